This design comes from an exercise in tuning for small area, a short achievable clock period and few clock cycles per item on the open sky130 flow, not from production work.
Where RTL was checked, it was by simulation tests only, not by an equivalence proof against the original.
Runs are listed by start time; runs that overlapped did not see each other's results, and the first one shown may already differ from the original design.
The series may have gaps, and a smaller design here may also do less where the tests do not look.
Only the layout flow was run in runs 2 to 10, 12 to 14 and 19; the RTL was not checked for function there.

<file path="flow/config.mk">
export PLATFORM = sky130hd
export DESIGN_NAME = queenSolver
export DESIGN_NICKNAME = queenSolver
export VERILOG_FILES = /design/flow/design.v
export SDC_FILE = /design/flow/constraint.sdc
export NUM_CORES = 4
export LEC_CHECK = 0
export CAP_MARGIN = 20
export CORE_MARGIN = 2
export CORE_UTILIZATION = 40
export SLEW_MARGIN = 20
</file>
<file path="flow/constraint.sdc">
create_clock -name core_clock -period 9.0 [get_ports {clk}]
set_input_delay 1.8000 -clock core_clock [delete_from_list [all_inputs] [get_ports {clk}]]
set_output_delay 1.8000 -clock core_clock [all_outputs]
set_load 0.01 [all_outputs]
</file>
<file path="flow/design.v">
`default_nettype none
package queenPkg;
	localparam int BoardSize = 12;
	typedef logic [3:0] coordT;
	typedef logic [BoardSize-1:0] maskT;
	typedef logic [2*BoardSize-2:0] diagT;
	typedef logic [3:0] stackDepthT;
	typedef enum logic [2:0] {
		sIdle,
		sLoad,
		sSearch,
		sBack,
		sOut
	} solverStateT;
	typedef enum logic [2:0] {
		opHold,
		opClear,
		opLoad,
		opPlace,
		opRemove
	} boardOpT;
endpackage
`default_nettype wire
`default_nettype none
module solverFsm (
	input  wire logic             clk,
	input  wire logic             rst_n,
	input  wire logic             inValid,
	input  wire logic             candFound,
	input  wire logic             colFull,
	input  wire logic             stackEmpty,
	input  wire logic             seqDone,
	output queenPkg::boardOpT     boardOp,
	output logic                  seqStart
);
	queenPkg::solverStateT state;
	queenPkg::solverStateT nextState;
	always_ff @(posedge clk or negedge rst_n) begin
		if (!rst_n) begin
			state <= queenPkg::sIdle;
		end else begin
			state <= nextState;
		end
	end
	always_comb begin
		nextState = state;
		boardOp = queenPkg::opHold;
		seqStart = 1'b0;
		case (state)
			queenPkg::sIdle: begin
				if (inValid) begin
					boardOp = queenPkg::opLoad;
					nextState = queenPkg::sLoad;
				end else begin
					boardOp = queenPkg::opClear;
				end
			end
			queenPkg::sLoad: begin
				if (inValid) begin
					boardOp = queenPkg::opLoad;
				end else begin
					nextState = queenPkg::sSearch;
				end
			end
			queenPkg::sSearch: begin
				if (colFull) begin
					seqStart = 1'b1;
					nextState = queenPkg::sOut;
				end else if (candFound) begin
					boardOp = queenPkg::opPlace;
				end else begin
					nextState = queenPkg::sBack;
				end
			end
			queenPkg::sBack: begin
				boardOp = queenPkg::opRemove;
				nextState = queenPkg::sSearch;
			end
			queenPkg::sOut: begin
				if (seqDone) begin
					boardOp = queenPkg::opClear;
					nextState = queenPkg::sIdle;
				end
			end
			default: begin
				nextState = queenPkg::sIdle;
			end
		endcase
	end
endmodule
`default_nettype wire
`default_nettype none
module queenBoard (
	input  wire logic              clk,
	input  wire logic              rst_n,
	input  wire queenPkg::boardOpT boardOp,
	input  wire queenPkg::coordT   row,
	input  wire queenPkg::coordT   col,
	input  wire queenPkg::coordT   topRow,
	input  wire queenPkg::coordT   topCol,
	input  wire queenPkg::coordT   outCol,
	output logic                   candFound,
	output logic                   colFull,
	output queenPkg::coordT        candRow,
	output queenPkg::coordT        candCol,
	output queenPkg::coordT        outRow
);
	queenPkg::maskT grid [queenPkg::BoardSize];
	queenPkg::coordT lowBound;
	queenPkg::maskT rowAtk;
	queenPkg::maskT colAtk;
	queenPkg::diagT riseAtk;
	queenPkg::diagT fallAtk;
	queenPkg::maskT freeRows;
	always_ff @(posedge clk or negedge rst_n) begin
		if (!rst_n) begin
			for (int r = 0; r < queenPkg::BoardSize; r++) begin
				grid[r] <= '0;
			end
			lowBound <= '0;
		end else begin
			case (boardOp)
				queenPkg::opClear: begin
					for (int r = 0; r < queenPkg::BoardSize; r++) begin
						grid[r] <= '0;
					end
					lowBound <= '0;
				end
				queenPkg::opLoad: begin
					grid[row][col] <= 1'b1;
				end
				queenPkg::opPlace: begin
					grid[candRow][candCol] <= 1'b1;
					lowBound <= '0;
				end
				queenPkg::opRemove: begin
					grid[topRow][topCol] <= 1'b0;
					lowBound <= topRow + queenPkg::coordT'(1);
				end
				default: begin
				end
			endcase
		end
	end
	always_comb begin
		rowAtk = '0;
		colAtk = '0;
		riseAtk = '0;
		fallAtk = '0;
		for (int r = 0; r < queenPkg::BoardSize; r++) begin
			for (int c = 0; c < queenPkg::BoardSize; c++) begin
				rowAtk[r] = rowAtk[r] | grid[r][c];
				colAtk[c] = colAtk[c] | grid[r][c];
				riseAtk[r + c] = riseAtk[r + c] | grid[r][c];
				fallAtk[r - c + queenPkg::BoardSize - 1] = fallAtk[r - c + queenPkg::BoardSize - 1] | grid[r][c];
			end
		end
	end
	assign colFull = &colAtk;
	always_comb begin
		candCol = '0;
		for (int c = queenPkg::BoardSize - 1; c >= 0; c--) begin
			if (!colAtk[c]) begin
				candCol = queenPkg::coordT'(c);
			end
		end
	end
	queenPkg::diagT riseSh;
	queenPkg::diagT fallSh;
	assign riseSh = riseAtk >> candCol;
	assign fallSh = fallAtk << candCol;
	always_comb begin
		for (int r = 0; r < queenPkg::BoardSize; r++) begin
			freeRows[r] = !rowAtk[r] && !riseSh[r]
				&& !fallSh[r + queenPkg::BoardSize - 1]
				&& (r >= lowBound);
		end
	end
	always_comb begin
		candRow = queenPkg::coordT'(queenPkg::BoardSize);
		for (int r = queenPkg::BoardSize - 1; r >= 0; r--) begin
			if (freeRows[r]) begin
				candRow = queenPkg::coordT'(r);
			end
		end
	end
	assign candFound = |freeRows;
	always_comb begin
		outRow = '0;
		for (int r = 0; r < queenPkg::BoardSize; r++) begin
			if (grid[r][outCol]) begin
				outRow = queenPkg::coordT'(r);
			end
		end
	end
endmodule
`default_nettype wire
`default_nettype none
module placementStack (
	input  wire logic              clk,
	input  wire logic              rst_n,
	input  wire queenPkg::boardOpT boardOp,
	input  wire queenPkg::coordT   candRow,
	input  wire queenPkg::coordT   candCol,
	output queenPkg::coordT        topRow,
	output queenPkg::coordT        topCol,
	output logic                   stackEmpty
);
	queenPkg::coordT stackRow [queenPkg::BoardSize];
	queenPkg::coordT stackCol [queenPkg::BoardSize];
	queenPkg::stackDepthT level;
	queenPkg::stackDepthT topIdx;
	always_ff @(posedge clk or negedge rst_n) begin
		if (!rst_n) begin
			level <= '0;
		end else begin
			case (boardOp)
				queenPkg::opClear:  level <= '0;
				queenPkg::opPlace:  level <= level + queenPkg::stackDepthT'(1);
				queenPkg::opRemove: level <= topIdx;
				default: begin
				end
			endcase
		end
	end
	always_ff @(posedge clk) begin
		if (boardOp == queenPkg::opPlace) begin
			stackRow[level] <= candRow;
			stackCol[level] <= candCol;
		end
	end
	assign stackEmpty = (level == '0);
	assign topIdx = level - queenPkg::stackDepthT'(1);
	assign topRow = stackEmpty ? queenPkg::coordT'(queenPkg::BoardSize) : stackRow[topIdx];
	assign topCol = stackEmpty ? queenPkg::coordT'(queenPkg::BoardSize) : stackCol[topIdx];
endmodule
`default_nettype wire
`default_nettype none
module resultSequencer (
	input  wire logic            clk,
	input  wire logic            rst_n,
	input  wire logic            seqStart,
	input  wire queenPkg::coordT outRow,
	output queenPkg::coordT      outCol,
	output logic                 outValid,
	output queenPkg::coordT      out,
	output logic                 seqDone
);
	logic busy;
	logic beat;
	logic lastCol;
	assign beat = seqStart | busy;
	assign lastCol = (outCol == queenPkg::coordT'(queenPkg::BoardSize - 1));
	always_ff @(posedge clk or negedge rst_n) begin
		if (!rst_n) begin
			busy <= 1'b0;
			outCol <= '0;
			outValid <= 1'b0;
			out <= '0;
			seqDone <= 1'b0;
		end else begin
			busy <= beat && !lastCol;
			outValid <= beat;
			seqDone <= beat && lastCol;
			if (beat) begin
				out <= outRow;
			end else begin
				out <= '0;
			end
			if (beat && !lastCol) begin
				outCol <= outCol + queenPkg::coordT'(1);
			end else begin
				outCol <= '0;
			end
		end
	end
endmodule
`default_nettype wire
`default_nettype none
module queenSolver (
	input  wire logic            clk,
	input  wire logic            rst_n,
	input  wire logic            inValid,
	input  wire queenPkg::coordT row,
	input  wire queenPkg::coordT col,
	output logic                 outValid,
	output queenPkg::coordT      out
);
	queenPkg::boardOpT boardOp;
	logic seqStart;
	logic seqDone;
	logic candFound;
	logic colFull;
	logic stackEmpty;
	queenPkg::coordT candRow;
	queenPkg::coordT candCol;
	queenPkg::coordT topRow;
	queenPkg::coordT topCol;
	queenPkg::coordT outRow;
	queenPkg::coordT outCol;
	solverFsm uFsm (
		.clk        (clk),
		.rst_n      (rst_n),
		.inValid    (inValid),
		.candFound  (candFound),
		.colFull    (colFull),
		.stackEmpty (stackEmpty),
		.seqDone    (seqDone),
		.boardOp    (boardOp),
		.seqStart   (seqStart)
	);
	queenBoard uBoard (
		.clk       (clk),
		.rst_n     (rst_n),
		.boardOp   (boardOp),
		.row       (row),
		.col       (col),
		.topRow    (topRow),
		.topCol    (topCol),
		.outCol    (outCol),
		.candFound (candFound),
		.colFull   (colFull),
		.candRow   (candRow),
		.candCol   (candCol),
		.outRow    (outRow)
	);
	placementStack uStack (
		.clk        (clk),
		.rst_n      (rst_n),
		.boardOp    (boardOp),
		.candRow    (candRow),
		.candCol    (candCol),
		.topRow     (topRow),
		.topCol     (topCol),
		.stackEmpty (stackEmpty)
	);
	resultSequencer uSeq (
		.clk      (clk),
		.rst_n    (rst_n),
		.seqStart (seqStart),
		.outRow   (outRow),
		.outCol   (outCol),
		.outValid (outValid),
		.out      (out),
		.seqDone  (seqDone)
	);
endmodule
`default_nettype wire
</file>
<file path="flow/run.sh">
#!/bin/bash
# synth_recipe.tcl (not shown) runs the flow's synth.tcl, then flattens the netlist and writes it again
# the make line also repeats each setting of config.mk as NAME=value (left out here)
make -C /OpenROAD-flow-scripts/flow DESIGN_CONFIG=/design/flow/config.mk WORK_HOME=/design/flow/orfs CLKGATE_MAP_FILE= SYNTH_SCRIPT=/design/flow/synth_recipe.tcl finish
</file>
==> flow_summary.toml, run 1 <==
[detailed_routing]
vias_per_cell = 7.60
firstDrtPassIters = 6
wl_um = 91800
detail-route-antenna-nets = 0
first_iter_violations = 2519
wire_per_inst_um = 40.3
vias = 17300
drc = 0

[yosys]
ys_seq_area_share_pct = 41.3
yosys_most_used_dff = "dfrtp_1"
ys_async_sr_fraction_pct = 63.4
yosys-top-cells-count = "dfrtp_1, nor2_1, o21ai_0, nor4_1, a21oi_1"
avgSynthCellArea_sq_um = 9.86
synth_top_area_cell = "dfrtp_1"
synth_cells = 1728
synth_warnings = 5
syn-cell-area_sq_mm = 0.0170
synth_area_leaders = "dfrtp_1, edfxtp_1, mux4_2, nor4_1, o21ai_0"
yosysMostFrequentCell = "dfrtp_1"
synth_top_area_share_pct = 24.4
syn_nets = 1759
ys_ff_latch = 262
synth-edff-count = 96
synth_cell_type_count = 96

[final_layout]
drive_gt1_share_pct = 13.1
final_util_pct = 44.7
final-seq-area_sq_mm = 0.00704
multi_input_area_sq_mm = 0.00941
syn2layout_area_growth_pct = 10.1
fillers = 4010
fin_nets = 1745

[placement]
portBuffers = 15
gp_congestion = 1.07
hpwl_um = 67600

[cts]
htreeDepth = 1
clk_pin_slew_ps = 70
clock-sinks = 262
root_buffer = "clkbuf_16"
tritoncts = "built"
ctsResizeCount = 0
cts_buffer_depth = 3
post_cts_buffers = 0
hold_buffers = 0
cts_buffers = 29
clk_latency_ps = 580

[sta]
worstMarginPinSlew_ps = 1280
tns_ps = 0
fin_crit_ps = 6920
rsz0062_at_grt = "no"
relSlewSlack_pct = 14.1
finalCritPeriodShare_pct = 76.9
final-setup-viol-count = 0
max_clock_freq_mhz = 144
finClkSkew_ps = 33.2
slew_violations = 0
hold_viol_final = 0

[floorplanning]
die_y_um = 210
core_area_sq_mm = 0.0419
die_w_um = 210
die_area_sq_mm = 0.0442
start_util_pct = 40.6
pin_count = 16
row_count = 75

[setup_path]
reg2reg_setup_slack_ps = 2080
critPathLaunchType = "flop"
crit_end = "uBoard.grid[5][0]"
setup.worst_path.start = "uBoard.grid[7][1]"
rr_worst_depth = 16
arrival_ps = 7390
crit_type = "reg -> reg"
r2r-start = "uBoard.grid[7][1]"
cp_max_fo = 43
r2r_end = "uBoard.grid[5][0]"
endpoint_kind = "flop"
cp.required_ps = 9470

[grt]
antenna_found_initial = 8
grt_pass1_wl_um = 129000
grt_overflow = 0
grt_pass1_vias = 16200
grt_max_degree = 81
grt_use_total_pct = 41.4

[job]
cap_viol_max_count = 0

[run_status]
outcome = "timing/DRC/antenna clean"

[hold_path]
holdCritPathClass = "reg -> reg"
==> state kept, by name, summed over array words and instances, names as in the netlist, 3 cells and up <==
| register | cells |
|---|---|
| uBoard.grid | 144 |
| uStack.stackCol | 48 |
| uSeq.outCol | 4 |
| uSeq.out | 4 |
| uStack.stackRow | 48 |
| uFsm.state | 3 |
| uBoard.lowBound | 4 |
| uStack.level | 4 |
==> area by class of cell <==
cell class / instances / area share (%)
Inverter: 43 / 0.861
Timing Repair Buffer: 61 / 2.65
Clock inverter: 16 / 0.947
Multi-Input combinational cell: 1317 / 50.2
Tap cell: 539 / 3.60
Sequential cell: 262 / 37.5
Clock buffer: 38 / 4.21
Antenna cell: 2 / 0.0267
==> logic make-up (layout without fill, tap and decap cells) <==
group                    after synthesis  in the layout  synth area share [%]
multiplexers                          86             86                  9.13
flip-flops                           262            262                  41.3
AND/OR/NAND/NOR                      616            616                  19.7
buffers and inverters                149            158                  3.91
other                                  0              2                     0
XOR/XNOR                              10             10                 0.514
adder cells (fa/ha/maj)               20             20                  1.47
AO/OA/AOI/OAI                        585            585                  23.9
==> worst max-delay path, cell delays in order (launching register included) <==
cell	delay (ps)
dfrtp_1	460
nor4_1	780
nand3_1	470
a21oi_4	430
nand4_4	410
nand2_2	190
buf_4	440
mux2i_1	520
o221ai_1	200
o221ai_1	560
o2111a_1	340
and4_2	250
buf_4	480
o21ai_1	180
buf_4	240
o211a_1	380
o221a_2	390
==> worst min-delay path by stage <==
| stage | from | end | slack, ps | cells after the start |
|---|---|---|---|---|
| 3_5_place_dp | uSeq.busy | uSeq.out[1] | 560 | 2 |
| 4_1_cts | uSeq.busy | uSeq.out[1] | 570 | 2 |
| 5_1_grt | uSeq.busy | uSeq.out[1] | 610 | 2 |
| 3_3_place_gp | uSeq.busy | uSeq.out[3] | 560 | 2 |
| 2_1_floorplan | uSeq.busy | uSeq.out[3] | 490 | 2 |
| 6_report | uSeq.busy | uSeq.out[1] | 580 | 2 |
==> routing by layer <==
| metal | vias to the layer above | global-route usage (%) | wire, um |
|---|---|---|---|
| met5 | - | 0 | 51 |
| met4 | 8 | 24.3 | 6540 |
| met3 | 345 | 11.5 | 10500 |
| met2 | 1397 | 60.3 | 38700 |
| li1 | 6911 | - | - |
| met1 | 8656 | 55.1 | 36000 |
==> layout by cell type (no fill, tap or decap), types with 35 or more instances in the layout <==
| cell | n |
|---|---|
| nor4_1 | 112 |
| o21ai_0 | 118 |
| a21oi_1 | 103 |
| nand4_1 | 35 |
| buf_4 | 45 |
| nand3_1 | 42 |
| nor2_1 | 125 |
| mux4_2 | 55 |
| inv_1 | 41 |
| o31ai_1 | 45 |
| nor3_1 | 63 |
| edfxtp_1 | 96 |
| o21ai_1 | 47 |
| nand2_1 | 75 |
| dfrtp_1 | 164 |
==> per-stage QoR <==
step                      cell area (sq um)  hold slack (ps)  worst slack, ps  std cells
after global placement                17800              559             2290       2221
after detailed placement              17800              562             2390       2221
after global routing                  18700              615             1870       2276
after floorplan                       17000              486             3870       1728
final                                 18800              577             2080       2278
after CTS                             18700              571             2330       2275
Testbench counts, summed over its fixed seeds: cycles 377,707, puzzles 1,280.
Power of run 1 is left out: the tool's default activity adds up to more than one toggle a clock period on the data nets, which glitch-free logic cannot reach.
==> run 2: changes to the inputs <==
==> flow/design.v (replaced) <==
`default_nettype none
package queenPkg;
	localparam int BoardSize = 12;
	typedef logic [3:0] coordT;
	typedef logic [BoardSize-1:0] maskT;
	typedef logic [2*BoardSize-2:0] diagT;
	typedef enum logic [1:0] {
		sIdle,
		sLoad,
		sSearch,
		sOut
	} solverStateT;
endpackage
`default_nettype wire
`default_nettype none
module queenSolver (
	input  wire logic            clk,
	input  wire logic            rst_n,
	input  wire logic            inValid,
	input  wire queenPkg::coordT row,
	input  wire queenPkg::coordT col,
	output logic                 outValid,
	output queenPkg::coordT      out
);
	localparam int N = queenPkg::BoardSize;
	localparam bit Lookahead = 1'b1;
	queenPkg::solverStateT state;
	queenPkg::coordT q [N];
	queenPkg::maskT occ;
	queenPkg::maskT preset;
	queenPkg::maskT flag;
	queenPkg::coordT lb;
	queenPkg::coordT outCol;
	queenPkg::maskT qd [N];
	queenPkg::maskT rowAtk;
	queenPkg::diagT riseAtk;
	queenPkg::diagT fallAtk;
	always_comb begin
		for (int c = 0; c < N; c++) begin
			for (int r = 0; r < N; r++) begin
				qd[c][r] = occ[c] && (q[c] == queenPkg::coordT'(r));
			end
		end
		rowAtk = '0;
		riseAtk = '0;
		fallAtk = '0;
		for (int r = 0; r < N; r++) begin
			for (int c = 0; c < N; c++) begin
				rowAtk[r] = rowAtk[r] | qd[c][r];
				riseAtk[r + c] = riseAtk[r + c] | qd[c][r];
				fallAtk[r - c + N - 1] = fallAtk[r - c + N - 1] | qd[c][r];
			end
		end
	end
	queenPkg::maskT curOH;
	queenPkg::maskT nxtOH;
	logic fullOcc;
	logic lastCol;
	always_comb begin
		curOH = '0;
		nxtOH = '0;
		for (int c = N - 1; c >= 0; c--) begin
			if (!occ[c]) begin
				nxtOH = curOH;
				curOH = '0;
				curOH[c] = 1'b1;
			end
		end
	end
	assign fullOcc = &occ;
	assign lastCol = ~|nxtOH;
	function automatic queenPkg::maskT safeRows(input queenPkg::maskT sel,
		input queenPkg::maskT ra, input queenPkg::diagT rs, input queenPkg::diagT fa);
		queenPkg::maskT atk;
		atk = ra;
		for (int c = 0; c < N; c++) begin
			for (int r = 0; r < N; r++) begin
				atk[r] = atk[r] | (sel[c] & (rs[r + c] | fa[r - c + N - 1]));
			end
		end
		safeRows = ~atk;
	endfunction
	queenPkg::maskT freeCur;
	queenPkg::maskT freeNxt;
	queenPkg::maskT distOH;
	queenPkg::maskT laOk;
	queenPkg::maskT avail;
	queenPkg::maskT pick;
	queenPkg::coordT newRow;
	logic found;
	logic multi;
	assign freeCur = safeRows(curOH, rowAtk, riseAtk, fallAtk);
	assign freeNxt = safeRows(nxtOH, rowAtk, riseAtk, fallAtk);
	always_comb begin
		distOH = '0;
		for (int c = 0; c < N; c++) begin
			for (int d = 1; d < N - c; d++) begin
				distOH[d] = distOH[d] | (curOH[c] & nxtOH[c + d]);
			end
		end
	end
	always_comb begin
		for (int r = 0; r < N; r++) begin
			laOk[r] = lastCol | !Lookahead;
			for (int s = 0; s < N; s++) begin
				if (s != r) begin
					laOk[r] = laOk[r] | (freeNxt[s] & !distOH[(s > r) ? (s - r) : (r - s)]);
				end
			end
		end
	end
	always_comb begin
		for (int r = 0; r < N; r++) begin
			avail[r] = freeCur[r] & laOk[r] & (queenPkg::coordT'(r) >= lb);
		end
	end
	always_comb begin
		pick = '0;
		newRow = '0;
		for (int r = N - 1; r >= 0; r--) begin
			if (avail[r]) begin
				pick = '0;
				pick[r] = 1'b1;
				newRow = queenPkg::coordT'(r);
			end
		end
	end
	assign found = |avail;
	assign multi = |(avail & ~pick);
	queenPkg::maskT backOH;
	queenPkg::maskT belowBack;
	queenPkg::coordT backRow;
	always_comb begin
		backOH = '0;
		for (int c = 0; c < N; c++) begin
			if (flag[c]) begin
				backOH = '0;
				backOH[c] = 1'b1;
			end
		end
		belowBack = '0;
		for (int c = N - 2; c >= 0; c--) begin
			belowBack[c] = belowBack[c + 1] | backOH[c + 1];
		end
		backRow = '0;
		for (int c = 0; c < N; c++) begin
			backRow = backRow | (backOH[c] ? q[c] : '0);
		end
	end
	logic step;
	logic load;
	queenPkg::maskT colOH;
	assign load = inValid && (state == queenPkg::sIdle || state == queenPkg::sLoad);
	assign step = (state == queenPkg::sSearch) || (state == queenPkg::sLoad && !inValid);
	always_comb begin
		colOH = '0;
		for (int c = 0; c < N; c++) begin
			colOH[c] = (col == queenPkg::coordT'(c));
		end
	end
	always_ff @(posedge clk or negedge rst_n) begin
		if (!rst_n) begin
			state <= queenPkg::sIdle;
			outValid <= 1'b0;
			outCol <= '0;
		end else begin
			case (state)
				queenPkg::sIdle: begin
					if (inValid) state <= queenPkg::sLoad;
				end
				queenPkg::sLoad, queenPkg::sSearch: begin
					if (step) begin
						if (lastCol && (found || fullOcc)) begin
							state <= queenPkg::sOut;
							outValid <= 1'b1;
						end else begin
							state <= queenPkg::sSearch;
						end
					end
				end
				default: begin
					if (outCol == queenPkg::coordT'(N - 1)) begin
						state <= queenPkg::sIdle;
						outValid <= 1'b0;
						outCol <= '0;
					end else begin
						outCol <= outCol + queenPkg::coordT'(1);
					end
				end
			endcase
		end
	end
	always_ff @(posedge clk) begin
		if (state == queenPkg::sIdle) begin
			occ <= '0;
			preset <= '0;
			flag <= '0;
			lb <= '0;
		end
		if (load) begin
			occ <= ((state == queenPkg::sIdle) ? '0 : occ) | colOH;
			preset <= ((state == queenPkg::sIdle) ? '0 : preset) | colOH;
			for (int c = 0; c < N; c++) begin
				if (colOH[c]) q[c] <= row;
			end
		end
		if (step) begin
			if (found) begin
				occ <= occ | curOH;
				flag <= (flag & ~curOH) | (multi ? curOH : '0);
				lb <= '0;
				for (int c = 0; c < N; c++) begin
					if (curOH[c]) q[c] <= newRow;
				end
			end else begin
				occ <= occ & (preset | belowBack);
				flag <= flag & belowBack;
				lb <= backRow + queenPkg::coordT'(1);
			end
		end
	end
	always_comb begin
		out = '0;
		for (int c = 0; c < N; c++) begin
			if (outValid && outCol == queenPkg::coordT'(c)) out = q[c];
		end
	end
endmodule
`default_nettype wire
==> run 2 against run 1 <==
Cell area decreased by 27%. Critical path depth did not move. Sequential cell count decreased by 167. Critical endpoint is now q[0][0]. Largest cell class unchanged. Register-to-register slack got worse by 270 ps. Die area decreased by 23%. Cell count grew 2.7%. Routed wire length decreased by 13%. Via count is 3.9% higher. Synthesized area fell by 24%. Non-clock buffer count grew 12.
==> flow_summary.toml, run 2 <==
[setup_path]
critPathLaunchType = "flop"
r2r_end = "q[0][0]"
r2r-start = "occ[5]"
rr_worst_depth = 16
cp_max_fo = 25
cp.required_ps = 9240
endpoint_kind = "flop"
crit_type = "reg -> reg"
reg2reg_setup_slack_ps = 1810
arrival_ps = 7440

[cts]
cts_buffer_depth = 2
root_buffer = "clkbuf_16"
hold_buffers = 0
cts_buffers = 9
ctsResizeCount = 0
post_cts_buffers = 0
htreeDepth = 3
clock-sinks = 95
tritoncts = "built"
clk_latency_ps = 350
clk_pin_slew_ps = 70

[final_layout]
top_register = "q"
largest_reg_flops = 48
final_cell_mix = "nor2_1, o21ai_0, nand2_1, a21oi_1, nand3_1"
final_common_cell = "nor2_1"
multi_input_area_sq_mm = 0.0101
final-seq-area_sq_mm = 0.00210
fillers = 3450
syn2layout_area_growth_pct = 5.40
drive_gt1_share_pct = 8.50
fin_nets = 1910

[yosys]
synth_area_leaders = "dfxtp_1, o21ai_0, nor2_1, a21oi_1, nand2_1"
ys_seq_area_share_pct = 16.1
yosys-top-cells-count = "nor2_1, o21ai_0, nand2_1, a21oi_1, nand3_1"
ys_ff_latch = 95
synth_fa_ha_area_share_pct = 1.11
synth_xor_area_share_pct = 0.673
synth_cell_type_count = 106
synth_top_area_share_pct = 11.1
syn_nets = 1977
ys_async_sr_fraction_pct = 7.37
avgSynthCellArea_sq_um = 6.65
muxShareOfSynthArea_pct = 2.65
synth_comb_area_leader = "simple AND/OR/NAND/NOR gates"
synth_top_area_cell = "dfxtp_1"
yosysMostFrequentCell = "nor2_1"
syn-cell-area_sq_mm = 0.0130
synth-edff-count = 16
yosys.area_share.simple_pct = 36.4
yosys_most_used_dff = "dfxtp_1"
synth_cells = 1957
synth_compound_area_share_pct = 35.8
synth_warnings = 3

[detailed_routing]
first_iter_violations = 3334
vias_per_cell = 7.69
drc = 0
vias = 18000
wl_um = 79700
wire_per_inst_um = 34.1
detail-route-antenna-nets = 0
firstDrtPassIters = 11

[run_status]
outcome = "timing/DRC/antenna clean"

[sta]
rsz0062_at_grt = "no"
max_clock_freq_mhz = 139
finalCritPeriodShare_pct = 79.9
final-setup-viol-count = 0
tns_ps = 0
slew_violations = 0
hold_viol_final = 0
worstMarginPinSlew_ps = 1320
whs_ps = 453
fin_crit_ps = 7190
finClkSkew_ps = 6.16
relSlewSlack_pct = 11.0

[floorplanning]
pin_count = 16
die_w_um = 184
core_area_sq_mm = 0.0323
start_util_pct = 40.3
row_count = 66
die_y_um = 184
die_area_sq_mm = 0.0340

[grt]
grt_overflow = 0
antenna_found_initial = 1
grt_pass1_vias = 16400
grt_pass1_wl_um = 115000
grt_use_total_pct = 46.0
grt_max_degree = 36

[hold_path]
hold_depth = 2
holdCritStartpoint = "preset[8]"
holdCritPathClass = "reg -> reg"
holdPathEnd = "preset[8]"

[placement]
portBuffers = 15
gp_congestion = 1.19
hpwl_um = 59200

[job]
cap_viol_max_count = 0
==> run 2: changes by cell type in the layout (fill, tap and decap cells not counted), moves of 55 or more <==
cell	before	now
nand2_1	75	181
dfrtp_1	164	7
mux4_2	55	0
edfxtp_1	96	16
o21ai_0	118	222
nor2_1	125	239
o22ai_1	19	83
dfxtp_1	0	72
==> run 2: area by class of cell <==
| class | count | share of cell area [%] |
|---|---|---|
| Antenna cell | 3 | 0.0547 |
| Clock buffer | 13 | 1.82 |
| Multi-Input combinational cell | 1684 | 73.5 |
| Tap cell | 442 | 4.03 |
| Inverter | 27 | 0.739 |
| Sequential cell | 95 | 15.3 |
| Timing Repair Buffer | 73 | 4.27 |
| Clock inverter | 3 | 0.328 |
==> run 2: worst max-delay path by stage <==
stage | cells past startpoint | from | end | slack, ps
2_1_floorplan | 17 | occ[6] | flag[3] | 4800
3_3_place_gp | 16 | q[0][3] | q[0][0] | 1940
3_5_place_dp | 16 | q[0][3] | q[7][0] | 2390
4_1_cts | 16 | q[0][3] | q[0][0] | 2340
5_1_grt | 16 | occ[5] | q[0][0] | 1770
6_report | 16 | occ[5] | q[0][0] | 1810
==> run 2: metrics by stage <==
stage / cell area [sq um] / std cells / utilization, % / setup slack [ps]
2_1_floorplan: 13000 / 1957 / - / 4800
3_3_place_gp: 13400 / 2320 / 41.4 / 1940
3_5_place_dp: 13400 / 2320 / 41.5 / 2390
4_1_cts: 13700 / 2336 / 42.4 / 2340
5_1_grt: 13700 / 2338 / 42.5 / 1770
6_report: 13700 / 2340 / 42.5 / 1810
==> run 2: per-layer routing <==
metal	track usage, %	routed length (um)	vias to the layer above
met2	65.4	31400	1765
met3	18.7	12700	459
met5	0.296	0	-
met1	58.2	29700	8393
li1	-	-	7371
met4	26.5	5960	0
==> run 2: logic make-up (layout without fill, tap and decap cells) <==
group / Yosys count / in the layout
XOR/XNOR: 10 / 10
AO/OA/AOI/OAI: 716 / 716
flip-flops: 95 / 95
adder cells (fa/ha/maj): 12 / 12
multiplexers: 34 / 34
buffers and inverters: 178 / 116
AND/OR/NAND/NOR: 912 / 912
other: 0 / 3
==> run 2: worst max-delay path, cell delays in order, from the launching register on <==
cell and delay [ps]:
dfxtp_1 380, buf_4 270, nand3b_1 630, o22ai_1 240
nor4_2 790, nand3_1 230, a2111oi_0 930, nand4_1 200
nor3_2 910, a222oi_1 260, nand4_1 180, o21ai_0 150
nand2_1 340, o41ai_4 110, buf_4 230, nand4b_1 730
o22ai_1 460
Power of run 2 is not shown: the default activity estimate is doubtful for this run.
==> run 3: changes to the inputs <==
--- a/flow/design.v
+++ b/flow/design.v
@@ -24,5 +24,5 @@
 );
 	localparam int N = queenPkg::BoardSize;
-	localparam bit Lookahead = 1'b1;
+	localparam bit Lookahead = 1'b0;
 	queenPkg::solverStateT state;
 	queenPkg::coordT q [N];
==> run 3 against run 2 <==
Critical path depth decreased by 4. Clock skew up 2.6 ps. First-iteration DRC count fell by 33%. Cell count is 27% lower. Sequential cell count unchanged. Global-route usage shrank 3.8 points. Die area shrank 21%. Critical path type unchanged.
==> flow_summary.toml, run 3 <==
[run_status]
outcome = "timing/DRC/antenna clean"

[setup_path]
crit_type = "reg -> reg"
endpoint_kind = "flop"
cp.required_ps = 9240
arrival_ps = 5520
cp_max_fo = 35
critPathLaunchType = "flop"

[yosys]
yosys_most_used_dff = "dfxtp_1"
syn-cell-area_sq_mm = 0.0102
synth_warnings = 3
ys_seq_area_share_pct = 20.5
ys_ff_latch = 95
ys_async_sr_fraction_pct = 7.37
synth_area_leaders = "dfxtp_1, mux2i_1, nor2_1, a21oi_1, edfxtp_1"
yosys-top-cells-count = "nor2_1, a21oi_1, nand2_1, mux2i_1, o22ai_1"
synth_top_area_cell = "dfxtp_1"
avgSynthCellArea_sq_um = 7.18
synth_cells = 1423
synth_top_area_share_pct = 14.1
yosysMostFrequentCell = "nor2_1"
synth-edff-count = 16
synth_cell_type_count = 88
syn_nets = 1444

[sta]
finClkSkew_ps = 8.78
final-setup-viol-count = 0
rsz0062_at_grt = "no"
max_clock_freq_mhz = 189
worstMarginPinSlew_ps = 1230
layout_setup_ws_ps = 3720
tns_ps = 0
relSlewSlack_pct = 17.5
hold_viol_final = 0
finalCritPeriodShare_pct = 58.7
fin_crit_ps = 5280
slew_violations = 0

[floorplanning]
core_area_sq_mm = 0.0251
pin_count = 16
start_util_pct = 40.7
die_w_um = 164
die_y_um = 164
row_count = 58
die_area_sq_mm = 0.0268

[placement]
portBuffers = 15
gp_congestion = 1.08
place_ws_ps = 4060
place_area_sq_mm = 0.0106
dp.cells = 1694
hpwl_um = 43400

[final_layout]
top_register = "q"
design_area_sq_mm = 0.0109
final_common_cell = "nor2_1"
fillers = 2708
diodes = 0
fin_nets = 1397
final_cells = 1711
drive_gt1_share_pct = 9.56
syn2layout_area_growth_pct = 6.80
largest_reg_flops = 48
final_cell_mix = "nor2_1, a21oi_1, nand2_1, mux2i_1, o22ai_1"

[job]
cap_viol_max_count = 0

[grt]
grt_pass1_vias = 11700
grt_max_degree = 36
antenna_found_initial = 0
grt_use_total_pct = 42.2
grt_pass1_wl_um = 82100
grt_overflow = 0

[detailed_routing]
firstDrtPassIters = 9
detail-route-antenna-nets = 0
wire_per_inst_um = 33.5
first_iter_violations = 2246
vias_per_cell = 7.37
vias = 12600
wl_um = 57300
drc = 0

[cts]
clock-sinks = 95
htreeDepth = 3
ctsResizeCount = 0
hold_buffers = 0
clk_pin_slew_ps = 70
root_buffer = "clkbuf_16"
tritoncts = "built"
cts_buffers = 9
clk_latency_ps = 350
cts_buffer_depth = 2
post_cts_buffers = 0

[hold_path]
holdCritPathClass = "reg -> reg"
-- run 3: cell count changes in the layout (fill, tap and decap cells not counted), moves of 20 or more --
cell	change
o21ai_0	-152
mux2i_1	+68
nand2_1	-67
nand3_1	-61
a211oi_1	-39
a22oi_1	-31
nor2b_1	-29
buf_4	-27
nor4_1	-27
nor2_1	-26
a31oi_1	+20
-- run 3: path summary, 6_finish.rpt --
kind,cells past startpoint,startpoint,to,slack (ps)
setup reg to reg,12,occ[1],occ[9],3720
min in group asynchronous,1,rst_n,outCol[1],1770
hold reg to reg,1,preset[4],preset[4],460
hold / removal,1,preset[4],preset[4],460
max in group asynchronous,1,rst_n,state[0],6910
setup / recovery,12,occ[1],occ[9],3720
-- run 3: critical path, cell delays in order, from the launching register on --
cell	delay, ps
dfxtp_1	730
and4_1	370
nand4_1	260
nor3_1	1050
o21ai_0	410
nand4_1	320
or4_4	180
nor3_4	60
nor4_4	310
nand3_4	410
nor2_1	650
a21oi_1	160
a211o_1	240
-- run 3: layer usage --
metal | vias up | routed length [um] | global-route usage [%]
li1 | 5285 | - | -
met1 | 5953 | 21300 | 52.3
met2 | 1066 | 24600 | 65.0
met3 | 298 | 6130 | 8.56
met4 | 0 | 5300 | 30.7
met5 | - | 0 | 0
-- run 3: through the flow --
stage          utilization, %  hold WS, ps
6_report                 43.4          462
5_1_grt                  43.4          475
4_1_cts                  43.3          462
3_5_place_dp             42.2          442
3_3_place_gp             42.1          439
2_1_floorplan               -          425
-- run 3: area by class of cell --
class	instances	area [sq um]	share of cell area, %
clock inverter	6	50.0	0.459
timing repair buffer	48	395	3.63
tap	330	413	3.79
clock buffer	10	229	2.10
sequential	95	2100	19.2
multi-input combinational	1212	7680	70.5
inverter	10	37.5	0.344
-- run 3: cells by family (layout without fill, tap and decap cells) --
logic type,Yosys count,count (layout),synth area share [%]
buffers and inverters,116,74,5.08
adders and majority gates,15,15,1.72
DFF,95,95,20.5
AOI/OAI and AO/OA,412,412,25.1
xor gates and xnor gates,3,3,0.257
muxes,100,100,9.83
and+or+nand+nor,682,682,37.5
Power of run 3 is not shown: default switching activity piles up to over one toggle a cycle in this logic, so the estimate is an artifact.
==> run 4: changes to the inputs <==
--- a/flow/config.mk
+++ b/flow/config.mk
@@ -9,3 +9,4 @@
 export CORE_MARGIN = 2
 export CORE_UTILIZATION = 40
+export SETUP_SLACK_MARGIN = 5
 export SLEW_MARGIN = 20
==> run 4 against run 3 <==
Sequential cell count stayed put. Global-route usage is 1.5 points higher. Largest cell class unchanged. Non-clock buffer count is 138 higher. Via count is 7.0% higher. Maximum frequency is 28% higher. Cell count is 8.3% higher. First-iteration DRC count is 2.1% lower. Synthesized area stayed put. Critical path type unchanged. Worst setup slack better by 1200 ps. Core utilization is 8.8 points higher.
==> flow_summary.toml, run 4 <==
[grt]
grt_max_degree = 32
grt_overflow = 0
grt_use_total_pct = 43.7
antenna_found_initial = 3
grt_pass1_vias = 12300
grt_pass1_wl_um = 85300

[final_layout]
multi_input_area_sq_mm = 0.00858
syn2layout_area_growth_pct = 28.5
design_area_sq_mm = 0.0131
final_cell_mix = "nor2_1, buf_4, a21oi_1, nand2_1, mux2i_1"
fillers = 2548
final-seq-area_sq_mm = 0.00220
top_register = "q"
final_util_pct = 52.3
final_common_cell = "nor2_1"
drive_gt1_share_pct = 30.6
fin_nets = 1537
largest_reg_flops = 48

[sta]
tns_ps = 0
hold_viol_final = 0
max_clock_freq_mhz = 242
final-setup-viol-count = 0
worstMarginPinSlew_ps = 1070
finalCritPeriodShare_pct = 45.8
slew_violations = 0
rsz0062_at_grt = "yes"
fin_crit_ps = 4120
relSlewSlack_pct = 28.7
finClkSkew_ps = 10.1

[yosys]
ys_ff_latch = 95
synth_top_area_cell = "dfxtp_1"
syn_nets = 1444
synth_cell_type_count = 88
avgSynthCellArea_sq_um = 7.18
synth_cells = 1423
yosysMostFrequentCell = "nor2_1"
synth_area_leaders = "dfxtp_1, mux2i_1, nor2_1, a21oi_1, edfxtp_1"
synth_warnings = 3
ys_async_sr_fraction_pct = 7.37
ys_seq_area_share_pct = 20.5
synth_top_area_share_pct = 14.1
syn-cell-area_sq_mm = 0.0102
yosys-top-cells-count = "nor2_1, a21oi_1, nand2_1, mux2i_1, o22ai_1"
yosys_most_used_dff = "dfxtp_1"
synth-edff-count = 16

[cts]
cts_buffer_depth = 2
clk_pin_slew_ps = 70
htreeDepth = 3
cts_buffers = 9
clock-sinks = 95
tritoncts = "built"
root_buffer = "clkbuf_16"
clk_latency_ps = 350

[floorplanning]
start_util_pct = 40.7
die_area_sq_mm = 0.0268
row_count = 58
die_y_um = 164
pin_count = 16
die_w_um = 164
core_area_sq_mm = 0.0251

[setup_path]
endpoint_kind = "flop"
path_cells = "or3b_4 > nor2_1 > or4_4 > o21ai_1 > nand4_1 > or4_4 > nor3_4 > nor4_4 > buf_4 > nand2b_1 > mux2i_1"
critPathLaunchType = "flop"
arrival_ps = 4370
cp_max_fo = 12
cp_num_buf_inv = 1
slowest_stage = "or4_4"
cpPeakStageDelay_ps = 610
cp.required_ps = 9250
cp_top_family = "simple AND/OR/NAND/NOR gates"
cpMostUsedCell = "or4_4"
crit_type = "reg -> reg"

[detailed_routing]
first_iter_violations = 2199
firstDrtPassIters = 19
wl_um = 60500
detail-route-antenna-nets = 0
drc = 0
vias = 13500
vias_per_cell = 7.28
wire_per_inst_um = 32.7

[placement]
portBuffers = 15
place_area_sq_mm = 0.0106
hpwl_um = 43400
gp_congestion = 1.08

[run_status]
outcome = "timing/DRC/antenna clean"

[job]
cap_viol_max_count = 0

[hold_path]
holdCritPathClass = "reg -> reg"
## run 4: layer usage
metal	share of wire (%)	GRT usage, %	vias to the layer above
met3	12	11.0	353
met2	43	66.9	1195
met4	10	33.4	0
li1	-	-	5570
met1	35	52.6	6366
met5	0	0	-
## run 4: final cells by class
| type | instances | share of cell area (%) |
|---|---|---|
| flip-flops and latches | 95 | 16.8 |
| repair buffers | 186 | 12.2 |
| multi-input cells | 1214 | 65.4 |
| inverters | 10 | 0.305 |
| clock buffers | 10 | 1.74 |
| diodes | 2 | 0.0381 |
| clock inverters | 6 | 0.381 |
| well taps | 330 | 3.15 |
## run 4: cells by family after synthesis
group,Yosys count,share of synthesized area [%]
flops,95,20.5
buf+inv,116,5.08
simple gates,682,37.5
mux,100,9.83
xor+xnor,3,0.257
fa+ha+maj,15,1.72
compound gates,412,25.1
## run 4: final timing paths
kind | to | from | depth (start not counted) | slack, ps
worst max-delay path | q[5][2] | q[9][3] | 11 | 4880
worst min-delay path | preset[4] | preset[4] | 1 | 460
worst max register to register | q[5][2] | q[9][3] | 11 | 4880
worst min register to register | preset[4] | preset[4] | 1 | 460
max in group asynchronous | outCol[1] | rst_n | 1 | 6890
min in group asynchronous | state[1] | rst_n | 1 | 1770
## run 4: metrics by stage
step                instances  hold slack, ps  worst slack (ps)
finish                   1853             461              4880
global route             1851             475              4870
CTS                      1784             462              5000
detailed placement       1694             442              4060
global placement         1693             439              4080
floorplan                1423             425              5430
## run 4: what timing repair did
action                                  CTS  global route
hold buffers                              0             0
setup buffers                            73            63
pin swaps                                33            57
gates cloned                              1             4
gates resized for setup                 161           164
endpoints found under the setup margin   82            81
Power of run 4 is left out for the same reason.
==> run 5: changes to the inputs <==
--- a/flow/design.v
+++ b/flow/design.v
@@ -24,5 +24,5 @@
 );
 	localparam int N = queenPkg::BoardSize;
-	localparam bit Lookahead = 1'b0;
+	localparam bit Lookahead = 1'b1;
 	queenPkg::solverStateT state;
 	queenPkg::coordT q [N];
@@ -70,18 +70,27 @@
 	assign fullOcc = &occ;
 	assign lastCol = ~|nxtOH;
-	function automatic queenPkg::maskT safeRows(input queenPkg::maskT sel,
-		input queenPkg::maskT ra, input queenPkg::diagT rs, input queenPkg::diagT fa);
-		queenPkg::maskT atk;
-		atk = ra;
-		for (int c = 0; c < N; c++) begin
-			for (int r = 0; r < N; r++) begin
-				atk[r] = atk[r] | (sel[c] & (rs[r + c] | fa[r - c + N - 1]));
-			end
-		end
-		safeRows = ~atk;
-	endfunction
+	queenPkg::coordT curIdx;
+	logic adjFree;
+	always_comb begin
+		curIdx = '0;
+		for (int c = 0; c < N; c++) begin
+			if (curOH[c]) curIdx = curIdx | queenPkg::coordT'(c);
+		end
+	end
+	assign adjFree = |(nxtOH & (curOH << 1));
+	logic [2*N-1:0] riseP;
+	logic [2*N-1:0] fallP;
+	logic [2*N-1:0] riseSh;
+	logic [2*N-1:0] fallSh;
+	logic [N:0] riseSel;
+	logic [N:0] fallSel;
+	assign riseP = {1'b0, riseAtk};
+	assign fallP = {fallAtk, 1'b0};
+	assign riseSh = riseP >> curIdx;
+	assign fallSh = fallP << curIdx;
+	assign riseSel = riseSh[N:0];
+	assign fallSel = fallSh[2*N-1:N-1];
 	queenPkg::maskT freeCur;
 	queenPkg::maskT freeNxt;
-	queenPkg::maskT distOH;
 	queenPkg::maskT laOk;
 	queenPkg::maskT avail;
@@ -90,20 +99,16 @@
 	logic found;
 	logic multi;
-	assign freeCur = safeRows(curOH, rowAtk, riseAtk, fallAtk);
-	assign freeNxt = safeRows(nxtOH, rowAtk, riseAtk, fallAtk);
-	always_comb begin
-		distOH = '0;
-		for (int c = 0; c < N; c++) begin
-			for (int d = 1; d < N - c; d++) begin
-				distOH[d] = distOH[d] | (curOH[c] & nxtOH[c + d]);
-			end
-		end
-	end
-	always_comb begin
-		for (int r = 0; r < N; r++) begin
-			laOk[r] = lastCol | !Lookahead;
+	always_comb begin
+		for (int r = 0; r < N; r++) begin
+			freeCur[r] = !(rowAtk[r] | riseSel[r] | fallSel[r + 1]);
+			freeNxt[r] = !(rowAtk[r] | riseSel[r + 1] | fallSel[r]);
+		end
+	end
+	always_comb begin
+		for (int r = 0; r < N; r++) begin
+			laOk[r] = !adjFree | !Lookahead;
 			for (int s = 0; s < N; s++) begin
-				if (s != r) begin
-					laOk[r] = laOk[r] | (freeNxt[s] & !distOH[(s > r) ? (s - r) : (r - s)]);
+				if (s > r + 1 || s + 1 < r) begin
+					laOk[r] = laOk[r] | freeNxt[s];
 				end
 			end
--- a/flow/config.mk
+++ b/flow/config.mk
@@ -9,4 +9,3 @@
 export CORE_MARGIN = 2
 export CORE_UTILIZATION = 40
-export SETUP_SLACK_MARGIN = 5
 export SLEW_MARGIN = 20
==> run 5 against run 4 <==
First-iteration DRC count increased by 33%. Worst setup slack got worse by 2600 ps. Via count increased by 8.5%. Non-clock buffer count decreased by 142. Count of clock-buffer cells in the layout decreased by 1. Still clean. Synthesized area increased by 11%. Sequential share of layout area increased by 0.74 points. Routed wire length increased by 4.8%. Critical endpoint is now flag[3]. Core utilization decreased by 9.3 points.
==> flow_summary.toml, run 5 <==
[cts]
clk_pin_slew_ps = 80
tritoncts = "built"
cts_buffer_depth = 2
root_buffer = "clkbuf_16"
ctsResizeCount = 0
htreeDepth = 3
cts_buffers = 9
post_cts_buffers = 0
clk_latency_ps = 360
hold_buffers = 0
clock-sinks = 95

[placement]
gp_congestion = 1.08
hpwl_um = 48700
dp.cells = 1932
portBuffers = 15

[yosys]
synth_cells = 1634
synth_top_area_cell = "dfxtp_1"
ys_ff_latch = 95
ys_seq_area_share_pct = 18.5
yosys_most_used_dff = "dfxtp_1"
synth_warnings = 3
avgSynthCellArea_sq_um = 6.94
synth_area_leaders = "dfxtp_1, mux2i_1, nor2_1, nand2_1, o22ai_1"
synth-edff-count = 16
synth_top_area_share_pct = 12.7
synth_cell_type_count = 97
ys_async_sr_fraction_pct = 7.37
syn_nets = 1655
syn-cell-area_sq_mm = 0.0113
yosys-top-cells-count = "nor2_1, nand2_1, a21oi_1, mux2i_1, o22ai_1"
yosysMostFrequentCell = "nor2_1"

[final_layout]
drive_gt1_share_pct = 7.26
final_cells = 1949
final_common_cell = "nor2_1"
final_util_pct = 43.0
syn2layout_area_growth_pct = 5.70
final_cell_mix = "nor2_1, nand2_1, a21oi_1, mux2i_1, o22ai_1"
top_register = "q"
fin_nets = 1587
diodes = 0
largest_reg_flops = 48

[detailed_routing]
detail-route-antenna-nets = 0
vias = 14600
first_iter_violations = 2924
vias_per_cell = 7.51
wl_um = 63400
drc = 0
wire_per_inst_um = 32.5
firstDrtPassIters = 12

[grt]
grt_pass1_wl_um = 91300
grt_use_total_pct = 42.3
grt_pass1_vias = 13100
antenna_found_initial = 0
grt_max_degree = 49
grt_overflow = 0

[floorplanning]
row_count = 61
pin_count = 16
die_area_sq_mm = 0.0297
start_util_pct = 40.7
die_w_um = 172
die_y_um = 172
core_area_sq_mm = 0.0279

[setup_path]
crit_type = "reg -> reg"
arrival_ps = 6840
cp.required_ps = 9070
reg2reg_setup_slack_ps = 2230
r2r-start = "occ[0]"
rr_worst_depth = 17
endpoint_kind = "flop"
cp_max_fo = 25
critPathLaunchType = "flop"
r2r_end = "flag[3]"

[sta]
relSlewSlack_pct = 16.4
max_clock_freq_mhz = 148
finalCritPeriodShare_pct = 75.2
tns_ps = 0
fin_crit_ps = 6770
hold_viol_final = 0
final-setup-viol-count = 0
worstMarginPinSlew_ps = 1240
finClkSkew_ps = 8.10
whs_ps = 458
slew_violations = 0
rsz0062_at_grt = "no"

[run_status]
outcome = "timing/DRC/antenna clean"

[hold_path]
hold_depth = 1
holdCritStartpoint = "preset[0]"
holdCritPathClass = "reg -> reg"
holdPathEnd = "preset[0]"

[job]
cap_viol_max_count = 0
==> run 5: cell count changes in the layout (fill, tap and decap cells not counted), moves of 33 or more <==
| cell | change |
|---|---|
| nor4_1 | +40 |
| dfxtp_2 | -33 |
| nand3_1 | +54 |
| nand2_1 | +50 |
| nand2b_1 | +33 |
| dfxtp_1 | +49 |
| buf_4 | -120 |
==> run 5: kinds of logic (layout without fill, tap and decap cells) <==
logic type	Yosys count	in the layout	synth area share (%)
buffers and inverters	149	86	5.70
flip-flops	95	95	18.5
AND/OR/NAND/NOR	775	775	34.6
adder cells (fa/ha/maj)	13	13	1.37
multiplexers	111	111	10.4
XOR/XNOR	5	5	0.386
AO/OA/AOI/OAI	486	486	29.0
==> run 5: cell type report <==
cell class / instances / area, sq um
inverter: 26 / 97.6
clock inverter: 7 / 62.6
multi-input combinational: 1390 / 8670
timing repair buffer: 44 / 365
clock buffer: 9 / 225
fill: 2980 / 15900
sequential: 95 / 2100
tap: 378 / 473
==> run 5: how the worst max path moves through the flow <==
stage	startpoint	to	slack, ps
floorplan	occ[5]	flag[10]	4670
global placement	occ[1]	flag[3]	2630
detailed placement	occ[3]	flag[3]	2460
CTS	occ[3]	flag[3]	2460
global route	occ[3]	flag[3]	1810
finish	occ[0]	flag[3]	2230
==> run 5: critical path, stage by stage, from the launching register on <==
cell and delay (ps):
dfxtp_1 780, nand3b_1 560, nor3_1 940, nor4_1 300
nand3_1 210, a21oi_1 90, a221oi_1 430, o21ai_1 250
a22oi_2 330, nand2_1 160, o41a_1 510, nor3_2 310
nor4b_4 510, buf_4 410, nor2_1 90, buf_4 220
nand2_1 220, o32ai_1 130
==> run 5: through the flow <==
| stage | instance area, sq um | worst slack (ps) |
|---|---|---|
| final | 12000 | 2230 |
| after global routing | 12000 | 1810 |
| after CTS | 12000 | 2460 |
| after detailed placement | 11700 | 2460 |
| after global placement | 11700 | 2630 |
| after floorplan | 11300 | 4670 |
==> run 5: metal layers <==
metal	wire (um)	GRT usage (%)	vias to the layer above	share of wire, %
li1	-	-	6119	-
met1	24700	56.3	6897	39
met2	25500	61.7	1339	40
met3	9970	15.7	275	16
met4	3240	16.1	0	5.1
met5	0	0	-	0
Power of run 5 is not shown: the default activity estimate is doubtful for this run.
==> run 6: changes to the inputs <==
--- a/flow/design.v
+++ b/flow/design.v
@@ -24,5 +24,4 @@
 );
 	localparam int N = queenPkg::BoardSize;
-	localparam bit Lookahead = 1'b1;
 	queenPkg::solverStateT state;
 	queenPkg::coordT q [N];
@@ -30,4 +29,5 @@
 	queenPkg::maskT preset;
 	queenPkg::maskT flag;
+	queenPkg::maskT curOH;
 	queenPkg::coordT lb;
 	queenPkg::coordT outCol;
@@ -53,48 +53,29 @@
 		end
 	end
-	queenPkg::maskT curOH;
-	queenPkg::maskT nxtOH;
-	logic fullOcc;
-	logic lastCol;
-	always_comb begin
-		curOH = '0;
-		nxtOH = '0;
-		for (int c = N - 1; c >= 0; c--) begin
-			if (!occ[c]) begin
-				nxtOH = curOH;
-				curOH = '0;
-				curOH[c] = 1'b1;
-			end
-		end
-	end
-	assign fullOcc = &occ;
-	assign lastCol = ~|nxtOH;
-	queenPkg::coordT curIdx;
-	logic adjFree;
-	always_comb begin
-		curIdx = '0;
-		for (int c = 0; c < N; c++) begin
-			if (curOH[c]) curIdx = curIdx | queenPkg::coordT'(c);
-		end
-	end
-	assign adjFree = |(nxtOH & (curOH << 1));
-	logic [2*N-1:0] riseP;
-	logic [2*N-1:0] fallP;
-	logic [2*N-1:0] riseSh;
-	logic [2*N-1:0] fallSh;
 	logic [N:0] riseSel;
 	logic [N:0] fallSel;
-	assign riseP = {1'b0, riseAtk};
-	assign fallP = {fallAtk, 1'b0};
-	assign riseSh = riseP >> curIdx;
-	assign fallSh = fallP << curIdx;
-	assign riseSel = riseSh[N:0];
-	assign fallSel = fallSh[2*N-1:N-1];
+	always_comb begin
+		riseSel = '0;
+		fallSel = '0;
+		for (int c = 0; c < N; c++) begin
+			for (int j = 0; j <= N; j++) begin
+				if (j + c <= 2 * N - 2) begin
+					riseSel[j] = riseSel[j] | (curOH[c] & riseAtk[j + c]);
+				end
+				if (j - 1 - c + N - 1 >= 0) begin
+					fallSel[j] = fallSel[j] | (curOH[c] & fallAtk[j - 1 - c + N - 1]);
+				end
+			end
+		end
+	end
 	queenPkg::maskT freeCur;
 	queenPkg::maskT freeNxt;
+	queenPkg::maskT nxtLo;
+	queenPkg::maskT nxtHi;
 	queenPkg::maskT laOk;
 	queenPkg::maskT avail;
 	queenPkg::maskT pick;
 	queenPkg::coordT newRow;
+	logic adjFree;
 	logic found;
 	logic multi;
@@ -106,13 +87,15 @@
 	end
 	always_comb begin
-		for (int r = 0; r < N; r++) begin
-			laOk[r] = !adjFree | !Lookahead;
-			for (int s = 0; s < N; s++) begin
-				if (s > r + 1 || s + 1 < r) begin
-					laOk[r] = laOk[r] | freeNxt[s];
-				end
-			end
-		end
-	end
+		nxtLo = '0;
+		nxtHi = '0;
+		for (int r = 2; r < N; r++) begin
+			nxtLo[r] = nxtLo[r - 1] | freeNxt[r - 2];
+		end
+		for (int r = N - 3; r >= 0; r--) begin
+			nxtHi[r] = nxtHi[r + 1] | freeNxt[r + 2];
+		end
+	end
+	assign adjFree = |(~occ & (curOH << 1));
+	assign laOk = adjFree ? (nxtLo | nxtHi) : '1;
 	always_comb begin
 		for (int r = 0; r < N; r++) begin
@@ -133,4 +116,21 @@
 	assign found = |avail;
 	assign multi = |(avail & ~pick);
+	queenPkg::maskT aboveCur;
+	queenPkg::maskT nxtOH;
+	logic lastCol;
+	always_comb begin
+		aboveCur = '0;
+		for (int c = 1; c < N; c++) begin
+			aboveCur[c] = aboveCur[c - 1] | curOH[c - 1];
+		end
+		nxtOH = '0;
+		for (int c = N - 1; c >= 0; c--) begin
+			if (aboveCur[c] && !occ[c]) begin
+				nxtOH = '0;
+				nxtOH[c] = 1'b1;
+			end
+		end
+	end
+	assign lastCol = ~|nxtOH;
 	queenPkg::maskT backOH;
 	queenPkg::maskT belowBack;
@@ -156,4 +156,6 @@
 	logic load;
 	queenPkg::maskT colOH;
+	queenPkg::maskT occLoad;
+	queenPkg::maskT firstFree;
 	assign load = inValid && (state == queenPkg::sIdle || state == queenPkg::sLoad);
 	assign step = (state == queenPkg::sSearch) || (state == queenPkg::sLoad && !inValid);
@@ -162,4 +164,14 @@
 		for (int c = 0; c < N; c++) begin
 			colOH[c] = (col == queenPkg::coordT'(c));
+		end
+	end
+	assign occLoad = ((state == queenPkg::sIdle) ? '0 : occ) | colOH;
+	always_comb begin
+		firstFree = '0;
+		for (int c = N - 1; c >= 0; c--) begin
+			if (!occLoad[c]) begin
+				firstFree = '0;
+				firstFree[c] = 1'b1;
+			end
 		end
 	end
@@ -176,5 +188,5 @@
 				queenPkg::sLoad, queenPkg::sSearch: begin
 					if (step) begin
-						if (lastCol && (found || fullOcc)) begin
+						if (lastCol && (found || (&occ))) begin
 							state <= queenPkg::sOut;
 							outValid <= 1'b1;
@@ -198,12 +210,11 @@
 	always_ff @(posedge clk) begin
 		if (state == queenPkg::sIdle) begin
-			occ <= '0;
-			preset <= '0;
 			flag <= '0;
 			lb <= '0;
 		end
 		if (load) begin
-			occ <= ((state == queenPkg::sIdle) ? '0 : occ) | colOH;
+			occ <= occLoad;
 			preset <= ((state == queenPkg::sIdle) ? '0 : preset) | colOH;
+			curOH <= firstFree;
 			for (int c = 0; c < N; c++) begin
 				if (colOH[c]) q[c] <= row;
@@ -213,4 +224,5 @@
 			if (found) begin
 				occ <= occ | curOH;
+				curOH <= nxtOH;
 				flag <= (flag & ~curOH) | (multi ? curOH : '0);
 				lb <= '0;
@@ -220,4 +232,5 @@
 			end else begin
 				occ <= occ & (preset | belowBack);
+				curOH <= backOH;
 				flag <= flag & belowBack;
 				lb <= backRow + queenPkg::coordT'(1);
--- a/flow/config.mk
+++ b/flow/config.mk
@@ -9,3 +9,4 @@
 export CORE_MARGIN = 2
 export CORE_UTILIZATION = 40
+export SETUP_SLACK_MARGIN = 5
 export SLEW_MARGIN = 20
==> run 6 against run 5 <==
Still clean on timing, DRC and antenna. Maximum frequency is 39% higher. Core utilization rose by 11 points. Die area grew 8.2%. Cell area grew 37%. Worst setup slack improved by 1900 ps. Routed wire length rose by 9.1%. Critical path depth rose by 2. Largest cell class unchanged. Highest routed layer unchanged.
==> flow_summary.toml, run 6 <==
[floorplanning]
start_util_pct = 40.4
die_w_um = 179
die_y_um = 179
pin_count = 16
die_area_sq_mm = 0.0321
core_area_sq_mm = 0.0304
row_count = 64

[sta]
max_clock_freq_mhz = 206
finClkSkew_ps = 10.8
finalCritPeriodShare_pct = 54.0
relSlewSlack_pct = 20.5
final-setup-viol-count = 0
hold_viol_final = 0
worstMarginPinSlew_ps = 1180
rsz0062_at_grt = "yes"
slew_violations = 0
whs_ps = 575
tns_ps = 0
fin_crit_ps = 4860

[detailed_routing]
wire_per_inst_um = 33.1
first_iter_violations = 3181
vias_per_cell = 7.64
wl_met1_um = 24000
met2_length_um = 29500
vias = 16000
wl_met3_um = 8780
highest-signal-layer = "met4"
wl_um = 69200
detail-route-antenna-nets = 0
firstDrtPassIters = 13
drc = 0

[final_layout]
design_area_sq_mm = 0.0164
final_cell_mix = "buf_4, nor2_1, o22ai_1, a21oi_1, mux2i_1"
largest_reg_flops = 48
diodes = 0
syn2layout_area_growth_pct = 33.8
final_common_cell = "buf_4"
top_register = "q"
drive_gt1_share_pct = 36.2
fin_nets = 1712

[grt]
grt_pass1_wl_um = 97100
grt_overflow = 0
antenna_found_initial = 0
grt_max_degree = 42
grt_pass1_vias = 14900
grt_use_total_pct = 40.8

[yosys]
synth-edff-count = 52
yosysMostFrequentCell = "nor2_1"
yosys_most_used_dff = "edfxtp_1"
synth_top_area_cell = "edfxtp_1"
synth_warnings = 3
synth_top_area_share_pct = 12.7
ys_async_sr_fraction_pct = 6.54
avgSynthCellArea_sq_um = 7.66
yosys-top-cells-count = "nor2_1, o22ai_1, a21oi_1, clkbuf_1, nand2_1"
syn-cell-area_sq_mm = 0.0123
synth_area_leaders = "edfxtp_1, dfxtp_1, mux2i_1, o22ai_1, nor2_1"
ys_ff_latch = 107
syn_nets = 1625
ys_seq_area_share_pct = 21.9
synth_cell_type_count = 101
synth_cells = 1604

[hold_path]
hold_depth = 1
holdCritPathClass = "reg -> reg"

[job]
cap_viol_max_count = 0

[cts]
tritoncts = "built"
clock-sinks = 107
root_buffer = "clkbuf_16"
clk_latency_ps = 360
cts_buffers = 9
clk_pin_slew_ps = 80
htreeDepth = 3
cts_buffer_depth = 2

[setup_path]
rr_worst_depth = 19
cp_max_fo = 6
arrival_ps = 4950
cpPeakStageDelay_ps = 560
critPathLaunchType = "flop"
slowest_stage = "edfxtp_1"
cp.required_ps = 9090
endpoint_kind = "flop"
path_cells = "buf_6 > nand3b_1 > nor2_4 > or4_4 > or2_4 > a222oi_1 > nand4b_1 > o22a_2 > nor4bb_4 > buf_4 > a21boi_4 > nor4_4 > buf_4 > nand4_4 > buf_12 > buf_6 > buf_16 > mux2i_1 > o22ai_1"
crit_type = "reg -> reg"

[placement]
gp_congestion = 1.11
place_area_sq_mm = 0.0124
hpwl_um = 44700
portBuffers = 15

[run_status]
outcome = "timing/DRC/antenna clean"
-- run 6: cell families (layout without fill, tap and decap cells) --
group,after synthesis,after routing,share of synthesized area (%)
simple gates,623,627,28.3
flops,107,107,21.9
fa+ha+maj,12,12,1.19
mux,91,91,7.56
xor+xnor,2,2,0.143
compound gates,556,557,32.7
buf+inv,213,300,8.15
-- run 6: worst paths after layout --
kind / startpoint / end / slack (ps)
setup / recovery: occ[11] / curOH[9] / 4140
hold / removal: preset[6] / preset[6] / 580
setup reg to reg: occ[11] / curOH[9] / 4140
hold reg to reg: preset[6] / preset[6] / 580
max in group asynchronous: rst_n / outCol[0] / 7020
min in group asynchronous: rst_n / outCol[1] / 1700
-- run 6: area by class of cell --
| type | count | area, sq um |
|---|---|---|
| Clock buffer | 13 | 240 |
| Clock inverter | 3 | 16.3 |
| Fill cell | 2806 | 14000 |
| Inverter | 44 | 174 |
| Multi-Input combinational cell | 1289 | 10600 |
| Sequential cell | 107 | 2710 |
| Tap cell | 396 | 495 |
| Timing Repair Buffer | 240 | 2230 |
-- run 6: repair_timing --
item	CTS	global route
resized for setup	324	157
pin swaps	90	71
setup buffers	135	57
hold buffers	0	0
setup endpoints to repair	118	110
cloned	10	5
-- run 6: metal layers --
layer,global-route usage [%],vias up
met5,0,-
met4,27.8,0
met3,9.94,498
met2,63.3,1454
met1,49.8,7525
li1,-,6505
-- run 6: critical path, delay by kind of cell (launching register included) --
| kind | cells | cell delay [ps] |
|---|---|---|
| multiplexers | 1 | 180 |
| AO/OA/AOI/OAI | 4 | 1070 |
| AND/OR/NAND/NOR | 8 | 1840 |
| flip-flops | 1 | 560 |
| buffers and inverters | 6 | 920 |
-- run 6: through the flow --
step	setup WS (ps)	cells	utilization (%)
6_report	4140	2092	54.1
5_1_grt	4080	2092	54.1
4_1_cts	4440	2030	49.9
3_5_place_dp	2820	1869	40.6
3_3_place_gp	2640	1868	40.6
2_1_floorplan	5000	1604	-
Power of run 6 is left out: the tool's default activity adds up to more than one toggle a clock period on the data nets, which glitch-free logic cannot reach.
==> run 7: changes to the inputs <==
--- a/flow/design.v
+++ b/flow/design.v
@@ -97,5 +97,5 @@
 	end
 	assign adjFree = |(~occ & (curOH << 1));
-	assign laOk = adjFree ? (nxtLo | nxtHi) : '1;
+	assign laOk = '1;
 	always_comb begin
 		for (int r = 0; r < N; r++) begin
--- a/flow/config.mk
+++ b/flow/config.mk
@@ -9,4 +9,3 @@
 export CORE_MARGIN = 2
 export CORE_UTILIZATION = 40
-export SETUP_SLACK_MARGIN = 5
 export SLEW_MARGIN = 20
==> run 7 against run 6 <==
Sequential cell count unchanged. Still clean. Maximum frequency shrank 15%. Clock skew decreased by 2.1 ps.
==> flow_summary.toml, run 7 <==
[run_status]
outcome = "timing/DRC/antenna clean"

[setup_path]
setup.worst_path.start = "occ[5]"
crit_type = "reg -> reg"
cpPeakStageDelay_ps = 830
cp.depth = 12
cp.required_ps = 9120
cp_max_fo = 74
arrival_ps = 5860
rr_worst_depth = 12
cpMostUsedCell = "nand4_1"
path_cells = "or3b_1 > nor2_1 > nor4_1 > nand3_1 > a2111oi_0 > nand4_1 > nand2_1 > nor3_1 > nand4_1 > buf_4 > mux2_2 > a32o_1"
cp_num_buf_inv = 1
critPathLaunchType = "flop"
endpoint_kind = "flop"
cp_top_family = "simple AND/OR/NAND/NOR gates"
r2r-start = "occ[5]"
slowest_stage = "nor4_1"

[placement]
place_ws_ps = 3730
portBuffers = 15
hpwl_um = 45300
gp_congestion = 1.05

[cts]
cts_buffers = 9
clk_pin_slew_ps = 80
cts_buffer_depth = 2
post_cts_buffers = 0
clk_latency_ps = 360
root_buffer = "clkbuf_16"
ctsResizeCount = 0
tritoncts = "built"
htreeDepth = 3
hold_buffers = 0
clock-sinks = 107

[hold_path]
hold_depth = 1
holdCritPathClass = "reg -> reg"
holdCritStartpoint = "preset[10]"

[yosys]
synth_top_area_share_pct = 14.0
syn_nets = 1587
synth_cells = 1566
yosys-top-cells-count = "nor2_1, a21oi_1, nand2_1, o21ai_0, o22ai_1"
yosysMostFrequentCell = "nor2_1"
syn-cell-area_sq_mm = 0.0112
synth_warnings = 3
ys_seq_area_share_pct = 24.2
synth_cell_type_count = 77
yosys_most_used_dff = "edfxtp_1"
avgSynthCellArea_sq_um = 7.12
synth-edff-count = 52
ys_async_sr_fraction_pct = 6.54
ys_ff_latch = 107
synth_area_leaders = "edfxtp_1, dfxtp_1, nor2_1, o22ai_1, a21oi_1"
synth_top_area_cell = "edfxtp_1"

[sta]
rsz0062_at_grt = "no"
relSlewSlack_pct = 23.5
finalCritPeriodShare_pct = 63.8
finClkSkew_ps = 8.72
slew_violations = 0
fin_crit_ps = 5740
tns_ps = 0
worstMarginPinSlew_ps = 1140
layout_setup_ws_ps = 3260
final-setup-viol-count = 0
max_clock_freq_mhz = 174
hold_viol_final = 0

[detailed_routing]
vias_per_cell = 7.29
vias = 13500
wl_um = 61200
firstDrtPassIters = 9
first_iter_violations = 2251
detail-route-antenna-nets = 0
drc = 0
wire_per_inst_um = 33.0

[floorplanning]
die_area_sq_mm = 0.0292
start_util_pct = 40.4
row_count = 61
core_area_sq_mm = 0.0276
die_y_um = 171
pin_count = 16
die_w_um = 171

[final_layout]
multi_input_area_sq_mm = 0.00770
final-seq-area_sq_mm = 0.00270
largest_reg_flops = 48
fillers = 2997
top_register = "q"
final_cell_mix = "nor2_1, nand2_1, a21oi_1, o21ai_0, o22ai_1"
syn2layout_area_growth_pct = 4.17
fin_nets = 1493
drive_gt1_share_pct = 6.30
final_common_cell = "nor2_1"

[grt]
grt_overflow = 0
antenna_found_initial = 0
grt_max_degree = 75
grt_pass1_vias = 12500
grt_pass1_wl_um = 87600
grt_use_total_pct = 41.4

[job]
cap_viol_max_count = 0
-- run 7: changes by cell type after synthesis, sizes merged, moves of 20 or more --
cell,previous run,this run
mux2i,76,9
a22oi,60,23
mux2,15,35
nor2,168,202
o21ai,59,113
nand2,80,118
buf,88,61
a21oi,99,120
a222oi,43,13
-- run 7: stage by stage --
step / util [%] / cells / hold WS [ps] / area [sq um]
4_1_cts: 42.0 / 1855 / 569 / 11600
3_5_place_dp: 41.1 / 1839 / 554 / 11300
3_3_place_gp: 41.0 / 1838 / 550 / 11300
2_1_floorplan: - / 1566 / 521 / 11200
5_1_grt: 42.0 / 1855 / 600 / 11600
6_report: 42.1 / 1856 / 572 / 11600
-- run 7: per-layer routing --
| metal | global-route usage, % | part of all wire [%] | vias up |
|---|---|---|---|
| met2 | 64.8 | 44 | 1090 |
| met4 | 30.7 | 8.9 | 0 |
| met3 | 7.36 | 9.9 | 267 |
| met1 | 50.8 | 37 | 6376 |
| met5 | 0 | 0 | - |
| li1 | - | - | 5789 |
-- run 7: area by class of cell --
class	instances	area share [%]
Clock inverter	5	0.248
Antenna cell	1	0.0215
Tap cell	378	4.07
Timing Repair Buffer	37	2.89
Inverter	38	1.23
Sequential cell	107	23.2
Multi-Input combinational cell	1279	66.2
Clock buffer	11	2.09
-- run 7: kinds of logic (layout without fill, tap and decap cells) --
logic type / count (synthesis) / after routing / synth area share [%]
DFF: 107 / 107 / 24.2
adders and majority gates: 12 / 12 / 1.31
xor gates and xnor gates: 2 / 2 / 0.157
AOI/OAI and AO/OA: 550 / 550 / 32.1
and+or+nand+nor: 671 / 671 / 31.0
other: 0 / 1 / 0
muxes: 44 / 44 / 4.34
buffers and inverters: 180 / 91 / 6.84
-- run 7: worst register-to-register path: stages, from the launching register on --
cell and delay, ps:
edfxtp_1 600, or3b_1 520, nor2_1 130, nor4_1 830, nand3_1 560, a2111oi_0 720, nand4_1 390, nand2_1 230
nor3_1 120, nand4_1 120, buf_4 620, mux2_2 420, a32o_1 250
-- run 7: path summary, 6_finish.rpt --
| path | end | slack [ps] |
|---|---|---|
| setup / recovery | flag[10] | 3260 |
| hold / removal | preset[10] | 570 |
| setup reg to reg | flag[10] | 3260 |
| hold reg to reg | preset[10] | 570 |
| max in group asynchronous | outCol[3] | 7030 |
| min in group asynchronous | state[1] | 1710 |
Power of run 7 is left out for the same reason.
==> run 8: changes to the inputs <==
--- a/flow/design.v
+++ b/flow/design.v
@@ -24,4 +24,5 @@
 );
 	localparam int N = queenPkg::BoardSize;
+	localparam bit Lookahead = 1'b1;
 	queenPkg::solverStateT state;
 	queenPkg::coordT q [N];
@@ -31,5 +32,4 @@
 	queenPkg::maskT curOH;
 	queenPkg::coordT lb;
-	queenPkg::coordT outCol;
 	queenPkg::maskT qd [N];
 	queenPkg::maskT rowAtk;
@@ -77,4 +77,5 @@
 	queenPkg::maskT pick;
 	queenPkg::coordT newRow;
+	logic curOcc;
 	logic adjFree;
 	logic found;
@@ -96,9 +97,10 @@
 		end
 	end
+	assign curOcc = |(occ & curOH);
 	assign adjFree = |(~occ & (curOH << 1));
-	assign laOk = '1;
+	assign laOk = (adjFree && Lookahead) ? (nxtLo | nxtHi) : '1;
 	always_comb begin
 		for (int r = 0; r < N; r++) begin
-			avail[r] = freeCur[r] & laOk[r] & (queenPkg::coordT'(r) >= lb);
+			avail[r] = freeCur[r] & laOk[r] & (queenPkg::coordT'(r) >= lb) & !curOcc;
 		end
 	end
@@ -136,4 +138,5 @@
 	queenPkg::maskT belowBack;
 	queenPkg::coordT backRow;
+	logic noFlag;
 	always_comb begin
 		backOH = '0;
@@ -153,10 +156,13 @@
 		end
 	end
+	assign noFlag = ~|flag;
 	logic step;
 	logic load;
+	logic idle;
 	queenPkg::maskT colOH;
-	queenPkg::maskT occLoad;
-	queenPkg::maskT firstFree;
-	assign load = inValid && (state == queenPkg::sIdle || state == queenPkg::sLoad);
+	queenPkg::maskT wsel;
+	queenPkg::coordT wdata;
+	assign idle = (state == queenPkg::sIdle);
+	assign load = inValid && (idle || state == queenPkg::sLoad);
 	assign step = (state == queenPkg::sSearch) || (state == queenPkg::sLoad && !inValid);
 	always_comb begin
@@ -166,19 +172,10 @@
 		end
 	end
-	assign occLoad = ((state == queenPkg::sIdle) ? '0 : occ) | colOH;
-	always_comb begin
-		firstFree = '0;
-		for (int c = N - 1; c >= 0; c--) begin
-			if (!occLoad[c]) begin
-				firstFree = '0;
-				firstFree[c] = 1'b1;
-			end
-		end
-	end
+	assign wsel = load ? colOH : ((step && !curOcc) ? curOH : '0);
+	assign wdata = load ? row : newRow;
 	always_ff @(posedge clk or negedge rst_n) begin
 		if (!rst_n) begin
 			state <= queenPkg::sIdle;
 			outValid <= 1'b0;
-			outCol <= '0;
 		end else begin
 			case (state)
@@ -188,5 +185,5 @@
 				queenPkg::sLoad, queenPkg::sSearch: begin
 					if (step) begin
-						if (lastCol && (found || (&occ))) begin
+						if (lastCol && (found || curOcc)) begin
 							state <= queenPkg::sOut;
 							outValid <= 1'b1;
@@ -197,10 +194,7 @@
 				end
 				default: begin
-					if (outCol == queenPkg::coordT'(N - 1)) begin
+					if (curOH[N - 1]) begin
 						state <= queenPkg::sIdle;
 						outValid <= 1'b0;
-						outCol <= '0;
-					end else begin
-						outCol <= outCol + queenPkg::coordT'(1);
 					end
 				end
@@ -209,37 +203,45 @@
 	end
 	always_ff @(posedge clk) begin
-		if (state == queenPkg::sIdle) begin
+		for (int c = 0; c < N; c++) begin
+			if (wsel[c]) q[c] <= wdata;
+		end
+		if (idle) begin
 			flag <= '0;
 			lb <= '0;
-		end
-		if (load) begin
-			occ <= occLoad;
-			preset <= ((state == queenPkg::sIdle) ? '0 : preset) | colOH;
-			curOH <= firstFree;
-			for (int c = 0; c < N; c++) begin
-				if (colOH[c]) q[c] <= row;
-			end
+			curOH <= queenPkg::maskT'(1);
+			occ <= load ? colOH : '0;
+			preset <= load ? colOH : '0;
+		end else if (load) begin
+			occ <= occ | colOH;
+			preset <= preset | colOH;
 		end
 		if (step) begin
+			if (lastCol && (found || curOcc)) begin
+				curOH <= queenPkg::maskT'(1);
+			end else if (found) begin
+				curOH <= nxtOH;
+			end else if (noFlag) begin
+				curOH <= nxtOH;
+			end else begin
+				curOH <= backOH;
+			end
 			if (found) begin
 				occ <= occ | curOH;
-				curOH <= nxtOH;
-				flag <= (flag & ~curOH) | (multi ? curOH : '0);
+				flag <= flag | (multi ? curOH : '0);
 				lb <= '0;
-				for (int c = 0; c < N; c++) begin
-					if (curOH[c]) q[c] <= newRow;
-				end
-			end else begin
+			end else if (!noFlag) begin
 				occ <= occ & (preset | belowBack);
-				curOH <= backOH;
 				flag <= flag & belowBack;
 				lb <= backRow + queenPkg::coordT'(1);
 			end
 		end
+		if (state == queenPkg::sOut) begin
+			curOH <= curOH << 1;
+		end
 	end
 	always_comb begin
 		out = '0;
 		for (int c = 0; c < N; c++) begin
-			if (outValid && outCol == queenPkg::coordT'(c)) out = q[c];
+			if (outValid && curOH[c]) out = q[c];
 		end
 	end
==> run 8 against run 7 <==
Sequential cell count decreased by 4. Worst setup slack worse by 570 ps. First-iteration DRC count rose by 34%. Highest routed layer unchanged.
==> flow_summary.toml, run 8 <==
[sta]
final-setup-viol-count = 0
slew_violations = 0
rsz0062_at_grt = "no"
tns_ps = 0
max_clock_freq_mhz = 158
finClkSkew_ps = 17.3
relSlewSlack_pct = 19.7
layout_setup_ws_ps = 2690
worstMarginPinSlew_ps = 1190
fin_crit_ps = 6310
hold_viol_final = 0
finalCritPeriodShare_pct = 70.1

[detailed_routing]
wl_um = 62600
drc = 0
highest-signal-layer = "met4"
wl_met3_um = 7870
firstDrtPassIters = 10
vias = 13900
met2_length_um = 26000
first_iter_violations = 3026
vias_per_cell = 7.87
wl_met1_um = 23800
detail-route-antenna-nets = 0
wire_per_inst_um = 35.5

[final_layout]
fillers = 2787
final_common_cell = "nor2_1"
largest_reg_flops = 48
final_cells = 1765
final_cell_mix = "nor2_1, nand2_1, a21oi_1, nor3_1, nor4_1"
syn2layout_area_growth_pct = 5.50
drive_gt1_share_pct = 9.19
diodes = 0
fin_nets = 1404
top_register = "q"

[setup_path]
slowest_stage = "nor4_1"
cp.depth = 13
cpPeakStageDelay_ps = 930
cp_max_fo = 13
path_cells = "nand2b_1 > nor2_1 > nor4_1 > nand3_2 > a222oi_1 > nand4_1 > nor4_1 > or3_1 > o31a_1 > nor2_1 > nand4_1 > mux2i_1 > o21ai_0"
arrival_ps = 6400
rr_worst_depth = 13
critPathLaunchType = "flop"
cp.required_ps = 9090
cp_top_family = "simple AND/OR/NAND/NOR gates"
reg2reg_setup_slack_ps = 2690
cp_num_buf_inv = 0
crit_type = "reg -> reg"
endpoint_kind = "flop"

[yosys]
synth_area_leaders = "edfxtp_1, dfxtp_1, nor4_1, nor2_1, a21oi_1"
synth_top_area_share_pct = 19.2
synth_compound_area_share_pct = 30.6
yosys_most_used_dff = "edfxtp_1"
synth_cell_type_count = 91
synth_warnings = 3
synth_xor_area_share_pct = 0.158
synth_top_area_cell = "edfxtp_1"
avgSynthCellArea_sq_um = 7.67
syn-cell-area_sq_mm = 0.0111
yosys-top-cells-count = "nor2_1, nand2_1, a21oi_1, nor4_1, nor3_1"
muxShareOfSynthArea_pct = 2.53
ys_async_sr_fraction_pct = 2.91
yosys.area_share.simple_pct = 34.4
ys_seq_area_share_pct = 25.1
yosysMostFrequentCell = "nor2_1"
syn_nets = 1464
synth_comb_area_leader = "simple AND/OR/NAND/NOR gates"
synth_fa_ha_area_share_pct = 0.563
synth_cells = 1448
synth-edff-count = 71
ys_ff_latch = 103

[grt]
grt_pass1_vias = 12600
grt_max_degree = 38
grt_pass1_wl_um = 90200
antenna_found_initial = 0
grt_overflow = 0
grt_use_total_pct = 42.6

[floorplanning]
pin_count = 16
die_y_um = 171
core_area_sq_mm = 0.0271
die_w_um = 171
start_util_pct = 41.0
die_area_sq_mm = 0.0291
row_count = 60

[cts]
post_cts_buffers = 0
clk_latency_ps = 360
tritoncts = "built"
clk_pin_slew_ps = 80
hold_buffers = 0
htreeDepth = 3
cts_buffer_depth = 2
ctsResizeCount = 0
root_buffer = "clkbuf_16"
cts_buffers = 9
clock-sinks = 103

[job]
cap_viol_max_count = 0

[hold_path]
hold_depth = 2
holdCritPathClass = "reg -> reg"

[placement]
dp.cells = 1748
portBuffers = 15
hpwl_um = 48000
gp_congestion = 1.15
place_ws_ps = 2990

[run_status]
outcome = "timing/DRC/antenna clean"
## run 8: cell count changes in the layout (fill, tap and decap cells not counted), sizes merged, moves of 18 or more
cell / previous run / this run
a21oi: 120 / 93
a221oi: 7 / 36
a222oi: 13 / 42
dfxtp: 48 / 29
edfxtp: 52 / 71
mux2: 35 / 1
mux2i: 9 / 27
nor2: 202 / 146
nor3: 53 / 97
nor4: 53 / 109
o21ai: 113 / 64
o22ai: 104 / 37
## run 8: final cells by class
| type | count | area [sq um] | area share, % |
|---|---|---|---|
| clock buffers | 9 | 225 | 1.92 |
| clock inverters | 7 | 78.8 | 0.673 |
| inverters | 37 | 139 | 1.19 |
| multi-input cells | 1188 | 7620 | 65.0 |
| flip-flops and latches | 103 | 2790 | 23.8 |
| well taps | 372 | 465 | 3.97 |
| repair buffers | 49 | 403 | 3.44 |
## run 8: through the flow
stage          cell area (sq um)  utilization, %  hold slack [ps]
2_1_floorplan              11100               -              457
3_3_place_gp               11400            42.0              476
3_5_place_dp               11400            42.0              488
4_1_cts                    11700            43.2              499
5_1_grt                    11700            43.2              539
6_report                   11700            43.2              510
## run 8: worst paths after layout
kind,endpoint,start
max in group asynchronous,state[0],rst_n
setup reg to reg,curOH[8],q[7][3]
min in group asynchronous,state[1],rst_n
hold reg to reg,flag[8],flag[8]
setup / recovery,curOH[8],q[7][3]
hold / removal,flag[8],flag[8]
## run 8: logic make-up (layout without fill, tap and decap cells)
group / Yosys count / in the layout
AOI/OAI and AO/OA: 461 / 461
xor gates and xnor gates: 2 / 2
adders and majority gates: 5 / 5
buffers and inverters: 157 / 102
DFF: 103 / 103
muxes: 28 / 28
and+or+nand+nor: 692 / 692
## run 8: tightest hold or removal path: cells and delay by family, from the launching register on
| kind | cells | cell delay, ps |
|---|---|---|
| compound gates | 2 | 130 |
| flops | 1 | 340 |
## run 8: routing by layer
metal / global-route usage (%) / vias to the layer above
met5: 0 / -
met4: 27.2 / 0
met3: 9.67 / 309
met2: 63.0 / 1308
met1: 56.0 / 6604
li1: - / 5670
Power of run 8 is not shown: the default activity estimate is doubtful for this run.
==> run 9: changes to the inputs <==
--- a/flow/config.mk
+++ b/flow/config.mk
@@ -9,3 +9,4 @@
 export CORE_MARGIN = 2
 export CORE_UTILIZATION = 40
+export SETUP_SLACK_MARGIN = 3.5
 export SLEW_MARGIN = 20
==> run 9 against run 8 <==
Still clean. Critical path depth unchanged. Worst setup slack gained 950 ps. Clock skew is 0.72 ps lower. Synthesized area is the same. Worst hold slack got worse by 5.4 ps. Synthesized cell count is the same. Highest routed layer unchanged.
==> flow_summary.toml, run 9 <==
[run_status]
outcome = "timing/DRC/antenna clean"

[yosys]
ys_seq_area_share_pct = 25.1
syn_nets = 1464
synth_area_leaders = "edfxtp_1, dfxtp_1, nor4_1, nor2_1, a21oi_1"
synth_warnings = 3
yosysMostFrequentCell = "nor2_1"
ys_ff_latch = 103
ys_async_sr_fraction_pct = 2.91
avgSynthCellArea_sq_um = 7.67
yosys_most_used_dff = "edfxtp_1"
syn-cell-area_sq_mm = 0.0111
synth-edff-count = 71
synth_cells = 1448
synth_top_area_cell = "edfxtp_1"
synth_top_area_share_pct = 19.2
synth_cell_type_count = 91
yosys-top-cells-count = "nor2_1, nand2_1, a21oi_1, nor4_1, nor3_1"

[sta]
relSlewSlack_pct = 23.9
hold_viol_final = 0
finClkSkew_ps = 16.5
fin_crit_ps = 5360
whs_ps = 505
rsz0062_at_grt = "no"
finalCritPeriodShare_pct = 59.6
slew_violations = 0
max_clock_freq_mhz = 186
final-setup-viol-count = 0
tns_ps = 0
worstMarginPinSlew_ps = 1130

[grt]
antenna_found_initial = 0
grt_pass1_wl_um = 90400
grt_pass1_vias = 12600
grt_overflow = 0
grt_use_total_pct = 42.6
grt_max_degree = 38

[final_layout]
fin_nets = 1429
diodes = 0
fillers = 2740
final_cell_mix = "nor2_1, nand2_1, a21oi_1, edfxtp_1, nor3_1"
syn2layout_area_growth_pct = 12.2
final_common_cell = "nor2_1"
final_util_pct = 46.0
largest_reg_flops = 48
top_register = "q"
drive_gt1_share_pct = 15.5

[placement]
gp_congestion = 1.15
hpwl_um = 48000
portBuffers = 15

[setup_path]
crit_type = "reg -> reg"
path_cells = "nand2_1 > nor4_1 > nor2_1 > nand2_1 > a2111oi_0 > and4_1 > and3_1 > or4_1 > o31a_1 > or2_1 > o41ai_2 > nand2b_1 > o21ai_0"
critPathLaunchType = "flop"
cpMostUsedCell = "nand2_1"
cpPeakStageDelay_ps = 720
rr_worst_depth = 13
slowest_stage = "nor4_1"
reg2reg_setup_slack_ps = 3640
endpoint_kind = "flop"
cp_max_fo = 10
arrival_ps = 5550
cp.required_ps = 9190
r2r_end = "curOH[3]"
r2r-start = "occ[7]"

[cts]
cts_buffer_depth = 2
htreeDepth = 3
cts_buffers = 9
root_buffer = "clkbuf_16"
hold_buffers = 0
clock-sinks = 103
tritoncts = "built"
clk_pin_slew_ps = 80
clk_latency_ps = 360

[floorplanning]
start_util_pct = 41.0
die_w_um = 171
row_count = 60
pin_count = 16
core_area_sq_mm = 0.0271
die_y_um = 171
die_area_sq_mm = 0.0291

[detailed_routing]
wl_um = 62800
drc = 0
first_iter_violations = 2669
detail-route-antenna-nets = 0
firstDrtPassIters = 10
vias = 13900
wire_per_inst_um = 35.1
vias_per_cell = 7.75

[hold_path]
holdPathEnd = "flag[8]"
hold_depth = 2
holdCritStartpoint = "flag[8]"
holdCritPathClass = "reg -> reg"

[job]
cap_viol_max_count = 0
[run 9: cell counts after synthesis]
No cell type changed its count.
[run 9: cell families (layout without fill, tap and decap cells)]
logic type | count (synthesis) | after routing | synth area share, %
flip-flops | 103 | 103 | 25.1
AND/OR/NAND/NOR | 692 | 692 | 34.4
buffers and inverters | 157 | 127 | 6.68
multiplexers | 28 | 28 | 2.53
AO/OA/AOI/OAI | 461 | 461 | 30.6
adder cells (fa/ha/maj) | 5 | 5 | 0.563
XOR/XNOR | 2 | 2 | 0.158
[run 9: through the flow]
stage | std cells | setup slack [ps] | area, sq um
final | 1790 | 3640 | 12500
after global routing | 1790 | 3510 | 12500
after CTS | 1768 | 3500 | 11900
after detailed placement | 1748 | 2990 | 11400
after global placement | 1748 | 3000 | 11400
after floorplan | 1448 | 4380 | 11100
[run 9: how the worst max path moves through the flow]
stage	from	end	cells past startpoint
6_report	occ[7]	curOH[3]	13
5_1_grt	curOH[1]	out[3]	15
4_1_cts	q[6][0]	occ[8]	14
3_5_place_dp	q[7][3]	curOH[8]	13
3_3_place_gp	q[7][3]	q[0][3]	11
2_1_floorplan	curOH[1]	out[2]	17
[run 9: cell type report]
cell class                 count  area (sq um)  area share, %
timing repair buffer          74           622           4.99
clock inverter                 7          78.8          0.633
tap                          372           465           3.73
clock buffer                   9           225           1.81
inverter                      37           144           1.15
sequential                   103          2790           22.4
multi-input combinational   1188          8140           65.3
[run 9: critical path: cells and delay by family, from the launching register on]
| kind | cells | cell delay [ps] |
|---|---|---|
| DFF | 1 | 630 |
| AOI/OAI and AO/OA | 4 | 1330 |
| and+or+nand+nor | 9 | 3250 |
[run 9: routing by layer]
metal / routed length, um / up-vias / GRT usage (%)
met2: 26300 / 1209 / 63.5
li1: - / 5731 / -
met1: 23900 / 6646 / 55.6
met3: 7610 / 289 / 9.88
met4: 4980 / 0 / 26.3
met5: 0 / - / 0
[run 9: what timing repair did]
action | 4_1_cts | 5_1_grt
pin swaps | 2 | 2
gates resized for setup | 25 | 75
setup buffers | 4 | 22
endpoints found under the setup margin | 91 | 81
Power of run 9 is not shown: the default activity estimate is doubtful for this run.
==> run 10: changes to the inputs <==
--- a/flow/design.v
+++ b/flow/design.v
@@ -27,9 +27,16 @@
 	queenPkg::solverStateT state;
 	queenPkg::coordT q [N];
+	queenPkg::maskT preset;
+	queenPkg::maskT below;
+	queenPkg::maskT flag;
+	logic retry;
 	queenPkg::maskT occ;
-	queenPkg::maskT preset;
-	queenPkg::maskT flag;
 	queenPkg::maskT curOH;
-	queenPkg::coordT lb;
+	assign occ = preset | below;
+	always_comb begin
+		for (int c = 0; c < N; c++) begin
+			curOH[c] = !below[c] && (c == 0 || below[c - 1]);
+		end
+	end
 	queenPkg::maskT qd [N];
 	queenPkg::maskT rowAtk;
@@ -67,4 +74,11 @@
 				end
 			end
+		end
+	end
+	queenPkg::coordT curRow;
+	always_comb begin
+		curRow = '0;
+		for (int c = 0; c < N; c++) begin
+			curRow = curRow | (curOH[c] ? q[c] : '0);
 		end
 	end
@@ -97,10 +111,11 @@
 		end
 	end
-	assign curOcc = |(occ & curOH);
-	assign adjFree = |(~occ & (curOH << 1));
+	assign curOcc = |(preset & curOH);
+	assign adjFree = |(~preset & (curOH << 1));
 	assign laOk = (adjFree && Lookahead) ? (nxtLo | nxtHi) : '1;
 	always_comb begin
 		for (int r = 0; r < N; r++) begin
-			avail[r] = freeCur[r] & laOk[r] & (queenPkg::coordT'(r) >= lb) & !curOcc;
+			avail[r] = freeCur[r] & laOk[r] & !curOcc
+				& (!retry || queenPkg::coordT'(r) > curRow);
 		end
 	end
@@ -118,40 +133,19 @@
 	assign found = |avail;
 	assign multi = |(avail & ~pick);
-	queenPkg::maskT aboveCur;
-	queenPkg::maskT nxtOH;
+	queenPkg::maskT belowNxt;
 	logic lastCol;
 	always_comb begin
-		aboveCur = '0;
+		belowNxt[0] = below[0] | curOH[0];
 		for (int c = 1; c < N; c++) begin
-			aboveCur[c] = aboveCur[c - 1] | curOH[c - 1];
-		end
-		nxtOH = '0;
-		for (int c = N - 1; c >= 0; c--) begin
-			if (aboveCur[c] && !occ[c]) begin
-				nxtOH = '0;
-				nxtOH[c] = 1'b1;
-			end
-		end
-	end
-	assign lastCol = ~|nxtOH;
-	queenPkg::maskT backOH;
+			belowNxt[c] = below[c] | curOH[c] | (belowNxt[c - 1] & preset[c]);
+		end
+	end
+	assign lastCol = &(occ | curOH);
 	queenPkg::maskT belowBack;
-	queenPkg::coordT backRow;
 	logic noFlag;
 	always_comb begin
-		backOH = '0;
-		for (int c = 0; c < N; c++) begin
-			if (flag[c]) begin
-				backOH = '0;
-				backOH[c] = 1'b1;
-			end
-		end
 		belowBack = '0;
 		for (int c = N - 2; c >= 0; c--) begin
-			belowBack[c] = belowBack[c + 1] | backOH[c + 1];
-		end
-		backRow = '0;
-		for (int c = 0; c < N; c++) begin
-			backRow = backRow | (backOH[c] ? q[c] : '0);
+			belowBack[c] = belowBack[c + 1] | flag[c + 1];
 		end
 	end
@@ -160,4 +154,5 @@
 	logic load;
 	logic idle;
+	logic done;
 	queenPkg::maskT colOH;
 	queenPkg::maskT wsel;
@@ -166,4 +161,5 @@
 	assign load = inValid && (idle || state == queenPkg::sLoad);
 	assign step = (state == queenPkg::sSearch) || (state == queenPkg::sLoad && !inValid);
+	assign done = lastCol && (found || curOcc);
 	always_comb begin
 		colOH = '0;
@@ -185,5 +181,5 @@
 				queenPkg::sLoad, queenPkg::sSearch: begin
 					if (step) begin
-						if (lastCol && (found || curOcc)) begin
+						if (done) begin
 							state <= queenPkg::sOut;
 							outValid <= 1'b1;
@@ -208,42 +204,31 @@
 		if (idle) begin
 			flag <= '0;
-			lb <= '0;
-			curOH <= queenPkg::maskT'(1);
-			occ <= load ? colOH : '0;
+			retry <= 1'b0;
+			below <= '0;
 			preset <= load ? colOH : '0;
 		end else if (load) begin
-			occ <= occ | colOH;
 			preset <= preset | colOH;
 		end
 		if (step) begin
-			if (lastCol && (found || curOcc)) begin
-				curOH <= queenPkg::maskT'(1);
-			end else if (found) begin
-				curOH <= nxtOH;
-			end else if (noFlag) begin
-				curOH <= nxtOH;
+			if (done) begin
+				below <= '0;
+			end else if (found || noFlag) begin
+				below <= belowNxt;
 			end else begin
-				curOH <= backOH;
+				below <= belowBack;
 			end
 			if (found) begin
-				occ <= occ | curOH;
 				flag <= flag | (multi ? curOH : '0);
-				lb <= '0;
+				retry <= 1'b0;
 			end else if (!noFlag) begin
-				occ <= occ & (preset | belowBack);
 				flag <= flag & belowBack;
-				lb <= backRow + queenPkg::coordT'(1);
+				retry <= 1'b1;
 			end
 		end
 		if (state == queenPkg::sOut) begin
-			curOH <= curOH << 1;
-		end
-	end
-	always_comb begin
-		out = '0;
-		for (int c = 0; c < N; c++) begin
-			if (outValid && curOH[c]) out = q[c];
-		end
-	end
+			below <= {below[N-2:0], 1'b1};
+		end
+	end
+	assign out = outValid ? curRow : '0;
 endmodule
 `default_nettype wire
==> run 10 against run 9 <==
Synthesized cell count is 14% lower. Routed wire length is 13% lower. Sequential cell count is 15 lower. First-iteration DRC count is 7.8% lower. Register-to-register slack hardly changed. Highest routed layer unchanged. Die area is 11% lower. Critical endpoint is now out[2]. Worst setup slack worse by 140 ps. Synthesized area is 11% lower. Clock skew is 6.0 ps lower.
==> flow_summary.toml, run 10 <==
[cts]
root_buffer = "clkbuf_16"
tritoncts = "built"
hold_buffers = 0
clk_latency_ps = 350
cts_buffers = 9
clock-sinks = 88
htreeDepth = 3
clk_pin_slew_ps = 70
cts_buffer_depth = 2

[yosys]
syn-cell-area_sq_mm = 0.00985
yosysMostFrequentCell = "nor3_1"
synth_top_area_cell = "edfxtp_1"
synth-edff-count = 71
avgSynthCellArea_sq_um = 7.92
synth_cells = 1244
synth_area_leaders = "edfxtp_1, nor4_1, nor3_1, nand2b_1, o22ai_1"
synth_top_area_share_pct = 21.6
synth_warnings = 4
syn_nets = 1259
synth_cell_type_count = 101
ys_async_sr_fraction_pct = 3.41
ys_seq_area_share_pct = 25.2
yosys_most_used_dff = "edfxtp_1"
yosys-top-cells-count = "nor3_1, nor2_1, nor4_1, nand2_1, edfxtp_1"
ys_ff_latch = 88

[detailed_routing]
firstDrtPassIters = 10
vias = 12000
first_iter_violations = 2462
detail-route-antenna-nets = 0
drc = 0
wl_um = 54700
wire_per_inst_um = 35.2
vias_per_cell = 7.71

[setup_path]
arrival_ps = 3700
r2r_end = "flag[5]"
crit_type = "reg -> out"
r2r-start = "below[7]"
reg2reg_setup_slack_ps = 3640
critPathLaunchType = "flop"
cp_max_fo = 19
rr_worst_depth = 14
cp.required_ps = 7200
endpoint_kind = "output port"

[hold_path]
hold_depth = 1
holdCritPathClass = "reg -> reg"
holdCritStartpoint = "flag[3]"
holdPathEnd = "flag[3]"

[placement]
dp.cells = 1536
hpwl_um = 43400
portBuffers = 15
place_ws_ps = 3020
gp_congestion = 1.08

[sta]
hold_viol_final = 0
worstMarginPinSlew_ps = 1180
tns_ps = 0
rsz0062_at_grt = "no"
slew_violations = 0
finalCritPeriodShare_pct = 61.2
max_clock_freq_mhz = 182
layout_setup_ws_ps = 3500
relSlewSlack_pct = 20.3
fin_crit_ps = 5500
final-setup-viol-count = 0
finClkSkew_ps = 10.5

[run_status]
outcome = "timing/DRC/antenna clean"

[final_layout]
drive_gt1_share_pct = 14.6
largest_reg_flops = 48
final_common_cell = "nor3_1"
fillers = 2520
final_cells = 1554
diodes = 0
syn2layout_area_growth_pct = 10.4
final_cell_mix = "nor3_1, nor2_1, nand2_1, edfxtp_1, nand2b_1"
fin_nets = 1240
top_register = "q"

[grt]
grt_use_total_pct = 40.9
grt_max_degree = 26
grtUsageMet1_pct = 55.3
met2_usage_pct = 61.9
grt_pass1_vias = 10800
gr-usage-met3_pct = 7.93
grt_overflow = 0
grt_pass1_wl_um = 77000
busiest_layer = "met2"
antenna_found_initial = 1

[floorplanning]
die_w_um = 161
start_util_pct = 40.6
row_count = 57
pin_count = 16
die_area_sq_mm = 0.0259
die_y_um = 161
core_area_sq_mm = 0.0242

[job]
cap_viol_max_count = 0
## run 10: cell count changes after synthesis, sizes merged, moves of 24 or more
cell | previous run | this run
a21oi | 93 | 40
a222oi | 42 | 14
buf | 68 | 27
nand2 | 119 | 77
nand2b | 37 | 67
nor2 | 146 | 108
o21ai | 64 | 35
o22ai | 37 | 61
## run 10: metrics by stage
| stage | hold slack [ps] | utilization (%) | cell area [sq um] |
|---|---|---|---|
| 6_report | 500 | 44.9 | 10900 |
| 5_1_grt | 528 | 44.9 | 10900 |
| 4_1_cts | 498 | 43.8 | 10600 |
| 3_5_place_dp | 484 | 42.4 | 10300 |
| 3_3_place_gp | 472 | 42.4 | 10300 |
| 2_1_floorplan | 463 | - | 9850 |
## run 10: cells by family after synthesis
kind of cell / count (synthesis) / synth area share [%]
compound gates: 350 / 27.3
fa+ha+maj: 4 / 0.508
buf+inv: 102 / 4.75
flops: 88 / 25.2
mux: 6 / 0.635
simple gates: 694 / 41.6
## run 10: timing repair
action                     CTS  global route
setup buffers                0             2
gates resized for setup     10            39
pin swaps                    0             3
setup endpoints to repair   48            75
## run 10: worst max-delay path by stage
stage	startpoint	end	slack [ps]
after floorplan	preset[2]	q[0][2]	4730
after global routing	below[8]	flag[9]	3490
after detailed placement	below[6]	q[3][2]	3020
after CTS	below[8]	below[8]	3590
after global placement	below[6]	q[7][2]	3080
final	below[2]	out[2]	3500
## run 10: per-layer routing
metal | up-vias | wire length, um
met5 | - | 0
met4 | 0 | 3780
met3 | 226 | 6380
met2 | 1009 | 23000
met1 | 5735 | 21500
li1 | 5014 | -
## run 10: final cells by class
type	count	area, sq um	share of cell area, %
Sequential cell	88	2490	22.9
Clock buffer	9	225	2.07
Tap cell	324	405	3.73
Timing Repair Buffer	49	418	3.84
Clock inverter	7	48.8	0.448
Multi-Input combinational cell	1054	7210	66.3
Inverter	23	86.3	0.793
## run 10: worst max-delay path, stage by stage, from the launching register on
cell and delay (ps):
edfxtp_1 630, nor2b_1 240, buf_4 270, a22o_1 290
nor4_1 1000, and3_1 390, nor2b_1 60, clkdlybuf4s50_1 470
Power of run 10 is not shown: the default activity estimate is doubtful for this run.
==> run 11: changes to the inputs <==
--- a/flow/design.v
+++ b/flow/design.v
@@ -24,5 +24,5 @@
 );
 	localparam int N = queenPkg::BoardSize;
-	localparam bit Lookahead = 1'b1;
+	localparam int Ahead = 3;
 	queenPkg::solverStateT state;
 	queenPkg::coordT q [N];
@@ -60,16 +60,16 @@
 		end
 	end
-	logic [N:0] riseSel;
-	logic [N:0] fallSel;
-	always_comb begin
-		riseSel = '0;
-		fallSel = '0;
-		for (int c = 0; c < N; c++) begin
-			for (int j = 0; j <= N; j++) begin
+	logic [N+Ahead-1:0] riseW;
+	logic [N+Ahead-1:0] fallW;
+	always_comb begin
+		riseW = '0;
+		fallW = '0;
+		for (int c = 0; c < N; c++) begin
+			for (int j = 0; j < N + Ahead; j++) begin
 				if (j + c <= 2 * N - 2) begin
-					riseSel[j] = riseSel[j] | (curOH[c] & riseAtk[j + c]);
-				end
-				if (j - 1 - c + N - 1 >= 0) begin
-					fallSel[j] = fallSel[j] | (curOH[c] & fallAtk[j - 1 - c + N - 1]);
+					riseW[j] = riseW[j] | (curOH[c] & riseAtk[j + c]);
+				end
+				if (j - Ahead - c + N - 1 >= 0) begin
+					fallW[j] = fallW[j] | (curOH[c] & fallAtk[j - Ahead - c + N - 1]);
 				end
 			end
@@ -83,38 +83,43 @@
 		end
 	end
-	queenPkg::maskT freeCur;
-	queenPkg::maskT freeNxt;
-	queenPkg::maskT nxtLo;
-	queenPkg::maskT nxtHi;
+	queenPkg::maskT free [Ahead + 1];
 	queenPkg::maskT laOk;
 	queenPkg::maskT avail;
 	queenPkg::maskT pick;
 	queenPkg::coordT newRow;
+	logic [Ahead:0] checkCol;
 	logic curOcc;
-	logic adjFree;
 	logic found;
 	logic multi;
 	always_comb begin
+		for (int d = 0; d <= Ahead; d++) begin
+			for (int r = 0; r < N; r++) begin
+				free[d][r] = !(rowAtk[r] | riseW[r + d] | fallW[r - d + Ahead]);
+			end
+		end
+	end
+	always_comb begin
+		checkCol = '0;
+		for (int d = 1; d <= Ahead; d++) begin
+			for (int c = 0; c + d < N; c++) begin
+				checkCol[d] = checkCol[d] | (curOH[c] & !preset[c + d]);
+			end
+		end
+	end
+	always_comb begin
+		laOk = '1;
+		for (int d = 1; d <= Ahead; d++) begin
+			for (int r = 0; r < N; r++) begin
+				laOk[r] = laOk[r] & (!checkCol[d]
+					| (|(free[d] & ~((queenPkg::maskT'(1) << r)
+						| (queenPkg::maskT'(1) << (r + d))
+						| ((r >= d) ? (queenPkg::maskT'(1) << (r - d)) : '0)))));
+			end
+		end
+	end
+	assign curOcc = |(preset & curOH);
+	always_comb begin
 		for (int r = 0; r < N; r++) begin
-			freeCur[r] = !(rowAtk[r] | riseSel[r] | fallSel[r + 1]);
-			freeNxt[r] = !(rowAtk[r] | riseSel[r + 1] | fallSel[r]);
-		end
-	end
-	always_comb begin
-		nxtLo = '0;
-		nxtHi = '0;
-		for (int r = 2; r < N; r++) begin
-			nxtLo[r] = nxtLo[r - 1] | freeNxt[r - 2];
-		end
-		for (int r = N - 3; r >= 0; r--) begin
-			nxtHi[r] = nxtHi[r + 1] | freeNxt[r + 2];
-		end
-	end
-	assign curOcc = |(preset & curOH);
-	assign adjFree = |(~preset & (curOH << 1));
-	assign laOk = (adjFree && Lookahead) ? (nxtLo | nxtHi) : '1;
-	always_comb begin
-		for (int r = 0; r < N; r++) begin
-			avail[r] = freeCur[r] & laOk[r] & !curOcc
+			avail[r] = free[0][r] & laOk[r] & !curOcc
 				& (!retry || queenPkg::coordT'(r) > curRow);
 		end
==> run 11 against run 10 <==
Still clean. Worst hold slack worse by 19 ps. Core utilization increased by 3.0 points. Sequential cell count unchanged. Count of clock-buffer cells in the layout stayed put. Routed wire length up 18%. Non-clock buffer count is 53 higher. Critical path depth is 9 higher. Global-route usage increased by 2.3 points. Cell count rose by 16%. Cell area grew 21%. Synthesized cell count up 13%. Critical path type is now reg -> reg. Highest routed layer is now met5.
==> flow_summary.toml, run 11 <==
[run_status]
outcome = "timing/DRC/antenna clean"

[detailed_routing]
wire_per_inst_um = 35.5
drc = 0
vias = 14000
wl_um = 64200
first_iter_violations = 2755
firstDrtPassIters = 11
detail-route-antenna-nets = 0
vias_per_cell = 7.77

[hold_path]
holdPathEnd = "flag[4]"
holdCritStartpoint = "flag[4]"
hold_depth = 1
holdCritPathClass = "reg -> reg"

[setup_path]
cp_num_buf_inv = 1
critPathLaunchType = "flop"
cp_max_fo = 8
reg2reg_setup_slack_ps = 3480
path_cells = "nor2b_1 > nor3b_2 > and3b_1 > a21oi_1 > a221oi_1 > nand4_2 > o221ai_1 > a2111oi_4 > nand2_1 > o211ai_2 > nand4_2 > nor4_4 > buf_4 > and2_1 > a32oi_1 > a32o_1"
cpPeakStageDelay_ps = 650
r2r_end = "flag[6]"
cp_top_family = "simple AND/OR/NAND/NOR gates"
endpoint_kind = "flop"
cp.required_ps = 9230
r2r-start = "q[2][3]"
crit_type = "reg -> reg"
slowest_stage = "nor3b_2"
arrival_ps = 5750
cpMostUsedCell = "nand4_2"
rr_worst_depth = 16

[floorplanning]
die_area_sq_mm = 0.0292
die_y_um = 171
core_area_sq_mm = 0.0276
pin_count = 16
start_util_pct = 40.4
die_w_um = 171
row_count = 61

[yosys]
synth_area_leaders = "edfxtp_1, nor2_1, nand3_1, a31oi_1, nand4_1"
yosysMostFrequentCell = "nor2_1"
ys_ff_latch = 88
synth_warnings = 5
yosys.area_share.simple_pct = 42.2
ys_seq_area_share_pct = 22.3
synth_top_area_cell = "edfxtp_1"
synth_compound_area_share_pct = 29.2
synth_xor_area_share_pct = 0
ys_async_sr_fraction_pct = 3.41
synth_comb_area_leader = "simple AND/OR/NAND/NOR gates"
synth_fa_ha_area_share_pct = 0.538
syn_nets = 1425
synth-edff-count = 71
avgSynthCellArea_sq_um = 7.91
muxShareOfSynthArea_pct = 0.729
syn-cell-area_sq_mm = 0.0112
yosys-top-cells-count = "nor2_1, nand2_1, nand3_1, nor3_1, edfxtp_1"
synth_top_area_share_pct = 19.1
synth_cell_type_count = 108
synth_cells = 1410
yosys_most_used_dff = "edfxtp_1"

[cts]
cts_buffer_depth = 2
htreeDepth = 3
clk_pin_slew_ps = 70
clock-sinks = 88
root_buffer = "clkbuf_16"
tritoncts = "built"
hold_buffers = 0
cts_buffers = 9
clk_latency_ps = 340

[placement]
portBuffers = 15
hpwl_um = 50500
place_ws_ps = 2500
gp_congestion = 1.10

[final_layout]
fin_nets = 1441
final_common_cell = "nor2_1"
syn2layout_area_growth_pct = 18.4
fillers = 2756
largest_reg_flops = 48
diodes = 0
drive_gt1_share_pct = 24.1
final_cell_mix = "nor2_1, nand2_1, buf_4, nand3_1, edfxtp_1"
top_register = "q"

[grt]
grt_use_total_pct = 43.1
antenna_found_initial = 0
grt_max_degree = 29
grt_overflow = 0
grt_pass1_vias = 12800
grt_pass1_wl_um = 91100

[sta]
worstMarginPinSlew_ps = 1320
finalCritPeriodShare_pct = 61.4
finClkSkew_ps = 6.72
final-setup-viol-count = 0
hold_viol_final = 0
layout_setup_ws_ps = 3480
relSlewSlack_pct = 11.4
tns_ps = 0
slew_violations = 0
fin_crit_ps = 5520
max_clock_freq_mhz = 181
rsz0062_at_grt = "yes"
whs_ps = 481

[job]
cap_viol_max_count = 0
-- run 11: cell types whose count changed after synthesis, sizes merged, moves of 18 or more --
cell and change:
nand4 +46, buf +24, a31oi +47, nor4 -34, nand3 +38, o22ai -18
-- run 11: area by class of cell --
type | instances | area, sq um | share of cell area [%]
flip-flops and latches | 88 | 2490 | 18.8
clock inverters | 7 | 47.5 | 0.360
inverters | 22 | 82.6 | 0.625
clock buffers | 9 | 225 | 1.70
multi-input cells | 1203 | 9070 | 68.6
repair buffers | 102 | 828 | 6.27
well taps | 378 | 473 | 3.58
-- run 11: worst max path at each step --
stage / start / endpoint / slack, ps / depth (start not counted)
5_1_grt: preset[4] / flag[6] / 3410 / 17
2_1_floorplan: below[7] / q[0][1] / 4290 / 16
4_1_cts: q[6][0] / flag[6] / 3510 / 15
3_5_place_dp: below[5] / q[8][1] / 2500 / 14
6_report: q[2][3] / flag[6] / 3480 / 16
3_3_place_gp: below[9] / q[0][1] / 2340 / 12
-- run 11: per-stage QoR --
stage	instances	util, %	instance area [sq um]
after floorplan	1410	-	11200
after global placement	1730	41.7	11500
after detailed placement	1730	41.7	11500
after CTS	1756	44.2	12200
after global routing	1809	47.8	13200
final	1809	47.8	13200
-- run 11: cell families (layout without fill, tap and decap cells) --
group / Yosys count / after routing
AOI/OAI and AO/OA: 427 / 427
DFF: 88 / 88
adders and majority gates: 5 / 5
and+or+nand+nor: 763 / 763
buffers and inverters: 119 / 140
muxes: 8 / 8
-- run 11: repair_timing --
action                                  4_1_cts  5_1_grt
setup buffers                                10       53
pin swaps                                     6       17
endpoints found under the setup margin       75       63
resized for setup                            60      109
-- run 11: per-layer routing --
metal  up-vias  global-route usage (%)  wire length [um]
met5         -                       0                50
met4         2                    23.8              4790
met3       328                    11.1              8520
met2      1237                    63.3             26300
met1      6706                    57.6             24600
li1       5776                       -                 -
Testbench counts for the RTL of run 11, summed over its fixed seeds: cycles 102,449, puzzles 1,280.
Power of run 11 is not shown: the default activity estimate is doubtful for this run.
==> run 12: changes to the inputs <==
--- a/flow/design.v
+++ b/flow/design.v
@@ -24,5 +24,5 @@
 );
 	localparam int N = queenPkg::BoardSize;
-	localparam int Ahead = 3;
+	localparam int Ahead = 5;
 	queenPkg::solverStateT state;
 	queenPkg::coordT q [N];
==> run 12 against run 11 <==
Count of clock-buffer cells in the layout stayed put. Sequential cell count unchanged. Largest cell class unchanged. Clock skew increased by 4.7 ps. Highest routed layer unchanged. Routed wire length increased by 12%. Via count rose by 16%.
==> flow_summary.toml, run 12 <==
[final_layout]
final_cell_mix = "buf_4, nand2_1, nor2_1, edfxtp_1, o22ai_1"
drive_gt1_share_pct = 36.6
final_common_cell = "buf_4"
top_register = "q"
fin_nets = 1668
syn2layout_area_growth_pct = 43.2
largest_reg_flops = 48

[yosys]
synth_top_area_cell = "edfxtp_1"
ys_seq_area_share_pct = 22.5
yosys-top-cells-count = "nor4_1, nor3_1, nor2_1, nand2_1, edfxtp_1"
synth-edff-count = 71
synth_warnings = 5
yosys_most_used_dff = "edfxtp_1"
ys_async_sr_fraction_pct = 3.41
avgSynthCellArea_sq_um = 7.47
syn_nets = 1495
yosysMostFrequentCell = "nor4_1"
synth_cell_type_count = 97
syn-cell-area_sq_mm = 0.0110
synth_cells = 1479
ys_ff_latch = 88
synth_top_area_share_pct = 19.3
synth_area_leaders = "edfxtp_1, nor4_1, nor3_1, nor2_1, o22ai_1"

[sta]
slew_violations = 0
finClkSkew_ps = 11.4
worstMarginPinSlew_ps = 1140
rsz0062_at_grt = "yes"
hold_viol_final = 0
finalCritPeriodShare_pct = 62.2
relSlewSlack_pct = 24.1
tns_ps = 0
max_clock_freq_mhz = 179
final-setup-viol-count = 0
fin_crit_ps = 5600

[grt]
grt_use_total_pct = 46.5
grt_pass1_vias = 14300
antenna_found_initial = 1
grt_max_degree = 31
grt_overflow = 0
grt_pass1_wl_um = 98700

[setup_path]
slowest_stage = "nor4_4"
cp_max_fo = 12
critPathLaunchType = "flop"
rr_worst_depth = 20
endpoint_kind = "flop"
crit_type = "reg -> reg"
path_cells = "nor2_4 > buf_4 > nor4_4 > nor4_2 > nand3_2 > buf_4 > a222oi_1 > nand3_1 > nor2_1 > a21oi_1 > nand3_1 > a211oi_1 > nor4_4 > buf_4 > nor4_4 > buf_4 > nand4b_1 > a41o_1 > a41oi_4 > o21ai_0"
arrival_ps = 5810
reg2reg_setup_slack_ps = 3400
cpPeakStageDelay_ps = 690
cp.required_ps = 9210
cpMostUsedCell = "buf_4"

[cts]
root_buffer = "clkbuf_16"
clk_pin_slew_ps = 70
cts_buffer_depth = 2
tritoncts = "built"
clk_latency_ps = 340
cts_buffers = 9
hold_buffers = 0
clock-sinks = 88
htreeDepth = 3

[detailed_routing]
first_iter_violations = 3773
wl_um = 72000
vias_per_cell = 8.15
firstDrtPassIters = 12
drc = 0
detail-route-antenna-nets = 0
wire_per_inst_um = 36.0
vias = 16300

[placement]
hpwl_um = 51000
gp_congestion = 1.17
portBuffers = 15

[run_status]
outcome = "timing/DRC/antenna clean"

[job]
cap_viol_max_count = 0

[floorplanning]
start_util_pct = 40.9
die_w_um = 170
die_area_sq_mm = 0.0290
die_y_um = 170
core_area_sq_mm = 0.0270
row_count = 60
pin_count = 16

[hold_path]
holdCritPathClass = "reg -> reg"
hold_depth = 2
[run 12: cell types whose count changed after synthesis, moves of 25 or more]
cell,change
nor4_1,+97
nor3_1,+52
a31oi_1,-39
nand4_1,-39
nand3_1,-27
o22ai_1,+25
[run 12: path summary, 6_finish.rpt]
kind,start,endpoint
hold reg to reg,flag[1],flag[1]
max in group asynchronous,rst_n,state[1]
setup / recovery,preset[10],flag[11]
hold / removal,flag[1],flag[1]
setup reg to reg,preset[10],flag[11]
min in group asynchronous,rst_n,outValid
[run 12: layer usage]
| layer | vias up | track usage, % | wire length, um |
|---|---|---|---|
| met4 | 2 | 28.6 | 6640 |
| met5 | - | 0 | 71 |
| met3 | 581 | 17.3 | 12300 |
| met1 | 7460 | 59.9 | 25100 |
| li1 | 6412 | - | - |
| met2 | 1847 | 65.4 | 28000 |
[run 12: cell families after synthesis]
kind of cell    Yosys count  share of synthesized area, %
compound gates          449                          30.1
mux                       8                         0.770
fa+ha+maj                 7                         0.759
simple gates            788                          40.3
flops                    88                          22.5
buf+inv                 139                          5.57
[run 12: critical path: cells and delay by family (launching register included)]
kind	cells	cell delay (ps)
AND/OR/NAND/NOR	10	2420
buffers and inverters	4	750
flip-flops	1	600
AO/OA/AOI/OAI	6	1670
[run 12: per-stage QoR]
step           setup slack (ps)  hold WS, ps  instance area, sq um  util, %  cells
2_1_floorplan              4120          453                 11000        -   1479
3_3_place_gp               1750          463                 11500     42.6   1769
3_5_place_dp               2030          484                 11600     42.8   1770
4_1_cts                    3500          492                 13700     50.7   1846
5_1_grt                    3240          513                 15800     58.5   1998
6_report                   3400          492                 15800     58.5   2000
[run 12: repair_timing]
action | in CTS | in global routing
setup buffers | 58 | 152
gates resized for setup | 221 | 144
cloned | 2 | 0
pin swaps | 27 | 39
endpoints found under the setup margin | 75 | 76
[run 12: area by class of cell]
class,count,area [sq um]
Antenna cell,2,5.00
Clock buffer,9,225
Clock inverter,7,68.8
Fill cell,2357,11200
Inverter,28,105
Multi-Input combinational cell,1254,10200
Sequential cell,88,2490
Tap cell,341,427
Timing Repair Buffer,271,2320
Power of run 12 is not shown: the default activity estimate is doubtful for this run.
==> run 13: changes to the inputs <==
--- a/flow/design.v
+++ b/flow/design.v
@@ -24,5 +24,5 @@
 );
 	localparam int N = queenPkg::BoardSize;
-	localparam int Ahead = 5;
+	localparam int Ahead = 4;
 	queenPkg::solverStateT state;
 	queenPkg::coordT q [N];
==> run 13 against run 12 <==
Sequential share of layout area increased by 2.3 points. Critical path depth decreased by 5. Synthesized cell count decreased by 1.9%. Cell area decreased by 13%. Clock skew increased by 2.8 ps. Cell count decreased by 5.1%.
==> flow_summary.toml, run 13 <==
[yosys]
avgSynthCellArea_sq_um = 7.70
synth_fa_ha_area_share_pct = 0.639
syn_nets = 1466
ys_ff_latch = 88
synth_xor_area_share_pct = 0
synth_warnings = 5
yosysMostFrequentCell = "nor2_1"
yosys_most_used_dff = "edfxtp_1"
synth_cell_type_count = 99
ys_seq_area_share_pct = 22.3
synth_top_area_cell = "edfxtp_1"
synth_cells = 1451
ys_async_sr_fraction_pct = 3.41
yosys.area_share.simple_pct = 43.3
muxShareOfSynthArea_pct = 0.829
synth_top_area_share_pct = 19.1
yosys-top-cells-count = "nor2_1, nor3_1, nand2_1, nor4_1"
synth_comb_area_leader = "simple AND/OR/NAND/NOR gates"
synth-edff-count = 71
syn-cell-area_sq_mm = 0.0112
synth_compound_area_share_pct = 28.3
synth_area_leaders = "edfxtp_1, nor3_1, nor4_1, nor2_1, nand2b_1"

[cts]
clk_pin_slew_ps = 60
cts_buffers = 9
root_buffer = "clkbuf_16"
clk_latency_ps = 350
htreeDepth = 3
cts_buffer_depth = 2
tritoncts = "built"
clock-sinks = 88

[sta]
slew_violations = 0
hold_viol_final = 0
relSlewSlack_pct = 14.7
finClkSkew_ps = 14.2
rsz0062_at_grt = "yes"
tns_ps = 0
fin_crit_ps = 5590
finalCritPeriodShare_pct = 62.1
worstMarginPinSlew_ps = 1270
final-setup-viol-count = 0
max_clock_freq_mhz = 179

[detailed_routing]
wl_um = 66900
firstDrtPassIters = 10
drc = 0
detail-route-antenna-nets = 0
vias = 15100
first_iter_violations = 3250
wire_per_inst_um = 35.3
vias_per_cell = 7.96

[floorplanning]
row_count = 61
die_w_um = 171
die_area_sq_mm = 0.0293
pin_count = 16
start_util_pct = 40.4
die_y_um = 171
core_area_sq_mm = 0.0276

[hold_path]
holdCritPathClass = "reg -> reg"

[setup_path]
endpoint_kind = "flop"
crit_type = "reg -> reg"
critPathLaunchType = "flop"
cp.required_ps = 9100
cp_max_fo = 15
arrival_ps = 5700

[placement]
gp_congestion = 1.17
hpwl_um = 50300
portBuffers = 15

[grt]
grt_use_total_pct = 43.6
grt_max_degree = 30
grt_pass1_vias = 13300
grt_pass1_wl_um = 92400
antenna_found_initial = 1
grt_overflow = 0

[final_layout]
final_common_cell = "buf_4"
fin_nets = 1527
fillers = 2712
syn2layout_area_growth_pct = 23.7
final_cell_mix = "buf_4, nor2_1, nand2_1, edfxtp_1, nor3_1"
drive_gt1_share_pct = 24.9
top_register = "q"
largest_reg_flops = 48

[job]
cap_viol_max_count = 0

[run_status]
outcome = "timing/DRC/antenna clean"
run 13: changes by cell type after synthesis, moves of 11 or more:
| cell | change |
|---|---|
| nand2b_1 | +13 |
| nor4_1 | -65 |
| nor3_1 | -14 |
| o31ai_2 | +11 |
| a21oi_1 | -13 |
| nand3b_1 | +15 |
| nor2b_1 | +11 |
| a31oi_1 | +11 |
| inv_1 | -13 |
| or3_1 | +16 |
| nand4_1 | +29 |
| nand2_1 | -29 |
| o21ai_1 | -22 |
| nand3_1 | +16 |
run 13: logic make-up after synthesis:
kind of cell    count (synthesis)
fa+ha+maj                       6
simple gates                  820
compound gates                412
mux                             9
buf+inv                       116
flops                          88
run 13: what timing repair did:
item / 4_1_cts / 5_1_grt
setup buffers: 28 / 63
hold buffers: 0 / 0
gates cloned: 0 / 5
pin swaps: 12 / 30
setup endpoints to repair: 75 / 75
gates resized for setup: 90 / 90
run 13: per-layer routing:
| metal | track usage (%) | vias up | wire (um) |
|---|---|---|---|
| met5 | 0 | - | 0 |
| met4 | 23.4 | 0 | 5390 |
| met3 | 14.3 | 408 | 9600 |
| met2 | 65.2 | 1460 | 27200 |
| met1 | 55.5 | 7149 | 24700 |
| li1 | - | 6089 | - |
run 13: area by class of cell:
type | instances | area, sq um | share of cell area [%]
tap | 378 | 473 | 3.42
inverter | 15 | 56.3 | 0.408
sequential | 88 | 2490 | 18.0
clock inverter | 6 | 83.8 | 0.607
antenna | 2 | 5.00 | 0.0362
timing repair buffer | 146 | 1180 | 8.52
clock buffer | 10 | 229 | 1.66
multi-input combinational | 1252 | 9300 | 67.3
run 13: path summary, 6_finish.rpt:
kind,slack [ps],from,cells after the start,end
worst max-delay path,3410,preset[6],15,below[7]
worst min-delay path,470,flag[1],2,flag[1]
worst max register to register,3410,preset[6],15,below[7]
worst min register to register,470,flag[1],2,flag[1]
max in group asynchronous,7210,rst_n,1,outValid
min in group asynchronous,1640,rst_n,1,state[1]
run 13: worst max-delay path: stages, from the launching register on:
cell and delay, ps:
edfxtp_1 510, nor2_2 350, nor3_2 170, nor4_1 880, nand2_1 280, a222oi_1 350
nand4_1 440, nor3_1 490, nor3_2 160, a31oi_1 340, nand4_2 250, nand4_1 240
nor3_4 100, nand3b_4 210, mux2_2 370, a22o_1 200
run 13: through the flow:
| step | util (%) | hold WS [ps] | setup WS (ps) | cells | instance area, sq um |
|---|---|---|---|---|---|
| 6_report | 50.0 | 472 | 3410 | 1897 | 13800 |
| 5_1_grt | 50.0 | 510 | 3480 | 1895 | 13800 |
| 4_1_cts | 46.1 | 469 | 3510 | 1827 | 12700 |
| 3_5_place_dp | 42.3 | 460 | 2430 | 1783 | 11700 |
| 3_3_place_gp | 42.3 | 451 | 2080 | 1782 | 11700 |
| 2_1_floorplan | - | 436 | 4120 | 1451 | 11200 |
Power of run 13 is not shown: the default activity estimate is doubtful for this run.
==> run 14: changes to the inputs <==
--- a/flow/design.v
+++ b/flow/design.v
@@ -24,5 +24,5 @@
 );
 	localparam int N = queenPkg::BoardSize;
-	localparam int Ahead = 4;
+	localparam int Ahead = 3;
 	queenPkg::solverStateT state;
 	queenPkg::coordT q [N];
@@ -107,12 +107,28 @@
 		end
 	end
-	always_comb begin
+	queenPkg::maskT loAny [Ahead + 1];
+	queenPkg::maskT hiAny [Ahead + 1];
+	always_comb begin
+		for (int d = 1; d <= Ahead; d++) begin
+			loAny[d][0] = 1'b0;
+			for (int x = 1; x < N; x++) begin
+				loAny[d][x] = loAny[d][x - 1] | free[d][x - 1];
+			end
+			hiAny[d][N - 1] = 1'b0;
+			for (int x = N - 2; x >= 0; x--) begin
+				hiAny[d][x] = hiAny[d][x + 1] | free[d][x + 1];
+			end
+		end
 		laOk = '1;
 		for (int d = 1; d <= Ahead; d++) begin
 			for (int r = 0; r < N; r++) begin
-				laOk[r] = laOk[r] & (!checkCol[d]
-					| (|(free[d] & ~((queenPkg::maskT'(1) << r)
-						| (queenPkg::maskT'(1) << (r + d))
-						| ((r >= d) ? (queenPkg::maskT'(1) << (r - d)) : '0)))));
+				logic ok;
+				ok = !checkCol[d];
+				if (r - d > 0) ok = ok | loAny[d][r - d];
+				if (r + d < N - 1) ok = ok | hiAny[d][r + d];
+				for (int s = r - d + 1; s < r + d; s++) begin
+					if (s != r && s >= 0 && s < N) ok = ok | free[d][s];
+				end
+				laOk[r] = laOk[r] & ok;
 			end
 		end
==> run 14 against run 13 <==
Still clean on timing, DRC and antenna. Sequential share of layout area decreased by 0.37 points. Critical path depth rose by 1. Sequential cell count unchanged. Via count is 2.8% lower. Die area fell by 1.5%. Synthesized area shrank 1.5%. Largest cell class unchanged.
==> flow_summary.toml, run 14 <==
[run_status]
outcome = "timing/DRC/antenna clean"

[setup_path]
cpMostUsedCell = "nand3_1"
cp_top_family = "simple AND/OR/NAND/NOR gates"
r2r-start = "preset[9]"
path_cells = "or2_1 > nand3_1 > nand4_1 > nor3_2 > o221ai_1 > a2111oi_0 > nand3_1 > a31oi_1 > o211ai_1 > nand4_2 > nor4_4 > buf_4 > a2111oi_4 > nor3_4 > buf_12 > a32o_1"
slowest_stage = "nor3_2"
cp_max_fo = 10
cp_num_buf_inv = 2
arrival_ps = 5620
rr_worst_depth = 16
cp.required_ps = 9090
r2r_end = "below[3]"
cp.depth = 16
crit_type = "reg -> reg"
reg2reg_setup_slack_ps = 3470
endpoint_kind = "flop"
cpPeakStageDelay_ps = 770
critPathLaunchType = "flop"

[yosys]
yosys-top-cells-count = "nor3_1, nor2_1, nand2_1, a31oi_1, edfxtp_1"
synth_area_leaders = "edfxtp_1, nor3_1, a31oi_1, nor4_1, nand2b_1"
avgSynthCellArea_sq_um = 7.86
synth_top_area_cell = "edfxtp_1"
syn_nets = 1413
syn-cell-area_sq_mm = 0.0110
synth_warnings = 7
ys_async_sr_fraction_pct = 3.41
synth-edff-count = 71
ys_ff_latch = 88
yosys_most_used_dff = "edfxtp_1"
synth_cell_type_count = 107
yosysMostFrequentCell = "nor3_1"
synth_top_area_share_pct = 19.4
ys_seq_area_share_pct = 22.6
synth_cells = 1398

[cts]
clk_pin_slew_ps = 60
hold_buffers = 0
tritoncts = "built"
cts_buffer_depth = 2
clock-sinks = 88
clk_latency_ps = 340
htreeDepth = 3
root_buffer = "clkbuf_16"
cts_buffers = 9

[grt]
grt_max_degree = 27
antenna_found_initial = 0
grt_pass1_vias = 13000
grt_use_total_pct = 44.1
grt_pass1_wl_um = 92400
grt_overflow = 0

[sta]
max_clock_freq_mhz = 181
fin_crit_ps = 5530
layout_setup_ws_ps = 3470
tns_ps = 0
final-setup-viol-count = 0
hold_viol_final = 0
whs_ps = 475
rsz0062_at_grt = "yes"
finalCritPeriodShare_pct = 61.4
worstMarginPinSlew_ps = 1100
finClkSkew_ps = 14.8
relSlewSlack_pct = 26.7
slew_violations = 0

[floorplanning]
start_util_pct = 40.8
core_area_sq_mm = 0.0270
die_w_um = 170
row_count = 60
die_area_sq_mm = 0.0288
pin_count = 16
die_y_um = 170

[placement]
portBuffers = 15
place_ws_ps = 2380
gp_congestion = 1.11
hpwl_um = 48900

[detailed_routing]
detail-route-antenna-nets = 0
firstDrtPassIters = 10
vias = 14700
wire_per_inst_um = 35.4
first_iter_violations = 3248
drc = 0
vias_per_cell = 7.86
wl_um = 66100

[hold_path]
hold_depth = 2
holdPathEnd = "flag[8]"
holdCritStartpoint = "flag[8]"
holdCritPathClass = "reg -> reg"

[final_layout]
final_common_cell = "buf_4"
drive_gt1_share_pct = 28.0
largest_reg_flops = 48
fin_nets = 1537
top_register = "q"
final_cell_mix = "buf_4, nor2_1, nand2_1, edfxtp_1, a31oi_1"
diodes = 0
syn2layout_area_growth_pct = 28.3

[job]
cap_viol_max_count = 0
run 14: cell count changes after synthesis, sizes merged, moves of 12 or more:
cell / before / now
a2111oi: 9 / 27
a21oi: 48 / 68
a222oi: 26 / 14
a31oi: 38 / 73
clkbuf: 61 / 49
nand3: 72 / 58
nand4: 55 / 42
o22ai: 63 / 43
o31ai: 30 / 5
or3: 32 / 3
run 14: kinds of logic after synthesis:
| logic type | after synthesis | synth area share [%] |
|---|---|---|
| AND/OR/NAND/NOR | 740 | 41.3 |
| flip-flops | 88 | 22.6 |
| multiplexers | 9 | 0.842 |
| buffers and inverters | 112 | 4.60 |
| adder cells (fa/ha/maj) | 6 | 0.637 |
| AO/OA/AOI/OAI | 443 | 30.0 |
run 14: final cells by class:
type	count	area [sq um]
Clock inverter	6	60.1
Sequential cell	88	2490
Tap cell	341	427
Timing Repair inverter	1	5.00
Inverter	19	75.1
Timing Repair Buffer	203	1730
Multi-Input combinational cell	1200	9090
Clock buffer	10	229
Fill cell	2577	12900
run 14: how the worst max path moves through the flow:
stage | to | slack, ps | startpoint
6_report | below[3] | 3470 | preset[9]
5_1_grt | below[3] | 3430 | q[11][0]
4_1_cts | below[7] | 3490 | preset[11]
3_5_place_dp | q[8][0] | 2380 | below[8]
3_3_place_gp | q[7][0] | 2390 | below[8]
2_1_floorplan | below[10] | 4290 | q[7][0]
run 14: stage by stage:
step                      instances  area, sq um  util (%)
final                          1868        14100      52.3
after global routing           1868        14100      52.3
after CTS                      1783        12800      47.5
after detailed placement       1711        11600      42.9
after global placement         1711        11500      42.8
after floorplan                1398        11000         -
run 14: worst min-delay path: stages, from the launching register on:
cell and delay [ps]:
dfxtp_1 310, nand3_1 60, o21ai_1 50
run 14: metal layers:
metal | track usage [%] | routed length (um) | vias to the layer above
met4 | 23.2 | 5610 | 0
li1 | - | - | 5993
met2 | 63.8 | 26000 | 1389
met3 | 13.9 | 9970 | 413
met5 | 0 | 0 | -
met1 | 58.6 | 24500 | 6888
run 14: timing repair:
action	4_1_cts	5_1_grt
setup endpoints to repair	75	51
setup buffers	55	83
pin swaps	24	29
gates resized for setup	74	107
gates cloned	1	2
Power of run 14 is not shown: the default activity estimate is doubtful for this run.
==> run 15: changes to the inputs <==
--- a/flow/design.v
+++ b/flow/design.v
@@ -107,28 +107,12 @@
 		end
 	end
-	queenPkg::maskT loAny [Ahead + 1];
-	queenPkg::maskT hiAny [Ahead + 1];
-	always_comb begin
-		for (int d = 1; d <= Ahead; d++) begin
-			loAny[d][0] = 1'b0;
-			for (int x = 1; x < N; x++) begin
-				loAny[d][x] = loAny[d][x - 1] | free[d][x - 1];
-			end
-			hiAny[d][N - 1] = 1'b0;
-			for (int x = N - 2; x >= 0; x--) begin
-				hiAny[d][x] = hiAny[d][x + 1] | free[d][x + 1];
-			end
-		end
+	always_comb begin
 		laOk = '1;
 		for (int d = 1; d <= Ahead; d++) begin
 			for (int r = 0; r < N; r++) begin
-				logic ok;
-				ok = !checkCol[d];
-				if (r - d > 0) ok = ok | loAny[d][r - d];
-				if (r + d < N - 1) ok = ok | hiAny[d][r + d];
-				for (int s = r - d + 1; s < r + d; s++) begin
-					if (s != r && s >= 0 && s < N) ok = ok | free[d][s];
-				end
-				laOk[r] = laOk[r] & ok;
+				laOk[r] = laOk[r] & (!checkCol[d]
+					| (|(free[d] & ~((queenPkg::maskT'(1) << r)
+						| (queenPkg::maskT'(1) << (r + d))
+						| ((r >= d) ? (queenPkg::maskT'(1) << (r - d)) : '0)))));
 			end
 		end
--- a/flow/config.mk
+++ b/flow/config.mk
@@ -9,4 +9,4 @@
 export CORE_MARGIN = 2
 export CORE_UTILIZATION = 40
-export SETUP_SLACK_MARGIN = 3.5
+export SETUP_SLACK_MARGIN = 4.25
 export SLEW_MARGIN = 20
==> run 15 against run 14 <==
Worst hold slack improved by 8.8 ps. Synthesized cell count increased by 0.86%. Register-to-register slack improved by 190 ps. Synthesized area increased by 1.5%. Sequential cell count unchanged. Via count increased by 4.8%. Critical path depth increased by 2. Die area increased by 1.5%. Critical path type unchanged. Critical endpoint is now below[10].
==> flow_summary.toml, run 15 <==
[grt]
busiest_layer = "met2"
grt_pass1_vias = 14500
grtUsageMet1_pct = 59.2
grt_pass1_wl_um = 99000
met2_usage_pct = 67.6
gr-usage-met3_pct = 15.7
grt_max_degree = 29
antenna_found_initial = 1
grt_use_total_pct = 46.8
grt_overflow = 0

[hold_path]
holdCritPathClass = "reg -> reg"

[setup_path]
endpoint_kind = "flop"
cpPeakStageDelay_ps = 1040
slowest_stage = "nor3_1"
cp_top_family = "simple AND/OR/NAND/NOR gates"
cp_num_buf_inv = 4
critPathLaunchType = "flop"
cpMostUsedCell = "buf_4"
reg2reg_setup_slack_ps = 3660
cp_max_fo = 16
crit_type = "reg -> reg"
cp.required_ps = 9100
arrival_ps = 5440
path_cells = "buf_4 > buf_4 > nand2b_1 > o22ai_1 > nor2_1 > o221ai_1 > nor3_1 > a31o_4 > nor4_4 > buf_4 > a311oi_4 > o221ai_2 > nand4_4 > nor4_4 > buf_4 > a31oi_4 > nor2_4 > a22o_1"

[detailed_routing]
detail-route-antenna-nets = 0
wire_per_inst_um = 34.4
vias = 15400
drc = 0
first_iter_violations = 2997
wl_um = 69400
vias_per_cell = 7.62
firstDrtPassIters = 8

[sta]
max_clock_freq_mhz = 187
finalCritPeriodShare_pct = 59.3
rsz0062_at_grt = "yes"
tns_ps = 0
relSlewSlack_pct = 10.0
slew_violations = 0
fin_crit_ps = 5340
final-setup-viol-count = 0
hold_viol_final = 0
whs_ps = 484
finClkSkew_ps = 8.38
worstMarginPinSlew_ps = 1340

[yosys]
synth_warnings = 5
syn-cell-area_sq_mm = 0.0112
ys_seq_area_share_pct = 22.3
synth_area_leaders = "edfxtp_1, nor2_1, nand3_1, a31oi_1, nand4_1"
ys_async_sr_fraction_pct = 3.41
synth_cells = 1410
synth_cell_type_count = 108
ys_ff_latch = 88
synth_top_area_share_pct = 19.1
yosysMostFrequentCell = "nor2_1"
synth-edff-count = 71
yosys_most_used_dff = "edfxtp_1"
syn_nets = 1425
avgSynthCellArea_sq_um = 7.91
yosys-top-cells-count = "nor2_1, nand2_1, nand3_1, nor3_1, edfxtp_1"
synth_top_area_cell = "edfxtp_1"

[cts]
cts_buffers = 9
htreeDepth = 3
root_buffer = "clkbuf_16"
clock-sinks = 88
hold_buffers = 0
clk_pin_slew_ps = 70
cts_buffer_depth = 2
tritoncts = "built"
clk_latency_ps = 350

[run_status]
outcome = "timing/DRC/antenna clean"

[final_layout]
fillers = 2494
top_register = "q"
multi_input_area_sq_mm = 0.0104
final_cell_mix = "buf_4, nor2_1, nand2_1, edfxtp_1, nand3_1"
final_util_pct = 59.1
syn2layout_area_growth_pct = 46.3
design_area_sq_mm = 0.0163
fin_nets = 1650
drive_gt1_share_pct = 41.3
largest_reg_flops = 48
final_common_cell = "buf_4"
final-seq-area_sq_mm = 0.00249

[floorplanning]
pin_count = 16
start_util_pct = 40.4
die_area_sq_mm = 0.0292
die_w_um = 171
die_y_um = 171
row_count = 61
core_area_sq_mm = 0.0276

[placement]
hpwl_um = 50500
place_area_sq_mm = 0.0115
gp_congestion = 1.10
portBuffers = 15

[job]
cap_viol_max_count = 0
## run 15: final cells by class
class	count	area share [%]
Tap cell	378	2.90
Clock buffer	9	1.38
Antenna cell	2	0.0307
Sequential cell	88	15.2
Clock inverter	7	0.291
Timing Repair Buffer	308	16.2
Inverter	22	0.506
Multi-Input combinational cell	1206	63.5
## run 15: per-layer routing
| metal | wire [um] | share of wire, % | vias to the layer above |
|---|---|---|---|
| met5 | 0 | 0 | - |
| met3 | 10000 | 14 | 409 |
| li1 | - | - | 6208 |
| met1 | 25100 | 36 | 7389 |
| met4 | 5960 | 8.6 | 0 |
| met2 | 28300 | 41 | 1383 |
## run 15: worst reg2reg max path: stages (launching register included)
cell	delay, ps
edfxtp_1	430
buf_4	180
buf_4	150
nand2b_1	710
o22ai_1	220
nor2_1	190
o221ai_1	130
nor3_1	1040
a31o_4	240
nor4_4	60
buf_4	170
a311oi_4	370
o221ai_2	220
nand4_4	150
nor4_4	90
buf_4	160
a31oi_4	280
nor2_4	90
a22o_1	220
## run 15: kinds of logic (layout without fill, tap and decap cells)
family                     Yosys count  in the layout  synth area share (%)
muxes                                8              8                 0.729
other                                0              2                     0
and+or+nand+nor                    763            766                  42.2
buffers and inverters              119            346                  5.07
adders and majority gates            5              5                 0.538
DFF                                 88             88                  22.3
AOI/OAI and AO/OA                  427            427                  29.2
## run 15: final timing paths
| kind | endpoint | start | depth (start not counted) |
|---|---|---|---|
| max | below[10] | below[4] | 18 |
| min | flag[4] | flag[4] | 1 |
| max reg2reg | below[10] | below[4] | 18 |
| min reg2reg | flag[4] | flag[4] | 1 |
| max in group asynchronous | outValid | rst_n | 1 |
| min in group asynchronous | state[1] | rst_n | 1 |
## run 15: timing repair
action / 4_1_cts / 5_1_grt
pin swaps: 86 / 40
gates cloned: 4 / 0
setup buffers: 204 / 63
setup endpoints to repair: 78 / 78
gates resized for setup: 343 / 89
## run 15: per-stage QoR
| stage | setup slack, ps | std cells |
|---|---|---|
| floorplan | 4290 | 1410 |
| global placement | 2340 | 1730 |
| detailed placement | 2500 | 1730 |
| CTS | 4130 | 1954 |
| global route | 3760 | 2018 |
| finish | 3660 | 2020 |
Testbench counts for the RTL of run 15, summed over its fixed seeds: cycles 102,449, puzzles 1,280.
Power of run 15 is not shown: the default activity estimate is doubtful for this run.
==> run 16: changes to the inputs <==
--- a/flow/config.mk
+++ b/flow/config.mk
@@ -8,5 +8,5 @@
 export CAP_MARGIN = 20
 export CORE_MARGIN = 2
-export CORE_UTILIZATION = 40
-export SETUP_SLACK_MARGIN = 4.25
+export CORE_UTILIZATION = 50
+export SETUP_SLACK_MARGIN = 3.5
 export SLEW_MARGIN = 20
==> run 16 against run 15 <==
Critical path depth fell by 3. Critical path type unchanged. Critical endpoint is now below[3]. Routed wire length decreased by 15%. Cell count is 15% lower. Sequential cell count unchanged. Non-clock buffer count decreased by 206. Synthesized cell count unchanged. Count of clock-buffer cells in the layout unchanged. Synthesized area stayed put. Clock skew increased by 1.5 ps. Highest routed layer unchanged. Core utilization up 1.1 points.
==> flow_summary.toml, run 16 <==
[yosys]
syn_nets = 1425
synth_area_leaders = "edfxtp_1, nor2_1, nand3_1, a31oi_1, nand4_1"
synth_top_area_cell = "edfxtp_1"
ys_ff_latch = 88
ys_async_sr_fraction_pct = 3.41
synth-edff-count = 71
avgSynthCellArea_sq_um = 7.91
yosys_most_used_dff = "edfxtp_1"
syn-cell-area_sq_mm = 0.0112
synth_top_area_share_pct = 19.1
synth_warnings = 5
yosysMostFrequentCell = "nor2_1"
ys_seq_area_share_pct = 22.3
yosys-top-cells-count = "nor2_1, nand2_1, nand3_1, nor3_1, edfxtp_1"
synth_cell_type_count = 108
synth_cells = 1410

[sta]
final-setup-viol-count = 0
relSlewSlack_pct = 20.7
fin_crit_ps = 5510
tns_ps = 0
rsz0062_at_grt = "no"
whs_ps = 468
slew_violations = 0
finClkSkew_ps = 9.91
hold_viol_final = 0
worstMarginPinSlew_ps = 1190
finalCritPeriodShare_pct = 61.2
max_clock_freq_mhz = 181

[final_layout]
drive_gt1_share_pct = 23.8
design_area_sq_mm = 0.0132
syn2layout_area_growth_pct = 18.1
fin_nets = 1441
diodes = 0
final_cell_mix = "nor2_1, nand2_1, buf_4, nand3_1, edfxtp_1"
multi_input_area_sq_mm = 0.00911
top_register = "q"
fillers = 1987
largest_reg_flops = 48
final_common_cell = "nor2_1"
final-seq-area_sq_mm = 0.00249

[grt]
grt_max_degree = 28
grt_pass1_vias = 12800
grt_use_total_pct = 47.3
grt_overflow = 0
antenna_found_initial = 0
grt_pass1_wl_um = 83900

[placement]
portBuffers = 15
hpwl_um = 44400
gp_congestion = 1.20
place_area_sq_mm = 0.0114

[setup_path]
arrival_ps = 5610
path_cells = "nor2_4 > nor3_1 > nor3_1 > nand2_1 > a222oi_1 > nand4_2 > o221ai_1 > a2111oi_4 > nand2_1 > o211ai_4 > nand4_2 > nor4_4 > nand2_4 > mux2_1 > a22o_1"
critPathLaunchType = "flop"
crit_type = "reg -> reg"
endpoint_kind = "flop"
slowest_stage = "nor3_1"
cp_max_fo = 10
cp_num_buf_inv = 0
cpPeakStageDelay_ps = 680
cp_top_family = "simple AND/OR/NAND/NOR gates"
cp.required_ps = 9100

[cts]
tritoncts = "built"
cts_buffers = 9
clock-sinks = 88
clk_latency_ps = 340
clk_pin_slew_ps = 70
hold_buffers = 0
htreeDepth = 3
root_buffer = "clkbuf_16"
cts_buffer_depth = 2

[floorplanning]
core_area_sq_mm = 0.0219
row_count = 54
die_y_um = 153
die_area_sq_mm = 0.0235
start_util_pct = 51.0
pin_count = 16
die_w_um = 153

[job]
cap_viol_max_count = 0

[detailed_routing]
wl_um = 58800
vias_per_cell = 8.31
first_iter_violations = 3453
detail-route-antenna-nets = 0
firstDrtPassIters = 10
vias = 14200
wire_per_inst_um = 34.4
drc = 0

[run_status]
outcome = "timing/DRC/antenna clean"

[hold_path]
holdCritPathClass = "reg -> reg"
## run 16: kinds of logic (layout without fill, tap and decap cells)
| kind of cell | count (synthesis) | in the layout | synth area share [%] |
|---|---|---|---|
| buffers and inverters | 119 | 140 | 5.07 |
| and+or+nand+nor | 763 | 763 | 42.2 |
| DFF | 88 | 88 | 22.3 |
| adders and majority gates | 5 | 5 | 0.538 |
| AOI/OAI and AO/OA | 427 | 427 | 29.2 |
| muxes | 8 | 8 | 0.729 |
## run 16: stage by stage
stage	instances	utilization, %	setup slack (ps)
after floorplan	1410	-	4290
after global placement	1629	51.9	2340
after detailed placement	1629	52.0	2410
after CTS	1655	55.0	3470
after global routing	1711	60.2	3380
final	1711	60.2	3490
## run 16: final timing paths
kind | start | end | slack [ps] | depth (start not counted)
min | flag[4] | flag[4] | 470 | 1
min in group asynchronous | rst_n | outValid | 1640 | 1
max | preset[3] | below[3] | 3490 | 15
max in group asynchronous | rst_n | state[0] | 7210 | 1
max reg2reg | preset[3] | below[3] | 3490 | 15
min reg2reg | flag[4] | flag[4] | 470 | 1
## run 16: repair_timing
action	CTS	global route
setup buffers	10	56
endpoints found under the setup margin	75	65
endpoints found under the hold margin	0	0
resized for setup	49	121
pin swaps	3	26
## run 16: layout make-up
class	instances	share of cell area (%)
inverters	22	0.627
clock inverters	7	0.408
flip-flops and latches	88	18.9
clock buffers	9	1.71
well taps	280	2.66
multi-input cells	1203	69.2
repair buffers	102	6.57
## run 16: routing by layer
metal | track usage, % | vias to the layer above | share of wire (%)
met5 | 1.24 | - | 0
met3 | 16.6 | 434 | 16
met4 | 29.4 | 0 | 9.0
met1 | 61.3 | 6539 | 36
met2 | 66.9 | 1470 | 39
li1 | - | 5781 | -
Power of run 16 is not shown: the default activity estimate is doubtful for this run.
==> run 17: changes to the inputs <==
--- a/flow/config.mk
+++ b/flow/config.mk
@@ -8,5 +8,5 @@
 export CAP_MARGIN = 20
 export CORE_MARGIN = 2
-export CORE_UTILIZATION = 50
-export SETUP_SLACK_MARGIN = 3.5
+export CORE_UTILIZATION = 40
+export SETUP_SLACK_MARGIN = 3.0
 export SLEW_MARGIN = 20
==> run 17 against run 16 <==
Non-clock buffer count fell by 57. Via count fell by 3.9%. Cell area fell by 8.4%. Global-route usage fell by 4.4 points. First-iteration DRC count fell by 13%. Core utilization fell by 17 points. Sequential share of layout area rose by 1.7 points. Critical path depth did not move. Clock skew fell by 1.4 ps. Highest routed layer unchanged. Count of clock-buffer cells in the layout did not move.
==> flow_summary.toml, run 17 <==
[sta]
final-setup-viol-count = 0
rsz0062_at_grt = "no"
hold_viol_final = 0
finalCritPeriodShare_pct = 65.6
finClkSkew_ps = 8.52
worstMarginPinSlew_ps = 1190
max_clock_freq_mhz = 169
relSlewSlack_pct = 19.7
slew_violations = 0
fin_crit_ps = 5900
tns_ps = 0

[setup_path]
critPathLaunchType = "flop"
crit_type = "reg -> reg"
r2r-start = "preset[8]"
arrival_ps = 6000
cp.required_ps = 9100
endpoint_kind = "flop"
cp_max_fo = 10
setup.worst_path.start = "preset[8]"

[yosys]
synth_area_leaders = "edfxtp_1, nor2_1, nand3_1, a31oi_1, nand4_1"
syn-cell-area_sq_mm = 0.0112
yosys_most_used_dff = "edfxtp_1"
ys_async_sr_fraction_pct = 3.41
synth-edff-count = 71
ys_ff_latch = 88
synth_cells = 1410
avgSynthCellArea_sq_um = 7.91
yosysMostFrequentCell = "nor2_1"
synth_top_area_share_pct = 19.1
syn_nets = 1425
yosys-top-cells-count = "nor2_1, nand2_1, nand3_1, nor3_1, edfxtp_1"
synth_top_area_cell = "edfxtp_1"
synth_cell_type_count = 108
synth_warnings = 5
ys_seq_area_share_pct = 22.3

[placement]
gp_congestion = 1.10
hpwl_um = 50500
portBuffers = 15

[hold_path]
holdCritStartpoint = "flag[4]"
holdCritPathClass = "reg -> reg"

[cts]
cts_buffers = 9
clk_latency_ps = 340
tritoncts = "built"
root_buffer = "clkbuf_16"
clk_pin_slew_ps = 70
clock-sinks = 88
htreeDepth = 3
cts_buffer_depth = 2
hold_buffers = 0

[grt]
antenna_found_initial = 1
grt_max_degree = 29
grt_use_total_pct = 42.9
grt_overflow = 0
grt_pass1_wl_um = 90500
grt_pass1_vias = 12600

[floorplanning]
die_area_sq_mm = 0.0292
start_util_pct = 40.4
core_area_sq_mm = 0.0276
die_y_um = 171
die_w_um = 171
row_count = 61
pin_count = 16

[detailed_routing]
drc = 0
vias_per_cell = 7.80
detail-route-antenna-nets = 0
vias = 13700
firstDrtPassIters = 9
wl_um = 63200
first_iter_violations = 2997
wire_per_inst_um = 36.1

[job]
cap_viol_max_count = 0

[final_layout]
fillers = 2827
syn2layout_area_growth_pct = 8.20
final_common_cell = "nor2_1"
final_cell_mix = "nor2_1, nand2_1, nand3_1, edfxtp_1, nor3_1"
diodes = 0
fin_nets = 1384
drive_gt1_share_pct = 14.2
top_register = "q"
largest_reg_flops = 48

[run_status]
outcome = "timing/DRC/antenna clean"
-- run 17: metal layers --
layer / vias to the layer above / share of wire (%) / global-route usage [%]
met5: - / 0 / 0
met4: 0 / 7.2 / 22.7
met3: 293 / 13 / 11.6
met2: 1168 / 41 / 62.9
met1: 6543 / 38 / 57.3
li1: 5662 / - / -
-- run 17: logic make-up after synthesis --
family	count (synthesis)	synth area share [%]
flip-flops	88	22.3
multiplexers	8	0.729
buffers and inverters	119	5.07
AND/OR/NAND/NOR	763	42.2
AO/OA/AOI/OAI	427	29.2
adder cells (fa/ha/maj)	5	0.538
-- run 17: final timing paths --
check,endpoint,slack (ps),depth (start not counted)
max,below[3],3100,15
min,flag[4],480,1
max reg2reg,below[3],3100,15
min reg2reg,flag[4],480,1
max in group asynchronous,state[0],7200,1
min in group asynchronous,state[1],1650,1
-- run 17: worst max-delay path: stages, from the launching register on --
cell	delay [ps]
edfxtp_1	580
or2_1	480
nand3_1	290
nand4_1	250
or3_1	590
a2111oi_0	730
nand4_1	400
nor3_4	420
nor4_4	120
a311oi_2	440
o221ai_2	230
nand4_2	210
nor4_4	100
nand2_2	240
mux2_1	350
a22o_1	190
-- run 17: layout make-up --
type                            instances  area (sq um)  area share, %
Multi-Input combinational cell       1203          8360           69.2
Sequential cell                        88          2490           20.6
Tap cell                              378           473           3.92
Timing Repair Buffer                   45           400           3.32
Clock buffer                            9           225           1.87
Inverter                               22          82.6          0.684
Clock inverter                          7          47.5          0.394
-- run 17: what timing repair did --
| item | CTS | global route |
|---|---|---|
| pin swaps | 1 | 2 |
| setup buffers | 2 | 4 |
| setup endpoints to repair | 36 | 63 |
| gates resized for setup | 6 | 27 |
-- run 17: through the flow --
stage | hold WS, ps | util [%] | cell area [sq um] | instances | setup slack (ps)
global placement | 437 | 41.7 | 11500 | 1730 | 2340
CTS | 470 | 42.9 | 11800 | 1748 | 3010
floorplan | 433 | - | 11200 | 1410 | 4290
finish | 478 | 43.7 | 12100 | 1752 | 3100
global route | 500 | 43.7 | 12100 | 1752 | 3010
detailed placement | 455 | 41.7 | 11500 | 1730 | 2500
Power of run 17 is not shown: the default activity estimate is doubtful for this run.
==> run 18: changes to the inputs <==
--- a/flow/config.mk
+++ b/flow/config.mk
@@ -9,4 +9,4 @@
 export CORE_MARGIN = 2
 export CORE_UTILIZATION = 40
-export SETUP_SLACK_MARGIN = 3.0
+export SETUP_SLACK_MARGIN = 2.5
 export SLEW_MARGIN = 20
==> run 18 against run 17 <==
Cell count shrank 0.11%. Synthesized cell count stayed put. Non-clock buffer count is 3 lower. Count of clock-buffer cells in the layout unchanged. Highest routed layer unchanged. Worst hold slack lost 7.2 ps. Core utilization decreased by 0.80 points. Sequential cell count did not move. Critical path type unchanged. Register-to-register slack worse by 590 ps. Worst setup slack got worse by 590 ps.
==> flow_summary.toml, run 18 <==
[yosys]
yosys-top-cells-count = "nor2_1, nand2_1, nand3_1, nor3_1, edfxtp_1"
syn-cell-area_sq_mm = 0.0112
syn_nets = 1425
yosysMostFrequentCell = "nor2_1"
yosys_most_used_dff = "edfxtp_1"
synth_cell_type_count = 108
synth_warnings = 5
avgSynthCellArea_sq_um = 7.91
synth_area_leaders = "edfxtp_1, nor2_1, nand3_1, a31oi_1, nand4_1"
ys_seq_area_share_pct = 22.3
synth-edff-count = 71
ys_async_sr_fraction_pct = 3.41
synth_cells = 1410
ys_ff_latch = 88
synth_top_area_share_pct = 19.1
synth_top_area_cell = "edfxtp_1"

[sta]
finClkSkew_ps = 6.50
worstMarginPinSlew_ps = 1190
rsz0062_at_grt = "no"
slew_violations = 0
max_clock_freq_mhz = 154
final-setup-viol-count = 0
finalCritPeriodShare_pct = 72.2
fin_crit_ps = 6500
relSlewSlack_pct = 19.9
tns_ps = 0
hold_viol_final = 0

[cts]
root_buffer = "clkbuf_16"
cts_buffers = 9
clk_pin_slew_ps = 70
clock-sinks = 88
cts_buffer_depth = 2
hold_buffers = 0
tritoncts = "built"
htreeDepth = 3
clk_latency_ps = 340

[detailed_routing]
wl_um = 63200
wire_per_inst_um = 36.1
detail-route-antenna-nets = 0
drc = 0
firstDrtPassIters = 9
first_iter_violations = 2991
vias = 13700
vias_per_cell = 7.82

[final_layout]
fin_nets = 1381
final_cell_mix = "nor2_1, nand2_1, nand3_1, nor3_1, edfxtp_1"
drive_gt1_share_pct = 13.0
final_common_cell = "nor2_1"
syn2layout_area_growth_pct = 6.21
fillers = 2848
final-seq-area_sq_mm = 0.00249
final_util_pct = 42.9
multi_input_area_sq_mm = 0.00818
top_register = "q"
largest_reg_flops = 48

[floorplanning]
core_area_sq_mm = 0.0276
die_y_um = 171
start_util_pct = 40.4
pin_count = 16
row_count = 61
die_area_sq_mm = 0.0292
die_w_um = 171

[setup_path]
slowest_stage = "a2111oi_0"
endpoint_kind = "flop"
crit_type = "reg -> reg"
critPathLaunchType = "flop"
cp_max_fo = 12
path_cells = "nor2_2 > nor3_1 > nor4_2 > a21oi_1 > a2111oi_0 > nand3_1 > a2111oi_1 > o221ai_2 > a21oi_4 > a31oi_1 > o311a_1 > o31ai_4"
arrival_ps = 6540
cpPeakStageDelay_ps = 920
cp.required_ps = 9040
cp_num_buf_inv = 0
cp_top_family = "compound AO/OA/AOI/OAI gates"

[grt]
grt_use_total_pct = 42.8
antenna_found_initial = 0
grt_pass1_vias = 12700
grt_pass1_wl_um = 90400
grt_overflow = 0
grt_max_degree = 29

[placement]
portBuffers = 15
gp_congestion = 1.10
hpwl_um = 50500

[job]
cap_viol_max_count = 0

[hold_path]
holdCritPathClass = "reg -> reg"

[run_status]
outcome = "timing/DRC/antenna clean"
-- run 18: cells by family after synthesis --
group,synth area share (%)
adder cells (fa/ha/maj),0.538
multiplexers,0.729
flip-flops,22.3
AND/OR/NAND/NOR,42.2
buffers and inverters,5.07
AO/OA/AOI/OAI,29.2
-- run 18: metal layers --
layer  wire length, um  track usage (%)
met5                 0                0
met4              4640             23.9
met3              8320             11.8
met2             25700             62.3
met1             24500             56.9
-- run 18: cell type report --
cell class / instances / share of cell area (%)
antenna: 1 / 0.0211
clock buffer: 9 / 1.90
clock inverter: 7 / 0.401
inverter: 22 / 0.697
multi-input combinational: 1203 / 69.0
sequential: 88 / 21.0
tap: 378 / 3.99
timing repair buffer: 42 / 2.98
-- run 18: stage by stage --
stage	std cells	cell area [sq um]	hold WS (ps)	worst slack [ps]
2_1_floorplan	1410	11200	433	4290
6_report	1750	11900	471	2500
3_5_place_dp	1730	11500	455	2500
4_1_cts	1746	11800	470	2780
5_1_grt	1749	11800	500	2550
3_3_place_gp	1730	11500	437	2340
-- run 18: repair_timing --
item                       in CTS  in global routing
setup buffers                   0                  3
gates resized for setup         1                  3
pin swaps                       0                  1
setup endpoints to repair      12                 33
-- run 18: final timing paths --
kind / start / endpoint / slack [ps] / cells after the start
max: preset[9] / q[10][1] / 2500 / 12
min: flag[4] / flag[4] / 470 / 1
max reg2reg: preset[9] / q[10][1] / 2500 / 12
min reg2reg: flag[4] / flag[4] / 470 / 1
max in group asynchronous: rst_n / outValid / 7200 / 1
min in group asynchronous: rst_n / state[1] / 1650 / 1
Power of run 18 is not shown: the default activity estimate is doubtful for this run.
==> run 19: changes to the inputs <==
--- a/flow/design.v
+++ b/flow/design.v
@@ -24,5 +24,5 @@
 );
 	localparam int N = queenPkg::BoardSize;
-	localparam int Ahead = 3;
+	localparam int Ahead = 4;
 	queenPkg::solverStateT state;
 	queenPkg::coordT q [N];
--- a/flow/config.mk
+++ b/flow/config.mk
@@ -9,4 +9,4 @@
 export CORE_MARGIN = 2
 export CORE_UTILIZATION = 40
-export SETUP_SLACK_MARGIN = 2.5
+export SETUP_SLACK_MARGIN = 3.0
 export SLEW_MARGIN = 20
==> run 19 against run 18 <==
Clock skew grew 4.4 ps. Sequential cell count unchanged. Core utilization is 2.9 points higher. Global-route usage rose by 0.063 points. Highest routed layer unchanged.
==> flow_summary.toml, run 19 <==
[run_status]
outcome = "timing/DRC/antenna clean"

[sta]
finalCritPeriodShare_pct = 67.6
fin_crit_ps = 6090
layout_setup_ws_ps = 2910
max_clock_freq_mhz = 164
worstMarginPinSlew_ps = 1120
rsz0062_at_grt = "no"
tns_ps = 0
finClkSkew_ps = 10.9
hold_viol_final = 0
relSlewSlack_pct = 25.3
slew_violations = 0
final-setup-viol-count = 0

[setup_path]
cp.required_ps = 9100
cp.depth = 16
cp_max_fo = 15
cp_num_buf_inv = 1
path_cells = "nor2_4 > nor3_1 > or4_1 > or4_1 > a222oi_1 > nand3_2 > nor4b_2 > nor4_2 > a31oi_1 > nand4_1 > nand4_1 > nor3_4 > buf_12 > nand3b_4 > mux2_2 > a22o_1"
cp_top_family = "simple AND/OR/NAND/NOR gates"
rr_worst_depth = 16
arrival_ps = 6190
slowest_stage = "or4_1"
endpoint_kind = "flop"
critPathLaunchType = "flop"
cpPeakStageDelay_ps = 660
crit_type = "reg -> reg"

[floorplanning]
die_w_um = 171
die_area_sq_mm = 0.0293
row_count = 61
die_y_um = 171
core_area_sq_mm = 0.0276
pin_count = 16
start_util_pct = 40.4

[final_layout]
top_register = "q"
final_cell_mix = "nor2_1, nor3_1, nand2_1, edfxtp_1, nand2b_1"
final_common_cell = "nor2_1"
drive_gt1_share_pct = 16.1
syn2layout_area_growth_pct = 13.2
design_area_sq_mm = 0.0126
fin_nets = 1442
largest_reg_flops = 48

[placement]
gp_congestion = 1.17
place_ws_ps = 2430
hpwl_um = 50300
place_area_sq_mm = 0.0117
portBuffers = 15

[detailed_routing]
drc = 0
first_iter_violations = 3106
vias = 14400
wl_um = 64000
vias_per_cell = 7.95
firstDrtPassIters = 14
wire_per_inst_um = 35.3
detail-route-antenna-nets = 0

[yosys]
yosys-top-cells-count = "nor2_1, nor3_1, nand2_1, nor4_1"
synth_cells = 1451
synth_cell_type_count = 99
ys_seq_area_share_pct = 22.3
syn-cell-area_sq_mm = 0.0112
synth_top_area_share_pct = 19.1
ys_ff_latch = 88
synth_area_leaders = "edfxtp_1, nor3_1, nor4_1, nor2_1, nand2b_1"
avgSynthCellArea_sq_um = 7.70
ys_async_sr_fraction_pct = 3.41
yosysMostFrequentCell = "nor2_1"
synth_top_area_cell = "edfxtp_1"
synth_warnings = 5
syn_nets = 1466
synth-edff-count = 71
yosys_most_used_dff = "edfxtp_1"

[cts]
clk_pin_slew_ps = 60
cts_buffer_depth = 2
clk_latency_ps = 350
root_buffer = "clkbuf_16"
cts_buffers = 9
clock-sinks = 88
tritoncts = "built"
htreeDepth = 3

[grt]
grt_pass1_vias = 12900
grt_pass1_wl_um = 90600
antenna_found_initial = 2
grt_overflow = 0
grt_use_total_pct = 42.9
grt_max_degree = 30

[job]
cap_viol_max_count = 0

[hold_path]
holdCritPathClass = "reg -> reg"
hold_depth = 2
-- run 19: cell types whose count changed in the layout (fill, tap and decap cells not counted), sizes merged, moves of 13 or more --
cell / change
nor4: +15
a31oi: -26
nand3: -19
o31ai: +25
o22ai: +20
a2111oi: -13
or3: +21
buf: +24
nor3: +28
nand4: -14
-- run 19: path summary, 6_finish.rpt --
path                       startpoint  endpoint  slack (ps)
setup / recovery            preset[6]  below[7]        2910
hold / removal                flag[1]   flag[1]         480
setup reg to reg            preset[6]  below[7]        2910
hold reg to reg               flag[1]   flag[1]         480
max in group asynchronous       rst_n  state[1]        7200
min in group asynchronous       rst_n  state[0]        1640
-- run 19: layout make-up --
class | instances | area (sq um)
clock inverter | 6 | 83.8
timing repair buffer | 66 | 568
clock buffer | 10 | 229
fill | 2811 | 15000
multi-input combinational | 1247 | 8740
sequential | 88 | 2490
antenna | 1 | 2.50
tap | 378 | 473
inverter | 15 | 56.3
-- run 19: timing repair --
action / 4_1_cts / 5_1_grt
setup endpoints to repair: 49 / 62
gates cloned: 0 / 0
gates resized for setup: 16 / 67
pin swaps: 1 / 6
setup buffers: 1 / 10
hold buffers: 0 / 0
hold endpoints to repair: 0 / 0
-- run 19: layer usage --
| layer | part of all wire (%) | global-route usage [%] |
|---|---|---|
| met5 | 0 | 0 |
| met4 | 7.3 | 22.0 |
| met3 | 14 | 13.8 |
| met2 | 41 | 63.8 |
| met1 | 38 | 55.4 |
-- run 19: metrics by stage --
stage          cells  hold WS [ps]  util, %
5_1_grt         1810           513     45.7
3_5_place_dp    1783           460     42.3
4_1_cts         1800           469     43.8
3_3_place_gp    1782           451     42.3
6_report        1811           477     45.7
2_1_floorplan   1451           436        -
-- run 19: logic make-up (layout without fill, tap and decap cells) --
kind of cell / Yosys count / in the layout / share of synthesized area [%]
compound gates: 412 / 412 / 28.3
fa+ha+maj: 6 / 6 / 0.639
buf+inv: 116 / 97 / 4.65
flops: 88 / 88 / 22.3
mux: 9 / 9 / 0.829
other cells: 0 / 1 / 0
simple gates: 820 / 820 / 43.3
-- run 19: worst register-to-register path, cell delays in order (launching register included) --
cell and delay (ps):
edfxtp_1 610, nor2_4 340, nor3_1 170, or4_1 630
or4_1 670, a222oi_1 560, nand3_2 290, nor4b_2 450
nor4_2 120, a31oi_1 280, nand4_1 360, nand4_1 370
nor3_4 80, buf_12 150, nand3b_4 200, mux2_2 370
a22o_1 200
Power of run 19 is not shown: the default activity estimate is doubtful for this run.
==> run 20: changes to the inputs <==
--- a/flow/design.v
+++ b/flow/design.v
@@ -24,5 +24,5 @@
 );
 	localparam int N = queenPkg::BoardSize;
-	localparam int Ahead = 4;
+	localparam int Ahead = 3;
 	queenPkg::solverStateT state;
 	queenPkg::coordT q [N];
@@ -33,5 +33,4 @@
 	queenPkg::maskT occ;
 	queenPkg::maskT curOH;
-	assign occ = preset | below;
 	always_comb begin
 		for (int c = 0; c < N; c++) begin
@@ -121,5 +120,5 @@
 	always_comb begin
 		for (int r = 0; r < N; r++) begin
-			avail[r] = free[0][r] & laOk[r] & !curOcc
+			avail[r] = free[0][r] & laOk[r] & !curOcc & step
 				& (!retry || queenPkg::coordT'(r) > curRow);
 		end
@@ -203,34 +202,53 @@
 		end
 	end
+	queenPkg::maskT presetNxt;
+	queenPkg::maskT belowPlace;
+	queenPkg::maskT belowElse;
+	queenPkg::maskT flagElse;
+	logic retryElse;
+	always_comb begin
+		presetNxt = (idle ? '0 : preset) | (load ? colOH : '0);
+		belowPlace = lastCol ? '0 : belowNxt;
+		if (step) begin
+			if (curOcc && lastCol) begin
+				belowElse = '0;
+			end else if (noFlag) begin
+				belowElse = belowNxt;
+			end else begin
+				belowElse = belowBack;
+			end
+		end else if (state == queenPkg::sOut) begin
+			belowElse = {below[N-2:0], 1'b1};
+		end else if (idle) begin
+			belowElse = '0;
+		end else begin
+			belowElse = below;
+		end
+		if (idle) begin
+			flagElse = '0;
+			retryElse = 1'b0;
+		end else if (step && !noFlag) begin
+			flagElse = flag & belowBack;
+			retryElse = 1'b1;
+		end else begin
+			flagElse = flag;
+			retryElse = retry;
+		end
+	end
 	always_ff @(posedge clk) begin
 		for (int c = 0; c < N; c++) begin
 			if (wsel[c]) q[c] <= wdata;
 		end
-		if (idle) begin
-			flag <= '0;
+		preset <= presetNxt;
+		if (found) begin
+			below <= belowPlace;
+			occ <= belowPlace | preset;
+			flag <= flag | (multi ? curOH : '0);
 			retry <= 1'b0;
-			below <= '0;
-			preset <= load ? colOH : '0;
-		end else if (load) begin
-			preset <= preset | colOH;
-		end
-		if (step) begin
-			if (done) begin
-				below <= '0;
-			end else if (found || noFlag) begin
-				below <= belowNxt;
-			end else begin
-				below <= belowBack;
-			end
-			if (found) begin
-				flag <= flag | (multi ? curOH : '0);
-				retry <= 1'b0;
-			end else if (!noFlag) begin
-				flag <= flag & belowBack;
-				retry <= 1'b1;
-			end
-		end
-		if (state == queenPkg::sOut) begin
-			below <= {below[N-2:0], 1'b1};
+		end else begin
+			below <= belowElse;
+			occ <= belowElse | presetNxt;
+			flag <= flagElse;
+			retry <= retryElse;
 		end
 	end
--- a/flow/config.mk
+++ b/flow/config.mk
@@ -9,4 +9,4 @@
 export CORE_MARGIN = 2
 export CORE_UTILIZATION = 40
-export SETUP_SLACK_MARGIN = 3.0
+export SETUP_SLACK_MARGIN = 3.5
 export SLEW_MARGIN = 20
==> run 20 against run 19 <==
Worst hold slack gained 49 ps. Routed wire length fell by 2.2%. Critical path depth increased by 1. Synthesized cell count grew 1.7%. Cell area rose by 0.52%. Largest cell class unchanged.
==> flow_summary.toml, run 20 <==
[floorplanning]
die_area_sq_mm = 0.0287
pin_count = 16
core_area_sq_mm = 0.0269
row_count = 60
die_w_um = 169
start_util_pct = 40.7
die_y_um = 169

[final_layout]
diodes = 0
drive_gt1_share_pct = 17.3
largest_reg_flops = 48
top_register = "q"
final_common_cell = "nor2_1"
syn2layout_area_growth_pct = 16.3
design_area_sq_mm = 0.0127
final_cell_mix = "nor2_1, o22ai_1, a21oi_1, nand2_1, buf_4"
final_util_pct = 47.3
fin_nets = 1495

[setup_path]
slowest_stage = "a2111oi_0"
cp.required_ps = 9240
crit_type = "reg -> reg"
cpPeakStageDelay_ps = 560
critPathLaunchType = "flop"
endpoint_kind = "flop"
cp_max_fo = 32
arrival_ps = 5780
path_cells = "nand2b_1 > o22ai_1 > nor4_4 > nand2_2 > a2111oi_0 > nand4_1 > buf_4 > buf_4 > nor3_1 > nor3_2 > nand4b_1 > nand4_1 > and3_4 > and2_4 > nand2_8 > mux2_2 > a211o_1"

[grt]
grt_pass1_wl_um = 89900
grt_overflow = 0
grt_pass1_vias = 13000
antenna_found_initial = 1
grt_use_total_pct = 42.3
grt_max_degree = 41

[yosys]
yosys_most_used_dff = "edfxtp_1"
yosys-top-cells-count = "nor2_1, o22ai_1, a21oi_1, nand2_1"
ys_ff_latch = 100
synth_fa_ha_area_share_pct = 0.756
synth_warnings = 5
syn-cell-area_sq_mm = 0.0109
synth_compound_area_share_pct = 32.3
synth_area_leaders = "edfxtp_1, nor2_1, dfxtp_1, o22ai_1, a21oi_1"
synth_cell_type_count = 90
synth_xor_area_share_pct = 0
avgSynthCellArea_sq_um = 7.41
ys_seq_area_share_pct = 24.0
syn_nets = 1491
yosys.area_share.simple_pct = 37.0
synth_top_area_share_pct = 16.5
yosysMostFrequentCell = "nor2_1"
synth_cells = 1475
synth_comb_area_leader = "simple AND/OR/NAND/NOR gates"
ys_async_sr_fraction_pct = 3.00
muxShareOfSynthArea_pct = 0.676
synth-edff-count = 60
synth_top_area_cell = "edfxtp_1"

[sta]
relSlewSlack_pct = 20.6
max_clock_freq_mhz = 180
hold_viol_final = 0
whs_ps = 527
fin_crit_ps = 5540
finClkSkew_ps = 8.65
final-setup-viol-count = 0
worstMarginPinSlew_ps = 1190
finalCritPeriodShare_pct = 61.6
tns_ps = 0
slew_violations = 0
rsz0062_at_grt = "yes"

[detailed_routing]
wl_um = 62600
wire_per_inst_um = 34.3
detail-route-antenna-nets = 0
firstDrtPassIters = 7
vias = 14300
drc = 0
vias_per_cell = 7.81
first_iter_violations = 2916

[job]
cap_viol_max_count = 0

[placement]
gp_congestion = 1.07
place_area_sq_mm = 0.0113
portBuffers = 15
hpwl_um = 47700

[cts]
htreeDepth = 3
cts_buffers = 9
clock-sinks = 100
tritoncts = "built"
clk_latency_ps = 350
cts_buffer_depth = 2
clk_pin_slew_ps = 70
root_buffer = "clkbuf_16"

[hold_path]
holdCritPathClass = "reg -> reg"

[run_status]
outcome = "timing/DRC/antenna clean"
run 20: cell count changes after synthesis, moves of 17 or more:
cell      previous run  this run
a21oi_1             48       113
a222oi_1            26         5
a31oi_1             35        10
dfxtp_1             14        37
inv_1               14        31
nand2b_1            66        40
nand3_1             71        41
nand3b_1            19        37
nand4_1             52        26
nor2_1             117       207
nor3_1             114        61
o21ai_0             36        58
o22ai_1             63       115
or3_1               32         8
run 20: per-layer routing:
metal | up-vias | routed length (um) | track usage [%]
met5 | - | 0 | 0
met4 | 0 | 4290 | 20.5
met3 | 309 | 7730 | 9.03
met2 | 1280 | 26100 | 63.9
met1 | 6807 | 24400 | 57.4
li1 | 5862 | - | -
run 20: worst max-delay path, delay by kind of cell (launching register included):
kind,cells,cell delay (ps)
muxes,1,360
buffers and inverters,2,360
AOI/OAI and AO/OA,3,1120
DFF,1,500
and+or+nand+nor,11,3060
run 20: cell type report:
cell class / instances / area (sq um)
clock buffer: 9 / 225
clock inverter: 7 / 97.6
fill: 2718 / 14200
inverter: 32 / 120
multi-input combinational: 1242 / 8460
sequential: 100 / 2620
tap: 341 / 427
timing repair buffer: 94 / 759
run 20: through the flow:
step | std cells | worst slack (ps)
floorplan | 1475 | 4170
global placement | 1760 | 2650
detailed placement | 1760 | 2470
CTS | 1779 | 3460
global route | 1825 | 3400
finish | 1825 | 3460
run 20: final timing paths:
path | startpoint | end | slack [ps] | cells past startpoint
max in group asynchronous | rst_n | state[0] | 7240 | 1
min in group asynchronous | rst_n | outValid | 1620 | 1
worst max-delay path | q[11][0] | occ[11] | 3460 | 17
worst min register to register | preset[0] | occ[0] | 530 | 2
worst min-delay path | preset[0] | occ[0] | 530 | 2
worst max register to register | q[11][0] | occ[11] | 3460 | 17
run 20: timing repair:
action                                  in CTS  in global routing
endpoints found under the hold margin        0                  0
endpoints found under the setup margin      86                 99
hold buffers                                 0                  0
pin swaps                                    3                 18
setup buffers                                3                 46
resized for setup                           52                 83
run 20: logic make-up (layout without fill, tap and decap cells):
kind of cell / count (synthesis) / after routing
compound gates: 520 / 520
fa+ha+maj: 7 / 7
simple gates: 708 / 708
buf+inv: 133 / 142
flops: 100 / 100
mux: 7 / 7
Testbench counts for the RTL of run 20, summed over its fixed seeds: cycles 102,449, puzzles 1,280.
Power of run 20 is left out: the tool's default activity adds up to more than one toggle a clock period on the data nets, which glitch-free logic cannot reach.
==> run 21: changes to the inputs <==
--- a/flow/design.v
+++ b/flow/design.v
@@ -88,5 +88,4 @@
 	queenPkg::coordT newRow;
 	logic [Ahead:0] checkCol;
-	logic curOcc;
 	logic found;
 	logic multi;
@@ -117,8 +116,7 @@
 		end
 	end
-	assign curOcc = |(preset & curOH);
 	always_comb begin
 		for (int r = 0; r < N; r++) begin
-			avail[r] = free[0][r] & laOk[r] & !curOcc & step
+			avail[r] = free[0][r] & laOk[r] & step
 				& (!retry || queenPkg::coordT'(r) > curRow);
 		end
@@ -137,4 +135,5 @@
 	assign found = |avail;
 	assign multi = |(avail & ~pick);
+	queenPkg::maskT presetNxt;
 	queenPkg::maskT belowNxt;
 	logic lastCol;
@@ -142,10 +141,9 @@
 		belowNxt[0] = below[0] | curOH[0];
 		for (int c = 1; c < N; c++) begin
-			belowNxt[c] = below[c] | curOH[c] | (belowNxt[c - 1] & preset[c]);
+			belowNxt[c] = below[c] | curOH[c] | (belowNxt[c - 1] & presetNxt[c]);
 		end
 	end
 	assign lastCol = &(occ | curOH);
 	queenPkg::maskT belowBack;
-	logic noFlag;
 	always_comb begin
 		belowBack = '0;
@@ -154,5 +152,4 @@
 		end
 	end
-	assign noFlag = ~|flag;
 	logic step;
 	logic load;
@@ -165,5 +162,5 @@
 	assign load = inValid && (idle || state == queenPkg::sLoad);
 	assign step = (state == queenPkg::sSearch) || (state == queenPkg::sLoad && !inValid);
-	assign done = lastCol && (found || curOcc);
+	assign done = lastCol && (found || below[N - 1]);
 	always_comb begin
 		colOH = '0;
@@ -172,5 +169,5 @@
 		end
 	end
-	assign wsel = load ? colOH : ((step && !curOcc) ? curOH : '0);
+	assign wsel = load ? colOH : (step ? curOH : '0);
 	assign wdata = load ? row : newRow;
 	always_ff @(posedge clk or negedge rst_n) begin
@@ -202,5 +199,4 @@
 		end
 	end
-	queenPkg::maskT presetNxt;
 	queenPkg::maskT belowPlace;
 	queenPkg::maskT belowElse;
@@ -211,13 +207,9 @@
 		belowPlace = lastCol ? '0 : belowNxt;
 		if (step) begin
-			if (curOcc && lastCol) begin
-				belowElse = '0;
-			end else if (noFlag) begin
-				belowElse = belowNxt;
-			end else begin
-				belowElse = belowBack;
-			end
+			belowElse = (below[N - 1] && lastCol) ? '0 : belowBack;
 		end else if (state == queenPkg::sOut) begin
-			belowElse = {below[N-2:0], 1'b1};
+			belowElse = curOH[N - 1] ? '0 : {below[N-2:0], 1'b1};
+		end else if (load) begin
+			belowElse = (|(colOH & curOH)) ? belowNxt : below;
 		end else if (idle) begin
 			belowElse = '0;
@@ -228,5 +220,5 @@
 			flagElse = '0;
 			retryElse = 1'b0;
-		end else if (step && !noFlag) begin
+		end else if (step) begin
 			flagElse = flag & belowBack;
 			retryElse = 1'b1;
==> run 21 against run 20 <==
Still clean. Register-to-register slack improved by 40 ps. Die area rose by 2.9%. Non-clock buffer count fell by 32. Via count fell by 0.75%. Critical path depth fell by 2. Highest routed layer unchanged.
==> flow_summary.toml, run 21 <==
[placement]
gp_congestion = 1.06
portBuffers = 15
hpwl_um = 49200
place_ws_ps = 2840
place_area_sq_mm = 0.0116

[setup_path]
arrival_ps = 5740
rr_worst_depth = 15
r2r_end = "occ[7]"
slowest_stage = "a2111oi_1"
path_cells = "nand3b_1 > nor2_1 > nor4_4 > nand2_2 > a2111oi_1 > nand4_1 > o32ai_2 > nor4_2 > a2111oi_1 > o211ai_1 > nand4_4 > nor3_4 > buf_4 > mux2i_1 > a211o_1"
reg2reg_setup_slack_ps = 3500
cpMostUsedCell = "a2111oi_1"
r2r-start = "q[7][2]"
setup.worst_path.start = "q[7][2]"
cp_num_buf_inv = 1
cp_top_family = "simple AND/OR/NAND/NOR gates"
crit_end = "occ[7]"
cp_max_fo = 28
crit_type = "reg -> reg"
cp.required_ps = 9230
critPathLaunchType = "flop"
cp.depth = 15
cpPeakStageDelay_ps = 690
endpoint_kind = "flop"

[final_layout]
syn2layout_area_growth_pct = 10.4
final_cell_mix = "nor2_1, o22ai_1, a21oi_1, nand2_1, edfxtp_1"
drive_gt1_share_pct = 15.4
top_register = "q"
largest_reg_flops = 48
final_common_cell = "nor2_1"
design_area_sq_mm = 0.0124
diodes = 0
fin_nets = 1449

[yosys]
yosysMostFrequentCell = "nor2_1"
yosys_most_used_dff = "edfxtp_1"
syn_nets = 1481
synth_top_area_cell = "edfxtp_1"
synth_cell_type_count = 97
synth_top_area_share_pct = 15.8
synth_warnings = 5
synth-edff-count = 59
syn-cell-area_sq_mm = 0.0112
ys_seq_area_share_pct = 23.0
avgSynthCellArea_sq_um = 7.67
ys_ff_latch = 99
yosys-top-cells-count = "nor2_1, o22ai_1, a21oi_1, nand2_1, clkbuf_1"
synth_area_leaders = "edfxtp_1, o22ai_1, dfxtp_1, nor2_1, a21oi_1"
ys_async_sr_fraction_pct = 3.03
synth_cells = 1466

[grt]
grt_overflow = 0
grt_pass1_wl_um = 91300
grt_use_total_pct = 42.9
grt_pass1_vias = 12700
grt_max_degree = 31
antenna_found_initial = 0

[cts]
htreeDepth = 3
clock-sinks = 99
root_buffer = "clkbuf_16"
cts_buffers = 9
hold_buffers = 0
tritoncts = "built"
clk_latency_ps = 360
clk_pin_slew_ps = 70
cts_buffer_depth = 2

[detailed_routing]
vias_per_cell = 7.79
wire_per_inst_um = 35.5
drc = 0
wl_um = 64500
first_iter_violations = 2899
firstDrtPassIters = 7
detail-route-antenna-nets = 0
vias = 14200

[floorplanning]
pin_count = 16
die_y_um = 172
row_count = 61
die_w_um = 172
start_util_pct = 40.6
die_area_sq_mm = 0.0295
core_area_sq_mm = 0.0277

[sta]
max_clock_freq_mhz = 182
fin_crit_ps = 5500
final-setup-viol-count = 0
finClkSkew_ps = 18.2
finalCritPeriodShare_pct = 61.2
slew_violations = 0
layout_setup_ws_ps = 3500
hold_viol_final = 0
worstMarginPinSlew_ps = 1210
relSlewSlack_pct = 19.6
tns_ps = 0
rsz0062_at_grt = "yes"

[hold_path]
holdCritPathClass = "reg -> reg"

[run_status]
outcome = "timing/DRC/antenna clean"

[job]
cap_viol_max_count = 0
==> run 21: changes by cell type after synthesis, moves of 8 or more <==
cell / delta
a21oi_1: -10
nand3b_1: -13
and2_1: +15
o41ai_1: +10
inv_1: -9
nor4_1: -13
o22ai_1: +22
o21ai_0: -27
nor2_1: -20
nand3_1: -10
nor2_2: +8
nand2_1: -13
and3b_1: +8
clkbuf_1: +8
==> run 21: layer usage <==
layer	vias to the layer above	part of all wire (%)	GRT usage (%)
li1	5803	-	-
met1	6723	38	56.4
met2	1283	41	64.0
met3	342	13	11.0
met4	0	7.4	23.8
met5	-	0	0
==> run 21: cell families after synthesis <==
| logic type | after synthesis | synth area share [%] |
|---|---|---|
| AOI/OAI and AO/OA | 524 | 32.7 |
| adders and majority gates | 5 | 0.545 |
| buffers and inverters | 128 | 5.15 |
| DFF | 99 | 23.0 |
| muxes | 11 | 0.990 |
| and+or+nand+nor | 699 | 37.6 |
==> run 21: area by class of cell <==
type                       instances  area [sq um]
sequential                        99          2590
fill                            2832         15300
multi-input combinational       1239          8470
timing repair buffer              62           510
clock buffer                      10           229
inverter                          23          86.3
clock inverter                     6          63.8
tap                              378           473
==> run 21: timing repair <==
action	4_1_cts	5_1_grt
endpoints found under the setup margin	97	98
gates cloned	0	0
setup buffers	2	13
pin swaps	2	12
gates resized for setup	24	50
==> run 21: worst min path at each step <==
stage	start	to	slack [ps]	depth (start not counted)
global route	preset[0]	occ[0]	540	1
finish	preset[0]	preset[0]	490	2
CTS	preset[0]	preset[0]	490	2
detailed placement	preset[0]	preset[0]	480	2
global placement	preset[0]	preset[0]	480	2
floorplan	preset[0]	preset[0]	450	2
==> run 21: worst min-delay path, stage by stage, from the launching register on <==
cell     delay, ps
dfxtp_1        320
inv_1           60
o21ai_0         60
==> run 21: through the flow <==
| stage | std cells | hold slack [ps] | utilization [%] |
|---|---|---|---|
| floorplan | 1466 | 452 | - |
| global placement | 1786 | 477 | 42.0 |
| detailed placement | 1786 | 483 | 42.0 |
| CTS | 1804 | 486 | 43.5 |
| global route | 1817 | 537 | 44.8 |
| finish | 1817 | 489 | 44.8 |
Testbench counts for the RTL of run 21, summed over its fixed seeds: cycles 101,947, puzzles 1,280.
Power of run 21 is not shown: the default activity estimate is doubtful for this run.
==> run 22: changes to the inputs <==
--- a/flow/design.v
+++ b/flow/design.v
@@ -221,5 +221,5 @@
 			retryElse = 1'b0;
 		end else if (step) begin
-			flagElse = flag & belowBack;
+			flagElse = flag & ~curOH;
 			retryElse = 1'b1;
 		end else begin
@@ -233,13 +233,12 @@
 		end
 		preset <= presetNxt;
+		flag <= flagElse | (multi ? curOH : '0);
 		if (found) begin
 			below <= belowPlace;
 			occ <= belowPlace | preset;
-			flag <= flag | (multi ? curOH : '0);
 			retry <= 1'b0;
 		end else begin
 			below <= belowElse;
 			occ <= belowElse | presetNxt;
-			flag <= flagElse;
 			retry <= retryElse;
 		end
==> run 22 against run 21 <==
Critical endpoint is now occ[8]. Synthesized cell count decreased by 1.0%. Maximum frequency increased by 1.9%. Sequential share of layout area decreased by 0.64 points. Cell area decreased by 1.2%.
==> flow_summary.toml, run 22 <==
[final_layout]
final_common_cell = "nor2_1"
final_cell_mix = "nor2_1, o22ai_1, nand2_1, a21oi_1, buf_4"
top_register = "q"
largest_reg_flops = 48
fillers = 2754
syn2layout_area_growth_pct = 12.7
diodes = 0
drive_gt1_share_pct = 17.5
design_area_sq_mm = 0.0123
fin_nets = 1450
final_cells = 1781

[cts]
cts_buffers = 9
clock-sinks = 99
clk_pin_slew_ps = 80
cts_buffer_depth = 2
root_buffer = "clkbuf_16"
tritoncts = "built"
clk_latency_ps = 350
htreeDepth = 3

[yosys]
yosys-top-cells-count = "nor2_1, o22ai_1, nand2_1, a21oi_1, clkbuf_1"
synth_top_area_cell = "edfxtp_1"
synth_comb_area_leader = "compound AO/OA/AOI/OAI gates"
synth_cells = 1451
synth_cell_type_count = 96
ys_ff_latch = 99
syn_nets = 1466
synth_area_leaders = "edfxtp_1, o22ai_1, dfxtp_1, nor2_1, a21oi_1"
synth_xor_area_share_pct = 0
yosys.area_share.simple_pct = 33.7
synth-edff-count = 48
yosysMostFrequentCell = "nor2_1"
yosys_most_used_dff = "edfxtp_1"
synth_top_area_share_pct = 13.2
ys_seq_area_share_pct = 22.7
avgSynthCellArea_sq_um = 7.51
synth_compound_area_share_pct = 37.0
muxShareOfSynthArea_pct = 0.379
ys_async_sr_fraction_pct = 3.03
synth_warnings = 5
syn-cell-area_sq_mm = 0.0109
synth_fa_ha_area_share_pct = 0.460

[setup_path]
cp.required_ps = 9210
slowest_stage = "a2111oi_0"
endpoint_kind = "flop"
cpPeakStageDelay_ps = 740
path_cells = "buf_4 > nand2b_2 > nor2_1 > nor4_4 > nand2_2 > a2111oi_0 > nand4_1 > buf_4 > nor2_1 > nor4_2 > a2111oi_2 > nand3_1 > nand4_1 > nor2_1 > nand2_2 > nand2_1 > o22a_1"
critPathLaunchType = "flop"
crit_type = "reg -> reg"
r2r_end = "occ[8]"
cp_num_buf_inv = 2
cp_max_fo = 15
cpMostUsedCell = "nor2_1"
reg2reg_setup_slack_ps = 3600
r2r-start = "q[4][0]"
rr_worst_depth = 17
cp_top_family = "simple AND/OR/NAND/NOR gates"
cp.depth = 17
arrival_ps = 5610

[detailed_routing]
first_iter_violations = 2996
detail-route-antenna-nets = 0
wire_per_inst_um = 35.3
wl_um = 62900
vias_per_cell = 7.94
firstDrtPassIters = 11
vias = 14100
drc = 0

[floorplanning]
core_area_sq_mm = 0.0269
die_w_um = 169
die_y_um = 169
pin_count = 16
start_util_pct = 40.5
row_count = 60
die_area_sq_mm = 0.0286

[placement]
portBuffers = 15
place_area_sq_mm = 0.0113
hpwl_um = 46900
dp.cells = 1734
gp_congestion = 1.08

[grt]
antenna_found_initial = 0
grt_pass1_vias = 12800
grt_pass1_wl_um = 89800
grt_max_degree = 28
grt_use_total_pct = 42.5
grt_overflow = 0

[sta]
fin_crit_ps = 5400
hold_viol_final = 0
final-setup-viol-count = 0
finClkSkew_ps = 11.9
tns_ps = 0
rsz0062_at_grt = "no"
relSlewSlack_pct = 30.4
worstMarginPinSlew_ps = 1040
slew_violations = 0
finalCritPeriodShare_pct = 60.0
max_clock_freq_mhz = 185

[hold_path]
holdCritPathClass = "reg -> reg"
holdPathEnd = "flag[6]"
holdCritStartpoint = "flag[6]"
hold_depth = 2

[job]
cap_viol_max_count = 0

[run_status]
outcome = "timing/DRC/antenna clean"
==> run 22: changes by cell type in the layout (fill, tap and decap cells not counted), moves of 10 or more <==
cell      previous run  this run
o22ai_1            137       164
o21ai_0             29        40
nor2_1             182       166
and2_1              18         3
nor4_1              40        26
edfxtp_1            59        48
a21oi_1            103        90
a31oi_1             15         5
nand3b_1            24        36
dfxtp_1             37        48
buf_4               47        69
nand2_1             76        93
==> run 22: per-stage QoR <==
step	util (%)	hold WS, ps	worst slack, ps
6_report	45.7	505	3600
5_1_grt	45.7	528	3440
4_1_cts	43.7	504	3390
3_5_place_dp	42.1	489	2630
3_3_place_gp	42.1	477	2670
2_1_floorplan	-	468	3610
==> run 22: layout make-up <==
class	count	area (sq um)	share of cell area [%]
Clock inverter	7	58.8	0.479
Clock buffer	9	225	1.84
Sequential cell	99	2480	20.2
Multi-Input combinational cell	1209	8260	67.3
Tap cell	341	427	3.48
Inverter	29	109	0.887
Timing Repair Buffer	87	713	5.81
==> run 22: worst max-delay path by stage <==
stage	startpoint	endpoint	slack (ps)
after floorplan	col[0]	occ[10]	3610
after global placement	inValid	occ[10]	2670
after detailed placement	inValid	occ[10]	2630
after CTS	inValid	occ[10]	3390
after global routing	q[8][1]	q[0][0]	3440
final	q[4][0]	occ[8]	3600
==> run 22: what timing repair did <==
item                                    CTS  global route
endpoints found under the setup margin   86            86
hold buffers                              0             0
hold endpoints to repair                  0             0
pin swaps                                 6             8
resized for setup                        32            73
cloned                                    0             0
setup buffers                             5            26
==> run 22: worst min-delay path: cells and delay by family, from the launching register on <==
| kind | cells | cell delay (ps) |
|---|---|---|
| flip-flops | 1 | 310 |
| AO/OA/AOI/OAI | 2 | 150 |
==> run 22: kinds of logic (layout without fill, tap and decap cells) <==
family,Yosys count,count (layout)
flops,99,99
buf+inv,143,132
mux,4,4
fa+ha+maj,4,4
compound gates,561,561
simple gates,640,640
==> run 22: per-layer routing <==
layer,up-vias,GRT usage (%),share of wire (%)
met3,298,9.28,13
met2,1352,62.7,41
li1,5772,-,-
met5,-,0,0
met1,6723,57.5,39
met4,0,23.6,7.4
Testbench counts for the RTL of run 22, summed over its fixed seeds: cycles 101,947, puzzles 1,280.
Power of run 22 is not shown: the default activity estimate is doubtful for this run.
==> run 23: changes to the inputs <==
--- a/flow/config.mk
+++ b/flow/config.mk
@@ -9,4 +9,5 @@
 export CORE_MARGIN = 2
 export CORE_UTILIZATION = 40
+export CTS_BUF_LIST = sky130_fd_sc_hd__clkbuf_8
 export SETUP_SLACK_MARGIN = 3.5
 export SLEW_MARGIN = 20
==> run 23 against run 22 <==
Maximum frequency shrank 0.59%. Register-to-register slack lost 30 ps. Worst hold slack gained 4.4 ps. Via count is essentially flat. Sequential cell count is the same. Critical endpoint is now q[2][0].
==> flow_summary.toml, run 23 <==
[cts]
clock-sinks = 99
htreeDepth = 3
hold_buffers = 0
root_buffer = "clkbuf_8"
clk_latency_ps = 380
cts_buffer_depth = 2
cts_buffers = 9
clk_pin_slew_ps = 100
tritoncts = "built"

[yosys]
synth_cells = 1451
syn-cell-area_sq_mm = 0.0109
yosysMostFrequentCell = "nor2_1"
synth_warnings = 5
yosys-top-cells-count = "nor2_1, o22ai_1, nand2_1, a21oi_1, clkbuf_1"
synth_area_leaders = "edfxtp_1, o22ai_1, dfxtp_1, nor2_1, a21oi_1"
avgSynthCellArea_sq_um = 7.51
synth_top_area_share_pct = 13.2
synth_cell_type_count = 96
synth-edff-count = 48
synth_top_area_cell = "edfxtp_1"
ys_ff_latch = 99
ys_seq_area_share_pct = 22.7
syn_nets = 1466
yosys_most_used_dff = "edfxtp_1"
ys_async_sr_fraction_pct = 3.03

[detailed_routing]
wl_met3_um = 8330
wl_met1_um = 24300
detail-route-antenna-nets = 0
wl_um = 63000
highest-signal-layer = "met4"
drc = 0
vias_per_cell = 7.93
vias = 14100
met2_length_um = 26300
first_iter_violations = 3267
firstDrtPassIters = 9
wire_per_inst_um = 35.4

[placement]
place_ws_ps = 2630
portBuffers = 15
gp_congestion = 1.08
hpwl_um = 46900

[sta]
slew_violations = 0
finClkSkew_ps = 16.9
hold_viol_final = 0
layout_setup_ws_ps = 3560
finalCritPeriodShare_pct = 60.4
rsz0062_at_grt = "no"
fin_crit_ps = 5440
tns_ps = 0
final-setup-viol-count = 0
max_clock_freq_mhz = 184
worstMarginPinSlew_ps = 1140
relSlewSlack_pct = 24.2

[floorplanning]
die_w_um = 169
die_area_sq_mm = 0.0286
row_count = 60
core_area_sq_mm = 0.0269
die_y_um = 169
start_util_pct = 40.5
pin_count = 16

[grt]
grt_pass1_vias = 12800
grt_pass1_wl_um = 89900
grt_overflow = 0
grt_use_total_pct = 42.5
grt_max_degree = 28
antenna_found_initial = 0

[setup_path]
cpPeakStageDelay_ps = 650
path_cells = "nand2b_2 > nor2_1 > or4_1 > a221o_1 > nor4_1 > nand3_1 > o32ai_1 > nor3_2 > nand4b_1 > o221ai_1 > nand2b_1 > a21o_1 > a21boi_0 > o21ai_0 > a221oi_1 > buf_4"
cp_num_buf_inv = 1
slowest_stage = "edfxtp_1"
endpoint_kind = "flop"
critPathLaunchType = "flop"
crit_type = "reg -> reg"
cp_max_fo = 12
arrival_ps = 5630
cp_top_family = "simple AND/OR/NAND/NOR gates"
cp.required_ps = 9190

[final_layout]
diodes = 0
largest_reg_flops = 48
final_common_cell = "nor2_1"
syn2layout_area_growth_pct = 11.9
fin_nets = 1452
final_util_pct = 45.4
final_cell_mix = "nor2_1, o22ai_1, nand2_1, a21oi_1, buf_4"
fillers = 2773
top_register = "q"
drive_gt1_share_pct = 17.6

[hold_path]
holdCritPathClass = "reg -> reg"

[run_status]
outcome = "timing/DRC/antenna clean"

[job]
cap_viol_max_count = 0
==> run 23: final cells by class <==
| cell class | instances | area [sq um] | area share, % |
|---|---|---|---|
| inverter | 29 | 109 | 0.893 |
| multi-input combinational | 1209 | 8280 | 67.9 |
| clock buffer | 9 | 124 | 1.02 |
| clock inverter | 7 | 58.8 | 0.482 |
| tap | 341 | 427 | 3.50 |
| sequential | 99 | 2480 | 20.3 |
| timing repair buffer | 89 | 719 | 5.90 |
==> run 23: logic make-up after synthesis <==
logic type                 share of synthesized area [%]
DFF                                                 22.7
adders and majority gates                          0.460
muxes                                              0.379
and+or+nand+nor                                     33.7
AOI/OAI and AO/OA                                   37.0
buffers and inverters                               5.73
==> run 23: timing repair <==
item                                    CTS  global route
setup buffers                             6            27
endpoints found under the setup margin   86            86
pin swaps                                 6             9
resized for setup                        36            69
==> run 23: worst reg2reg max path, delay by kind of cell (launching register included) <==
| kind | cells | cell delay, ps |
|---|---|---|
| and+or+nand+nor | 8 | 2420 |
| AOI/OAI and AO/OA | 7 | 1860 |
| DFF | 1 | 650 |
| buffers and inverters | 1 | 310 |
==> run 23: path summary, 6_finish.rpt <==
check | start | endpoint | slack (ps) | cells after the start
hold reg to reg | flag[6] | flag[6] | 510 | 2
min in group asynchronous | rst_n | state[1] | 1590 | 1
setup reg to reg | q[1][0] | q[2][0] | 3560 | 16
hold / removal | flag[6] | flag[6] | 510 | 2
max in group asynchronous | rst_n | outValid | 7260 | 1
setup / recovery | q[1][0] | q[2][0] | 3560 | 16
==> run 23: per-stage QoR <==
step	instances	hold WS (ps)	area (sq um)
floorplan	1451	468	10900
global placement	1734	477	11300
detailed placement	1734	489	11300
CTS	1756	507	11700
global route	1783	533	12200
finish	1783	509	12200
==> run 23: per-layer routing <==
layer,GRT usage (%),vias to the layer above
met1,58.2,6685
met3,8.67,303
met2,63.3,1372
li1,-,5784
met5,0,-
met4,21.7,0
Power of run 23 is not shown: the default activity estimate is doubtful for this run.

-- re-timing with driven ports --
Ports are ideal in the flow. The routed layouts listed here were re-timed in OpenROAD.
Step 1, drivers: a clkbuf_16 drives clk and a buf_2 each remaining input, both assumed.
Step 2 moves the port delays by t, midway between the first and last clock arrival at a register: inputs arrive t later, outputs are due t later. That takes back most of the time a late clock gives input paths.
Slacks: ideal / step 1 / step 2; pairs: ideal / step 1.
run	t (ns)	setup WS [ns]	worst setup path at the end	worst slew at a driven data input, ns
run 1	0.621	2.080 / 2.080 / 2.080	register to register	0.05
run 2	0.407	1.807 / 1.807 / 1.807	register to register	0.04
run 3	0.396	3.721 / 3.721 / 3.721	register to register	0.03
run 4	0.394	4.876 / 4.876 / 4.710	input to register	0.03
run 5	0.407	2.231 / 2.231 / 2.231	register to register	0.06
run 6	0.401	4.142 / 4.142 / 4.142	register to register	0.03
run 7	0.398	3.258 / 3.258 / 3.258	register to register	0.03
run 8	0.390	2.688 / 2.688 / 2.688	register to register	0.03
run 9	0.394	3.636 / 3.636 / 3.636	register to register	0.04
run 10	0.379	3.496 / 3.457 / 3.640	register to register	0.03
run 11	0.381	3.478 / 3.478 / 3.478	register to register	0.04
run 12	0.376	3.400 / 3.400 / 3.400	register to register	0.04
run 13	0.388	3.407 / 3.407 / 3.407	register to register	0.03
run 14	0.376	3.474 / 3.474 / 3.474	register to register	0.04
run 15	0.377	3.663 / 3.663 / 3.663	register to register	0.04
run 16	0.371	3.489 / 3.489 / 3.489	register to register	0.03
run 17	0.383	3.098 / 3.098 / 3.098	register to register	0.04
run 18	0.381	2.505 / 2.505 / 2.505	register to register	0.04
run 19	0.383	2.914 / 2.914 / 2.914	register to register	0.03
run 20	0.389	3.458 / 3.458 / 3.339	input to register	0.04
run 21	0.398	3.496 / 3.496 / 3.296	input to register	0.05
run 22	0.385	3.596 / 3.596 / 3.341	input to register	0.03
run 23	0.411	3.564 / 3.564 / 3.311	input to register	0.03
After both steps every run listed still meets setup and hold. For run 22, which loses most, drivers alone change the setup slack by 0.000 ns; drivers and shift together by -0.255 ns.
